Context: an optimization exercise on an open-source flow, tuned for small area, a short achievable clock period and few clock cycles per item. The choices shown serve that exercise and are no tape-out recipe. RTL that was checked went through simulation tests only; none was proved equivalent to the original. Order is by start time. A run may have started before the one above it ended, and the first run may already hold edits. Not every run is shown, and edits may drop behaviour that the tests do not exercise. For runs 4 to 8, only the layout was checked, not whether the RTL still works.

--- flow/design.v ---
`default_nettype none
package kct_pkg;
	localparam int KCT_ENTRIES    = 16;
	localparam int KCT_KEY_BITS   = 8;
	localparam int KCT_COUNT_BITS = 16;
	typedef enum logic [1:0] {
		REQ_ADD     = 2'd0,
		REQ_CONSUME = 2'd1,
		REQ_QUERY   = 2'd2,
		REQ_CLEAR   = 2'd3
	} req_t;
	typedef enum logic [2:0] {
		STS_DONE     = 3'd0,
		STS_INVALID  = 3'd1,
		STS_FULL     = 3'd2,
		STS_SHORT    = 3'd3,
		STS_OVERFLOW = 3'd4
	} status_t;
endpackage
`default_nettype wire
`default_nettype none
module kct_cell #(
	parameter int KEY_BITS   = kct_pkg::KCT_KEY_BITS,
	parameter int COUNT_BITS = kct_pkg::KCT_COUNT_BITS
) (
	input  wire logic                  clk,
	input  wire logic                  arst_n,
	input  wire logic                  clr,       
	input  wire logic                  claim,     
	input  wire logic                  remove,    
	input  wire logic                  wr,        
	input  wire logic [KEY_BITS-1:0]   wkey,
	input  wire logic [COUNT_BITS-1:0] wcnt,
	input  wire logic [KEY_BITS-1:0]   in_key,
	output logic                       valid,
	output logic [COUNT_BITS-1:0]      cnt,
	output logic                       match_d
);
	logic                  valid_q;
	logic [KEY_BITS-1:0]   key_q;
	logic [COUNT_BITS-1:0] cnt_q;
	logic                  valid_d;
	logic [KEY_BITS-1:0]   key_d;
	always_comb begin
		if (clr)
			valid_d = 1'b0;
		else if (claim)
			valid_d = 1'b1;
		else if (remove)
			valid_d = 1'b0;
		else
			valid_d = valid_q;
		key_d   = claim ? wkey : key_q;
		match_d = valid_d && (key_d == in_key);
	end
	always_ff @(posedge clk or negedge arst_n) begin
		if (!arst_n)
			valid_q <= 1'b0;
		else
			valid_q <= valid_d;
	end
	always_ff @(posedge clk) begin
		key_q <= key_d;
		if (wr)
			cnt_q <= wcnt;
	end
	assign valid = valid_q;
	assign cnt   = cnt_q;
endmodule
`default_nettype wire
`default_nettype none
module keyed_count_table_top #(
	parameter int ENTRIES    = kct_pkg::KCT_ENTRIES,
	parameter int KEY_BITS   = kct_pkg::KCT_KEY_BITS,
	parameter int COUNT_BITS = kct_pkg::KCT_COUNT_BITS
) (
	input  wire logic        clk,
	input  wire logic        arst_n,
	input  wire logic        in_valid,
	output logic             in_ready,
	input  wire logic [1:0]  req_type,
	input  wire logic [7:0]  item_key,
	input  wire logic [15:0] amount,
	output logic             out_valid,
	input  wire logic        out_ready,
	output logic [2:0]       status,
	output logic             enough,
	output logic [15:0]      held_count
);
	logic [ENTRIES-1:0]    t_valid;
	logic [COUNT_BITS-1:0] t_cnt [ENTRIES];
	logic [ENTRIES-1:0]    t_match_d;
	logic [ENTRIES-1:0]    t_claim;
	logic [ENTRIES-1:0]    t_remove;
	logic [ENTRIES-1:0]    t_wr;
	logic                  e_vld_q;
	logic [1:0]            e_op_q;
	logic [KEY_BITS-1:0]   e_key_q;
	logic [15:0]           e_amt_q;
	logic [ENTRIES-1:0]    e_match_q;
	logic                  rdy_q;
	logic                  o_vld_q;
	logic [2:0]            o_sts_q;
	logic                  o_en_q;
	logic [15:0]           o_held_q;
	logic                  s_vld_q;
	logic [2:0]            s_sts_q;
	logic                  s_en_q;
	logic [15:0]           s_held_q;
	logic                  accept;
	logic                  exec;
	logic                  o_load;
	logic                  e_vld_d;
	logic                  s_vld_d;
	logic                  trivial;
	logic                  found;
	logic                  full;
	logic [ENTRIES-1:0]    free_oh;
	logic                  all_below;
	logic [COUNT_BITS-1:0] held;
	logic [COUNT_BITS:0]   sum;
	logic [COUNT_BITS:0]   diff;
	logic                  ovf;
	logic                  covers;
	logic                  is_add;
	logic                  is_con;
	logic                  is_qry;
	logic                  is_clr;
	logic                  do_set;
	logic                  do_claim;
	logic                  do_remove;
	logic [COUNT_BITS-1:0] wcnt;
	kct_pkg::status_t      r_sts;
	logic                  r_en;
	logic [15:0]           r_held;
	for (genvar i = 0; i < ENTRIES; i++) begin : g_cell
		kct_cell #(
			.KEY_BITS   (KEY_BITS),
			.COUNT_BITS (COUNT_BITS)
		) u_cell (
			.clk     (clk),
			.arst_n  (arst_n),
			.clr     (exec && is_clr),
			.claim   (t_claim[i]),
			.remove  (t_remove[i]),
			.wr      (t_wr[i]),
			.wkey    (e_key_q),
			.wcnt    (wcnt),
			.in_key  (item_key),
			.valid   (t_valid[i]),
			.cnt     (t_cnt[i]),
			.match_d (t_match_d[i])
		);
	end
	always_comb begin
		is_add  = (e_op_q == kct_pkg::REQ_ADD);
		is_con  = (e_op_q == kct_pkg::REQ_CONSUME);
		is_qry  = (e_op_q == kct_pkg::REQ_QUERY);
		is_clr  = (e_op_q == kct_pkg::REQ_CLEAR);
		trivial = (e_key_q == '0) || (e_amt_q == '0);
		found   = |e_match_q;
		full    = &t_valid;
		held    = '0;
		for (int i = 0; i < ENTRIES; i++)
			held = held | (t_cnt[i] & {COUNT_BITS{e_match_q[i]}});
		all_below = 1'b1;
		for (int i = 0; i < ENTRIES; i++) begin
			free_oh[i] = !t_valid[i] && all_below;
			all_below  = all_below && t_valid[i];
		end
		sum     = {1'b0, held} + {1'b0, e_amt_q};
		diff    = {1'b0, held} - {1'b0, e_amt_q};
		ovf     = sum[COUNT_BITS];
		covers  = !diff[COUNT_BITS];
		wcnt    = is_add ? sum[COUNT_BITS-1:0] : diff[COUNT_BITS-1:0];
		do_set    = exec && !trivial && found && ((is_add && !ovf) || (is_con && covers));
		do_claim  = exec && !trivial && !found && is_add && !full;
		do_remove = exec && !trivial && is_con && (held == e_amt_q);
		for (int i = 0; i < ENTRIES; i++) begin
			t_claim[i]  = do_claim && free_oh[i];
			t_remove[i] = do_remove && e_match_q[i];
			t_wr[i]     = t_claim[i] || (do_set && e_match_q[i]);
		end
		r_sts  = kct_pkg::STS_DONE;
		r_en   = 1'b1;
		r_held = held;
		unique case (e_op_q)
			kct_pkg::REQ_ADD: begin
				if (trivial) begin
					r_sts = kct_pkg::STS_INVALID;
				end else if (ovf) begin
					r_sts = kct_pkg::STS_OVERFLOW;
					r_en  = covers;
				end else if (!found && full) begin
					r_sts  = kct_pkg::STS_FULL;
					r_en   = 1'b0;
					r_held = '0;
				end else begin
					r_held = sum[COUNT_BITS-1:0];
				end
			end
			kct_pkg::REQ_CONSUME: begin
				if (trivial) begin
					r_en = 1'b1;
				end else if (!covers) begin
					r_sts = kct_pkg::STS_SHORT;
					r_en  = 1'b0;
				end else begin
					r_held = diff[COUNT_BITS-1:0];
				end
			end
			kct_pkg::REQ_QUERY: begin
				r_en = trivial || covers;
			end
			default: begin
				r_en   = trivial;
				r_held = '0;
			end
		endcase
	end
	always_comb begin
		in_ready = rdy_q;
		accept   = in_valid && rdy_q;
		exec     = e_vld_q && !s_vld_q;
		o_load   = !o_vld_q || out_ready;
		e_vld_d  = accept || (e_vld_q && !exec);
		s_vld_d  = s_vld_q ? !out_ready : (exec && !o_load);
	end
	always_ff @(posedge clk or negedge arst_n) begin
		if (!arst_n) begin
			rdy_q   <= 1'b1;
			e_vld_q <= 1'b0;
			o_vld_q <= 1'b0;
			s_vld_q <= 1'b0;
		end else begin
			rdy_q   <= !(e_vld_d && s_vld_d);
			e_vld_q <= e_vld_d;
			s_vld_q <= s_vld_d;
			if (o_load)
				o_vld_q <= s_vld_q || exec;
		end
	end
	always_ff @(posedge clk) begin
		if (accept) begin
			e_op_q    <= req_type;
			e_key_q   <= item_key;
			e_amt_q   <= amount;
			e_match_q <= t_match_d;
		end
		if (o_load) begin
			if (s_vld_q) begin
				o_sts_q  <= s_sts_q;
				o_en_q   <= s_en_q;
				o_held_q <= s_held_q;
			end else begin
				o_sts_q  <= r_sts;
				o_en_q   <= r_en;
				o_held_q <= r_held;
			end
		end
		if (exec && !o_load) begin
			s_sts_q  <= r_sts;
			s_en_q   <= r_en;
			s_held_q <= r_held;
		end
	end
	assign out_valid  = o_vld_q;
	assign status     = o_sts_q;
	assign enough     = o_en_q;
	assign held_count = o_held_q;
endmodule
`default_nettype wire
--- flow/run.sh ---
#!/bin/bash
# synth_recipe.tcl (not shown) runs the flow's synth.tcl, then flattens the netlist and writes it again
# the make line also repeats each setting of config.mk as NAME=value (left out here)
make -C /OpenROAD-flow-scripts/flow DESIGN_CONFIG=/design/flow/config.mk WORK_HOME=/design/flow/orfs CLKGATE_MAP_FILE= SYNTH_SCRIPT=/design/flow/synth_recipe.tcl finish
--- flow/config.mk ---
export PLATFORM = sky130hd
export DESIGN_NAME = keyed_count_table_top
export DESIGN_NICKNAME = keyed_count_table_top
export VERILOG_FILES = /design/flow/design.v
export SDC_FILE = /design/flow/constraint.sdc
export NUM_CORES = 4
export LEC_CHECK = 0
export CAP_MARGIN = 20
export CORE_MARGIN = 2
export CORE_UTILIZATION = 40
export PLACE_DENSITY = 0.6
export SLEW_MARGIN = 20
--- flow/constraint.sdc ---
create_clock -name core_clock -period 8.0 [get_ports {clk}]
set_input_delay 1.6000 -clock core_clock [delete_from_list [all_inputs] [get_ports {clk}]]
set_output_delay 1.6000 -clock core_clock [all_outputs]
set_load 0.01 [all_outputs]
==> impl_results.md, run 1 <==
- Synth Instances: 1,760
- Initial antenna violation count: 0
- GRT Resource Usage Total: 25.4%
- Synth cell types: 86
- Part of the cycle the worst path needs: 82.1%
- Depth of the worst hold-timing path: 2
- Synth area leaders: edfxtp_1 47%, dfxtp_1 12%, mux2_2 5.9%
- Synthesized area: about 22,000 um^2
- Vias after detailed routing: 15,500
- # nets final: about 1,900
- Routed length per instance: around 28 um
- Final-report hold violation count: 0
- Rel. slew slack: 20.9%
- Most frequent cells in the layout: 338 x edfxtp_1, 184 x nand2_1, 128 x dfxtp_1
- Leading area contributor after synthesis: edfxtp_1
- DP Wirelength: 49,800 um
- Avg Synthesized Cell Area: 12.4 um^2
- # diodes: 0
- Crit path DAT: 6810 ps
- WHS Endpoint: g_cell[15].u_cell.key_q[0]
- ANT nets after route: 0
- CP Depth: 13
- Final min period: 6570 ps
- RSZ-0062 raised after global routing: false
- Skew-Pair Late Insertion Delay: 630 ps
- Post-CTS Setup Bufs: 0
- Post-route DRC: 0
- Min-delay worst type: reg -> reg
- Synth Flop Type: edfxtp_1
- Reg2reg end: g_cell[7].u_cell.cnt_q[2]
- Final Max Slew Viols: 0
- GPL Wtd Cong: 0.958
- Initial drt markers: 2,064
- Number of synthesized flops with an enable pin: between 300 and 400
- R2R cell count: 13
- CTS max path bufs: 3
- First-pass GRT wire length: roughly 100,000 um
- Max-cap viol count: 0
- Largest delay share family, worst path: compound AO/OA/AOI/OAI gates
- Synthesized Nets: between 1,500 and 2,000
- Initial cell density of the core: approximately two fifths
- CP Class: reg -> reg
- Hold_buf cts: 0
- Port Buf Inserts: 51
- CP startpoint kind: flop
- CTS sink count: approximately 490
- Remaining global-route overflow: 0
- Num CTS Buffers: 49
- Worst Tran Pin Value: 1180 ps
- Max Clk Rate: 0.152 GHz
- Outcome: timing/DRC/antenna clean
- Worst path slowest cell: a211oi_4
- Sequential area share after synthesis: 60.6%
- Origin of the critical flop-to-flop path: e_match_q[1]
- Vias in the first global route: between 10,000 and 15,000
- Flops & latches, synth: 486
- Die H: 238 um
- Clock Skew: ~40 ps
- Final setup viols: 0
- Crit-path cells: a22o_1, a221oi_1, and3_1, nand4_1, ha_1, nor2_1, a221oi_1, nand3b_1, a21oi_1, nand3_1, a211oi_4, nand2_1, nand2_1
- Post-DR vias/cell: ~6.1
- Worst R2R Setup Slack: 1430 ps
- H-tree depth: 2
- Crit path largest cell delay: around 1000 ps
- Root buf cell: clkbuf_16
- Drt first pass iters: 6
- Share of cells above drive strength 1: 14.8%
- CP Data Required Time: 8240 ps
- Die span in x: 238 um
- Most common cell after layout, fill and taps aside: edfxtp_1
- Die area: 56,400 um^2
- Warnings from Yosys: 3
- Worst hold start: g_cell[15].u_cell.key_q[0]
- Num rows: 85
- Asr flop ratio synth: 4.12%
- Setup TNS: 0 ps
- CTS tree: done
- Area grow syn2layout: 13.7%
- Worst Path Buf+Inv: 0
- DRT Wirelength: 72,200 um
- Post-CTS sizing: 0
- Maximum net fanout on the critical path: 19
- Worst Setup End Kind: flop
- Top Ports: 52
- Largest net degree at the start of global routing: 44
- Standard cell core area: 53,900 um^2
- Yosys top cell area share: 46.5%
- Worst-path clk slew: 70 ps
==> sequential cells by signal, indices dropped and copies added, names as in the netlist, 2 cells and up <==
register / cells
e_op_q: 2
g_cell.u_cell.cnt_q: 256
g_cell.u_cell.key_q: 128
s_sts_q: 3
g_cell.u_cell.valid_q: 16
e_match_q: 16
e_amt_q: 16
o_sts_q: 3
e_key_q: 8
o_held_q: 16
s_held_q: 16
==> tightest hold or removal path, cell delays in order (launching register included) <==
cell     delay [ps]
dfxtp_1         310
nand2_1          50
nand2_1          40
==> kinds of logic (layout without fill, tap and decap cells) <==
logic type	after synthesis	count (layout)	synth area share (%)
flip-flops	486	486	60.6
AND/OR/NAND/NOR	474	474	10.9
AO/OA/AOI/OAI	351	351	12.0
buffers and inverters	167	246	3.07
multiplexers	125	125	6.43
XOR/XNOR	122	122	4.90
adder cells (fa/ha/maj)	35	35	2.08
==> cells in the mapped netlist, drive strengths merged, types with 43 or more instances <==
master and number:
edfxtp 338, nand2 184, dfxtp 128, mux2 116, xnor2 90, nor2 75
clkbuf 69, inv 59, a22oi 57, a21oi 50, a221oi 46, nand3 43
==> area by class of cell <==
| type | instances | area [um^2] |
|---|---|---|
| clock buffers | 70 | 1390 |
| clock inverters | 21 | 219 |
| fillers | 4853 | 29100 |
| inverters | 64 | 240 |
| multi-input cells | 1107 | 8070 |
| flip-flops and latches | 486 | 13200 |
| well taps | 696 | 871 |
| repair buffers | 91 | 811 |
==> metal layers <==
layer | share of wire (%) | vias up | track usage [%] | wire (um)
li1 | - | 6733 | - | -
met1 | 42 | 7767 | 36.0 | 30600
met2 | 46 | 829 | 40.6 | 33400
met3 | 8.7 | 125 | 4.06 | 6290
met4 | 2.7 | 0 | 6.77 | 1920
met5 | 0 | - | 0 | 0
==> stage by stage <==
| step | hold WS (ps) | cell area [um^2] | worst slack (ps) | util [%] | instances |
|---|---|---|---|---|---|
| finish | 452 | 24800 | 1430 | 46.0 | 2535 |
| CTS | 453 | 24800 | 1530 | 46.0 | 2535 |
| global route | 470 | 24800 | 1320 | 46.0 | 2535 |
| floorplan | 430 | 21800 | 3570 | - | 1760 |
| detailed placement | 444 | 23200 | 1520 | 43.0 | 2444 |
| global placement | 437 | 23200 | 1530 | 43.0 | 2444 |
==> worst max-delay path by stage <==
| stage | startpoint | endpoint | slack [ps] |
|---|---|---|---|
| 3_5_place_dp | e_match_q[1] | g_cell[7].u_cell.cnt_q[9] | 1520 |
| 6_report | e_match_q[1] | g_cell[7].u_cell.cnt_q[2] | 1430 |
| 4_1_cts | e_match_q[1] | g_cell[7].u_cell.cnt_q[2] | 1530 |
| 5_1_grt | e_match_q[1] | g_cell[7].u_cell.cnt_q[7] | 1320 |
| 2_1_floorplan | e_match_q[7] | g_cell[12].u_cell.cnt_q[0] | 3570 |
| 3_3_place_gp | e_match_q[1] | g_cell[7].u_cell.cnt_q[9] | 1530 |
Testbench counts, summed over its fixed seeds: cycles 12,016, items 12,000.
Power of run 1 is not shown: the default activity estimate is doubtful for this run.
==> run 2: changes to the inputs <==
--- a/flow/config.mk
+++ b/flow/config.mk
@@ -7,2 +7,3 @@
 export LEC_CHECK = 0
+export ABC_CLOCK_PERIOD_IN_PS = 3000
 export CAP_MARGIN = 20
@@ -11,2 +12,3 @@
 export PLACE_DENSITY = 0.6
+export SETUP_SLACK_MARGIN = 5.0
 export SLEW_MARGIN = 20
==> run 2 against run 1 <==
  * First-iteration DRC count decreased by 3.3%
  * Critical endpoint is now o_held_q[5]
  * Non-clock buffer count grew 244
  * Final area grew 20%
  * Maximum frequency grew 48%
  * Highest routed layer unchanged
  * Still clean on timing, DRC and antenna
==> impl_results.md, run 2 <==
- CP Data Required Time: 8360 ps
- Root buf cell: clkbuf_16
- Top Ports: 52
- Worst Tran Pin Value: approximately 950 ps
- Min-delay worst type: reg -> reg
- Port Buf Inserts: 51
- CP Class: reg -> reg
- Area of the multi-input gates: between 10,000 and 15,000 um^2
- Rel. slew slack: 36.0%
- Filler cell count: 4,331
- Largest net degree at the start of global routing: 44
- Share of cells above drive strength 1: 37.8%
- CTS tree: done
- Sequential area share after synthesis: 60.6%
- Part of the cycle the worst path needs: between 50% and 60%
- Area grow syn2layout: 36.7%
- Vias in the first global route: 16,100
- Worst path slowest cell: edfxtp_1
- # nets final: 2,123
- Synth area leaders: edfxtp_1 47%, dfxtp_1 12%, mux2_2 5.9%
- GPL Wtd Cong: 0.948
- Final Max Slew Viols: 0
- RSZ-0062 raised after global routing: true
- DRT Wirelength: 77,600 um
- DP Wirelength: around 45,000 um
- Flops & latches, synth: 486
- FF/Latch Area: between 10,000 and 15,000 um^2
- Crit-path cells: buf_6, a22o_1, a221oi_2, nand3_1, nor2_4, inv_2, ha_4, inv_2, fa_2, nor2_4, o311a_4, o311ai_4, buf_6, a2111o_1, buf_6, buf_6, a31oi_1, a311oi_1, o21ai_2, mux2_2
- Top flop regs: g_cell.u_cell.cnt_q (256), g_cell.u_cell.key_q (128)
- H-tree depth: 2
- Hold_buf cts: 0
- CTS max path bufs: 3
- Most Frequent Cell on Critical Path: buf_6
- Synthesized Nets: 1,825
- Remaining global-route overflow: 0
- Asr flop ratio synth: under 10%
- Crit path largest cell delay: 490 ps
- Synthesized area: 21,800 um^2
- Synth Flop Type: edfxtp_1
- Maximum net fanout on the critical path: 4
- Vias after detailed routing: 17,100
- Setup TNS: 0 ps
- Max-cap viol count: 0
- Die H: 238 um
- Standard cell core area: 53,900 um^2
- Most frequent cells in the layout: 338 x edfxtp_1, 201 x buf_4, 136 x nand2_1
- Num rows: 85
- Initial drt markers: 1,995
- Synth Instances: ~1,800
- ANT nets after route: 0
- CP startpoint kind: flop
- Max reg flops: between 200 and 300
- Final-report hold violation count: 0
- Post-DR vias/cell: 6.14
- Worst Setup End Kind: flop
- Yosys top cell area share: about 47%
- GRT Resource Usage Total: 26.1%
- Outcome: timing/DRC/antenna clean
- Skew-Pair Late Insertion Delay: roughly 620 ps
- Final min period: 4450 ps
- Worst-path clk slew: 60 ps
- # diodes: 0
- Most numerous cell in the Yosys netlist: edfxtp_1
- Avg Synthesized Cell Area: 12.4 um^2
- Post-route DRC: 0
- Num CTS Buffers: 49
- Clock Skew: 25.4 ps
- Leading area contributor after synthesis: edfxtp_1
- Initial cell density of the core: around 40%
- Synth cell count leaders: 338 x edfxtp_1, 184 x nand2_1, 128 x dfxtp_1
- Routed length per instance: between 20 and 30 um
- First-pass GRT wire length: 108,000 um
- Crit path DAT: 4810 ps
- Die span in x: 238 um
- Most flop-heavy register: g_cell.u_cell.cnt_q
- CTS sink count: 486
- Max Clk Rate: 0.225 GHz
- Final setup viols: 0
- Initial antenna violation count: 0
- Die area: 56,400 um^2
- Number of synthesized flops with an enable pin: between 300 and 400
- Warnings from Yosys: 3
- Most common cell after layout, fill and taps aside: edfxtp_1
- Synth cell types: 86
- Drt first pass iters: 6
## run 2: repair_timing
| item | 4_1_cts | 5_1_grt |
|---|---|---|
| endpoints found under the setup margin | 714 | 645 |
| cloned | 13 | 6 |
| gates resized for setup | 284 | 178 |
| pin swaps | 81 | 130 |
| setup buffers | 161 | 83 |
## run 2: routing by layer
layer / up-vias / routed length [um] / global-route usage, %
met1: 8525 / 30300 / 35.3
met4: 0 / 3710 / 10.0
met3: 235 / 7830 / 4.78
met5: - / 0 / 0
li1: 7312 / - / -
met2: 1063 / 35800 / 41.7
## run 2: cells by family (layout without fill, tap and decap cells)
| group | Yosys count | after routing | share of synthesized area [%] |
|---|---|---|---|
| DFF | 486 | 486 | 60.6 |
| and+or+nand+nor | 474 | 486 | 10.9 |
| AOI/OAI and AO/OA | 351 | 354 | 12.0 |
| buffers and inverters | 167 | 486 | 3.07 |
| muxes | 125 | 125 | 6.43 |
| xor gates and xnor gates | 122 | 122 | 4.90 |
| adders and majority gates | 35 | 35 | 2.08 |
## run 2: metrics by stage
step | cells | setup WS [ps] | cell area (um^2) | util (%) | hold WS (ps)
floorplan | 1760 | 4130 | 22500 | - | 430
global placement | 2440 | 2270 | 23600 | 43.8 | 436
detailed placement | 2440 | 2310 | 23600 | 43.8 | 442
CTS | 2701 | 3730 | 28200 | 52.2 | 450
global route | 2790 | 3510 | 29800 | 55.3 | 467
finish | 2790 | 3550 | 29800 | 55.3 | 446
## run 2: worst paths after layout
check | startpoint | to | slack [ps] | cells after the start
worst max-delay path | e_match_q[0] | o_held_q[5] | 3550 | 20
worst min-delay path | g_cell[5].u_cell.key_q[6] | g_cell[5].u_cell.key_q[6] | 450 | 2
worst max register to register | e_match_q[0] | o_held_q[5] | 3550 | 20
worst min register to register | g_cell[5].u_cell.key_q[6] | g_cell[5].u_cell.key_q[6] | 450 | 2
max in group asynchronous | arst_n | g_cell[3].u_cell.valid_q | 6610 | 1
min in group asynchronous | arst_n | o_vld_q | 980 | 1
## run 2: layout make-up
cell class,instances,area share (%)
flip-flops and latches,486,44.3
multi-input cells,1122,35.8
repair buffers,335,11.0
clock buffers,77,4.63
well taps,696,2.92
inverters,64,0.831
clock inverters,10,0.503
## run 2: worst max-delay path: cells and delay by family, from the launching register on
family | cells | cell delay [ps]
compound gates | 8 | 1920
fa+ha+maj | 2 | 400
buf+inv | 6 | 710
flops | 1 | 490
mux | 1 | 300
simple gates | 3 | 370
Power of run 2 is not shown: the default activity estimate is doubtful for this run.
==> run 3: changes to the inputs <==
--- a/flow/config.mk
+++ b/flow/config.mk
@@ -7,3 +7,3 @@
 export LEC_CHECK = 0
-export ABC_CLOCK_PERIOD_IN_PS = 3000
+export ABC_CLOCK_PERIOD_IN_PS = 4000
 export CAP_MARGIN = 20
@@ -12,3 +12,3 @@
 export PLACE_DENSITY = 0.6
-export SETUP_SLACK_MARGIN = 5.0
+export SETUP_SLACK_MARGIN = 4.0
 export SLEW_MARGIN = 20
==> run 3 against run 2 <==
  * Still clean
  * Register-to-register slack improved by 40 ps
  * Sequential share of layout area increased by 1.1 points
  * Clock skew increased by 22 ps
  * Cell count decreased by 0.75%
  * First-iteration DRC count increased by 3.0%
  * Critical path type unchanged
  * Critical endpoint is now o_held_q[1]
  * Largest cell class unchanged
==> impl_results.md, run 3 <==
- Die span in x: ~240 um
- DP Wirelength: 43,400 um
- Post-synthesis xor/xnor area fraction: 4.90%
- Port Buf Inserts: 51
- Asr flop ratio synth: 4.12%
- Final min period: between 4000 and 5000 ps
- Sequential area share after synthesis: 60.6%
- Max reg flops: 256
- Compound-Gate Fraction of Synth Area: between 10% and 20%
- Synthesized area: 21,800 um^2
- Origin of the critical flop-to-flop path: e_match_q[7]
- R2R cell count: 18
- Initial drt markers: ~2,100
- DRT Wirelength: 79,000 um
- Most common cell after layout, fill and taps aside: edfxtp_1
- Drt first pass iters: 5
- CP Class: reg -> reg
- Initial antenna violation count: 0
- CP Data Required Time: 8370 ps
- CTS sink count: 486
- Top flop regs: g_cell.u_cell.cnt_q (256), g_cell.u_cell.key_q (128)
- Most Frequent Cell on Critical Path: buf_6
- Most numerous cell in the Yosys netlist: edfxtp_1
- Final Max Slew Viols: 0
- Crit path DAT: 4780 ps
- Area grow syn2layout: 33.4%
- Vias in the first global route: 16,500
- Fraction of synthesized area in multiplexers: 6.43%
- Die area: 56,400 um^2
- CTS max path bufs: 3
- Depth of the worst hold-timing path: 2
- Initial cell density of the core: 40.5%
- Remaining global-route overflow: 0
- GRT Resource Usage Total: 26.8%
- Standard cell core area: 53,900 um^2
- Synth Instances: 1,760
- # diodes: 0
- Number of synthesized flops with an enable pin: 338
- Warnings from Yosys: 3
- CTS tree: done
- Top Ports: 52
- ANT nets after route: 0
- Max Clk Rate: 0.227 GHz
- First-pass GRT wire length: 111,000 um
- Main combinational cell family by area after synthesis: compound AO/OA/AOI/OAI gates
- Worst path slowest cell: edfxtp_1
- Leading area contributor after synthesis: edfxtp_1
- Die H: 238 um
- H-tree depth: 2
- Num CTS Buffers: 50
- Worst Setup End Kind: flop
- GPL Wtd Cong: 0.949
- Worst hold start: g_cell[15].u_cell.key_q[3]
- Rel. slew slack: 37.3%
- Outcome: timing/DRC/antenna clean
- Final setup viols: 0
- Largest net degree at the start of global routing: 27
- Worst R2R Setup Slack: 3590 ps
- Hold_buf cts: 0
- Adder-Cell Fraction of Synth Area: 2.08%
- Avg Synthesized Cell Area: roughly 12 um^2
- Share of cells above drive strength 1: between 30% and 40%
- Simple-Gate Fraction of Synth Area: between 10% and 20%
- # nets final: 2,099
- Setup TNS: 0 ps
- Synth cell types: 86
- WHS Endpoint: g_cell[15].u_cell.key_q[3]
- Synth cell count leaders: 338 x edfxtp_1, 184 x nand2_1, 128 x dfxtp_1
- Final-report hold violation count: 0
- Num rows: 85
- Synth area leaders: edfxtp_1 47%, dfxtp_1 12%, mux2_2 5.9%
- Root buf cell: clkbuf_16
- Post-DR vias/cell: ~6.2
- Skew-Pair Late Insertion Delay: 630 ps
- Yosys top cell area share: a little under half
- Most flop-heavy register: g_cell.u_cell.cnt_q
- Max-cap viol count: 0
- Crit path largest cell delay: roughly 480 ps
- Flops & latches, synth: 486
- Routed length per instance: 28.5 um
- Synthesized Nets: 1,825
- Most frequent cells in the layout: 338 x edfxtp_1, 184 x buf_4, 143 x nand2_1
- Reg2reg end: o_held_q[1]
- Crit-path cells: buf_6, buf_6, buf_16, a22o_1, a221oi_2, nand4_1, buf_6, ha_4, inv_6, a221oi_4, nand3b_1, a21oi_4, buf_4, buf_8, a41oi_4, a22oi_1, o31ai_2, mux2_2
- Synth Flop Type: edfxtp_1
- Worst-path clk slew: roughly 60 ps
- Part of the cycle the worst path needs: 55.1%
- RSZ-0062 raised after global routing: true
- Post-route DRC: 0
- Worst Tran Pin Value: 927 ps
- CP startpoint kind: flop
- Filler cell count: 4,379
- Vias after detailed routing: 17,100
- Clock Skew: 47.8 ps
- Min-delay worst type: reg -> reg
- Maximum net fanout on the critical path: 7
==> run 3: cell counts after synthesis <==
Identical to the previous run, type by type.
==> run 3: critical path, delay by kind of cell (launching register included) <==
family,cells,cell delay [ps]
adder cells (fa/ha/maj),1,320
buffers and inverters,7,900
AND/OR/NAND/NOR,2,370
flip-flops,1,480
AO/OA/AOI/OAI,7,1750
multiplexers,1,310
==> run 3: final cells by class <==
class,count,area [um^2],area share [%]
Timing Repair Buffer,309,3110,10.7
Clock buffer,66,1370,4.71
Tap cell,696,871,2.99
Sequential cell,486,13200,45.4
Inverter,64,260,0.894
Multi-Input combinational cell,1123,10000,34.5
Clock inverter,25,244,0.838
==> run 3: how the worst max path moves through the flow <==
| stage | start | to | slack [ps] | cells past startpoint |
|---|---|---|---|---|
| 2_1_floorplan | e_match_q[2] | o_held_q[7] | 4000 | 18 |
| 3_3_place_gp | e_match_q[13] | g_cell[15].u_cell.cnt_q[7] | 2280 | 13 |
| 3_5_place_dp | e_match_q[13] | g_cell[15].u_cell.cnt_q[0] | 2310 | 13 |
| 4_1_cts | e_match_q[7] | g_cell[2].u_cell.cnt_q[14] | 3720 | 21 |
| 5_1_grt | e_match_q[7] | o_held_q[1] | 3510 | 18 |
| 6_report | e_match_q[7] | o_held_q[1] | 3590 | 18 |
==> run 3: layer usage <==
layer	track usage [%]	share of wire (%)	up-vias
li1	-	-	7271
met1	35.2	39	8507
met2	42.7	45	1062
met3	5.60	10	266
met4	12.7	5.6	0
met5	0	0	-
==> run 3: stage by stage <==
step	setup slack, ps	hold WS, ps	cell area [um^2]	instances	utilization, %
floorplan	4000	430	21900	1760	-
global placement	2280	437	23300	2452	43.2
detailed placement	2310	441	23300	2452	43.1
CTS	3720	450	27900	2717	51.7
global route	3510	472	29100	2769	54.0
finish	3590	447	29100	2769	54.0
==> run 3: cells by family after synthesis <==
| family | count (synthesis) |
|---|---|
| flip-flops | 486 |
| XOR/XNOR | 122 |
| AO/OA/AOI/OAI | 351 |
| multiplexers | 125 |
| adder cells (fa/ha/maj) | 35 |
| buffers and inverters | 167 |
| AND/OR/NAND/NOR | 474 |
==> run 3: timing repair <==
action / 4_1_cts / 5_1_grt
cloned: 23 / 3
gates resized for setup: 269 / 156
pin swaps: 66 / 87
setup buffers: 151 / 49
endpoints found under the setup margin: 488 / 437
Power of run 3 is not shown: the default activity estimate is doubtful for this run.
==> run 4: changes to the inputs <==
--- a/flow/design.v
+++ b/flow/design.v
@@ -33,6 +33,6 @@
 	input  wire logic [COUNT_BITS-1:0] wcnt,
-	input  wire logic [KEY_BITS-1:0]   in_key,
+	input  wire logic [KEY_BITS-1:0]   cmp_key,
 	output logic                       valid,
 	output logic [COUNT_BITS-1:0]      cnt,
-	output logic                       match_d
+	output logic                       hit       
 );
@@ -42,3 +42,2 @@
 	logic                  valid_d;
-	logic [KEY_BITS-1:0]   key_d;
 	always_comb begin
@@ -52,4 +51,3 @@
 			valid_d = valid_q;
-		key_d   = claim ? wkey : key_q;
-		match_d = valid_d && (key_d == in_key);
+		hit = valid_q && (key_q == cmp_key);
 	end
@@ -62,3 +60,4 @@
 	always_ff @(posedge clk) begin
-		key_q <= key_d;
+		if (claim)
+			key_q <= wkey;
 		if (wr)
@@ -91,3 +90,3 @@
 	logic [COUNT_BITS-1:0] t_cnt [ENTRIES];
-	logic [ENTRIES-1:0]    t_match_d;
+	logic [ENTRIES-1:0]    t_hit;
 	logic [ENTRIES-1:0]    t_claim;
@@ -95,7 +94,14 @@
 	logic [ENTRIES-1:0]    t_wr;
-	logic                  e_vld_q;
-	logic [1:0]            e_op_q;
-	logic [KEY_BITS-1:0]   e_key_q;
-	logic [15:0]           e_amt_q;
-	logic [ENTRIES-1:0]    e_match_q;
+	logic                  r_vld_q;
+	logic [1:0]            r_op_q;
+	logic [KEY_BITS-1:0]   r_key_q;
+	logic [15:0]           r_amt_q;
+	logic                  x_vld_q;
+	logic [1:0]            x_op_q;
+	logic [KEY_BITS-1:0]   x_key_q;
+	logic [15:0]           x_amt_q;
+	logic                  x_triv_q;
+	logic                  x_found_q;
+	logic [ENTRIES-1:0]    x_match_q;
+	logic [COUNT_BITS-1:0] x_held_q;
 	logic                  rdy_q;
@@ -111,11 +117,15 @@
 	logic                  exec;
+	logic                  r_to_x;
 	logic                  o_load;
-	logic                  e_vld_d;
+	logic                  r_vld_d;
+	logic                  x_vld_d;
 	logic                  s_vld_d;
-	logic                  trivial;
-	logic                  found;
+	logic                  same;
+	logic                  x_clr;
+	logic [ENTRIES-1:0]    match_d;
+	logic [COUNT_BITS-1:0] held_tab;
+	logic [COUNT_BITS-1:0] held_d;
 	logic                  full;
+	logic                  all_below;
 	logic [ENTRIES-1:0]    free_oh;
-	logic                  all_below;
-	logic [COUNT_BITS-1:0] held;
 	logic [COUNT_BITS:0]   sum;
@@ -126,8 +136,4 @@
 	logic                  is_con;
-	logic                  is_qry;
-	logic                  is_clr;
-	logic                  do_set;
 	logic                  do_claim;
 	logic                  do_remove;
-	logic [COUNT_BITS-1:0] wcnt;
 	kct_pkg::status_t      r_sts;
@@ -142,3 +148,3 @@
 			.arst_n  (arst_n),
-			.clr     (exec && is_clr),
+			.clr     (x_clr),
 			.claim   (t_claim[i]),
@@ -146,8 +152,8 @@
 			.wr      (t_wr[i]),
-			.wkey    (e_key_q),
-			.wcnt    (wcnt),
-			.in_key  (item_key),
+			.wkey    (x_key_q),
+			.wcnt    (r_held),
+			.cmp_key (r_key_q),
 			.valid   (t_valid[i]),
 			.cnt     (t_cnt[i]),
-			.match_d (t_match_d[i])
+			.hit     (t_hit[i])
 		);
@@ -155,12 +161,6 @@
 	always_comb begin
-		is_add  = (e_op_q == kct_pkg::REQ_ADD);
-		is_con  = (e_op_q == kct_pkg::REQ_CONSUME);
-		is_qry  = (e_op_q == kct_pkg::REQ_QUERY);
-		is_clr  = (e_op_q == kct_pkg::REQ_CLEAR);
-		trivial = (e_key_q == '0) || (e_amt_q == '0);
-		found   = |e_match_q;
-		full    = &t_valid;
-		held    = '0;
-		for (int i = 0; i < ENTRIES; i++)
-			held = held | (t_cnt[i] & {COUNT_BITS{e_match_q[i]}});
+		is_add = (x_op_q == kct_pkg::REQ_ADD);
+		is_con = (x_op_q == kct_pkg::REQ_CONSUME);
+		x_clr  = exec && (x_op_q == kct_pkg::REQ_CLEAR);
+		full   = &t_valid;
 		all_below = 1'b1;
@@ -170,14 +170,12 @@
 		end
-		sum     = {1'b0, held} + {1'b0, e_amt_q};
-		diff    = {1'b0, held} - {1'b0, e_amt_q};
-		ovf     = sum[COUNT_BITS];
-		covers  = !diff[COUNT_BITS];
-		wcnt    = is_add ? sum[COUNT_BITS-1:0] : diff[COUNT_BITS-1:0];
-		do_set    = exec && !trivial && found && ((is_add && !ovf) || (is_con && covers));
-		do_claim  = exec && !trivial && !found && is_add && !full;
-		do_remove = exec && !trivial && is_con && (held == e_amt_q);
+		sum    = {1'b0, x_held_q} + {1'b0, x_amt_q};
+		diff   = {1'b0, x_held_q} - {1'b0, x_amt_q};
+		ovf    = sum[COUNT_BITS];
+		covers = !diff[COUNT_BITS];
+		do_claim  = exec && is_add && !x_triv_q && !x_found_q;
+		do_remove = exec && is_con && !x_triv_q && (x_held_q == x_amt_q);
 		for (int i = 0; i < ENTRIES; i++) begin
 			t_claim[i]  = do_claim && free_oh[i];
-			t_remove[i] = do_remove && e_match_q[i];
-			t_wr[i]     = t_claim[i] || (do_set && e_match_q[i]);
+			t_remove[i] = do_remove && x_match_q[i];
+			t_wr[i]     = t_claim[i] || (exec && x_match_q[i]);
 		end
@@ -185,6 +183,6 @@
 		r_en   = 1'b1;
-		r_held = held;
-		unique case (e_op_q)
+		r_held = x_held_q;
+		unique case (x_op_q)
 			kct_pkg::REQ_ADD: begin
-				if (trivial) begin
+				if (x_triv_q) begin
 					r_sts = kct_pkg::STS_INVALID;
@@ -193,6 +191,5 @@
 					r_en  = covers;
-				end else if (!found && full) begin
+				end else if (!x_found_q && full) begin
 					r_sts  = kct_pkg::STS_FULL;
 					r_en   = 1'b0;
-					r_held = '0;
 				end else begin
@@ -202,3 +199,3 @@
 			kct_pkg::REQ_CONSUME: begin
-				if (trivial) begin
+				if (x_triv_q) begin
 					r_en = 1'b1;
@@ -212,6 +209,6 @@
 			kct_pkg::REQ_QUERY: begin
-				r_en = trivial || covers;
+				r_en = x_triv_q || covers;
 			end
 			default: begin
-				r_en   = trivial;
+				r_en   = x_triv_q;
 				r_held = '0;
@@ -219,2 +216,18 @@
 		endcase
+	end
+	always_comb begin
+		same     = x_vld_q && (r_key_q == x_key_q);
+		held_tab = '0;
+		for (int i = 0; i < ENTRIES; i++)
+			held_tab = held_tab | (t_cnt[i] & {COUNT_BITS{t_hit[i]}});
+		if (x_clr) begin
+			match_d = '0;
+			held_d  = '0;
+		end else if (same) begin
+			match_d = t_claim | (x_match_q & ~t_remove);
+			held_d  = r_held;
+		end else begin
+			match_d = t_hit;
+			held_d  = held_tab;
+		end
 	end
@@ -223,5 +236,7 @@
 		accept   = in_valid && rdy_q;
-		exec     = e_vld_q && !s_vld_q;
+		exec     = x_vld_q && !s_vld_q;
+		r_to_x   = r_vld_q && (!x_vld_q || exec);
 		o_load   = !o_vld_q || out_ready;
-		e_vld_d  = accept || (e_vld_q && !exec);
+		r_vld_d  = accept || (r_vld_q && !r_to_x);
+		x_vld_d  = r_to_x || (x_vld_q && !exec);
 		s_vld_d  = s_vld_q ? !out_ready : (exec && !o_load);
@@ -231,3 +246,4 @@
 			rdy_q   <= 1'b1;
-			e_vld_q <= 1'b0;
+			r_vld_q <= 1'b0;
+			x_vld_q <= 1'b0;
 			o_vld_q <= 1'b0;
@@ -235,4 +251,5 @@
 		end else begin
-			rdy_q   <= !(e_vld_d && s_vld_d);
-			e_vld_q <= e_vld_d;
+			rdy_q   <= !(r_vld_d && x_vld_d && s_vld_d);
+			r_vld_q <= r_vld_d;
+			x_vld_q <= x_vld_d;
 			s_vld_q <= s_vld_d;
@@ -244,6 +261,14 @@
 		if (accept) begin
-			e_op_q    <= req_type;
-			e_key_q   <= item_key;
-			e_amt_q   <= amount;
-			e_match_q <= t_match_d;
+			r_op_q  <= req_type;
+			r_key_q <= item_key;
+			r_amt_q <= amount;
+		end
+		if (r_to_x) begin
+			x_op_q    <= r_op_q;
+			x_key_q   <= r_key_q;
+			x_amt_q   <= r_amt_q;
+			x_triv_q  <= (r_key_q == '0) || (r_amt_q == '0);
+			x_found_q <= |match_d;
+			x_match_q <= match_d;
+			x_held_q  <= held_d;
 		end
--- a/flow/config.mk
+++ b/flow/config.mk
@@ -7,3 +7,2 @@
 export LEC_CHECK = 0
-export ABC_CLOCK_PERIOD_IN_PS = 4000
 export CAP_MARGIN = 20
==> run 4 against run 3 <==
  * Maximum frequency up 14%
  * Highest routed layer unchanged
  * Critical path depth down 6
  * Critical endpoint is now o_held_q[5]
  * Via count down 20%
  * Routed wire length down 24%
==> impl_results.md, run 4 <==
- # nets final: around 1,700
- Min-delay worst type: reg -> reg
- Worst Tran Pin Value: 1210 ps
- CP Depth: 12
- Synth cell types: 80
- Skew-Pair Late Insertion Delay: 610 ps
- Leading area contributor after synthesis: edfxtp_1
- Standard cell core area: 56,300 um^2
- Top Ports: 52
- Routed length per instance: approximately 25 um
- Top flop regs: g_cell.u_cell.cnt_q (256), g_cell.u_cell.key_q (128)
- Die H: 242 um
- Crit path largest cell delay: 430 ps
- Outcome: timing/DRC/antenna clean
- CTS tree: done
- CP startpoint kind: flop
- RSZ-0062 raised after global routing: true
- GRT Resource Usage Total: 20.3%
- DRT Wirelength: about 60,000 um
- DP Wirelength: 36,800 um
- Sequential area share after synthesis: a little over two thirds
- CTS sink count: 531
- Worst-path clk slew: 60 ps
- Synthesized area: 22,700 um^2
- Avg Synthesized Cell Area: between 15 and 20 um^2
- Setup TNS: 0 ps
- Die span in x: 242 um
- Synth Instances: 1,509
- Synth cell count leaders: 510 x edfxtp_1, 142 x xnor2_1, 81 x a21oi_1
- Hold slack: 448 ps
- Num CTS Buffers: 50
- Hold_buf cts: 0
- Crit-path cells: inv_1, ha_1, inv_1, fa_1, a21o_1, a21oi_1, o211ai_1, a21o_1, a21oi_4, mux2i_1, o221ai_2, mux2_2
- Maximum net fanout on the critical path: 19
- Most common cell after layout, fill and taps aside: edfxtp_1
- Most frequent cells in the layout: 510 x edfxtp_1, 142 x xnor2_1, 81 x a21oi_1
- Max-cap viol count: 0
- Largest delay share family, worst path: compound AO/OA/AOI/OAI gates
- Die area: 58,600 um^2
- GPL Wtd Cong: 0.887
- Asr flop ratio synth: 3.95%
- H-tree depth: 2
- First-pass GRT wire length: 88,900 um
- Area grow syn2layout: 13.9%
- CP Data Required Time: 8350 ps
- ANT nets after route: 0
- Initial cell density of the core: between 40 and 50%
- Most numerous cell in the Yosys netlist: edfxtp_1
- Vias after detailed routing: 13,700
- Depth of the worst hold-timing path: 0
- Rel. slew slack: 19.0%
- Final min period: 3880 ps
- Synthesized Nets: about 1,600
- Yosys top cell area share: 67.5%
- Num rows: between 80 and 90
- Max reg flops: 256
- Synth area leaders: edfxtp_1 68%, xnor2_1 5.5%, dfrtp_1 2.2%
- Initial antenna violation count: 0
- Remaining global-route overflow: 0
- Final-report hold violation count: 0
- Synth Flop Type: edfxtp_1
- Final setup viols: 0
- Largest net degree at the start of global routing: 53
- Post-DR vias/cell: 5.71
- R2R cell count: 12
- Part of the cycle the worst path needs: 48.5%
- Flops & latches, synth: 531
- Initial drt markers: 1,381
- Vias in the first global route: around 13,000
- Drt first pass iters: 5
- Worst Setup End Kind: flop
- Share of cells above drive strength 1: 12.0%
- Most flop-heavy register: g_cell.u_cell.cnt_q
- # diodes: 0
- Worst path slowest cell: mux2_2
- Clock Skew: about 15 ps
- Max Clk Rate: 0.258 GHz
- CP Class: reg -> reg
- Post-route DRC: 0
- Port Buf Inserts: 51
- Worst Path Buf+Inv: 2
- Number of synthesized flops with an enable pin: 510
- Crit path DAT: 4230 ps
- Root buf cell: clkbuf_16
- Warnings from Yosys: 3
- CTS max path bufs: 3
- Final Max Slew Viols: 0
-- run 4: cell count changes in the layout (fill, tap and decap cells not counted), moves of 54 or more --
cell	before	now
dfxtp_1	128	0
edfxtp_1	338	510
nand2_1	143	74
mux2_2	105	19
buf_4	184	50
xnor2_1	88	142
-- run 4: kinds of logic after synthesis --
group,share of synthesized area [%]
compound gates,11.2
xor+xnor,6.10
fa+ha+maj,1.94
buf+inv,2.18
flops,69.8
mux,1.21
simple gates,7.56
-- run 4: worst register-to-register path, stage by stage (launching register included) --
cell	delay, ps
edfxtp_1	410
inv_1	100
ha_1	160
inv_1	60
fa_1	420
a21o_1	200
a21oi_1	220
o211ai_1	280
a21o_1	320
a21oi_4	370
mux2i_1	260
o221ai_2	400
mux2_2	430
-- run 4: final timing paths --
path | to | startpoint | slack [ps]
max | o_held_q[5] | x_held_q[0] | 4120
min | x_op_q[1] | r_op_q[1] | 450
max reg2reg | o_held_q[5] | x_held_q[0] | 4120
min reg2reg | x_op_q[1] | r_op_q[1] | 450
max in group asynchronous | rdy_q | arst_n | 6660
min in group asynchronous | g_cell[7].u_cell.valid_q | arst_n | 970
-- run 4: timing repair --
action,in CTS,in global routing
setup buffers,0,0
hold endpoints to repair,0,0
gates resized for setup,1,7
setup endpoints to repair,1,67
-- run 4: per-layer routing --
layer  GRT usage (%)  vias to the layer above  routed length, um
li1                -                     6043                  -
met1            28.6                     7022              26100
met2            33.1                      520              28500
met3            3.43                       78               4290
met4            4.76                        0               1220
met5               0                        -                  0
-- run 4: layout make-up --
| type | instances | area (um^2) |
|---|---|---|
| Fill cell | 4976 | 30400 |
| Sequential cell | 531 | 15800 |
| Multi-Input combinational cell | 868 | 6520 |
| Clock buffer | 67 | 1330 |
| Tap cell | 756 | 946 |
| Timing Repair Buffer | 101 | 881 |
| Clock inverter | 25 | 166 |
| Inverter | 43 | 161 |
-- run 4: through the flow --
| step | worst slack, ps | utilization [%] | instances | cell area (um^2) |
|---|---|---|---|---|
| after floorplan | 4160 | - | 1509 | 22700 |
| after global placement | 4050 | 43.2 | 2299 | 24300 |
| after detailed placement | 4000 | 43.2 | 2299 | 24300 |
| after CTS | 4030 | 45.9 | 2391 | 25800 |
| after global routing | 3910 | 45.9 | 2391 | 25800 |
| final | 4120 | 45.9 | 2391 | 25800 |
Power of run 4 is not shown: the default activity estimate is doubtful for this run.
==> run 5: changes to the inputs <==
--- a/flow/config.mk
+++ b/flow/config.mk
@@ -11,3 +11,3 @@
 export PLACE_DENSITY = 0.6
-export SETUP_SLACK_MARGIN = 4.0
+export SETUP_SLACK_MARGIN = 5.0
 export SLEW_MARGIN = 20
==> run 5 against run 4 <==
  * Final area increased by 9.5%
  * Core utilization increased by 4.4 points
  * Die area unchanged
  * Cell count increased by 5.4%
  * First-iteration DRC count decreased by 3.3%
  * Maximum frequency increased by 17%
  * Still clean on timing, DRC and antenna
  * Non-clock buffer count increased by 121
==> impl_results.md, run 5 <==
- Outcome: timing/DRC/antenna clean
- Most flop-heavy register: g_cell.u_cell.cnt_q
- Largest net degree at the start of global routing: 61
- Setup TNS: 0 ps
- First-pass GRT wire length: about 95,000 um
- Maximum net fanout on the critical path: 7
- Clock Skew: 17.3 ps
- CTS max path bufs: 3
- Most frequent cells in the layout: 510 x edfxtp_1, 142 x xnor2_1, 111 x buf_4
- RSZ-0062 raised after global routing: true
- Top flop regs: g_cell.u_cell.cnt_q (256), g_cell.u_cell.key_q (128)
- CTS tree: done
- Final min period: about 3300 ps
- Remaining global-route overflow: 0
- Port Buf Inserts: 51
- Compound-Gate Fraction of Synth Area: between 10% and 20%
- Simple-Gate Fraction of Synth Area: under 10%
- Vias after detailed routing: between 10,000 and 15,000
- Num rows: 87
- Final Max Slew Viols: 0
- Synth cell types: 80
- H-tree depth: 2
- Max reg flops: ~260
- Most numerous cell in the Yosys netlist: edfxtp_1
- Crit path DAT: 3700 ps
- Routed length per instance: 25.5 um
- Final-report hold violation count: 0
- Flops & latches, synth: 531
- Crit-path cells: ha_2, fa_2, nand2b_4, a221oi_4, nand2b_4, a211o_4, a211oi_4, buf_12, o2bb2ai_4, a221o_4, mux2_4
- DRT Wirelength: 64,400 um
- CTS sink count: 531
- ANT nets after route: 0
- Synthesized Nets: 1,573
- Largest delay share family, worst path: compound AO/OA/AOI/OAI gates
- Fraction of synthesized area in multiplexers: approximately 1.2%
- Sequential area share after synthesis: 69.8%
- Warnings from Yosys: 3
- Num CTS Buffers: 52
- Worst-path clk slew: ~70 ps
- Initial antenna violation count: 0
- Number of synthesized flops with an enable pin: 510
- Synth cell count leaders: 510 x edfxtp_1, 142 x xnor2_1, 81 x a21oi_1
- Drt first pass iters: 8
- Initial cell density of the core: 40.3%
- Most Frequent Cell on Critical Path: nand2b_4
- Worst Path Buf+Inv: 1
- GPL Wtd Cong: 0.872
- Synthesized area: 22,700 um^2
- Vias in the first global route: 14,400
- Max Clk Rate: 0.300 GHz
- Min-delay worst type: reg -> reg
- Synth Instances: between 1,500 and 2,000
- Final setup viols: 0
- Area grow syn2layout: 24.8%
- Worst Tran Pin Value: 1180 ps
- DP Wirelength: 36,500 um
- Die area: a little under 60,000 um^2
- Leading area contributor after synthesis: edfxtp_1
- Adder-Cell Fraction of Synth Area: 1.94%
- Top Ports: 52
- Post-DR vias/cell: approximately 5.8
- Avg Synthesized Cell Area: 15.0 um^2
- CP startpoint kind: flop
- Synth area leaders: edfxtp_1 68%, xnor2_1 5.5%, dfrtp_1 2.2%
- Skew-Pair Late Insertion Delay: 620 ps
- Post-route DRC: 0
- Part of the cycle the worst path needs: 41.6%
- Share of cells above drive strength 1: a little under a quarter
- Worst path slowest cell: a221o_4
- Root buf cell: clkbuf_16
- CP Class: reg -> reg
- Main combinational cell family by area after synthesis: compound AO/OA/AOI/OAI gates
- Die H: 242 um
- Crit path largest cell delay: ~530 ps
- Yosys top cell area share: between 60 and 70%
- CP Data Required Time: between 8000 and 9000 ps
- Hold_buf cts: 0
- # diodes: 0
- Initial drt markers: 1,335
- Most common cell after layout, fill and taps aside: edfxtp_1
- Post-synthesis xor/xnor area fraction: under 10%
- Standard cell core area: about 56,000 um^2
- Max-cap viol count: 0
- Die span in x: 242 um
- Rel. slew slack: 21.0%
- # nets final: 1,786
- Asr flop ratio synth: 3.95%
- Synth Flop Type: edfxtp_1
- GRT Resource Usage Total: a little over a fifth
- Worst Setup End Kind: flop
-- run 5: cell counts after synthesis --
No cell type changed its count.
-- run 5: stage by stage --
step / cells / setup WS, ps / cell area, um^2 / hold WS [ps] / utilization (%)
6_report: 2521 / 4670 / 28300 / 448 / 50.3
5_1_grt: 2521 / 4590 / 28300 / 456 / 50.3
4_1_cts: 2485 / 4680 / 27700 / 450 / 49.2
3_5_place_dp: 2291 / 4110 / 24400 / 427 / 43.4
3_3_place_gp: 2291 / 4130 / 24400 / 438 / 43.4
2_1_floorplan: 1509 / 4820 / 22800 / 400 / -
-- run 5: cell families after synthesis --
logic type      count (synthesis)
compound gates                341
xor+xnor                      158
fa+ha+maj                      34
buf+inv                       110
flops                         531
mux                            25
simple gates                  310
-- run 5: worst paths after layout --
check	startpoint	endpoint	slack, ps	cells after the start
setup reg to reg	x_amt_q[0]	o_held_q[14]	4670	11
hold reg to reg	r_amt_q[2]	x_amt_q[2]	450	0
max in group asynchronous	arst_n	rdy_q	6290	2
hold / removal	r_amt_q[2]	x_amt_q[2]	450	0
min in group asynchronous	arst_n	g_cell[8].u_cell.valid_q	1380	2
setup / recovery	x_amt_q[0]	o_held_q[14]	4670	11
-- run 5: area by class of cell --
cell class                      count  area, um^2
Fill cell                        4698       28000
Sequential cell                   531       15800
Multi-Input combinational cell    872        7450
Timing Repair Buffer              222        2250
Clock buffer                       68        1370
Tap cell                          756         946
Clock inverter                     29         277
Inverter                           43         161
-- run 5: layer usage --
metal,track usage [%],wire length [um]
met5,0,0
met4,5.52,1440
met3,3.11,4440
met2,35.8,31100
met1,29.8,27400
-- run 5: timing repair --
action                                 CTS  global route
cloned                                   7             4
setup endpoints to repair              606           398
setup buffers                           90            31
resized for setup                      179            57
endpoints found under the hold margin    0             0
pin swaps                               42            29
Power of run 5 is not shown: the default activity estimate is doubtful for this run.
==> run 6: changes to the inputs <==
--- a/flow/design.v
+++ b/flow/design.v
@@ -94,6 +94,2 @@
 	logic [ENTRIES-1:0]    t_wr;
-	logic                  r_vld_q;
-	logic [1:0]            r_op_q;
-	logic [KEY_BITS-1:0]   r_key_q;
-	logic [15:0]           r_amt_q;
 	logic                  x_vld_q;
@@ -117,5 +113,3 @@
 	logic                  exec;
-	logic                  r_to_x;
 	logic                  o_load;
-	logic                  r_vld_d;
 	logic                  x_vld_d;
@@ -154,3 +148,3 @@
 			.wcnt    (r_held),
-			.cmp_key (r_key_q),
+			.cmp_key (item_key),
 			.valid   (t_valid[i]),
@@ -218,3 +212,3 @@
 	always_comb begin
-		same     = x_vld_q && (r_key_q == x_key_q);
+		same     = x_vld_q && (item_key == x_key_q);
 		held_tab = '0;
@@ -237,6 +231,4 @@
 		exec     = x_vld_q && !s_vld_q;
-		r_to_x   = r_vld_q && (!x_vld_q || exec);
 		o_load   = !o_vld_q || out_ready;
-		r_vld_d  = accept || (r_vld_q && !r_to_x);
-		x_vld_d  = r_to_x || (x_vld_q && !exec);
+		x_vld_d  = accept || (x_vld_q && !exec);
 		s_vld_d  = s_vld_q ? !out_ready : (exec && !o_load);
@@ -246,3 +238,2 @@
 			rdy_q   <= 1'b1;
-			r_vld_q <= 1'b0;
 			x_vld_q <= 1'b0;
@@ -251,4 +242,3 @@
 		end else begin
-			rdy_q   <= !(r_vld_d && x_vld_d && s_vld_d);
-			r_vld_q <= r_vld_d;
+			rdy_q   <= !(x_vld_d && s_vld_d);
 			x_vld_q <= x_vld_d;
@@ -261,11 +251,6 @@
 		if (accept) begin
-			r_op_q  <= req_type;
-			r_key_q <= item_key;
-			r_amt_q <= amount;
-		end
-		if (r_to_x) begin
-			x_op_q    <= r_op_q;
-			x_key_q   <= r_key_q;
-			x_amt_q   <= r_amt_q;
-			x_triv_q  <= (r_key_q == '0) || (r_amt_q == '0);
+			x_op_q    <= req_type;
+			x_key_q   <= item_key;
+			x_amt_q   <= amount;
+			x_triv_q  <= (item_key == '0) || (amount == '0);
 			x_found_q <= |match_d;
--- a/flow/config.mk
+++ b/flow/config.mk
@@ -9,4 +9,4 @@
 export CORE_MARGIN = 2
-export CORE_UTILIZATION = 40
-export PLACE_DENSITY = 0.6
+export CORE_UTILIZATION = 60
+export PLACE_DENSITY = 0.7
 export SETUP_SLACK_MARGIN = 5.0
==> run 6 against run 5 <==
  * Non-clock buffer count rose by 83
  * Hold slack improved by 100 ps
  * Global-route usage rose by 13 points
  * Flip-flop and latch count fell by 27
  * Largest cell class unchanged
  * Worst setup slack got worse by 400 ps
  * Final area rose by 0.58%
  * Via count rose by 4.2%
==> impl_results.md, run 6 <==
- Part of the cycle the worst path needs: ~47%
- Die area: 37,500 um^2
- ANT nets after route: 0
- Top Ports: between 50 and 60
- Most common cell after layout, fill and taps aside: edfxtp_1
- Worst Path Buf+Inv: 1
- Worst R2R Setup Slack: ~4300 ps
- CP Data Required Time: ~8300 ps
- Yosys top cell area share: approximately 67%
- Final-report hold violation count: 0
- Initial antenna violation count: 0
- Root buf cell: clkbuf_16
- Simple-Gate Fraction of Synth Area: 7.17%
- Vias in the first global route: roughly 15,000
- Area grow syn2layout: 31.8%
- Synth cell types: 70
- H-tree depth: 2
- Synth Instances: ~1,500
- Remaining global-route overflow: 0
- Post-DR vias/cell: 6.71
- Largest net degree at the start of global routing: 62
- Final setup viols: 0
- Critical Path End: x_found_q
- Share of cells above drive strength 1: 31.3%
- Outcome: timing/DRC/antenna clean
- Maximum net fanout on the critical path: 12
- Main combinational cell family by area after synthesis: compound AO/OA/AOI/OAI gates
- Most flop-heavy register: g_cell.u_cell.cnt_q
- # nets final: ~1,800
- CTS max path bufs: 3
- Asr flop ratio synth: slightly below 4%
- Leading area contributor after synthesis: edfxtp_1
- GPL Wtd Cong: 0.892
- Post-route DRC: 0
- Area of the multi-input gates: 7750 um^2
- Top flop regs: g_cell.u_cell.cnt_q (256), g_cell.u_cell.key_q (128)
- CP startpoint kind: flop
- Synthesized area: 21,600 um^2
- Min-delay worst type: reg -> reg
- Worst-path clk slew: about 60 ps
- CTS sink count: 504
- Adder-Cell Fraction of Synth Area: just over 2%
- Crit-path cells: ha_2, nand4_1, nor2_1, nand3_2, buf_4, a21oi_1, o21ai_1, a21oi_1, or4b_1, or4_1
- Setup TNS: 0 ps
- Post-synthesis xor/xnor area fraction: 6.40%
- GRT Resource Usage Total: roughly a third
- Fraction of synthesized area in multiplexers: 1.51%
- Synth Flop Type: edfxtp_1
- Worst Setup SP: x_held_q[13]
- Synth cell count leaders: 484 x edfxtp_1, 145 x xnor2_1, 76 x a21oi_1
- Drt first pass iters: 7
- Initial cell density of the core: approximately 61%
- Synth area leaders: edfxtp_1 67%, xnor2_1 5.9%, dfrtp_1 2.2%
- Clock Skew: 33.7 ps
- DP Wirelength: between 30,000 and 40,000 um
- CTS tree: done
- Hold_buf cts: 0
- Initial drt markers: 2,056
- Crit path largest cell delay: ~550 ps
- Vias after detailed routing: 15,100
- # diodes: 0
- Worst path slowest cell: edfxtp_1
- Most numerous cell in the Yosys netlist: edfxtp_1
- Filler cell count: approximately 1,800
- Worst Setup End Kind: flop
- Most frequent cells in the layout: 484 x edfxtp_1, 130 x buf_4, 125 x xnor2_1
- CP Depth: 10
- Most Frequent Cell on Critical Path: a21oi_1
- Sequential area share after synthesis: 69.6%
- Max Clk Rate: approximately 0.27 GHz
- Avg Synthesized Cell Area: 14.8 um^2
- Reg2reg end: x_found_q
- Warnings from Yosys: 3
- Compound-Gate Fraction of Synth Area: between 10 and 15%
- Final min period: about 3700 ps
- Synthesized Nets: around 1,500
- RSZ-0062 raised after global routing: true
- Standard cell core area: 35,500 um^2
- Worst Tran Pin Value: 985 ps
- Port Buf Inserts: 51
- Die H: about 190 um
- Number of synthesized flops with an enable pin: a little under 500
- Origin of the critical flop-to-flop path: x_held_q[13]
- Crit path DAT: 4050 ps
- Skew-Pair Late Insertion Delay: 610 ps
- Final Max Slew Viols: 0
- Routed length per instance: 29.5 um
- CP Class: reg -> reg
- First-pass GRT wire length: 95,000 um
- Max reg flops: 256
- Largest delay share family, worst path: simple AND/OR/NAND/NOR gates
- R2R cell count: 10
- Num rows: between 60 and 70
- Flops & latches, synth: 504
- Num CTS Buffers: 50
- FF/Latch Area: 15,000 um^2
- Die span in x: 194 um
- Rel. slew slack: between 30% and 40%
- DRT Wirelength: 66,600 um
- Max-cap viol count: 0
-- run 6: layer usage --
layer / up-vias / wire (um) / global-route usage [%]
li1: 6299 / - / -
met1: 7493 / 25200 / 49.6
met2: 1123 / 30200 / 52.0
met3: 199 / 8530 / 7.88
met4: 0 / 2640 / 13.6
met5: - / 0 / 0
-- run 6: cells by family after synthesis --
family                   count (synthesis)
AO/OA/AOI/OAI                          331
XOR/XNOR                               158
buffers and inverters                  108
multiplexers                            30
adder cells (fa/ha/maj)                 34
flip-flops                             504
AND/OR/NAND/NOR                        298
-- run 6: metrics by stage --
step | instance area (um^2) | worst slack [ps] | hold WS [ps] | instances | util, %
floorplan | 22000 | 4140 | 494 | 1463 | -
global placement | 23100 | 2630 | 521 | 1953 | 65.0
detailed placement | 23100 | 2570 | 535 | 1953 | 65.0
CTS | 27600 | 4510 | 547 | 2210 | 77.7
global route | 28500 | 4170 | 559 | 2253 | 80.2
finish | 28500 | 4270 | 548 | 2253 | 80.2
-- run 6: worst min-delay path by stage --
stage / start / endpoint / slack (ps) / depth (start not counted)
finish: s_held_q[9] / o_held_q[9] / 550 / 1
global placement: s_sts_q[0] / o_sts_q[0] / 520 / 2
floorplan: x_vld_q / o_vld_q / 490 / 2
detailed placement: s_held_q[15] / o_held_q[15] / 540 / 1
global route: s_held_q[15] / o_held_q[15] / 560 / 1
CTS: s_held_q[3] / o_held_q[3] / 550 / 1
-- run 6: area by class of cell --
cell class                      count  share of cell area, %
Timing Repair Buffer              305                   11.9
Sequential cell                   504                   52.8
Tap cell                          461                   2.03
Multi-Input combinational cell    854                   27.2
Clock buffer                       68                   4.78
Inverter                           39                  0.563
Clock inverter                     22                  0.721
-- run 6: repair_timing --
action / in CTS / in global routing
setup endpoints to repair: 696 / 572
pin swaps: 95 / 69
gates resized for setup: 348 / 87
cloned: 13 / 0
setup buffers: 154 / 42
Power of run 6 is not shown: the default activity estimate is doubtful for this run.
==> run 7: changes to the inputs <==
--- a/flow/config.mk
+++ b/flow/config.mk
@@ -9,4 +9,4 @@
 export CORE_MARGIN = 2
-export CORE_UTILIZATION = 60
-export PLACE_DENSITY = 0.7
+export CORE_UTILIZATION = 40
+export PLACE_DENSITY = 0.6
 export SETUP_SLACK_MARGIN = 5.0
==> run 7 against run 6 <==
  * Still clean on timing, DRC and antenna
  * Die area rose by 49%
  * Via count fell by 5.0%
  * Core utilization fell by 27 points
  * Global-route usage fell by 12 points
  * Synthesized cell count did not move
  * Non-clock buffer count fell by 30
  * Clock skew rose by 11 ps
  * Worst setup slack improved by 120 ps
  * Cell count rose by 9.2%
==> impl_results.md, run 7 <==
- CP Class: in -> reg
- Yosys top cell area share: about two thirds
- Max Clk Rate: 0.277 GHz
- Leading area contributor after synthesis: edfxtp_1
- Min-delay worst type: reg -> reg
- Fraction of synthesized area in multiplexers: 1.51%
- Post-synthesis xor/xnor area fraction: 6.40%
- Flops & latches, synth: 504
- Top flop regs: g_cell.u_cell.cnt_q (256), g_cell.u_cell.key_q (128)
- # diodes: 0
- Synth cell types: 70
- Critical Path End: x_found_q
- R2R cell count: 10
- # nets final: 1,787
- CTS max path bufs: 3
- Number of synthesized flops with an enable pin: just under 500
- Initial antenna violation count: 0
- Adder-Cell Fraction of Synth Area: 2.04%
- Vias in the first global route: 14,200
- Initial drt markers: 1,509
- Synth Instances: 1,463
- Synthesized Nets: 1,527
- Worst Tran Pin Value: 1030 ps
- Outcome: timing/DRC/antenna clean
- Standard cell core area: about 54,000 um^2
- Most numerous cell in the Yosys netlist: edfxtp_1
- Crit path DAT: slightly below 4000 ps
- Reg2reg end: x_found_q
- Warnings from Yosys: 3
- Maximum net fanout on the critical path: 14
- Post-route DRC: 0
- Worst Setup SP: item_key[3]
- Die H: 236 um
- Synth Flop Type: edfxtp_1
- Die span in x: 236 um
- Simple-Gate Fraction of Synth Area: 7.17%
- Num rows: between 80 and 90
- Final min period: approximately 3600 ps
- Part of the cycle the worst path needs: 45.1%
- Largest net degree at the start of global routing: 62
- Worst R2R Setup Slack: 4440 ps
- RSZ-0062 raised after global routing: true
- CP startpoint kind: primary input
- Avg Synthesized Cell Area: 14.8 um^2
- Finished Cell Area: 28,600 um^2
- CTS tree: done
- Vias after detailed routing: 14,400
- Skew-Pair Late Insertion Delay: 610 ps
- CTS sink count: 504
- Clock Skew: 44.2 ps
- Routed length per instance: 26.0 um
- GPL Wtd Cong: 0.867
- Most common cell after layout, fill and taps aside: edfxtp_1
- Final-report hold violation count: 0
- Share of cells above drive strength 1: 29.1%
- H-tree depth: 2
- Origin of the critical flop-to-flop path: x_held_q[5]
- Worst-path clk slew: 70 ps
- Synth cell count leaders: 484 x edfxtp_1, 145 x xnor2_1, 76 x a21oi_1
- Max-cap viol count: 0
- DRT Wirelength: about 64,000 um
- Compound-Gate Fraction of Synth Area: 11.1%
- Initial cell density of the core: 40.3%
- Worst Setup End Kind: flop
- Final Max Slew Viols: 0
- Post-DR vias/cell: 5.84
- DP Area: between 20,000 and 25,000 um^2
- Drt first pass iters: 5
- Final setup viols: 0
- Asr flop ratio synth: 3.97%
- Synth area leaders: edfxtp_1 67%, xnor2_1 5.9%, dfrtp_1 2.2%
- Sequential area share after synthesis: between 60% and 70%
- Port Buf Inserts: 51
- GRT Resource Usage Total: about 23%
- First-pass GRT wire length: 94,200 um
- Remaining global-route overflow: 0
- CP Data Required Time: 8320 ps
- Num CTS Buffers: slightly below 50
- Root buf cell: clkbuf_16
- Most flop-heavy register: g_cell.u_cell.cnt_q
- Most frequent cells in the layout: 484 x edfxtp_1, 132 x xnor2_1, 96 x buf_4
- Setup TNS: 0 ps
- Die area: about 56,000 um^2
- Main combinational cell family by area after synthesis: compound AO/OA/AOI/OAI gates
- Synthesized area: 21,600 um^2
- Max reg flops: 256
- FF/Latch Area: 15,000 um^2
- Area grow syn2layout: 32.3%
- Rel. slew slack: 31.1%
- DP Wirelength: 35,200 um
- Filler cell count: 4,284
- Area of the multi-input gates: 7600 um^2
- Top Ports: 52
- ANT nets after route: 0
[run 7: worst min path at each step]
| stage | start | endpoint | slack [ps] | cells after the start |
|---|---|---|---|---|
| 2_1_floorplan | x_vld_q | o_vld_q | 490 | 2 |
| 5_1_grt | s_sts_q[0] | o_sts_q[0] | 570 | 2 |
| 3_5_place_dp | s_sts_q[0] | o_sts_q[0] | 510 | 2 |
| 4_1_cts | s_sts_q[0] | o_sts_q[0] | 530 | 2 |
| 3_3_place_gp | s_sts_q[0] | o_sts_q[0] | 510 | 2 |
| 6_report | s_sts_q[0] | o_sts_q[0] | 530 | 2 |
[run 7: cell type report]
| class | instances | share of cell area, % |
|---|---|---|
| clock buffer | 62 | 4.53 |
| clock inverter | 30 | 1.19 |
| inverter | 39 | 0.578 |
| multi-input combinational | 854 | 26.6 |
| sequential | 504 | 52.6 |
| tap | 696 | 3.05 |
| timing repair buffer | 275 | 11.5 |
[run 7: kinds of logic after synthesis]
group	Yosys count
AOI/OAI and AO/OA	331
buffers and inverters	108
DFF	504
muxes	30
xor gates and xnor gates	158
adders and majority gates	34
and+or+nand+nor	298
[run 7: metal layers]
metal | share of wire (%) | global-route usage (%) | vias to the layer above
li1 | - | - | 6233
met1 | 41 | 30.4 | 7380
met2 | 48 | 37.4 | 608
met3 | 7.8 | 4.73 | 143
met4 | 3.3 | 7.54 | 0
met5 | 0 | 0 | -
[run 7: worst max-delay path: stages]
cell,delay (ps)
buf_6,100
buf_12,120
buf_4,140
xnor2_1,120
nand4_1,190
nor3_2,90
buf_6,190
nor2_1,210
a211oi_4,70
a21oi_2,120
or4b_1,450
or4_1,520
[run 7: stage by stage]
stage                     utilization (%)  std cells  hold slack (ps)  setup slack [ps]
after floorplan                         -       1463              494              4140
after global placement               43.6       2188              512              2410
after detailed placement             43.6       2188              511              2330
after CTS                            52.1       2420              534              4500
after global routing                 53.3       2460              565              4340
final                                53.3       2460              533              4390
[run 7: repair_timing]
item	4_1_cts	5_1_grt
hold buffers	0	0
cloned	16	0
gates resized for setup	355	67
endpoints found under the setup margin	653	437
pin swaps	89	65
setup buffers	124	40
Power of run 7 is not shown: the default activity estimate is doubtful for this run.
==> run 8: changes to the inputs <==
--- a/flow/design.v
+++ b/flow/design.v
@@ -94,2 +94,6 @@
 	logic [ENTRIES-1:0]    t_wr;
+	logic                  r_vld_q;
+	logic [1:0]            r_op_q;
+	logic [KEY_BITS-1:0]   r_key_q;
+	logic [15:0]           r_amt_q;
 	logic                  x_vld_q;
@@ -107,11 +111,22 @@
 	logic [15:0]           o_held_q;
-	logic                  s_vld_q;
-	logic [2:0]            s_sts_q;
-	logic                  s_en_q;
-	logic [15:0]           s_held_q;
+	logic                  s0_vld_q;
+	logic [2:0]            s0_sts_q;
+	logic                  s0_en_q;
+	logic [15:0]           s0_held_q;
+	logic                  s1_vld_q;
+	logic [2:0]            s1_sts_q;
+	logic                  s1_en_q;
+	logic [15:0]           s1_held_q;
 	logic                  accept;
 	logic                  exec;
+	logic                  r_to_x;
 	logic                  o_load;
+	logic                  pop;
+	logic                  r_vld_d;
 	logic                  x_vld_d;
-	logic                  s_vld_d;
+	logic                  o_vld_d;
+	logic                  s0_vld_d;
+	logic                  s1_vld_d;
+	logic [1:0]            q_used;
+	logic [1:0]            q_used_d;
 	logic                  same;
@@ -148,3 +163,3 @@
 			.wcnt    (r_held),
-			.cmp_key (item_key),
+			.cmp_key (r_key_q),
 			.valid   (t_valid[i]),
@@ -212,3 +227,3 @@
 	always_comb begin
-		same     = x_vld_q && (item_key == x_key_q);
+		same     = x_vld_q && (r_key_q == x_key_q);
 		held_tab = '0;
@@ -228,8 +243,21 @@
 	always_comb begin
+		q_used   = 2'(o_vld_q) + 2'(s0_vld_q) + 2'(s1_vld_q);
 		in_ready = rdy_q;
 		accept   = in_valid && rdy_q;
-		exec     = x_vld_q && !s_vld_q;
+		exec     = x_vld_q;
 		o_load   = !o_vld_q || out_ready;
-		x_vld_d  = accept || (x_vld_q && !exec);
-		s_vld_d  = s_vld_q ? !out_ready : (exec && !o_load);
+		pop      = o_vld_q && out_ready;
+		r_to_x   = r_vld_q && (pop || (q_used + 2'(x_vld_q) <= 2'd2));
+		r_vld_d  = accept || (r_vld_q && !r_to_x);
+		x_vld_d  = r_to_x;
+		if (o_load) begin
+			o_vld_d  = s0_vld_q || exec;
+			s0_vld_d = s1_vld_q || (s0_vld_q && exec);
+			s1_vld_d = s1_vld_q && exec;
+		end else begin
+			o_vld_d  = o_vld_q;
+			s0_vld_d = s0_vld_q || exec;
+			s1_vld_d = s1_vld_q || (s0_vld_q && exec);
+		end
+		q_used_d = 2'(o_vld_d) + 2'(s0_vld_d) + 2'(s1_vld_d);
 	end
@@ -237,12 +265,15 @@
 		if (!arst_n) begin
-			rdy_q   <= 1'b1;
-			x_vld_q <= 1'b0;
-			o_vld_q <= 1'b0;
-			s_vld_q <= 1'b0;
+			rdy_q    <= 1'b1;
+			r_vld_q  <= 1'b0;
+			x_vld_q  <= 1'b0;
+			o_vld_q  <= 1'b0;
+			s0_vld_q <= 1'b0;
+			s1_vld_q <= 1'b0;
 		end else begin
-			rdy_q   <= !(x_vld_d && s_vld_d);
-			x_vld_q <= x_vld_d;
-			s_vld_q <= s_vld_d;
-			if (o_load)
-				o_vld_q <= s_vld_q || exec;
+			rdy_q    <= !r_vld_d || ({1'b0, q_used_d} + 3'(x_vld_d) <= 3'd2);
+			r_vld_q  <= r_vld_d;
+			x_vld_q  <= x_vld_d;
+			o_vld_q  <= o_vld_d;
+			s0_vld_q <= s0_vld_d;
+			s1_vld_q <= s1_vld_d;
 		end
@@ -251,15 +282,18 @@
 		if (accept) begin
-			x_op_q    <= req_type;
-			x_key_q   <= item_key;
-			x_amt_q   <= amount;
-			x_triv_q  <= (item_key == '0) || (amount == '0);
-			x_found_q <= |match_d;
-			x_match_q <= match_d;
-			x_held_q  <= held_d;
-		end
+			r_op_q  <= req_type;
+			r_key_q <= item_key;
+			r_amt_q <= amount;
+		end
+		x_op_q    <= r_op_q;
+		x_key_q   <= r_key_q;
+		x_amt_q   <= r_amt_q;
+		x_triv_q  <= (r_key_q == '0) || (r_amt_q == '0);
+		x_found_q <= |match_d;
+		x_match_q <= match_d;
+		x_held_q  <= held_d;
 		if (o_load) begin
-			if (s_vld_q) begin
-				o_sts_q  <= s_sts_q;
-				o_en_q   <= s_en_q;
-				o_held_q <= s_held_q;
+			if (s0_vld_q) begin
+				o_sts_q  <= s0_sts_q;
+				o_en_q   <= s0_en_q;
+				o_held_q <= s0_held_q;
 			end else begin
@@ -270,6 +304,17 @@
 		end
-		if (exec && !o_load) begin
-			s_sts_q  <= r_sts;
-			s_en_q   <= r_en;
-			s_held_q <= r_held;
+		if (o_load || !s0_vld_q) begin
+			if (o_load && s1_vld_q) begin
+				s0_sts_q  <= s1_sts_q;
+				s0_en_q   <= s1_en_q;
+				s0_held_q <= s1_held_q;
+			end else begin
+				s0_sts_q  <= r_sts;
+				s0_en_q   <= r_en;
+				s0_held_q <= r_held;
+			end
+		end
+		if (o_load || !s1_vld_q) begin
+			s1_sts_q  <= r_sts;
+			s1_en_q   <= r_en;
+			s1_held_q <= r_held;
 		end
==> run 8 against run 7 <==
  * Clock skew decreased by 13 ps
  * Area after synthesis increased by 6.6%
  * Clock-buffer cell count increased by 16
  * Highest routed layer unchanged
==> impl_results.md, run 8 <==
- Outcome: timing/DRC/antenna clean
- Crit path largest cell delay: 380 ps
- DRT Wirelength: 70,400 um
- Hold_buf cts: 0
- Worst Tran Pin Value: ~1000 ps
- GPL Wtd Cong: 0.865
- Sequential area share after synthesis: 68.9%
- Routed length per instance: 27.0 um
- Vias after detailed routing: 15,300
- Max reg flops: 256
- Vias in the first global route: 14,400
- R2R cell count: 12
- Avg Synthesized Cell Area: 14.7 um^2
- Num CTS Buffers: 58
- Post-synthesis xor/xnor area fraction: 6.01%
- Synth cell count leaders: 470 x edfxtp_1, 147 x xnor2_1, 75 x nand2_1
- Reg2reg end: o_held_q[4]
- ANT nets after route: 0
- CP Class: reg -> reg
- Die span in x: 244 um
- Main combinational cell family by area after synthesis: compound AO/OA/AOI/OAI gates
- Worst Setup End Kind: flop
- Filler cell count: 4,599
- CP startpoint kind: flop
- Final Max Slew Viols: 0
- Final setup viols: 0
- CTS sink count: roughly 550
- DP Wirelength: about 36,000 um
- Fraction of synthesized area in multiplexers: 2.05%
- Initial cell density of the core: between 40% and 50%
- Worst path slowest cell: a211o_4
- Initial drt markers: 1,861
- Synth Flop Type: edfxtp_1
- Root buf cell: clkbuf_16
- Top Ports: 52
- Worst Path Buf+Inv: 2
- Synthesized area: 23,000 um^2
- GRT Resource Usage Total: 22.6%
- Standard cell core area: 56,600 um^2
- Num rows: 87
- Origin of the critical flop-to-flop path: x_amt_q[0]
- Most flop-heavy register: g_cell.u_cell.cnt_q
- Crit path DAT: roughly 3700 ps
- Final-report hold violation count: 0
- Synth cell types: 88
- Synth Instances: 1,567
- CP Data Required Time: 8370 ps
- Top flop regs: g_cell.u_cell.cnt_q (256), g_cell.u_cell.key_q (128)
- Flops & latches, synth: 552
- Simple-Gate Fraction of Synth Area: 7.50%
- Max Clk Rate: 0.300 GHz
- Post-DR vias/cell: 5.86
- Largest delay share family, worst path: compound AO/OA/AOI/OAI gates
- Worst-path clk slew: around 60 ps
- Synth area leaders: edfxtp_1 61%, xnor2_1 5.6%, dfxtp_1 5.2%
- WHS Endpoint: x_op_q[0]
- Number of synthesized flops with an enable pin: between 400 and 500
- CTS max path bufs: 3
- Max-cap viol count: 0
- Post-route DRC: 0
- Die H: 244 um
- Warnings from Yosys: 3
- Most frequent cells in the layout: 470 x edfxtp_1, 144 x xnor2_1, 105 x buf_4
- Rel. slew slack: 30.3%
- Worst R2R Setup Slack: ~4700 ps
- Initial antenna violation count: 0
- Die area: 59,500 um^2
- Depth of the worst hold-timing path: 0
- Synthesized Nets: 1,637
- Part of the cycle the worst path needs: 41.6%
- Drt first pass iters: 6
- H-tree depth: 2
- # nets final: 1,878
- Crit-path cells: ha_4, fa_2, nor2b_4, o211ai_4, a21boi_4, a211o_4, or3_4, buf_12, mux2i_4, o22ai_4, buf_12, mux2_4
- CTS tree: done
- Largest net degree at the start of global routing: 38
- Leading area contributor after synthesis: edfxtp_1
- Min-delay worst type: reg -> reg
- Setup TNS: 0 ps
- Most common cell after layout, fill and taps aside: edfxtp_1
- Area grow syn2layout: 28.1%
- Share of cells above drive strength 1: 28.8%
- Compound-Gate Fraction of Synth Area: a little over a tenth
- Most numerous cell in the Yosys netlist: edfxtp_1
- Skew-Pair Late Insertion Delay: between 600 and 700 ps
- RSZ-0062 raised after global routing: true
- Adder-Cell Fraction of Synth Area: about 2.3%
- Clock Skew: 31.0 ps
- Most Frequent Cell on Critical Path: buf_12
- Remaining global-route overflow: 0
- Yosys top cell area share: between 60% and 70%
- Asr flop ratio synth: 3.99%
- First-pass GRT wire length: 98,800 um
- Port Buf Inserts: 51
- Worst hold start: r_op_q[0]
- Maximum net fanout on the critical path: 4
- Final min period: approximately 3300 ps
==> run 8: cell types whose count changed after synthesis, moves of 9 or more <==
cell / previous run / this run
mux2_2: 17 / 26
nor4_1: 22 / 10
a21oi_1: 76 / 63
edfxtp_1: 484 / 470
dfxtp_1: 0 / 60
nand2_1: 65 / 75
nand2b_1: 14 / 2
==> run 8: worst max path at each step <==
stage | start | endpoint | slack (ps) | cells past startpoint
floorplan | out_ready | rdy_q | 4320 | 12
global placement | out_ready | rdy_q | 3490 | 11
detailed placement | out_ready | rdy_q | 3470 | 11
CTS | x_amt_q[0] | o_held_q[11] | 4690 | 11
global route | x_amt_q[0] | o_held_q[4] | 4660 | 12
finish | x_amt_q[0] | o_held_q[4] | 4670 | 12
==> run 8: layout make-up <==
type                       count  area [um^2]  share of cell area, %
antenna                        1         2.50                0.00849
timing repair buffer         235         2330                   7.89
inverter                      46          200                  0.679
sequential                   552        15900                   54.0
clock inverter                25          259                  0.878
multi-input combinational    914         8250                   28.0
timing repair inverter         1         5.00                 0.0170
clock buffer                  78         1570                   5.32
tap                          756          946                   3.21
==> run 8: logic make-up (layout without fill, tap and decap cells) <==
| group | Yosys count | in the layout |
|---|---|---|
| other | 0 | 1 |
| buffers and inverters | 120 | 385 |
| muxes | 43 | 43 |
| xor gates and xnor gates | 158 | 158 |
| and+or+nand+nor | 321 | 325 |
| adders and majority gates | 40 | 40 |
| DFF | 552 | 552 |
| AOI/OAI and AO/OA | 333 | 348 |
==> run 8: per-stage QoR <==
| stage | utilization (%) | std cells | hold slack, ps | setup WS (ps) | area (um^2) |
|---|---|---|---|---|---|
| after floorplan | - | 1567 | 323 | 4320 | 23300 |
| after global placement | 43.9 | 2341 | 326 | 3490 | 24800 |
| after detailed placement | 43.9 | 2342 | 329 | 3470 | 24900 |
| after CTS | 50.3 | 2544 | 343 | 4690 | 28500 |
| after global routing | 52.1 | 2607 | 355 | 4660 | 29500 |
| final | 52.1 | 2608 | 346 | 4670 | 29500 |
==> run 8: repair_timing <==
| item | in CTS | in global routing |
|---|---|---|
| setup buffers | 84 | 54 |
| pin swaps | 54 | 57 |
| resized for setup | 246 | 108 |
| setup endpoints to repair | 571 | 412 |
| gates cloned | 15 | 9 |
==> run 8: routing by layer <==
layer | vias to the layer above | GRT usage, % | wire [um]
met5 | - | 0 | 0
met2 | 774 | 36.1 | 33400
li1 | 6573 | - | -
met3 | 180 | 3.62 | 5740
met4 | 0 | 9.65 | 3180
met1 | 7751 | 30.7 | 28200
Power of run 8 is not shown: the default activity estimate is doubtful for this run.
==> run 9: changes to the inputs <==
--- a/flow/design.v
+++ b/flow/design.v
@@ -111,10 +111,6 @@
 	logic [15:0]           o_held_q;
-	logic                  s0_vld_q;
-	logic [2:0]            s0_sts_q;
-	logic                  s0_en_q;
-	logic [15:0]           s0_held_q;
-	logic                  s1_vld_q;
-	logic [2:0]            s1_sts_q;
-	logic                  s1_en_q;
-	logic [15:0]           s1_held_q;
+	logic                  s_vld_q;
+	logic [2:0]            s_sts_q;
+	logic                  s_en_q;
+	logic [15:0]           s_held_q;
 	logic                  accept;
@@ -123,10 +119,5 @@
 	logic                  o_load;
-	logic                  pop;
 	logic                  r_vld_d;
 	logic                  x_vld_d;
-	logic                  o_vld_d;
-	logic                  s0_vld_d;
-	logic                  s1_vld_d;
-	logic [1:0]            q_used;
-	logic [1:0]            q_used_d;
+	logic                  s_vld_d;
 	logic                  same;
@@ -143,2 +134,4 @@
 	logic                  covers;
+	logic                  sel_sum;
+	logic                  sel_diff;
 	logic                  is_add;
@@ -190,5 +183,7 @@
 		end
+		sel_sum  = !x_triv_q && is_add && !ovf && (x_found_q || !full);
+		sel_diff = !x_triv_q && is_con && covers;
+		r_held   = sel_sum ? sum[COUNT_BITS-1:0] : sel_diff ? diff[COUNT_BITS-1:0] : x_held_q;
 		r_sts  = kct_pkg::STS_DONE;
 		r_en   = 1'b1;
-		r_held = x_held_q;
 		unique case (x_op_q)
@@ -201,6 +196,4 @@
 				end else if (!x_found_q && full) begin
-					r_sts  = kct_pkg::STS_FULL;
-					r_en   = 1'b0;
-				end else begin
-					r_held = sum[COUNT_BITS-1:0];
+					r_sts = kct_pkg::STS_FULL;
+					r_en  = 1'b0;
 				end
@@ -208,9 +201,5 @@
 			kct_pkg::REQ_CONSUME: begin
-				if (x_triv_q) begin
-					r_en = 1'b1;
-				end else if (!covers) begin
+				if (!x_triv_q && !covers) begin
 					r_sts = kct_pkg::STS_SHORT;
 					r_en  = 1'b0;
-				end else begin
-					r_held = diff[COUNT_BITS-1:0];
 				end
@@ -221,4 +210,3 @@
 			default: begin
-				r_en   = x_triv_q;
-				r_held = '0;
+				r_en = x_triv_q;
 			end
@@ -233,31 +221,23 @@
 			match_d = '0;
-			held_d  = '0;
 		end else if (same) begin
 			match_d = t_claim | (x_match_q & ~t_remove);
-			held_d  = r_held;
 		end else begin
 			match_d = t_hit;
-			held_d  = held_tab;
 		end
+		if (x_clr || r_op_q == kct_pkg::REQ_CLEAR)
+			held_d = '0;
+		else if (same)
+			held_d = r_held;
+		else
+			held_d = held_tab;
 	end
 	always_comb begin
-		q_used   = 2'(o_vld_q) + 2'(s0_vld_q) + 2'(s1_vld_q);
 		in_ready = rdy_q;
 		accept   = in_valid && rdy_q;
-		exec     = x_vld_q;
+		exec     = x_vld_q && !s_vld_q;
+		r_to_x   = r_vld_q && (!x_vld_q || exec);
 		o_load   = !o_vld_q || out_ready;
-		pop      = o_vld_q && out_ready;
-		r_to_x   = r_vld_q && (pop || (q_used + 2'(x_vld_q) <= 2'd2));
 		r_vld_d  = accept || (r_vld_q && !r_to_x);
-		x_vld_d  = r_to_x;
-		if (o_load) begin
-			o_vld_d  = s0_vld_q || exec;
-			s0_vld_d = s1_vld_q || (s0_vld_q && exec);
-			s1_vld_d = s1_vld_q && exec;
-		end else begin
-			o_vld_d  = o_vld_q;
-			s0_vld_d = s0_vld_q || exec;
-			s1_vld_d = s1_vld_q || (s0_vld_q && exec);
-		end
-		q_used_d = 2'(o_vld_d) + 2'(s0_vld_d) + 2'(s1_vld_d);
+		x_vld_d  = r_to_x || (x_vld_q && !exec);
+		s_vld_d  = s_vld_q ? !out_ready : (exec && !o_load);
 	end
@@ -265,15 +245,14 @@
 		if (!arst_n) begin
-			rdy_q    <= 1'b1;
-			r_vld_q  <= 1'b0;
-			x_vld_q  <= 1'b0;
-			o_vld_q  <= 1'b0;
-			s0_vld_q <= 1'b0;
-			s1_vld_q <= 1'b0;
+			rdy_q   <= 1'b1;
+			r_vld_q <= 1'b0;
+			x_vld_q <= 1'b0;
+			o_vld_q <= 1'b0;
+			s_vld_q <= 1'b0;
 		end else begin
-			rdy_q    <= !r_vld_d || ({1'b0, q_used_d} + 3'(x_vld_d) <= 3'd2);
-			r_vld_q  <= r_vld_d;
-			x_vld_q  <= x_vld_d;
-			o_vld_q  <= o_vld_d;
-			s0_vld_q <= s0_vld_d;
-			s1_vld_q <= s1_vld_d;
+			rdy_q   <= !(r_vld_d && x_vld_d && s_vld_d);
+			r_vld_q <= r_vld_d;
+			x_vld_q <= x_vld_d;
+			s_vld_q <= s_vld_d;
+			if (o_load)
+				o_vld_q <= s_vld_q || exec;
 		end
@@ -286,14 +265,16 @@
 		end
-		x_op_q    <= r_op_q;
-		x_key_q   <= r_key_q;
-		x_amt_q   <= r_amt_q;
-		x_triv_q  <= (r_key_q == '0) || (r_amt_q == '0);
-		x_found_q <= |match_d;
-		x_match_q <= match_d;
-		x_held_q  <= held_d;
+		if (r_to_x) begin
+			x_op_q    <= r_op_q;
+			x_key_q   <= r_key_q;
+			x_amt_q   <= r_amt_q;
+			x_triv_q  <= (r_key_q == '0) || (r_amt_q == '0);
+			x_found_q <= |match_d;
+			x_match_q <= match_d;
+			x_held_q  <= held_d;
+		end
 		if (o_load) begin
-			if (s0_vld_q) begin
-				o_sts_q  <= s0_sts_q;
-				o_en_q   <= s0_en_q;
-				o_held_q <= s0_held_q;
+			if (s_vld_q) begin
+				o_sts_q  <= s_sts_q;
+				o_en_q   <= s_en_q;
+				o_held_q <= s_held_q;
 			end else begin
@@ -304,17 +285,6 @@
 		end
-		if (o_load || !s0_vld_q) begin
-			if (o_load && s1_vld_q) begin
-				s0_sts_q  <= s1_sts_q;
-				s0_en_q   <= s1_en_q;
-				s0_held_q <= s1_held_q;
-			end else begin
-				s0_sts_q  <= r_sts;
-				s0_en_q   <= r_en;
-				s0_held_q <= r_held;
-			end
-		end
-		if (o_load || !s1_vld_q) begin
-			s1_sts_q  <= r_sts;
-			s1_en_q   <= r_en;
-			s1_held_q <= r_held;
+		if (exec && !o_load) begin
+			s_sts_q  <= r_sts;
+			s_en_q   <= r_en;
+			s_held_q <= r_held;
 		end
==> flow/flow/run.sh (new file) <==
#!/bin/bash
set -euo pipefail
bash standard.sh synth > synth.log 2>&1
bash standard.sh SETUP_SLACK_MARGIN=5.6 MATCH_CELL_FOOTPRINT=0 \
	"BUFFER_PORTS_ARGS=-buffer_cell sky130_fd_sc_hd__buf_4" finish > layout.log 2>&1
==> flow/standard.sh (new file) <==
#!/bin/bash
# synth_recipe.tcl (not shown) runs the flow's synth.tcl, then flattens the netlist and writes it again
# the make line also repeats each setting of config.mk as NAME=value (left out here)
make -C /OpenROAD-flow-scripts/flow DESIGN_CONFIG=/design/flow/config.mk WORK_HOME=/design/flow/orfs CLKGATE_MAP_FILE= SYNTH_SCRIPT=/design/flow/synth_recipe.tcl "${@:-finish}"
removed: flow/run.sh
==> run 9 against run 8 <==
  * Area after synthesis fell by 2.2%
  * Routed wire length fell by 5.2%
  * Clock-buffer cell count fell by 15
  * Flip-flop and latch count fell by 21
  * Maximum frequency rose by 5.1%
  * Cell count fell by 1.3%
  * Critical path depth rose by 2
==> impl_results.md, run 9 <==
- Max Clk Rate: approximately 0.32 GHz
- CTS sink count: 531
- Finished Cell Area: 29,400 um^2
- Root buf cell: clkbuf_16
- Most numerous cell in the Yosys netlist: edfxtp_1
- Die area: 58,200 um^2
- M2 GR Usage: 38.0%
- Clock Skew: 32.9 ps
- Worst path slowest cell: edfxtp_1
- Most frequent cells in the layout: 510 x edfxtp_1, 163 x buf_4, 110 x xnor2_1
- Initial antenna violation count: 0
- Hold_buf cts: 0
- Die span in x: 241 um
- Setup TNS: 0 ps
- Synth Instances: about 1,500
- Met1 usage: 30.9%
- Main combinational cell family by area after synthesis: compound AO/OA/AOI/OAI gates
- GR peak layer: met2
- DRT Wirelength: between 60,000 and 70,000 um
- Max reg flops: 256
- DP Wirelength: 37,200 um
- First-pass GRT wire length: 97,400 um
- Worst Setup End Kind: flop
- Initial cell density of the core: 40.7%
- H-tree depth: 2
- Standard cell core area: 55,400 um^2
- ANT nets after route: 0
- Post-DR vias/cell: 5.77
- Outcome: timing/DRC/antenna clean
- Synthesized area: between 20,000 and 25,000 um^2
- Initial drt markers: roughly 1,500
- Synthesized Nets: 1,581
- Max-cap viol count: 0
- Synth cell count leaders: 510 x edfxtp_1, 110 x xnor2_1, 81 x nand2_1
- Num CTS Buffers: 53
- Asr flop ratio synth: ~4%
- Worst-path clk slew: 60 ps
- Share of cells above drive strength 1: 33.3%
- Crit path DAT: 3540 ps
- Most common cell after layout, fill and taps aside: edfxtp_1
- Vias after detailed routing: around 15,000
- Sequential area share after synthesis: 70.3%
- Crit path largest cell delay: ~420 ps
- Final Max Slew Viols: 0
- Skew-Pair Late Insertion Delay: 630 ps
- Worst Tran Pin Value: between 900 and 1000 ps
- Crit-path cells: buf_4, ha_4, fa_2, nor2b_4, o21bai_4, a211o_1, buf_6, a21oi_4, buf_6, a221oi_4, o22ai_4, buf_4, buf_6, inv_6
- Warnings from Yosys: 3
- Min-delay worst type: reg -> reg
- Flops & latches, synth: 531
- GRT Resource Usage Total: 23.0%
- Part of the cycle the worst path needs: around two fifths
- # diodes: 0
- Routed length per instance: 25.9 um
- Simple-Gate Fraction of Synth Area: 7.78%
- Most Frequent Cell on Critical Path: buf_6
- Fraction of synthesized area in multiplexers: 0.594%
- Top flop regs: g_cell.u_cell.cnt_q (256), g_cell.u_cell.key_q (128)
- Compound-Gate Fraction of Synth Area: 11.8%
- # nets final: 1,847
- Area grow syn2layout: 30.4%
- Drt first pass iters: 7
- Top Ports: between 50 and 60
- Most flop-heavy register: g_cell.u_cell.cnt_q
- CTS tree: done
- Largest net degree at the start of global routing: 61
- Post-synthesis xor/xnor area fraction: 5.29%
- Synth area leaders: edfxtp_1 68%, xnor2_1 4.3%, a22oi_1 2.2%
- GPL Wtd Cong: just under 0.9
- Remaining global-route overflow: 0
- CP startpoint kind: flop
- Final min period: between 3000 and 4000 ps
- Adder-Cell Fraction of Synth Area: 1.96%
- Die H: about 240 um
- Final-report hold violation count: 0
- CP Class: reg -> reg
- CTS max path bufs: 3
- Yosys top cell area share: 68.0%
- CP Data Required Time: about 8400 ps
- Leading area contributor after synthesis: edfxtp_1
- Number of synthesized flops with an enable pin: 510
- Synth cell types: 89
- Port Buf Inserts: 51
- Avg Synthesized Cell Area: 14.9 um^2
- Final setup viols: 0
- Maximum net fanout on the critical path: 8
- Synth Flop Type: edfxtp_1
- M3 GR Usage: 4.06%
- Rel. slew slack: 34.1%
- Num rows: 86
- Vias in the first global route: between 10,000 and 15,000
- Post-route DRC: 0
- DP Area: approximately 24,000 um^2
- RSZ-0062 raised after global routing: true
run 9: kinds of logic after synthesis:
family	Yosys count
fa+ha+maj	34
buf+inv	114
flops	531
simple gates	335
xor+xnor	136
mux	12
compound gates	355
run 9: layout make-up:
cell class                      instances  area, um^2
Inverter                               42         206
Sequential cell                       531       15800
Fill cell                            4388       26000
Timing Repair inverter                  6        52.6
Tap cell                              748         936
Clock inverter                         34         350
Multi-Input combinational cell        875        7810
Clock buffer                           63        1360
Timing Repair Buffer                  274        2820
run 9: timing repair:
item	4_1_cts	5_1_grt
setup endpoints to repair	747	652
gates resized for setup	245	72
cloned	12	1
pin swaps	79	58
setup buffers	152	29
run 9: worst max-delay path: cells and delay by family, from the launching register on:
kind / cells / cell delay [ps]
flip-flops: 1 / 420
adder cells (fa/ha/maj): 2 / 520
AND/OR/NAND/NOR: 1 / 150
buffers and inverters: 6 / 830
AO/OA/AOI/OAI: 5 / 960
run 9: worst paths after layout:
path / end / slack [ps] / depth (start not counted) / start
worst max-delay path: g_cell[0].u_cell.cnt_q[6] / 4830 / 14 / x_amt_q[0]
worst min-delay path: x_amt_q[11] / 460 / 0 / r_amt_q[11]
worst max register to register: g_cell[0].u_cell.cnt_q[6] / 4830 / 14 / x_amt_q[0]
worst min register to register: x_amt_q[11] / 460 / 0 / r_amt_q[11]
max in group asynchronous: rdy_q / 6820 / 1 / arst_n
min in group asynchronous: g_cell[9].u_cell.valid_q / 870 / 1 / arst_n
run 9: stage by stage:
step | setup WS [ps] | utilization [%] | instances | hold slack (ps)
finish | 4830 | 53.0 | 2573 | 456
global route | 4760 | 53.0 | 2573 | 468
CTS | 4840 | 51.9 | 2543 | 458
detailed placement | 4040 | 43.9 | 2282 | 445
global placement | 4060 | 43.9 | 2281 | 438
floorplan | 5060 | - | 1517 | 421
run 9: layer usage:
metal	part of all wire, %	up-vias
li1	-	6470
met1	41	7624
met2	48	649
met3	7.9	112
met4	2.9	0
met5	0	-
Testbench counts for the RTL of run 9, summed over its fixed seeds: cycles 12,024, items 12,000.
Power of run 9 is not shown: the default activity estimate is doubtful for this run.
==> run 10: changes to the inputs <==
==> flow/run.sh (new file) <==
#!/bin/bash
# synth_recipe.tcl (not shown) runs the flow's synth.tcl, then flattens the netlist and writes it again
# the make line also repeats each setting of config.mk as NAME=value (left out here)
make -C /OpenROAD-flow-scripts/flow DESIGN_CONFIG=/design/flow/config.mk WORK_HOME=/design/flow/orfs CLKGATE_MAP_FILE= SYNTH_SCRIPT=/design/flow/synth_recipe.tcl finish
removed: flow/flow/run.sh
removed: flow/standard.sh
==> run 10 against run 9 <==
  * Critical path depth is 5 lower
  * Largest cell class unchanged
  * Die area stayed put
  * Core utilization is 2.3 points lower
  * Global-route usage is 0.69 points lower
  * Still clean on timing, DRC and antenna
  * Cell count is 2.7% lower
==> impl_results.md, run 10 <==
- Top Ports: 52
- Final Max Slew Viols: 0
- Hold_buf cts: 0
- Skew-Pair Late Insertion Delay: slightly above 600 ps
- Most flop-heavy register: g_cell.u_cell.cnt_q
- Synthesized Nets: 1,581
- Filler cell count: approximately 4,500
- Post-route DRC: 0
- CP Data Required Time: 8330 ps
- Die H: ~240 um
- First-pass GRT wire length: 94,500 um
- Post-DR vias/cell: 5.80
- Rel. slew slack: 32.3%
- Synth cell count leaders: 510 x edfxtp_1, 110 x xnor2_1, 81 x nand2_1
- Synth area leaders: edfxtp_1 68%, xnor2_1 4.3%, a22oi_1 2.2%
- DP Wirelength: between 30,000 and 40,000 um
- Origin of the critical flop-to-flop path: x_held_q[6]
- Final min period: 3200 ps
- Initial antenna violation count: 0
- Synth Flop Type: edfxtp_1
- Avg Synthesized Cell Area: 14.9 um^2
- Synth Instances: 1,517
- FF/Latch Area: approximately 16,000 um^2
- # diodes: 0
- Synth cell types: 89
- Clock Skew: 29.1 ps
- Leading area contributor after synthesis: edfxtp_1
- Sequential area share after synthesis: 70.3%
- Crit path largest cell delay: roughly 520 ps
- Num rows: 86
- Part of the cycle the worst path needs: 40.0%
- Max-cap viol count: 0
- Share of cells above drive strength 1: 25.3%
- Vias after detailed routing: 14,500
- Depth of the worst hold-timing path: 0
- Routed length per instance: 26.1 um
- Most frequent cells in the layout: 510 x edfxtp_1, 110 x xnor2_1, 109 x buf_4
- Worst path slowest cell: or4_4
- Die area: 58,200 um^2
- CTS max path bufs: 3
- Worst hold start: r_amt_q[12]
- Initial drt markers: 1,562
- Die span in x: approximately 240 um
- Top flop regs: g_cell.u_cell.cnt_q (256), g_cell.u_cell.key_q (128)
- Num CTS Buffers: 52
- GRT Resource Usage Total: around 22%
- Largest delay share family, worst path: compound AO/OA/AOI/OAI gates
- RSZ-0062 raised after global routing: true
- ANT nets after route: 0
- Vias in the first global route: 14,500
- R2R cell count: 9
- Most numerous cell in the Yosys netlist: edfxtp_1
- Max Clk Rate: between 0.3 and 0.4 GHz
- DRT Wirelength: roughly 65,000 um
- CP Class: reg -> reg
- Crit-path cells: ha_4, nor3b_4, or4_4, a211oi_4, o21a_2, nor2_4, a221o_1, a22o_4, mux2_4
- Port Buf Inserts: 51
- CTS tree: done
- Worst-path clk slew: 60 ps
- GPL Wtd Cong: 0.898
- Most common cell after layout, fill and taps aside: edfxtp_1
- Worst R2R Setup Slack: roughly 4800 ps
- Outcome: timing/DRC/antenna clean
- Flops & latches, synth: 531
- Standard cell core area: 55,400 um^2
- Worst Tran Pin Value: 1020 ps
- Final setup viols: 0
- Min-delay worst type: reg -> reg
- Number of synthesized flops with an enable pin: 510
- Asr flop ratio synth: under 10%
- Synthesized area: 22,500 um^2
- Final-report hold violation count: 0
- Worst Path Buf+Inv: 0
- Max reg flops: 256
- Root buf cell: clkbuf_16
- CTS sink count: between 500 and 600
- Setup TNS: 0 ps
- # nets final: 1,779
- Drt first pass iters: 5
- WHS Endpoint: x_amt_q[12]
- Initial cell density of the core: 40.7%
- Area of the multi-input gates: approximately 7400 um^2
- Remaining global-route overflow: 0
- Reg2reg end: o_held_q[11]
- Worst Setup End Kind: flop
- Crit path DAT: 3540 ps
- Area grow syn2layout: 24.8%
- CP startpoint kind: flop
- Warnings from Yosys: 3
- Worst Setup SP: x_held_q[6]
- H-tree depth: 2
- Yosys top cell area share: 68.0%
- Maximum net fanout on the critical path: 6
- Largest net degree at the start of global routing: 53
## run 10: worst max path at each step
stage,slack [ps],depth (start not counted),endpoint
5_1_grt,4750,14,g_cell[4].u_cell.cnt_q[6]
4_1_cts,4840,14,g_cell[10].u_cell.cnt_q[9]
2_1_floorplan,4990,11,o_held_q[1]
6_report,4800,9,o_held_q[11]
3_5_place_dp,3770,8,o_held_q[4]
3_3_place_gp,3790,7,g_cell[3].u_cell.cnt_q[15]
## run 10: stage by stage
stage          util (%)  cell area (um^2)  worst slack [ps]  hold slack, ps  std cells
2_1_floorplan         -             22600              4990             421       1517
3_3_place_gp       43.5             24100              3790             443       2285
3_5_place_dp       43.5             24100              3770             445       2285
4_1_cts            49.5             27400              4840             459       2468
5_1_grt            50.7             28100              4750             478       2504
6_report           50.7             28100              4800             462       2504
## run 10: cell type report
class / count / area share (%)
Sequential cell: 531 / 56.4
Inverter: 42 / 0.636
Timing Repair Buffer: 209 / 7.33
Timing Repair inverter: 4 / 0.120
Multi-Input combinational cell: 875 / 26.2
Clock inverter: 35 / 1.27
Clock buffer: 60 / 4.74
Tap cell: 748 / 3.33
## run 10: cells by family after synthesis
| logic type | share of synthesized area [%] |
|---|---|
| compound gates | 11.8 |
| simple gates | 7.78 |
| fa+ha+maj | 1.96 |
| buf+inv | 2.30 |
| flops | 70.3 |
| mux | 0.594 |
| xor+xnor | 5.29 |
## run 10: repair_timing
action / 4_1_cts / 5_1_grt
resized for setup: 209 / 93
pin swaps: 53 / 27
cloned: 5 / 3
setup endpoints to repair: 595 / 422
setup buffers: 83 / 33
## run 10: worst reg2reg max path: stages, from the launching register on
cell and delay (ps):
edfxtp_1 500, ha_4 290, nor3b_4 150, or4_4 520, a211oi_4 260, o21a_2 230, nor2_4 90, a221o_1 340
a22o_4 280, mux2_4 270
## run 10: layer usage
metal	vias up	part of all wire [%]	track usage, %
li1	6337	-	-
met1	7427	42	30.1
met2	627	46	35.7
met3	125	7.8	4.71
met4	0	3.5	8.10
met5	-	0	0
Power of run 10 is not shown: the default activity estimate is doubtful for this run.
==> run 11: changes to the inputs <==
--- a/flow/config.mk
+++ b/flow/config.mk
@@ -10,2 +10,4 @@
 export CORE_UTILIZATION = 40
+export CTS_BUF_LIST = sky130_fd_sc_hd__clkbuf_8
+export CTS_CLUSTER_SIZE = 24
 export PLACE_DENSITY = 0.6
==> run 11 against run 10 <==
  * Final area increased by 2.3%
  * Largest cell class unchanged
  * Sequential share of layout area decreased by 1.3 points
  * First-iteration DRC count increased by 17%
  * Critical path depth increased by 5
  * Cell count increased by 3.6%
  * Hold slack got worse by 4.8 ps
  * Register-to-register slack got worse by 50 ps
==> impl_results.md, run 11 <==
- Post-DR vias/cell: 5.72
- Crit path largest cell delay: 510 ps
- Port Buf Inserts: 51
- Root buf cell: clkbuf_8
- Standard cell core area: approximately 55,000 um^2
- CTS sink count: 531
- Top Ports: 52
- Warnings from Yosys: 3
- Sequential area share after synthesis: a little over two thirds
- Initial cell density of the core: approximately 41%
- Crit-path cells: ha_2, nor2b_2, a2111oi_4, a211oi_4, buf_6, o21ai_4, nand2_4, buf_4, a2bb2oi_2, mux2i_4, nor2_4, buf_12, buf_12, buf_16
- Synthesized Nets: between 1,500 and 2,000
- Synth Instances: 1,517
- Num CTS Buffers: 84
- Largest net degree at the start of global routing: 53
- FF/Latch Area: 15,800 um^2
- Final core occ: 51.9%
- Final min period: 3260 ps
- Synth area leaders: edfxtp_1 68%, xnor2_1 4.3%, a22oi_1 2.2%
- Final setup viols: 0
- Post-route DRC: 0
- Initial antenna violation count: 1
- Number of synthesized flops with an enable pin: 510
- Filler cell count: 4,465
- Most flop-heavy register: g_cell.u_cell.cnt_q
- DRT Wirelength: 66,900 um
- Maximum net fanout on the critical path: 5
- Initial drt markers: 1,833
- Die H: 241 um
- Setup TNS: 0 ps
- Part of the cycle the worst path needs: 40.7%
- DP Wirelength: 37,500 um
- Worst Setup End Kind: flop
- Worst path slowest cell: edfxtp_1
- Most frequent cells in the layout: 510 x edfxtp_1, 112 x buf_4, 110 x xnor2_1
- Max reg flops: 256
- Yosys top cell area share: 68.0%
- Setup WS pre-CTS: ~3800 ps
- CTS max path bufs: 3
- Max-cap viol count: 0
- Final Max Slew Viols: 0
- Remaining global-route overflow: 0
- Most numerous cell in the Yosys netlist: edfxtp_1
- Final-report hold violation count: 0
- Asr flop ratio synth: under 10%
- Rel. slew slack: 26.7%
- Share of cells above drive strength 1: 28.0%
- Min-delay worst type: reg -> reg
- GPL Wtd Cong: 0.898
- Num rows: 86
- Drt first pass iters: 6
- CP Class: reg -> reg
- Area grow syn2layout: 27.7%
- Worst hold start: r_amt_q[3]
- Die span in x: roughly 240 um
- Origin of the critical flop-to-flop path: x_held_q[6]
- CP Data Required Time: 8410 ps
- Leading area contributor after synthesis: edfxtp_1
- # nets final: 1,840
- Worst Setup SP: x_held_q[6]
- Synth cell count leaders: 510 x edfxtp_1, 110 x xnor2_1, 81 x nand2_1
- Worst Tran Pin Value: approximately 1100 ps
- Worst-path clk slew: ~60 ps
- Synthesized area: 22,500 um^2
- Area of the multi-input gates: 7530 um^2
- Routed length per instance: 25.8 um
- RSZ-0062 raised after global routing: true
- Largest delay share family, worst path: compound AO/OA/AOI/OAI gates
- Worst Path Buf+Inv: 5
- Setup ws final: ~4700 ps
- Vias after detailed routing: 14,800
- Hold_buf cts: 0
- H-tree depth: 3
- Crit path DAT: 3670 ps
- Outcome: timing/DRC/antenna clean
- Avg Synthesized Cell Area: 14.9 um^2
- Synth Flop Type: edfxtp_1
- Max Clk Rate: 0.307 GHz
- Top flop regs: g_cell.u_cell.cnt_q (256), g_cell.u_cell.key_q (128)
- Skew-Pair Late Insertion Delay: 680 ps
- GRT Resource Usage Total: 23.0%
- CTS tree: done
- Die area: 58,200 um^2
- First-pass GRT wire length: 97,300 um
- Most Frequent Cell on Critical Path: buf_12
- Synth cell types: a little under 90
- Clock Skew: around 40 ps
- ANT nets after route: 0
- Vias in the first global route: 14,800
- Most common cell after layout, fill and taps aside: edfxtp_1
- Flops & latches, synth: 531
- CP startpoint kind: flop
## run 11: cell counts after synthesis
Identical to the previous run, type by type.
## run 11: cell type report
| type | count | share of cell area [%] |
|---|---|---|
| diodes | 1 | 0.00870 |
| clock buffers | 87 | 4.16 |
| clock inverters | 67 | 1.48 |
| inverters | 42 | 0.613 |
| multi-input cells | 876 | 26.2 |
| flip-flops and latches | 531 | 55.1 |
| well taps | 748 | 3.25 |
| repair buffers | 240 | 9.22 |
| repair inverters | 1 | 0.0304 |
## run 11: final timing paths
| kind | slack, ps | endpoint | cells after the start |
|---|---|---|---|
| hold reg to reg | 460 | x_amt_q[3] | 0 |
| setup / recovery | 4740 | g_cell[13].u_cell.cnt_q[7] | 14 |
| hold / removal | 460 | x_amt_q[3] | 0 |
| max in group asynchronous | 6680 | g_cell[3].u_cell.valid_q | 1 |
| min in group asynchronous | 910 | g_cell[13].u_cell.valid_q | 1 |
| setup reg to reg | 4740 | g_cell[13].u_cell.cnt_q[7] | 14 |
## run 11: timing repair
| action | in CTS | in global routing |
|---|---|---|
| setup buffers | 101 | 34 |
| cloned | 15 | 3 |
| gates resized for setup | 243 | 94 |
| endpoints found under the setup margin | 592 | 350 |
| pin swaps | 68 | 31 |
## run 11: cell families (layout without fill, tap and decap cells)
kind of cell | count (synthesis) | after routing | synth area share [%]
AOI/OAI and AO/OA | 355 | 356 | 11.8
and+or+nand+nor | 335 | 338 | 7.78
buffers and inverters | 114 | 437 | 2.30
DFF | 531 | 531 | 70.3
muxes | 12 | 12 | 0.594
adders and majority gates | 34 | 34 | 1.96
xor gates and xnor gates | 136 | 136 | 5.29
other | 0 | 1 | 0
## run 11: stage by stage
step	hold WS (ps)	cells	instance area (um^2)
5_1_grt	479	2593	28800
6_report	458	2593	28800
3_5_place_dp	445	2285	24100
4_1_cts	458	2555	27900
2_1_floorplan	421	1517	22600
3_3_place_gp	443	2285	24100
## run 11: routing by layer
metal / vias up / GRT usage (%) / routed length, um
met2: 663 / 36.8 / 31700
met4: 0 / 8.38 / 1860
li1: 6475 / - / -
met5: - / 0 / 0
met3: 116 / 3.94 / 5610
met1: 7571 / 31.6 / 27700
Power of run 11 is not shown: the default activity estimate is doubtful for this run.
==> run 12: changes to the inputs <==
--- a/flow/config.mk
+++ b/flow/config.mk
@@ -9,6 +9,4 @@
 export CORE_MARGIN = 2
-export CORE_UTILIZATION = 40
-export CTS_BUF_LIST = sky130_fd_sc_hd__clkbuf_8
-export CTS_CLUSTER_SIZE = 24
-export PLACE_DENSITY = 0.6
+export CORE_UTILIZATION = 55
+export PLACE_DENSITY = 0.75
 export SETUP_SLACK_MARGIN = 5.0
==> run 12 against run 11 <==
  * Sequential share of layout area up 0.53 points
  * Hold slack got worse by 9.2 ps
  * Worst setup slack got worse by 81 ps
  * Maximum frequency decreased by 2.4%
  * Area after synthesis did not move
  * Clock skew is 11 ps lower
  * Non-clock buffer count up 3
  * Via count up 4.8%
  * Clock-buffer cell count decreased by 24
  * Largest cell class unchanged
  * First-iteration DRC count rose by 20%
==> impl_results.md, run 12 <==
- CTS max path bufs: 3
- Die area: 42,600 um^2
- CP Data Required Time: between 8000 and 9000 ps
- Warnings from Yosys: 3
- Rel. slew slack: 31.3%
- Leading area contributor after synthesis: edfxtp_1
- GR peak layer: met2
- Met1 usage: just over 40%
- Final min period: 3340 ps
- Share of cells above drive strength 1: 26.9%
- Vias after detailed routing: between 15,000 and 20,000
- Largest delay share family, worst path: buffers and inverters
- Depth of the worst hold-timing path: 0
- Crit path largest cell delay: around 460 ps
- First-pass GRT wire length: approximately 95,000 um
- Most Frequent Cell on Critical Path: buf_6
- Num rows: 74
- CP Depth: 14
- Hold_buf cts: 0
- Initial antenna violation count: 0
- Crit path DAT: approximately 3700 ps
- Standard cell core area: 40,600 um^2
- RSZ-0062 raised after global routing: true
- Worst Path Buf+Inv: 6
- Worst Setup End Kind: flop
- Die span in x: between 200 and 250 um
- # nets final: 1,811
- CP startpoint kind: flop
- Drt first pass iters: 6
- M2 GR Usage: between 40% and 50%
- # diodes: 0
- Maximum net fanout on the critical path: 8
- Synth Flop Type: edfxtp_1
- Top Ports: 52
- DRT Wirelength: 67,300 um
- Post-DR vias/cell: around 6.7
- Synth cell count leaders: 510 x edfxtp_1, 110 x xnor2_1, 81 x nand2_1
- Routed length per instance: a little under 30 um
- Part of the cycle the worst path needs: between 40% and 50%
- R2R cell count: 14
- ANT nets after route: 0
- Die H: 206 um
- Initial drt markers: between 2,000 and 2,500
- Synthesized area: 22,500 um^2
- Avg Synthesized Cell Area: 14.9 um^2
- Largest net degree at the start of global routing: 61
- Synth Instances: 1,517
- Filler cell count: 2,412
- CP Class: reg -> reg
- Vias in the first global route: about 15,000
- CTS sink count: 531
- Synthesized Nets: 1,581
- Max reg flops: 256
- Remaining global-route overflow: 0
- Port Buf Inserts: between 50 and 60
- Setup TNS: 0 ps
- GPL Wtd Cong: 0.917
- Area grow syn2layout: 26.5%
- M3 GR Usage: about 6.5%
- Crit-path cells: inv_1, ha_4, nor2b_1, or4_4, a211oi_4, buf_4, buf_6, o21bai_4, nor4_4, a31oi_4, o2111ai_4, clkinvlp_4, buf_6, buf_16
- Min-delay worst type: reg -> reg
- Post-route DRC: 0
- Worst Tran Pin Value: 1030 ps
- CTS tree: done
- Max-cap viol count: 0
- Final-report hold violation count: 0
- Worst path slowest cell: or4_4
- Final setup viols: 0
- Final Max Slew Viols: 0
- GRT Resource Usage Total: a little under a third
- Yosys top cell area share: about two thirds
- Most numerous cell in the Yosys netlist: edfxtp_1
- Outcome: timing/DRC/antenna clean
- Most common cell after layout, fill and taps aside: edfxtp_1
- Skew-Pair Late Insertion Delay: 620 ps
- Max Clk Rate: 0.300 GHz
- Initial cell density of the core: 55.4%
- Most flop-heavy register: g_cell.u_cell.cnt_q
- Sequential area share after synthesis: 70.3%
- DP Wirelength: 35,700 um
- H-tree depth: 2
- Root buf cell: clkbuf_16
- Top flop regs: g_cell.u_cell.cnt_q (256), g_cell.u_cell.key_q (128)
- Synth cell types: 89
- Clock Skew: between 20 and 30 ps
- Asr flop ratio synth: 3.95%
- Num CTS Buffers: 51
- Most frequent cells in the layout: 510 x edfxtp_1, 110 x xnor2_1, 110 x buf_4
- Synth area leaders: edfxtp_1 68%, xnor2_1 4.3%, a22oi_1 2.2%
- Flops & latches, synth: 531
- Number of synthesized flops with an enable pin: 510
- Worst-path clk slew: 70 ps
==> run 12: cell counts after synthesis <==
Identical to the previous run, type by type.
==> run 12: repair_timing <==
item	in CTS	in global routing
resized for setup	248	89
setup buffers	105	38
endpoints found under the setup margin	570	416
cloned	11	5
pin swaps	60	36
==> run 12: worst reg2reg max path: stages, from the launching register on <==
cell	delay (ps)
edfxtp_1	410
inv_1	160
ha_4	260
nor2b_1	170
or4_4	460
a211oi_4	190
buf_4	150
buf_6	100
o21bai_4	70
nor4_4	320
a31oi_4	70
o2111ai_4	170
clkinvlp_4	250
buf_6	180
buf_16	120
==> run 12: logic make-up after synthesis <==
family / after synthesis / synth area share [%]
adder cells (fa/ha/maj): 34 / 1.96
buffers and inverters: 114 / 2.30
AO/OA/AOI/OAI: 355 / 11.8
AND/OR/NAND/NOR: 335 / 7.78
flip-flops: 531 / 70.3
multiplexers: 12 / 0.594
XOR/XNOR: 136 / 5.29
==> run 12: worst paths after layout <==
kind | startpoint | endpoint | slack (ps)
worst max-delay path | x_amt_q[7] | g_cell[13].u_cell.cnt_q[14] | 4660
worst min-delay path | r_amt_q[10] | x_amt_q[10] | 450
worst max register to register | x_amt_q[7] | g_cell[13].u_cell.cnt_q[14] | 4660
worst min register to register | r_amt_q[10] | x_amt_q[10] | 450
max in group asynchronous | arst_n | x_vld_q | 6550
min in group asynchronous | arst_n | g_cell[13].u_cell.valid_q | 1010
==> run 12: area by class of cell <==
| cell class | count | area (um^2) | share of cell area [%] |
|---|---|---|---|
| clock inverter | 32 | 474 | 1.66 |
| timing repair inverter | 3 | 20.0 | 0.0703 |
| tap | 532 | 666 | 2.34 |
| timing repair buffer | 243 | 2550 | 8.96 |
| inverter | 42 | 190 | 0.667 |
| multi-input combinational | 875 | 7410 | 26.0 |
| clock buffer | 63 | 1340 | 4.71 |
| sequential | 531 | 15800 | 55.6 |
==> run 12: routing by layer <==
layer	routed length (um)	part of all wire, %	vias up
li1	-	-	6397
met1	24400	36	7709
met2	31700	47	1158
met3	7820	12	278
met4	3380	5.0	0
met5	0	0	-
==> run 12: per-stage QoR <==
stage / hold slack (ps) / util, % / std cells / setup slack (ps) / area [um^2]
2_1_floorplan: 421 / - / 1517 / 4990 / 22600
3_3_place_gp: 440 / 58.6 / 2067 / 4100 / 23800
3_5_place_dp: 442 / 58.6 / 2067 / 3980 / 23800
4_1_cts: 450 / 68.1 / 2278 / 4750 / 27700
5_1_grt: 466 / 70.1 / 2321 / 4630 / 28500
6_report: 448 / 70.1 / 2321 / 4660 / 28500
Power of run 12 is not shown: the default activity estimate is doubtful for this run.
==> run 13: changes to the inputs <==
--- a/flow/design.v
+++ b/flow/design.v
@@ -104,3 +104,4 @@
 	logic                  x_found_q;
-	logic [ENTRIES-1:0]    x_match_q;
+	logic [3:0]            x_idx_q;      
+	logic [ENTRIES-1:0]    x_match;
 	logic [COUNT_BITS-1:0] x_held_q;
@@ -124,3 +125,6 @@
 	logic                  x_clr;
-	logic [ENTRIES-1:0]    match_d;
+	logic                  found_d;
+	logic [3:0]            idx_d;
+	logic [3:0]            hit_idx;
+	logic [3:0]            free_idx;
 	logic [COUNT_BITS-1:0] held_tab;
@@ -176,2 +180,4 @@
 		covers = !diff[COUNT_BITS];
+		for (int i = 0; i < ENTRIES; i++)
+			x_match[i] = x_found_q && (x_idx_q == 4'(i));
 		do_claim  = exec && is_add && !x_triv_q && !x_found_q;
@@ -180,4 +186,4 @@
 			t_claim[i]  = do_claim && free_oh[i];
-			t_remove[i] = do_remove && x_match_q[i];
-			t_wr[i]     = t_claim[i] || (exec && x_match_q[i]);
+			t_remove[i] = do_remove && x_match[i];
+			t_wr[i]     = t_claim[i] || (exec && x_match[i]);
 		end
@@ -219,8 +225,19 @@
 			held_tab = held_tab | (t_cnt[i] & {COUNT_BITS{t_hit[i]}});
+		hit_idx  = '0;
+		free_idx = '0;
+		for (int i = 0; i < ENTRIES; i++) begin
+			if (t_hit[i])
+				hit_idx = hit_idx | 4'(i);
+			if (free_oh[i])
+				free_idx = free_idx | 4'(i);
+		end
 		if (x_clr) begin
-			match_d = '0;
+			found_d = 1'b0;
+			idx_d   = hit_idx;
 		end else if (same) begin
-			match_d = t_claim | (x_match_q & ~t_remove);
+			found_d = (do_claim && !full) || (x_found_q && !do_remove);
+			idx_d   = do_claim ? free_idx : x_idx_q;
 		end else begin
-			match_d = t_hit;
+			found_d = |t_hit;
+			idx_d   = hit_idx;
 		end
@@ -270,4 +287,4 @@
 			x_triv_q  <= (r_key_q == '0) || (r_amt_q == '0);
-			x_found_q <= |match_d;
-			x_match_q <= match_d;
+			x_found_q <= found_d;
+			x_idx_q   <= idx_d;
 			x_held_q  <= held_d;
--- a/flow/config.mk
+++ b/flow/config.mk
@@ -9,4 +9,4 @@
 export CORE_MARGIN = 2
-export CORE_UTILIZATION = 55
-export PLACE_DENSITY = 0.75
+export CORE_UTILIZATION = 40
+export PLACE_DENSITY = 0.6
 export SETUP_SLACK_MARGIN = 5.0
==> run 13 against run 12 <==
  * Final area is 4.9% lower
  * Via count decreased by 9.7%
  * Register-to-register slack improved by 70 ps
  * Still clean
  * Core utilization shrank 20 points
  * Critical path depth fell by 2
  * Highest routed layer unchanged
  * Critical path type unchanged
  * Worst setup slack better by 75 ps
  * Routed wire length down 7.7%
  * Area after synthesis fell by 2.5%
  * Maximum frequency up 2.3%
==> impl_results.md, run 13 <==
- DRT Wirelength: between 60,000 and 70,000 um
- CP startpoint kind: flop
- Synth cell types: 75
- Initial cell density of the core: 40.6%
- R2R cell count: 12
- Worst-path clk slew: 70 ps
- Drt first pass iters: 6
- Adder-Cell Fraction of Synth Area: 2.01%
- Vias in the first global route: 13,600
- Worst R2R Setup Slack: roughly 4700 ps
- Final Max Slew Viols: 0
- CP Data Required Time: around 8400 ps
- Die span in x: roughly 240 um
- Synthesized Nets: 1,529
- Min-delay worst type: reg -> reg
- First-pass GRT wire length: 90,800 um
- Root buf cell: clkbuf_16
- Post-synthesis xor/xnor area fraction: 5.42%
- Vias after detailed routing: 14,000
- Routed length per instance: 26.2 um
- Initial drt markers: 1,455
- Die H: 238 um
- H-tree depth: 2
- DP Wirelength: 35,500 um
- Flops & latches, synth: 519
- Number of synthesized flops with an enable pin: around 500
- Met2 wire length: slightly below 30,000 um
- Remaining global-route overflow: 0
- Post-route DRC: 0
- Synthesized area: between 20,000 and 25,000 um^2
- GPL Wtd Cong: 0.898
- Top flop regs: g_cell.u_cell.cnt_q (256), g_cell.u_cell.key_q (128)
- Synth area leaders: edfxtp_1 68%, xnor2_1 3.9%, dfrtp_1 2.3%
- Warnings from Yosys: 3
- Crit path DAT: 3610 ps
- Worst path slowest cell: edfxtp_1
- Max-cap viol count: 0
- CTS max path bufs: 3
- Top Ports: between 50 and 60
- Post-DR vias/cell: ~5.9
- Area grow syn2layout: 23.4%
- Synth Instances: 1,465
- Worst Tran Pin Value: 996 ps
- Largest net degree at the start of global routing: 28
- Routed length on met1: 26,700 um
- Yosys top cell area share: 68.1%
- Final-report hold violation count: 0
- Final min period: 3260 ps
- # nets final: 1,701
- Crit path largest cell delay: roughly 440 ps
- Maximum net fanout on the critical path: 5
- Num CTS Buffers: 51
- Sequential area share after synthesis: 70.5%
- Reg2reg end: o_held_q[11]
- Max reg flops: 256
- Port Buf Inserts: ~50
- Num rows: 85
- Standard cell core area: between 50,000 and 60,000 um^2
- Synth cell count leaders: 498 x edfxtp_1, 99 x xnor2_1, 57 x inv_1
- Most frequent cells in the layout: 498 x edfxtp_1, 99 x xnor2_1, 81 x buf_4
- Top Layer Used: met4
- Die area: 56,800 um^2
- CTS tree: done
- Worst Setup SP: x_held_q[0]
- CP Class: reg -> reg
- Most flop-heavy register: g_cell.u_cell.cnt_q
- CTS sink count: 519
- Largest delay share family, worst path: compound AO/OA/AOI/OAI gates
- Part of the cycle the worst path needs: 40.8%
- Fraction of synthesized area in multiplexers: 0.809%
- Crit-path cells: ha_2, inv_2, fa_2, nor2_4, o311ai_4, a41oi_4, a221oi_4, o21ba_4, buf_6, a221o_1, a22o_4, mux2_2
- Final setup viols: 0
- Clock Skew: 27.0 ps
- Worst Setup End Kind: flop
- Setup TNS: 0 ps
- Rel. slew slack: between 30% and 40%
- Met3 wire length: 4910 um
- Worst Path Buf+Inv: 2
- CP Depth: 12
- Critical Path End: o_held_q[11]
- Hold_buf cts: 0
- Compound-Gate Fraction of Synth Area: a little under an eighth
- Origin of the critical flop-to-flop path: x_held_q[0]
- Avg Synthesized Cell Area: ~15 um^2
- Simple-Gate Fraction of Synth Area: 7.25%
- Synth Flop Type: edfxtp_1
- ANT nets after route: 0
- Skew-Pair Late Insertion Delay: 630 ps
- # diodes: 0
- Filler cell count: 4,458
- Leading area contributor after synthesis: edfxtp_1
- Share of cells above drive strength 1: 22.4%
- Main combinational cell family by area after synthesis: compound AO/OA/AOI/OAI gates
- Initial antenna violation count: 0
- Most common cell after layout, fill and taps aside: edfxtp_1
- Area of the multi-input gates: 6890 um^2
- Max Clk Rate: 0.307 GHz
- FF/Latch Area: 15,500 um^2
- Most numerous cell in the Yosys netlist: edfxtp_1
- GRT Resource Usage Total: 21.6%
- Outcome: timing/DRC/antenna clean
- RSZ-0062 raised after global routing: true
- Asr flop ratio synth: 4.05%
-- run 13: changes by cell type in the layout (fill, tap and decap cells not counted), moves of 17 or more --
cell,previous run,this run
a221oi_1,15,32
a22oi_1,65,41
buf_4,110,81
buf_6,49,24
inv_1,32,49
nand2_1,76,53
-- run 13: cells by family (layout without fill, tap and decap cells) --
kind of cell,Yosys count,count (layout)
muxes,16,16
AOI/OAI and AO/OA,336,336
buffers and inverters,125,332
xor gates and xnor gates,136,136
and+or+nand+nor,299,302
adders and majority gates,34,34
DFF,519,519
-- run 13: through the flow --
step	setup slack, ps	utilization (%)	hold slack (ps)	area (um^2)	std cells
6_report	4740	50.2	455	27100	2371
5_1_grt	4650	50.2	476	27100	2371
3_3_place_gp	3820	43.5	442	23500	2184
2_1_floorplan	4980	-	421	22000	1465
4_1_cts	4730	48.6	464	26300	2323
3_5_place_dp	3770	43.5	438	23500	2185
-- run 13: what timing repair did --
action / CTS / global route
pin swaps: 24 / 23
gates resized for setup: 140 / 89
setup endpoints to repair: 574 / 334
setup buffers: 40 / 43
gates cloned: 7 / 5
-- run 13: worst min-delay path by stage --
stage                startpoint           to  slack (ps)  cells after the start
floorplan            r_key_q[0]   x_key_q[0]         420                      0
global placement     r_amt_q[7]   x_amt_q[7]         440                      0
detailed placement  r_amt_q[12]  x_amt_q[12]         440                      0
CTS                  r_amt_q[7]   x_amt_q[7]         460                      0
global route         r_amt_q[7]   x_amt_q[7]         480                      0
finish               r_amt_q[7]   x_amt_q[7]         460                      0
-- run 13: routing by layer --
layer,track usage (%),vias up
li1,-,6110
met1,30.7,7223
met2,35.0,622
met3,3.55,86
met4,4.94,0
met5,0,-
-- run 13: worst reg2reg max path, cell delays in order (launching register included) --
cell and delay (ps):
edfxtp_1 440, ha_2 220, inv_2 40, fa_2 360, nor2_4 160, o311ai_4 110, a41oi_4 250, a221oi_4 150
o21ba_4 280, buf_6 130, a221o_1 310, a22o_4 260, mux2_2 300
-- run 13: final cells by class --
cell class / count / share of cell area, %
clock inverters: 29 / 1.37
flip-flops and latches: 519 / 57.1
well taps: 696 / 3.21
repair inverters: 5 / 0.162
clock buffers: 62 / 5.05
multi-input cells: 824 / 25.4
repair buffers: 179 / 6.69
inverters: 57 / 0.969
Testbench counts for the RTL of run 13, summed over its fixed seeds: cycles 12,024, items 12,000.
Power of run 13 is not shown: the default activity estimate is doubtful for this run.
==> run 14: changes to the inputs <==
--- a/flow/config.mk
+++ b/flow/config.mk
@@ -10,2 +10,4 @@
 export CORE_UTILIZATION = 40
+export CTS_CLUSTER_DIAMETER = 150
+export CTS_CLUSTER_SIZE = 22
 export PLACE_DENSITY = 0.6
==> run 14 against run 13 <==
  * Critical path type unchanged
  * Clock-buffer cell count decreased by 25
  * Hold slack got worse by 0.84 ps
  * Register-to-register slack about the same
  * Critical path depth decreased by 3
  * Via count decreased by 1.7%
==> impl_results.md, run 14 <==
- Synth area leaders: edfxtp_1 68%, xnor2_1 3.9%, dfrtp_1 2.3%
- Final Max Slew Viols: 0
- Clock Skew: ~26 ps
- # nets final: 1,685
- Num CTS Buffers: 27
- Synthesized area: between 20,000 and 25,000 um^2
- Setup TNS: 0 ps
- Most numerous cell in the Yosys netlist: edfxtp_1
- H-tree depth: 1
- Synth cell types: 75
- Worst Setup End Kind: flop
- Synth Flop Type: edfxtp_1
- Max reg flops: about 260
- Synth cell count leaders: 498 x edfxtp_1, 99 x xnor2_1, 57 x inv_1
- Asr flop ratio synth: 4.05%
- Area grow syn2layout: 19.1%
- Vias after detailed routing: roughly 14,000
- Rel. slew slack: approximately 36%
- Final-report hold violation count: 0
- Die area: 56,800 um^2
- First-pass GRT wire length: 89,600 um
- Post-route DRC: 0
- Die span in x: 238 um
- Max-cap viol count: 0
- CP Class: reg -> reg
- Die H: 238 um
- Largest delay share family, worst path: simple AND/OR/NAND/NOR gates
- Flops & latches, synth: 519
- Initial cell density of the core: 40.6%
- Avg Synthesized Cell Area: 15.0 um^2
- Worst Path Buf+Inv: 2
- Synthesized Nets: 1,529
- Sequential area share after synthesis: a little over two thirds
- Final min period: roughly 3300 ps
- Num rows: 85
- Outcome: timing/DRC/antenna clean
- Initial drt markers: 1,510
- Yosys top cell area share: 68.1%
- DRT Wirelength: 60,700 um
- CTS sink count: around 520
- Crit path largest cell delay: 540 ps
- Skew-Pair Late Insertion Delay: 590 ps
- Leading area contributor after synthesis: edfxtp_1
- Warnings from Yosys: 3
- Remaining global-route overflow: 0
- Routed length per instance: 26.1 um
- Drt first pass iters: 6
- GRT Resource Usage Total: 21.1%
- Vias in the first global route: 13,300
- Top flop regs: g_cell.u_cell.cnt_q (256), g_cell.u_cell.key_q (128)
- Max Clk Rate: 0.305 GHz
- Worst Tran Pin Value: 956 ps
- Standard cell core area: ~54,000 um^2
- Synth Instances: 1,465
- ANT nets after route: 0
- GPL Wtd Cong: 0.898
- Crit-path cells: ha_4, or2_2, or4_4, o21ba_4, buf_12, buf_6, a221o_1, a22o_4, mux2_4
- CP startpoint kind: flop
- Most frequent cells in the layout: 498 x edfxtp_1, 99 x xnor2_1, 93 x buf_4
- Min-delay worst type: reg -> reg
- Largest net degree at the start of global routing: 28
- RSZ-0062 raised after global routing: true
- Maximum net fanout on the critical path: 8
- Root buf cell: clkbuf_16
- Initial antenna violation count: 0
- DP Wirelength: 35,500 um
- Part of the cycle the worst path needs: slightly above 40%
- Crit path DAT: 3610 ps
- Final setup viols: 0
- Number of synthesized flops with an enable pin: between 400 and 500
- Worst-path clk slew: 90 ps
- Share of cells above drive strength 1: 20.7%
- Post-DR vias/cell: 5.93
- Port Buf Inserts: 51
- CTS tree: done
- CTS max path bufs: 3
- Most flop-heavy register: g_cell.u_cell.cnt_q
- Most common cell after layout, fill and taps aside: edfxtp_1
- CP Data Required Time: approximately 8300 ps
- Top Ports: 52
- Worst path slowest cell: or4_4
==> run 14: metal layers <==
layer	GRT usage (%)	wire length, um	vias up
li1	-	-	6039
met1	30.7	26500	7104
met2	34.3	28700	587
met3	2.52	4410	73
met4	4.28	1140	0
met5	0	0	-
==> run 14: final cells by class <==
| class | count | area (um^2) |
|---|---|---|
| Multi-Input combinational cell | 822 | 6870 |
| Tap cell | 696 | 871 |
| Sequential cell | 519 | 15500 |
| Timing Repair Buffer | 192 | 1930 |
| Clock inverter | 1 | 11.3 |
| Timing Repair inverter | 2 | 18.8 |
| Antenna cell | 1 | 2.50 |
| Inverter | 57 | 245 |
| Fill cell | 4529 | 27900 |
| Clock buffer | 37 | 713 |
==> run 14: final timing paths <==
check / startpoint / endpoint / slack [ps] / depth (start not counted)
worst max-delay path: x_held_q[11] / o_held_q[3] / 4720 / 9
worst min-delay path: r_amt_q[7] / x_amt_q[7] / 450 / 0
worst max register to register: x_held_q[11] / o_held_q[3] / 4720 / 9
worst min register to register: r_amt_q[7] / x_amt_q[7] / 450 / 0
max in group asynchronous: arst_n / rdy_q / 6620 / 1
min in group asynchronous: arst_n / g_cell[5].u_cell.valid_q / 990 / 1
==> run 14: repair_timing <==
action | CTS | global route
endpoints found under the setup margin | 581 | 362
cloned | 9 | 0
pin swaps | 37 | 41
setup buffers | 46 | 48
hold buffers | 0 | 0
endpoints found under the hold margin | 0 | 0
gates resized for setup | 131 | 98
==> run 14: cells by family (layout without fill, tap and decap cells) <==
kind of cell             Yosys count  count (layout)  synth area share, %
flip-flops                       519             519                 70.5
AO/OA/AOI/OAI                    336             336                 11.5
AND/OR/NAND/NOR                  299             300                 7.25
XOR/XNOR                         136             136                 5.42
buffers and inverters            125             289                 2.53
adder cells (fa/ha/maj)           34              34                 2.01
multiplexers                      16              16                0.809
other                              0               1                    0
==> run 14: metrics by stage <==
step           instance area [um^2]  worst slack [ps]  cells  hold slack [ps]  util, %
2_1_floorplan                 22000              4980   1465              421        -
3_3_place_gp                  23500              3820   2184              442     43.5
3_5_place_dp                  23500              3770   2185              438     43.5
4_1_cts                       25300              4670   2278              462     46.8
5_1_grt                       26100              4650   2326              479     48.4
6_report                      26100              4720   2327              455     48.4
Power of run 14 is not shown: the default activity estimate is doubtful for this run.
==> run 15: changes to the inputs <==
--- a/flow/config.mk
+++ b/flow/config.mk
@@ -11,3 +11,3 @@
 export CTS_CLUSTER_DIAMETER = 150
-export CTS_CLUSTER_SIZE = 22
+export CTS_CLUSTER_SIZE = 26
 export PLACE_DENSITY = 0.6
==> run 15 against run 14 <==
  * Still clean on timing, DRC and antenna
  * Synthesized cell count unchanged
  * First-iteration DRC count down 8.9%
  * Worst setup slack better by 94 ps
  * Sequential share of layout area up 0.41 points
  * Clock skew down 5.5 ps
  * Routed wire length down 0.37%
  * Critical path type unchanged
  * Largest cell class unchanged
  * Highest routed layer unchanged
==> impl_results.md, run 15 <==
- Outcome: timing/DRC/antenna clean
- Final min period: 3180 ps
- CP Depth: 13
- Crit path DAT: approximately 3500 ps
- Maximum net fanout on the critical path: 7
- Hold_buf cts: 0
- CP Data Required Time: 8340 ps
- Final non-filler cell total: ~2,300
- Number of synthesized flops with an enable pin: 498
- Setup TNS: 0 ps
- Part of the cycle the worst path needs: 39.8%
- Vias after detailed routing: 13,700
- Synth cell types: 75
- Synthesized Nets: 1,529
- Synth Instances: around 1,500
- Clock Skew: 20.7 ps
- Initial antenna violation count: 0
- Reg2reg end: o_held_q[13]
- Origin of the critical flop-to-flop path: x_held_q[0]
- Root buf cell: clkbuf_16
- # diodes: 0
- Share of cells above drive strength 1: around 20%
- Area grow syn2layout: 18.2%
- Num CTS Buffers: 23
- Worst R2R Setup Slack: 4820 ps
- Critical Path End: o_held_q[13]
- Post-DR vias/cell: 5.95
- Skew-Pair Late Insertion Delay: 580 ps
- CTS max path bufs: 3
- Crit-path cells: ha_2, inv_2, fa_2, nor2_4, o311ai_4, a41oi_4, a221oi_4, o21ba_4, buf_6, a21oi_2, o21a_1, o22a_4, mux2_4
- # nets final: 1,673
- Largest delay share family, worst path: compound AO/OA/AOI/OAI gates
- Rel. slew slack: 36.5%
- Synth cell count leaders: 498 x edfxtp_1, 99 x xnor2_1, 57 x inv_1
- Flops & latches, synth: 519
- Final setup viols: 0
- Routed length per instance: 26.2 um
- Synthesized area: 22,000 um^2
- Top flop regs: g_cell.u_cell.cnt_q (256), g_cell.u_cell.key_q (128)
- DRT Wirelength: 60,500 um
- Worst-path clk slew: 110 ps
- Synth area leaders: edfxtp_1 68%, xnor2_1 3.9%, dfrtp_1 2.3%
- Drt first pass iters: 5
- Most frequent cells in the layout: 498 x edfxtp_1, 99 x xnor2_1, 87 x buf_4
- DP Wirelength: 35,500 um
- Vias in the first global route: 13,300
- M3 GR Usage: 2.30%
- M2 GR Usage: between 30% and 40%
- Most common cell after layout, fill and taps aside: edfxtp_1
- Worst Setup End Kind: flop
- Most flop-heavy register: g_cell.u_cell.cnt_q
- Final core occ: 48.1%
- CP startpoint kind: flop
- Num rows: 85
- Warnings from Yosys: 3
- Yosys top cell area share: between 60% and 70%
- Cell count after placement: between 2,000 and 2,500
- Initial drt markers: 1,375
- ANT nets after route: 0
- RSZ-0062 raised after global routing: true
- GRT Resource Usage Total: 20.9%
- Min-delay worst type: reg -> reg
- CTS sink count: 519
- Top Ports: 52
- CTS tree: done
- Final-report hold violation count: 0
- Initial cell density of the core: 40.6%
- Most numerous cell in the Yosys netlist: edfxtp_1
- Die span in x: 238 um
- Hold slack: roughly 460 ps
- Max Clk Rate: 0.314 GHz
- Leading area contributor after synthesis: edfxtp_1
- Die H: 238 um
- Final Max Slew Viols: 0
- Worst path slowest cell: edfxtp_1
- R2R cell count: 13
- Remaining global-route overflow: 0
- Max-cap viol count: 0
- Met1 usage: 30.5%
- Sequential area share after synthesis: 70.5%
- Die area: 56,800 um^2
- Port Buf Inserts: 51
- Max reg flops: 256
- GPL Wtd Cong: 0.898
- Synth Flop Type: edfxtp_1
- Largest net degree at the start of global routing: 28
- Asr flop ratio synth: between 4 and 5%
- CP Class: reg -> reg
- GR peak layer: met2
- Worst Setup SP: x_held_q[0]
- Worst Path Buf+Inv: 2
- Crit path largest cell delay: 480 ps
- H-tree depth: 1
- Worst Tran Pin Value: 949 ps
- Avg Synthesized Cell Area: 15.0 um^2
- Post-route DRC: 0
- Standard cell core area: roughly 54,000 um^2
- First-pass GRT wire length: between 80,000 and 90,000 um
[run 15: final cells by class]
type	instances	area, um^2
clock buffers	32	609
fillers	4570	28100
inverters	57	238
multi-input cells	823	6940
flip-flops and latches	519	15500
well taps	696	871
repair buffers	184	1820
repair inverters	1	7.51
[run 15: timing repair]
| item | CTS | global route |
|---|---|---|
| resized for setup | 132 | 107 |
| setup buffers | 41 | 48 |
| pin swaps | 39 | 32 |
| endpoints found under the setup margin | 590 | 353 |
| gates cloned | 5 | 1 |
[run 15: worst min-delay path by stage]
stage | startpoint | to | slack (ps) | cells past startpoint
after global placement | r_amt_q[7] | x_amt_q[7] | 440 | 0
final | r_amt_q[7] | x_amt_q[7] | 460 | 0
after detailed placement | r_amt_q[12] | x_amt_q[12] | 440 | 0
after floorplan | r_key_q[0] | x_key_q[0] | 420 | 0
after CTS | r_amt_q[7] | x_amt_q[7] | 470 | 0
after global routing | r_amt_q[7] | x_amt_q[7] | 480 | 0
[run 15: logic make-up (layout without fill, tap and decap cells)]
kind of cell | count (synthesis) | count (layout) | synth area share (%)
multiplexers | 16 | 16 | 0.809
flip-flops | 519 | 519 | 70.5
adder cells (fa/ha/maj) | 34 | 34 | 2.01
AO/OA/AOI/OAI | 336 | 336 | 11.5
AND/OR/NAND/NOR | 299 | 301 | 7.25
XOR/XNOR | 136 | 136 | 5.42
buffers and inverters | 125 | 274 | 2.53
[run 15: metal layers]
| metal | vias up | share of wire [%] |
|---|---|---|
| met4 | 0 | 1.9 |
| met3 | 78 | 6.5 |
| met2 | 517 | 47 |
| met1 | 7141 | 44 |
| li1 | 6010 | - |
| met5 | - | 0 |
[run 15: through the flow]
step	instance area, um^2	setup slack, ps
final	26000	4820
after global routing	26000	4710
after CTS	25000	4750
after detailed placement	23500	3770
after global placement	23500	3820
after floorplan	22000	4980
Power of run 15 is not shown: the default activity estimate is doubtful for this run.
==> run 16: changes to the inputs <==
--- a/flow/config.mk
+++ b/flow/config.mk
@@ -13,3 +13,3 @@
 export PLACE_DENSITY = 0.6
-export SETUP_SLACK_MARGIN = 5.0
+export SETUP_SLACK_MARGIN = 4.6
 export SLEW_MARGIN = 20
==> run 16 against run 15 <==
  * Maximum frequency fell by 5.0%
  * Hold slack improved by 9.2 ps
  * Clock skew rose by 4.4 ps
  * Die area did not move
  * First-iteration DRC count rose by 4.4%
  * Area after synthesis did not move
  * Critical endpoint is now x_held_q[12]
==> impl_results.md, run 16 <==
- Outcome: timing/DRC/antenna clean
- Clock Skew: about 25 ps
- Root buf cell: clkbuf_16
- Vias after detailed routing: 13,300
- Leading area contributor after synthesis: edfxtp_1
- Post-DR vias/cell: 5.89
- CP Class: reg -> reg
- CTS sink count: 519
- CTS tree: done
- Standard cell core area: 54,000 um^2
- Yosys top cell area share: 68.1%
- Rel. slew slack: 34.3%
- Most frequent cells in the layout: 498 x edfxtp_1, 99 x xnor2_1, 74 x buf_4
- Max Clk Rate: 0.299 GHz
- Synth Flop Type: edfxtp_1
- Crit-path cells: ha_2, inv_1, a21oi_1, a41oi_4, a221oi_4, o21ba_4, buf_4, a22oi_1, o22ai_2, a21oi_4, buf_4, o211a_1
- Share of cells above drive strength 1: 13.0%
- Post-route DRC: 0
- Remaining global-route overflow: 0
- Min-delay worst type: reg -> reg
- Synth cell types: 75
- Sequential area share after synthesis: between 70% and 80%
- Initial drt markers: 1,435
- Final-report hold violation count: 0
- GRT Resource Usage Total: 20.1%
- Initial antenna violation count: 0
- Synth cell count leaders: 498 x edfxtp_1, 99 x xnor2_1, 57 x inv_1
- Worst Setup End Kind: flop
- Largest net degree at the start of global routing: 28
- Synthesized Nets: 1,529
- Final setup viols: 0
- Most Frequent Cell on Critical Path: buf_4
- R2R cell count: 12
- Worst Tran Pin Value: 981 ps
- Setup TNS: 0 ps
- Die H: 238 um
- GPL Wtd Cong: 0.875
- Most flop-heavy register: g_cell.u_cell.cnt_q
- Worst hold start: r_amt_q[7]
- Number of synthesized flops with an enable pin: 498
- Die span in x: about 240 um
- Worst-path clk slew: 110 ps
- Routed length per instance: 25.6 um
- Top Ports: between 50 and 60
- Worst path slowest cell: edfxtp_1
- # nets final: 1,619
- CP startpoint kind: flop
- Most numerous cell in the Yosys netlist: edfxtp_1
- Port Buf Inserts: 51
- Warnings from Yosys: 3
- Reg2reg end: x_held_q[12]
- Synth area leaders: edfxtp_1 68%, xnor2_1 3.9%, dfrtp_1 2.3%
- Synth Instances: 1,465
- Num CTS Buffers: 23
- Asr flop ratio synth: 4.05%
- Num rows: 85
- Max reg flops: about 260
- Die area: 56,800 um^2
- Avg Synthesized Cell Area: about 15 um^2
- Max-cap viol count: 0
- Crit path largest cell delay: 460 ps
- Origin of the critical flop-to-flop path: x_held_q[5]
- Part of the cycle the worst path needs: 41.9%
- Area grow syn2layout: 12.5%
- First-pass GRT wire length: 85,400 um
- Most common cell after layout, fill and taps aside: edfxtp_1
- Skew-Pair Late Insertion Delay: 580 ps
- Cell count after placement: 2,190
- Final min period: 3350 ps
- DRT Wirelength: 57,900 um
- # diodes: 0
- Initial cell density of the core: 40.6%
- Top flop regs: g_cell.u_cell.cnt_q (256), g_cell.u_cell.key_q (128)
- Maximum net fanout on the critical path: 9
- WHS Endpoint: x_amt_q[7]
- Synthesized area: 22,000 um^2
- Drt first pass iters: 6
- RSZ-0062 raised after global routing: true
- Flops & latches, synth: 519
- Crit path DAT: 3690 ps
- Finished Cell Area: 24,700 um^2
- Hold_buf cts: 0
- CTS max path bufs: 3
- DP Area: 23,500 um^2
- Worst R2R Setup Slack: 4650 ps
- Depth of the worst hold-timing path: 0
- H-tree depth: 1
- ANT nets after route: 0
- DP Wirelength: 34,800 um
- Vias in the first global route: between 10,000 and 15,000
- Final Max Slew Viols: 0
- CP Data Required Time: 8340 ps
- Final non-filler cell total: approximately 2,300
==> run 16: kinds of logic after synthesis <==
family	after synthesis	share of synthesized area, %
xor gates and xnor gates	136	5.42
DFF	519	70.5
buffers and inverters	125	2.53
adders and majority gates	34	2.01
muxes	16	0.809
AOI/OAI and AO/OA	336	11.5
and+or+nand+nor	299	7.25
==> run 16: critical path: cells and delay by family, from the launching register on <==
kind	cells	cell delay, ps
compound gates	8	1770
fa+ha+maj	1	450
buf+inv	3	430
flops	1	460
==> run 16: routing by layer <==
layer / share of wire [%] / GRT usage [%] / routed length, um / vias to the layer above
li1: - / - / - / 5884
met1: 43 / 28.2 / 25000 / 6790
met2: 48 / 33.6 / 27500 / 540
met3: 6.8 / 2.24 / 3960 / 93
met4: 2.5 / 5.17 / 1430 / 0
met5: 0 / 0 / 0 / -
==> run 16: layout make-up <==
type                       count  area, um^2
clock buffer                  32         609
tap                          696         871
timing repair buffer         133        1220
multi-input combinational    821        6300
inverter                      57         221
fill                        4668       29300
sequential                   519       15500
==> run 16: what timing repair did <==
action | CTS | global route
resized for setup | 28 | 31
setup endpoints to repair | 463 | 258
setup buffers | 13 | 23
pin swaps | 6 | 10
==> run 16: how the worst max path moves through the flow <==
stage                     slack, ps      endpoint  cells after the start   startpoint
after floorplan                4800        s_en_q                      2    out_ready
after global placement         3910   o_held_q[7]                     10  x_held_q[2]
after detailed placement       3860  x_held_q[14]                     11   x_amt_q[0]
after CTS                      4570   o_held_q[7]                     12   x_amt_q[0]
after global routing           4540   o_held_q[4]                     11  x_held_q[5]
final                          4650  x_held_q[12]                     12  x_held_q[5]
==> run 16: metrics by stage <==
stage,utilization [%],setup WS (ps),hold WS (ps)
after CTS,45.0,4570,472
final,45.7,4650,471
after global placement,43.4,3910,446
after detailed placement,43.4,3860,441
after floorplan,-,4800,421
after global routing,45.7,4540,488
Power of run 16 is not shown: the default activity estimate is doubtful for this run.
==> run 17: changes to the inputs <==
--- a/flow/config.mk
+++ b/flow/config.mk
@@ -13,3 +13,3 @@
 export PLACE_DENSITY = 0.6
-export SETUP_SLACK_MARGIN = 4.6
+export SETUP_SLACK_MARGIN = 4.3
 export SLEW_MARGIN = 20
==> run 17 against run 16 <==
  * Sequential share of layout area grew 1.0 points
  * Cell count shrank 1.3%
  * Maximum frequency shrank 6.3%
  * Non-clock buffer count shrank 30
  * Global-route usage shrank 0.059 points
  * Routed wire length shrank 0.84%
  * Still clean on timing, DRC and antenna
  * Critical path depth shrank 2
  * Synthesized cell count is the same
  * Critical path type unchanged
  * Clock-buffer cell count is the same
  * Core utilization shrank 0.75 points
==> impl_results.md, run 17 <==
- Outcome: timing/DRC/antenna clean
- CP Data Required Time: 8350 ps
- Die area: 56,800 um^2
- Leading area contributor after synthesis: edfxtp_1
- Setup TNS: 0 ps
- DRT Wirelength: 57,400 um
- Root buf cell: clkbuf_16
- Avg Synthesized Cell Area: about 15 um^2
- Die span in x: 238 um
- Max-cap viol count: 0
- Worst-path clk slew: 120 ps
- Worst path slowest cell: edfxtp_1
- Skew-Pair Late Insertion Delay: 590 ps
- Number of synthesized flops with an enable pin: approximately 500
- Flops & latches, synth: 519
- Final-report hold violation count: 0
- Vias in the first global route: ~13,000
- FF/Latch Area: 15,500 um^2
- Reg2reg end: o_held_q[13]
- Area grow syn2layout: 10.6%
- Num rows: 85
- Post-route DRC: 0
- Worst Setup End Kind: flop
- Max Clk Rate: between 0.2 and 0.3 GHz
- Most flop-heavy register: g_cell.u_cell.cnt_q
- WHS Endpoint: x_amt_q[7]
- GR peak layer: met2
- H-tree depth: 1
- Synthesized Nets: roughly 1,500
- Port Buf Inserts: 51
- CTS tree: done
- Part of the cycle the worst path needs: between 40 and 50%
- Final min period: 3580 ps
- Synth cell count leaders: 498 x edfxtp_1, 99 x xnor2_1, 57 x inv_1
- Yosys top cell area share: ~70%
- DP Wirelength: 34,700 um
- Origin of the critical flop-to-flop path: x_held_q[6]
- Met1 usage: 28.4%
- Top Ports: 52
- Filler cell count: roughly 4,700
- Standard cell core area: 54,000 um^2
- Drt first pass iters: 6
- Die H: around 240 um
- Remaining global-route overflow: 0
- First-pass GRT wire length: 85,200 um
- # nets final: 1,589
- CP Class: reg -> reg
- Initial drt markers: 1,437
- Min-delay worst type: reg -> reg
- Synth Flop Type: edfxtp_1
- Worst R2R Setup Slack: 4420 ps
- Depth of the worst hold-timing path: 0
- Asr flop ratio synth: 4.05%
- Synth Instances: 1,465
- GPL Wtd Cong: 0.898
- Most numerous cell in the Yosys netlist: edfxtp_1
- Clock Skew: 29.8 ps
- ANT nets after route: 0
- Sequential area share after synthesis: 70.5%
- Post-DR vias/cell: 5.91
- Crit-path cells: ha_1, and2_1, a221oi_1, nand2_1, a221oi_4, o31ai_1, a31o_1, o21a_1, o22a_2, mux2_2
- M3 GR Usage: 2.28%
- Initial antenna violation count: 2
- Worst Tran Pin Value: 1100 ps
- Rel. slew slack: 26.9%
- RSZ-0062 raised after global routing: true
- Warnings from Yosys: 3
- Final setup viols: 0
- Initial cell density of the core: 40.6%
- CTS sink count: 519
- Worst hold start: r_amt_q[7]
- CTS max path bufs: 3
- Num CTS Buffers: 23
- Routed length per instance: 25.7 um
- Most frequent cells in the layout: 498 x edfxtp_1, 99 x xnor2_1, 54 x nand2_1
- Synthesized area: 22,000 um^2
- Top flop regs: g_cell.u_cell.cnt_q (256), g_cell.u_cell.key_q (128)
- Final Max Slew Viols: 0
- Most common cell after layout, fill and taps aside: edfxtp_1
- GRT Resource Usage Total: 20.1%
- Synth cell types: 75
- Vias after detailed routing: 13,200
- Crit path largest cell delay: around 450 ps
- Synth area leaders: edfxtp_1 68%, xnor2_1 3.9%, dfrtp_1 2.3%
- Crit path DAT: 3920 ps
- M2 GR Usage: 33.3%
- Share of cells above drive strength 1: 10.5%
- Maximum net fanout on the critical path: 19
- CP startpoint kind: flop
- Max reg flops: 256
- Largest net degree at the start of global routing: 38
- R2R cell count: 10
- Area of the multi-input gates: 6190 um^2
-- run 17: worst max path at each step --
stage / endpoint / start / slack, ps
floorplan: s_en_q / out_ready / 4480
CTS: o_held_q[4] / x_held_q[2] / 4280
detailed placement: o_held_q[4] / x_held_q[2] / 3730
global placement: g_cell[3].u_cell.cnt_q[2] / x_held_q[0] / 3840
finish: o_held_q[13] / x_held_q[6] / 4420
global route: x_held_q[14] / x_held_q[0] / 4280
-- run 17: timing repair --
item / CTS / global route
pin swaps: 0 / 3
endpoints found under the hold margin: 0 / 0
gates cloned: 0 / 0
setup buffers: 0 / 12
setup endpoints to repair: 336 / 171
gates resized for setup: 18 / 17
hold buffers: 0 / 0
-- run 17: through the flow --
step	instance area, um^2	utilization [%]	instances	hold slack, ps	setup WS (ps)
2_1_floorplan	22000	-	1465	421	4480
3_3_place_gp	23400	43.4	2184	440	3840
3_5_place_dp	23400	43.4	2184	444	3730
4_1_cts	24100	44.6	2216	474	4280
5_1_grt	24300	45.0	2229	498	4280
6_report	24300	45.0	2229	474	4420
-- run 17: critical path, delay by kind of cell, from the launching register on --
family,cells,cell delay [ps]
multiplexers,1,310
AND/OR/NAND/NOR,2,440
flip-flops,1,450
AO/OA/AOI/OAI,6,1710
adder cells (fa/ha/maj),1,420
-- run 17: cells by family (layout without fill, tap and decap cells) --
logic type               after synthesis  count (layout)  synth area share [%]
other                                  0               1                     0
AO/OA/AOI/OAI                        336             336                  11.5
adder cells (fa/ha/maj)               34              34                  2.01
AND/OR/NAND/NOR                      299             299                  7.25
flip-flops                           519             519                  70.5
buffers and inverters                125             192                  2.53
multiplexers                          16              16                 0.809
XOR/XNOR                             136             136                  5.42
-- run 17: final cells by class --
| cell class | instances | share of cell area, % |
|---|---|---|
| Sequential cell | 519 | 63.7 |
| Multi-Input combinational cell | 821 | 25.5 |
| Timing Repair Buffer | 103 | 3.79 |
| Tap cell | 696 | 3.58 |
| Clock buffer | 32 | 2.51 |
| Inverter | 57 | 0.912 |
| Antenna cell | 1 | 0.0103 |
-- run 17: routing by layer --
metal	vias to the layer above	part of all wire (%)
met1	6770	44
met3	81	6.4
li1	5824	-
met2	501	48
met4	2	2.2
met5	-	0.031
Power of run 17 is not shown: the default activity estimate is doubtful for this run.
==> run 18: changes to the inputs <==
--- a/flow/config.mk
+++ b/flow/config.mk
@@ -13,3 +13,3 @@
 export PLACE_DENSITY = 0.6
-export SETUP_SLACK_MARGIN = 4.3
+export SETUP_SLACK_MARGIN = 4.8
 export SLEW_MARGIN = 20
==> run 18 against run 17 <==
  * First-iteration DRC count rose by 3.9%
  * Clock-buffer cell count did not move
  * Synthesized cell count did not move
  * Maximum frequency rose by 7.3%
  * Via count rose by 2.3%
  * Worst setup slack improved by 240 ps
  * Sequential share of layout area fell by 2.8 points
  * Clock skew fell by 4.7 ps
  * Die area did not move
  * Highest routed layer is now met4
  * Area after synthesis did not move
  * Hold slack got worse by 16 ps
==> impl_results.md, run 18 <==
- Num CTS Buffers: 23
- Synth Flop Type: edfxtp_1
- DRT Wirelength: between 50,000 and 60,000 um
- Synthesized area: 22,000 um^2
- Number of synthesized flops with an enable pin: 498
- Vias after detailed routing: 13,500
- Yosys top cell area share: ~68%
- Die area: 56,800 um^2
- Max-cap viol count: 0
- Max reg flops: 256
- # diodes: 0
- Largest net degree at the start of global routing: 28
- Most common cell after layout, fill and taps aside: edfxtp_1
- Vias in the first global route: 13,100
- Routed length per instance: 25.6 um
- CTS tree: done
- Origin of the critical flop-to-flop path: x_held_q[0]
- Min-delay worst type: reg -> reg
- Root buf cell: clkbuf_16
- Routed length on met1: 25,000 um
- Crit path DAT: 3660 ps
- Final-report hold violation count: 0
- CP startpoint kind: flop
- Synth area leaders: edfxtp_1 68%, xnor2_1 3.9%, dfrtp_1 2.3%
- CTS max path bufs: 3
- Drt first pass iters: 8
- ANT nets after route: 0
- Post-route DRC: 0
- Reg2reg end: g_cell[12].u_cell.cnt_q[8]
- Top Layer Used: met4
- H-tree depth: 1
- Asr flop ratio synth: around 4%
- Filler cell count: ~4,600
- Setup TNS: 0 ps
- CTS sink count: a little over 500
- Worst hold start: r_amt_q[6]
- GPL Wtd Cong: 0.888
- Part of the cycle the worst path needs: a little over two fifths
- Most flop-heavy register: g_cell.u_cell.cnt_q
- Area grow syn2layout: 15.7%
- Flops & latches, synth: about 520
- Top flop regs: g_cell.u_cell.cnt_q (256), g_cell.u_cell.key_q (128)
- Final Max Slew Viols: 0
- Initial antenna violation count: 0
- Synth Instances: 1,465
- # nets final: 1,648
- Finished Cell Area: roughly 25,000 um^2
- Max Clk Rate: approximately 0.30 GHz
- Rel. slew slack: 37.2%
- Worst-path clk slew: 100 ps
- Skew-Pair Late Insertion Delay: 580 ps
- Worst R2R Setup Slack: 4670 ps
- Maximum net fanout on the critical path: 8
- DP Wirelength: 35,300 um
- Final min period: around 3300 ps
- Share of cells above drive strength 1: 17.0%
- Sequential area share after synthesis: around 71%
- Remaining global-route overflow: 0
- Avg Synthesized Cell Area: 15.0 um^2
- Num rows: 85
- Die H: between 200 and 250 um
- Initial cell density of the core: 40.6%
- Met3 wire length: about 4300 um
- Leading area contributor after synthesis: edfxtp_1
- Met2 wire length: 28,400 um
- Outcome: timing/DRC/antenna clean
- Port Buf Inserts: 51
- Warnings from Yosys: 3
- Final setup viols: 0
- Most frequent cells in the layout: 498 x edfxtp_1, 99 x xnor2_1, 78 x buf_4
- DP Area: ~23,000 um^2
- First-pass GRT wire length: 86,200 um
- Worst Setup SP: x_held_q[0]
- RSZ-0062 raised after global routing: true
- Worst Tran Pin Value: 938 ps
- CP Class: reg -> reg
- WHS Endpoint: x_amt_q[6]
- Initial drt markers: approximately 1,500
- GRT Resource Usage Total: 20.2%
- Standard cell core area: 54,000 um^2
- Clock Skew: 25.1 ps
- CP Data Required Time: 8330 ps
- Synth cell types: 75
- Depth of the worst hold-timing path: 0
- Synth cell count leaders: 498 x edfxtp_1, 99 x xnor2_1, 57 x inv_1
- Top Ports: 52
- R2R cell count: 16
- Post-DR vias/cell: 5.90
- Hold_buf cts: 0
- Die span in x: 238 um
- Most numerous cell in the Yosys netlist: edfxtp_1
- Worst Setup End Kind: flop
- Synthesized Nets: roughly 1,500
## run 18: cell counts after synthesis
No cell type changed its count.
## run 18: metal layers
layer  GRT usage [%]  up-vias
met2            34.0      565
met3            2.59       66
met4            4.20        0
met5               0        -
met1            28.3     6898
li1                -     5956
## run 18: cells by family after synthesis
kind of cell	Yosys count	share of synthesized area (%)
adders and majority gates	34	2.01
muxes	16	0.809
xor gates and xnor gates	136	5.42
and+or+nand+nor	299	7.25
AOI/OAI and AO/OA	336	11.5
buffers and inverters	125	2.53
DFF	519	70.5
## run 18: layout make-up
cell class / instances / area (um^2) / share of cell area (%)
multi-input cells: 822 / 6630 / 26.1
inverters: 57 / 238 / 0.936
repair inverters: 4 / 23.8 / 0.0936
well taps: 696 / 871 / 3.43
flip-flops and latches: 519 / 15500 / 60.9
clock buffers: 32 / 609 / 2.40
repair buffers: 157 / 1560 / 6.13
## run 18: how the worst max path moves through the flow
stage               cells past startpoint                          to  slack (ps)
floorplan                              13                 o_held_q[7]        4850
global placement                       10                 o_held_q[7]        3930
detailed placement                     10                 o_held_q[7]        3820
CTS                                    16   g_cell[6].u_cell.cnt_q[8]        4660
global route                           16  g_cell[12].u_cell.cnt_q[8]        4510
finish                                 16  g_cell[12].u_cell.cnt_q[8]        4670
## run 18: stage by stage
step                      utilization (%)  instances  hold WS, ps  worst slack (ps)
after floorplan                         -       1465          421              4850
after CTS                            45.8       2257          462              4660
final                                47.0       2287          459              4670
after global placement               43.4       2187          453              3930
after global routing                 47.0       2287          478              4510
after detailed placement             43.4       2187          440              3820
## run 18: timing repair
item,4_1_cts,5_1_grt
endpoints found under the setup margin,639,276
cloned,2,6
pin swaps,20,27
setup buffers,36,24
resized for setup,71,80
## run 18: critical path, stage by stage, from the launching register on
cell	delay, ps
edfxtp_1	440
ha_2	210
inv_2	50
fa_2	220
nor2_4	50
o311ai_4	230
a41oi_2	230
a221oi_4	390
buf_6	160
o21bai_4	90
buf_6	140
o22ai_4	140
nor2_2	70
o22ai_4	210
clkinvlp_4	170
buf_6	150
buf_16	130
Power of run 18 is not shown: the default activity estimate is doubtful for this run.
==> run 19: changes to the inputs <==
--- a/flow/config.mk
+++ b/flow/config.mk
@@ -12,4 +12,4 @@
 export CTS_CLUSTER_SIZE = 26
-export PLACE_DENSITY = 0.6
-export SETUP_SLACK_MARGIN = 4.8
+export PLACE_DENSITY = 0.7
+export SETUP_SLACK_MARGIN = 5.0
 export SLEW_MARGIN = 20
==> run 19 against run 18 <==
  * Die area unchanged
  * Clock-buffer cell count stayed put
  * Routed wire length is 2.5% lower
  * Maximum frequency is 5.9% higher
  * Sequential share of layout area down 0.066 points
  * Critical endpoint is now o_held_q[3]
  * Non-clock buffer count shrank 8
  * Clock skew grew 6.5 ps
==> impl_results.md, run 19 <==
- Outcome: timing/DRC/antenna clean
- Asr flop ratio synth: 4.05%
- Number of synthesized flops with an enable pin: 498
- Die H: 238 um
- Max reg flops: 256
- Most flop-heavy register: g_cell.u_cell.cnt_q
- Origin of the critical flop-to-flop path: x_held_q[11]
- Maximum net fanout on the critical path: 8
- Setup TNS: 0 ps
- Worst Setup End Kind: flop
- # diodes: 0
- First-pass GRT wire length: 84,800 um
- Final non-filler cell total: 2,277
- Filler cell count: 4,557
- Part of the cycle the worst path needs: 39.3%
- Post-DR vias/cell: 6.01
- Synthesized area: 22,000 um^2
- Rel. slew slack: 28.2%
- Avg Synthesized Cell Area: 15.0 um^2
- Top Ports: 52
- CP Data Required Time: 8320 ps
- Hold slack: 475 ps
- Vias in the first global route: 13,200
- Num rows: 85
- Flops & latches, synth: approximately 520
- Final min period: between 3000 and 4000 ps
- DP Area: 23,500 um^2
- Crit-path cells: ha_4, or2_2, or4_4, o21ba_4, buf_12, a221o_1, a22o_4, mux2_4
- Most frequent cells in the layout: 498 x edfxtp_1, 99 x xnor2_1, 68 x buf_4
- Worst path slowest cell: or4_4
- Synth cell count leaders: 498 x edfxtp_1, 99 x xnor2_1, 57 x inv_1
- Routed length per instance: 25.1 um
- Synth area leaders: edfxtp_1 68%, xnor2_1 3.9%, dfrtp_1 2.3%
- Vias after detailed routing: 13,700
- Area grow syn2layout: 15.8%
- Hold_buf cts: 0
- Post-route DRC: 0
- Max Clk Rate: 0.318 GHz
- Max-cap viol count: 0
- Root buf cell: clkbuf_16
- CTS tree: done
- Port Buf Inserts: 51
- R2R cell count: 8
- CTS sink count: 519
- Drt first pass iters: 5
- Synthesized Nets: 1,529
- Die span in x: 238 um
- Largest net degree at the start of global routing: 46
- Synth Flop Type: edfxtp_1
- Warnings from Yosys: 3
- Clock Skew: 31.6 ps
- H-tree depth: 1
- Finished Cell Area: between 20,000 and 30,000 um^2
- CP startpoint kind: flop
- Min-delay worst type: reg -> reg
- # nets final: 1,638
- Yosys top cell area share: between 60% and 70%
- DP Wirelength: 34,200 um
- CP Class: reg -> reg
- Crit path largest cell delay: 540 ps
- Final-report hold violation count: 0
- Initial cell density of the core: between 40% and 50%
- Final Max Slew Viols: 0
- Initial antenna violation count: 0
- Share of cells above drive strength 1: 18.1%
- Sequential area share after synthesis: approximately 71%
- Final setup viols: 0
- Num CTS Buffers: 23
- Worst-path clk slew: 120 ps
- ANT nets after route: 0
- Worst Setup SP: x_held_q[11]
- Reg2reg end: o_held_q[3]
- Synth cell types: 75
- DRT Wirelength: 57,200 um
- Critical Path End: o_held_q[3]
- Leading area contributor after synthesis: edfxtp_1
- GPL Wtd Cong: 0.914
- RSZ-0062 raised after global routing: true
- Top flop regs: g_cell.u_cell.cnt_q (256), g_cell.u_cell.key_q (128)
- Worst Tran Pin Value: approximately 1100 ps
- CTS max path bufs: 3
- Crit path DAT: 3470 ps
- Worst R2R Setup Slack: 4850 ps
- Cell count after placement: 2,183
- Most common cell after layout, fill and taps aside: edfxtp_1
- GRT Resource Usage Total: 19.8%
- Synth Instances: 1,465
- Skew-Pair Late Insertion Delay: about 580 ps
- Die area: roughly 57,000 um^2
- Remaining global-route overflow: 0
- Initial drt markers: 1,737
- Standard cell core area: roughly 54,000 um^2
- Most numerous cell in the Yosys netlist: edfxtp_1
[run 19: cell counts after synthesis]
No cell type changed its count.
[run 19: logic make-up after synthesis]
family / Yosys count / synth area share [%]
flops: 519 / 70.5
buf+inv: 125 / 2.53
mux: 16 / 0.809
xor+xnor: 136 / 5.42
simple gates: 299 / 7.25
fa+ha+maj: 34 / 2.01
compound gates: 336 / 11.5
[run 19: cell type report]
type | count | area [um^2] | share of cell area (%)
inverter | 57 | 229 | 0.900
timing repair buffer | 149 | 1420 | 5.57
sequential | 519 | 15500 | 60.9
tap | 696 | 871 | 3.42
clock buffer | 32 | 609 | 2.40
timing repair inverter | 1 | 7.51 | 0.0295
multi-input combinational | 823 | 6820 | 26.8
[run 19: worst max-delay path: cells and delay by family, from the launching register on]
family	cells	cell delay, ps
mux	1	260
simple gates	2	870
flops	1	500
compound gates	3	810
buf+inv	1	140
fa+ha+maj	1	300
[run 19: metal layers]
metal  track usage, %  wire length (um)
met4             5.45              1610
met3             2.80              4720
met1             27.4             23800
met5                0                 0
met2             32.8             27100
[run 19: through the flow]
step	setup slack, ps	utilization (%)
global placement	3950	43.5
floorplan	4980	-
CTS	4900	46.1
finish	4850	47.1
detailed placement	3910	43.5
global route	4780	47.1
[run 19: worst min path at each step]
| stage | endpoint | depth (start not counted) | from |
|---|---|---|---|
| 2_1_floorplan | x_key_q[0] | 0 | r_key_q[0] |
| 3_3_place_gp | x_amt_q[11] | 0 | r_amt_q[11] |
| 3_5_place_dp | x_amt_q[8] | 0 | r_amt_q[8] |
| 4_1_cts | x_amt_q[7] | 0 | r_amt_q[7] |
| 5_1_grt | x_amt_q[7] | 0 | r_amt_q[7] |
| 6_report | x_amt_q[7] | 0 | r_amt_q[7] |
[run 19: timing repair]
item                       in CTS  in global routing
setup buffers                  42                 16
gates resized for setup       120                 72
setup endpoints to repair     357                339
gates cloned                    1                  3
pin swaps                      32                 22
Power of run 19 is not shown: the default activity estimate is doubtful for this run.
==> run 20: changes to the inputs <==
--- a/flow/config.mk
+++ b/flow/config.mk
@@ -12,3 +12,3 @@
 export CTS_CLUSTER_SIZE = 26
-export PLACE_DENSITY = 0.7
+export PLACE_DENSITY = 0.8
 export SETUP_SLACK_MARGIN = 5.0
==> run 20 against run 19 <==
  * Still clean on timing, DRC and antenna
  * Clock skew down 6.2 ps
  * Global-route usage down 0.12 points
  * Non-clock buffer count up 21
  * Final area up 1.4%
  * Largest cell class unchanged
==> impl_results.md, run 20 <==
- Worst-path clk slew: around 100 ps
- CTS max path bufs: 3
- Final setup viols: 0
- Number of synthesized flops with an enable pin: 498
- R2R cell count: 10
- Setup TNS: 0 ps
- Synthesized Nets: roughly 1,500
- GPL Wtd Cong: approximately 0.88
- Standard cell core area: between 50,000 and 60,000 um^2
- Vias in the first global route: 13,700
- DP Wirelength: 33,800 um
- Rel. slew slack: 43.2%
- Die H: 238 um
- # nets final: 1,662
- Max reg flops: 256
- Area grow syn2layout: 17.5%
- Origin of the critical flop-to-flop path: x_held_q[8]
- Synth Instances: 1,465
- Setup ws final: approximately 4800 ps
- Remaining global-route overflow: 0
- Top Ports: 52
- Setup WS pre-CTS: between 3000 and 4000 ps
- CTS tree: done
- Synthesized area: 22,000 um^2
- Skew-Pair Late Insertion Delay: 580 ps
- DRT Wirelength: ~58,000 um
- Initial cell density of the core: 40.6%
- Max-cap viol count: 0
- Synth cell count leaders: 498 x edfxtp_1, 99 x xnor2_1, 57 x inv_1
- Initial antenna violation count: 0
- RSZ-0062 raised after global routing: true
- Min-delay worst type: reg -> reg
- Warnings from Yosys: 3
- ANT nets after route: 0
- Worst hold start: r_amt_q[8]
- Part of the cycle the worst path needs: 40.0%
- Final Max Slew Viols: 0
- Filler cell count: 4,401
- CP Data Required Time: 8250 ps
- Post-DR vias/cell: 6.10
- FF/Latch Area: 15,500 um^2
- Flops & latches, synth: slightly above 500
- Final non-filler cell total: roughly 2,300
- Clock Skew: 25.4 ps
- Final min period: 3200 ps
- Asr flop ratio synth: 4.05%
- Outcome: timing/DRC/antenna clean
- GRT Resource Usage Total: 19.7%
- Yosys top cell area share: 68.1%
- Crit path DAT: 3450 ps
- Synth cell types: 75
- Routed length per instance: 25.1 um
- Worst Tran Pin Value: between 800 and 900 ps
- Synth Flop Type: edfxtp_1
- H-tree depth: 1
- Num CTS Buffers: 23
- Maximum net fanout on the critical path: 8
- CTS sink count: 519
- Avg Synthesized Cell Area: 15.0 um^2
- Cell count after placement: approximately 2,200
- Most flop-heavy register: g_cell.u_cell.cnt_q
- Max Clk Rate: 0.312 GHz
- CP Class: reg -> reg
- Final core occ: between 40% and 50%
- Most numerous cell in the Yosys netlist: edfxtp_1
- # diodes: 0
- Die area: 56,800 um^2
- Share of cells above drive strength 1: 19.7%
- Top flop regs: g_cell.u_cell.cnt_q (256), g_cell.u_cell.key_q (128)
- Worst Setup End Kind: flop
- Depth of the worst hold-timing path: 0
- Post-route DRC: 0
- Sequential area share after synthesis: 70.5%
- Num rows: 85
- Worst Setup SP: x_held_q[8]
- CP startpoint kind: flop
- Final-report hold violation count: 0
- Die span in x: 238 um
- Vias after detailed routing: 14,000
- Initial drt markers: 1,799
- Drt first pass iters: 6
- Port Buf Inserts: 51
- Root buf cell: clkbuf_16
- Area of the multi-input gates: 6890 um^2
- Most common cell after layout, fill and taps aside: edfxtp_1
- Synth area leaders: edfxtp_1 68%, xnor2_1 3.9%, dfrtp_1 2.3%
- First-pass GRT wire length: between 80,000 and 90,000 um
- Largest net degree at the start of global routing: 28
- Leading area contributor after synthesis: edfxtp_1
- Most frequent cells in the layout: 498 x edfxtp_1, 99 x xnor2_1, 77 x buf_4
==> run 20: cell families after synthesis <==
logic type               count (synthesis)  share of synthesized area, %
AO/OA/AOI/OAI                          336                          11.5
AND/OR/NAND/NOR                        299                          7.25
XOR/XNOR                               136                          5.42
multiplexers                            16                         0.809
buffers and inverters                  125                          2.53
flip-flops                             519                          70.5
adder cells (fa/ha/maj)                 34                          2.01
==> run 20: worst paths after layout <==
check	endpoint	slack [ps]
worst max-delay path	g_cell[8].u_cell.cnt_q[6]	4800
worst min-delay path	x_amt_q[8]	470
worst max register to register	g_cell[8].u_cell.cnt_q[6]	4800
worst min register to register	x_amt_q[8]	470
max in group asynchronous	s_vld_q	6580
min in group asynchronous	g_cell[4].u_cell.valid_q	1000
==> run 20: metal layers <==
layer  vias up  GRT usage, %  wire, um
met2       903          33.7     28100
met1      6977          25.3     21700
met3       166          2.72      5420
met4         0          8.11      2510
met5         -             0         0
li1       5991             -         -
==> run 20: metrics by stage <==
step	hold WS (ps)	area [um^2]
detailed placement	444	23500
global placement	446	23500
CTS	471	25100
floorplan	421	22000
finish	468	25800
global route	488	25800
==> run 20: cell type report <==
| type | count | share of cell area (%) |
|---|---|---|
| flip-flops and latches | 519 | 60.0 |
| multi-input cells | 823 | 26.7 |
| repair buffers | 170 | 6.50 |
| well taps | 696 | 3.38 |
| clock buffers | 32 | 2.36 |
| inverters | 57 | 0.941 |
| repair inverters | 4 | 0.107 |
==> run 20: worst max-delay path, stage by stage (launching register included) <==
cell,delay [ps]
edfxtp_1,510
ha_1,520
nand2_1,180
nor3_2,340
o311ai_4,190
and2_4,240
buf_4,150
o22ai_1,120
nor2_1,90
o22ai_4,250
clkinvlp_4,300
==> run 20: what timing repair did <==
item	4_1_cts	5_1_grt
gates resized for setup	141	89
hold buffers	0	0
setup buffers	56	24
setup endpoints to repair	740	364
gates cloned	5	4
pin swaps	35	25
Power of run 20 is not shown: the default activity estimate is doubtful for this run.
==> run 21: changes to the inputs <==
--- a/flow/config.mk
+++ b/flow/config.mk
@@ -9,6 +9,6 @@
 export CORE_MARGIN = 2
-export CORE_UTILIZATION = 40
+export CORE_UTILIZATION = 45
 export CTS_CLUSTER_DIAMETER = 150
 export CTS_CLUSTER_SIZE = 26
-export PLACE_DENSITY = 0.8
+export PLACE_DENSITY = 0.65
 export SETUP_SLACK_MARGIN = 5.0
==> run 21 against run 20 <==
  * Sequential share of layout area is 0.47 points lower
  * Worst setup slack got worse by 48 ps
  * Die area down 11%
==> impl_results.md, run 21 <==
- Port Buf Inserts: between 50 and 60
- Crit path DAT: 3570 ps
- Area grow syn2layout: 18.4%
- CP Data Required Time: between 8000 and 9000 ps
- Clock Skew: 23.8 ps
- Maximum net fanout on the critical path: 8
- Final-report hold violation count: 0
- CTS sink count: 519
- DP Area: 23,400 um^2
- Worst hold start: r_amt_q[7]
- Die H: roughly 220 um
- Synth area leaders: edfxtp_1 68%, xnor2_1 3.9%, dfrtp_1 2.3%
- Num CTS Buffers: 23
- Warnings from Yosys: 3
- Worst path slowest cell: edfxtp_1
- Post-DR vias/cell: 6.17
- Vias after detailed routing: 13,900
- Die area: 50,600 um^2
- Max Clk Rate: approximately 0.3 GHz
- Outcome: timing/DRC/antenna clean
- Worst Tran Pin Value: 954 ps
- Final Max Slew Viols: 0
- Skew-Pair Late Insertion Delay: roughly 570 ps
- Worst-path clk slew: 110 ps
- Max reg flops: 256
- First-pass GRT wire length: 87,800 um
- CTS tree: done
- Remaining global-route overflow: 0
- Initial drt markers: 1,446
- Most common cell after layout, fill and taps aside: edfxtp_1
- Synthesized area: between 20,000 and 25,000 um^2
- Num rows: 80
- Root buf cell: clkbuf_16
- Synth Flop Type: edfxtp_1
- Largest delay share family, worst path: compound AO/OA/AOI/OAI gates
- Final min period: between 3000 and 4000 ps
- # diodes: 0
- Synth cell types: 75
- Initial cell density of the core: around 46%
- Synthesized Nets: 1,529
- Number of synthesized flops with an enable pin: 498
- Rel. slew slack: 36.2%
- Most numerous cell in the Yosys netlist: edfxtp_1
- Die span in x: 225 um
- GPL Wtd Cong: 0.883
- Asr flop ratio synth: roughly 4.0%
- Leading area contributor after synthesis: edfxtp_1
- GRT Resource Usage Total: 23.2%
- Most Frequent Cell on Critical Path: buf_6
- Synth cell count leaders: 498 x edfxtp_1, 99 x xnor2_1, 57 x inv_1
- Final setup viols: 0
- Worst Path Buf+Inv: 5
- Top Ports: 52
- Synth Instances: approximately 1,500
- Most flop-heavy register: g_cell.u_cell.cnt_q
- Drt first pass iters: 8
- DRT Wirelength: 59,400 um
- Top flop regs: g_cell.u_cell.cnt_q (256), g_cell.u_cell.key_q (128)
- Routed length per instance: approximately 26 um
- Largest net degree at the start of global routing: 28
- Part of the cycle the worst path needs: 40.6%
- CTS max path bufs: 3
- Avg Synthesized Cell Area: ~15 um^2
- H-tree depth: 1
- Initial antenna violation count: 0
- Most frequent cells in the layout: 498 x edfxtp_1, 99 x xnor2_1, 89 x buf_4
- Finished Cell Area: 26,000 um^2
- Post-route DRC: 0
- Vias in the first global route: 13,600
- Yosys top cell area share: between 60% and 70%
- Sequential area share after synthesis: 70.5%
- Flops & latches, synth: 519
- DP Wirelength: 34,600 um
- ANT nets after route: 0
- Setup TNS: 0 ps
- Worst Setup End Kind: flop
- Max-cap viol count: 0
- CP startpoint kind: flop
- Standard cell core area: 47,900 um^2
- # nets final: 1,687
- RSZ-0062 raised after global routing: true
- CP Class: reg -> reg
- Min-delay worst type: reg -> reg
- Filler cell count: 3,774
- Crit path largest cell delay: 490 ps
- Share of cells above drive strength 1: 20.7%
- Crit-path cells: buf_4, ha_1, nor2_1, a211oi_1, o31ai_1, nand3_1, o21ba_4, buf_6, buf_6, a21oi_2, o21a_1, o22a_4, buf_12, buf_16
- Origin of the critical flop-to-flop path: x_held_q[11]
- Worst Setup SP: x_held_q[11]
## run 21: changes by cell type in the layout (fill, tap and decap cells not counted), sizes merged
cell,before,now
clkinv,2,1
clkinvlp,3,2
o21ba,2,1
inv,56,57
o21bai,2,3
dlygate4sd2,21,22
clkdlybuf4s15,1,0
clkbuf,34,33
buf,118,145
## run 21: cells by family after synthesis
family                   synth area share, %
AND/OR/NAND/NOR                         7.25
XOR/XNOR                                5.42
AO/OA/AOI/OAI                           11.5
multiplexers                           0.809
buffers and inverters                   2.53
adder cells (fa/ha/maj)                 2.01
flip-flops                              70.5
## run 21: final cells by class
cell class | count | area [um^2] | share of cell area [%]
Clock buffer | 32 | 609 | 2.34
Timing Repair inverter | 3 | 26.3 | 0.101
Inverter | 57 | 231 | 0.890
Timing Repair Buffer | 196 | 2030 | 7.80
Multi-Input combinational cell | 823 | 6850 | 26.4
Tap cell | 615 | 769 | 2.96
Sequential cell | 519 | 15500 | 59.5
## run 21: repair_timing
item / in CTS / in global routing
cloned: 11 / 2
hold endpoints to repair: 0 / 0
endpoints found under the setup margin: 506 / 398
hold buffers: 0 / 0
pin swaps: 51 / 26
gates resized for setup: 175 / 64
setup buffers: 57 / 37
## run 21: path summary, 6_finish.rpt
path	end	slack, ps	cells after the start
worst max-delay path	s_held_q[13]	4750	14
worst min-delay path	x_amt_q[7]	470	0
worst max register to register	s_held_q[13]	4750	14
worst min register to register	x_amt_q[7]	470	0
max in group asynchronous	rdy_q	6630	1
min in group asynchronous	g_cell[3].u_cell.valid_q	990	1
## run 21: per-layer routing
metal / GRT usage, % / vias up / routed length (um)
met1: 32.5 / 7060 / 24600
met2: 38.4 / 658 / 28200
met5: 0 / - / 0
met3: 3.30 / 100 / 5080
li1: - / 6039 / -
met4: 6.13 / 0 / 1560
## run 21: metrics by stage
stage | instances | util (%) | hold slack (ps) | setup slack [ps]
2_1_floorplan | 1465 | - | 421 | 4980
3_3_place_gp | 2106 | 48.8 | 439 | 3940
3_5_place_dp | 2106 | 48.8 | 440 | 3870
4_1_cts | 2206 | 53.0 | 466 | 4770
5_1_grt | 2245 | 54.2 | 480 | 4670
6_report | 2245 | 54.2 | 468 | 4750
Power of run 21 is not shown: the default activity estimate is doubtful for this run.
==> run 22: changes to the inputs <==
--- a/flow/config.mk
+++ b/flow/config.mk
@@ -9,7 +9,7 @@
 export CORE_MARGIN = 2
-export CORE_UTILIZATION = 45
+export CORE_UTILIZATION = 40
 export CTS_CLUSTER_DIAMETER = 150
 export CTS_CLUSTER_SIZE = 26
-export PLACE_DENSITY = 0.65
-export SETUP_SLACK_MARGIN = 5.0
+export PLACE_DENSITY = 0.7
+export SETUP_SLACK_MARGIN = 4.8
 export SLEW_MARGIN = 20
==> run 22 against run 21 <==
  * Register-to-register slack worse by 30 ps
  * Clock skew hardly changed
  * Largest cell class unchanged
  * Core utilization is 7.7 points lower
  * Flip-flop and latch count stayed put
  * Routed wire length is 4.1% lower
==> impl_results.md, run 22 <==
- Worst Setup End Kind: flop
- CP startpoint kind: flop
- Adder-Cell Fraction of Synth Area: 2.01%
- Remaining global-route overflow: 0
- Crit-path cells: ha_2, inv_2, fa_2, nor2_4, o311ai_4, a41oi_2, a221oi_4, buf_4, o21ba_4, buf_12, a221o_1, a22o_4, mux2_4
- Most common cell after layout, fill and taps aside: edfxtp_1
- Filler cell count: 4,567
- Synth cell types: 75
- Max Clk Rate: 0.305 GHz
- Synthesized area: 22,000 um^2
- Compound-Gate Fraction of Synth Area: 11.5%
- Final core occ: 46.5%
- Worst-path clk slew: 110 ps
- Area grow syn2layout: 14.4%
- # nets final: approximately 1,600
- Top flop regs: g_cell.u_cell.cnt_q (256), g_cell.u_cell.key_q (128)
- Asr flop ratio synth: 4.05%
- # diodes: 0
- Worst Tran Pin Value: 927 ps
- Skew-Pair Late Insertion Delay: 580 ps
- Num rows: 85
- Final-report hold violation count: 0
- Avg Synthesized Cell Area: 15.0 um^2
- Sequential area share after synthesis: a little over two thirds
- Post-route DRC: 0
- Largest net degree at the start of global routing: 37
- H-tree depth: 1
- Number of synthesized flops with an enable pin: 498
- Drt first pass iters: 5
- Max-cap viol count: 0
- CP Data Required Time: 8330 ps
- CTS max path bufs: 3
- Flops & latches, synth: 519
- Min-delay worst type: reg -> reg
- Die area: 56,800 um^2
- Synthesized Nets: 1,529
- Clock Skew: 23.3 ps
- Root buf cell: clkbuf_16
- Crit path DAT: 3610 ps
- Port Buf Inserts: about 50
- Synth Instances: 1,465
- Rel. slew slack: about two fifths
- Crit path largest cell delay: 420 ps
- GPL Wtd Cong: 0.884
- GRT Resource Usage Total: 19.6%
- Part of the cycle the worst path needs: 41.0%
- Num CTS Buffers: 23
- Outcome: timing/DRC/antenna clean
- Vias after detailed routing: 13,600
- Initial antenna violation count: 0
- RSZ-0062 raised after global routing: true
- CTS sink count: roughly 520
- Share of cells above drive strength 1: 15.8%
- Final min period: around 3300 ps
- Maximum net fanout on the critical path: 7
- Post-synthesis xor/xnor area fraction: under 10%
- Final Max Slew Viols: 0
- Standard cell core area: between 50,000 and 60,000 um^2
- DP Wirelength: ~34,000 um
- FF/Latch Area: 15,500 um^2
- Synth Flop Type: edfxtp_1
- DRT Wirelength: around 57,000 um
- Top Ports: 52
- Die H: 238 um
- Post-DR vias/cell: 5.99
- ANT nets after route: 0
- Hold_buf cts: 0
- Vias in the first global route: 13,100
- Most flop-heavy register: g_cell.u_cell.cnt_q
- Warnings from Yosys: 3
- Synth cell count leaders: 498 x edfxtp_1, 99 x xnor2_1, 57 x inv_1
- CP Class: reg -> reg
- Simple-Gate Fraction of Synth Area: 7.25%
- Area of the multi-input gates: approximately 6600 um^2
- Max reg flops: 256
- Most frequent cells in the layout: 498 x edfxtp_1, 99 x xnor2_1, 70 x buf_4
- Synth area leaders: edfxtp_1 68%, xnor2_1 3.9%, dfrtp_1 2.3%
- Worst path slowest cell: fa_2
- Yosys top cell area share: 68.1%
- Routed length per instance: approximately 25 um
- Setup TNS: 0 ps
- Main combinational cell family by area after synthesis: compound AO/OA/AOI/OAI gates
- Most numerous cell in the Yosys netlist: edfxtp_1
- Initial drt markers: 1,566
- Initial cell density of the core: 40.6%
- CTS tree: done
- Fraction of synthesized area in multiplexers: 0.809%
- First-pass GRT wire length: about 84,000 um
- Leading area contributor after synthesis: edfxtp_1
- Die span in x: 238 um
- Final setup viols: 0
## run 22: cell counts after synthesis
No cell type changed its count.
## run 22: metal layers
layer	GRT usage, %	up-vias	wire (um)
met1	26.4	6926	23500
met2	33.4	642	27800
met5	0	-	0
met3	2.60	103	4120
li1	-	5925	-
met4	5.55	0	1560
## run 22: cells by family after synthesis
group,count (synthesis)
AND/OR/NAND/NOR,299
adder cells (fa/ha/maj),34
buffers and inverters,125
AO/OA/AOI/OAI,336
flip-flops,519
multiplexers,16
XOR/XNOR,136
## run 22: area by class of cell
cell class                 instances  area share (%)
inverter                          57           0.907
sequential                       519            61.6
timing repair buffer             143            5.38
clock buffer                      31            2.41
tap                              696            3.47
multi-input combinational        822            26.2
## run 22: stage by stage
stage	area, um^2	setup slack [ps]	hold WS [ps]	std cells
after floorplan	22000	4850	421	1465
after global placement	23400	3900	453	2188
after detailed placement	23400	3760	440	2188
after CTS	24600	4730	484	2248
after global routing	25100	4630	495	2268
final	25100	4720	483	2268
## run 22: final timing paths
kind | from | to | slack [ps] | depth (start not counted)
worst max-delay path | x_held_q[0] | o_held_q[11] | 4720 | 13
worst min-delay path | r_amt_q[6] | x_amt_q[6] | 480 | 0
worst max register to register | x_held_q[0] | o_held_q[11] | 4720 | 13
worst min register to register | r_amt_q[6] | x_amt_q[6] | 480 | 0
max in group asynchronous | arst_n | s_vld_q | 6610 | 1
min in group asynchronous | arst_n | g_cell[10].u_cell.valid_q | 1000 | 1
## run 22: timing repair
| item | CTS | global route |
|---|---|---|
| endpoints found under the setup margin | 600 | 259 |
| setup buffers | 28 | 19 |
| pin swaps | 13 | 31 |
| gates cloned | 1 | 1 |
| gates resized for setup | 58 | 83 |
## run 22: worst max-delay path, delay by kind of cell, from the launching register on
family / cells / cell delay, ps
simple gates: 1 / 130
flops: 1 / 380
fa+ha+maj: 2 / 610
buf+inv: 3 / 330
mux: 1 / 260
compound gates: 6 / 1330
Power of run 22 is not shown: the default activity estimate is doubtful for this run.

[static timing again, ports no longer ideal]
No port has a modelled driver above. Below, the same layouts with a new extraction and two added sets of constraints. Step 1: set_driving_cell puts a clkbuf_16 on clk and a buf_2 on each other input, an assumption about the parent block. Step 2, shift: input delay + t, output delay - t, t = (earliest + latest rising clock arrival at the registers) / 2. This alone moves slack from input paths to output paths. Three values: ideal, step 1, step 2; two values: the first two.
run | t, ns | slack for setup (ns) | hold slack, ns | slew at the worst register clock pin (ns) | worst slew at a driven data input, ns
run 1 | 0.665 | 1.428 / 1.428 / 1.428 | 0.452 / 0.452 / 0.452 | 0.07 / 0.07 | 0.05
run 2 | 0.665 | 3.551 / 3.551 / 3.539 | 0.446 / 0.446 / 0.446 | 0.07 / 0.07 | 0.03
run 3 | 0.664 | 3.590 / 3.590 / 3.517 | 0.447 / 0.447 / 0.447 | 0.07 / 0.07 | 0.04
run 4 | 0.661 | 4.119 / 4.119 / 4.119 | 0.448 / 0.448 / 0.448 | 0.07 / 0.07 | 0.07
run 5 | 0.663 | 4.672 / 4.672 / 4.423 | 0.448 / 0.448 / 0.448 | 0.07 / 0.07 | 0.04
run 6 | 0.651 | 4.273 / 4.273 / 3.639 | 0.548 / 0.548 / 0.548 | 0.07 / 0.07 | 0.05
run 7 | 0.651 | 4.394 / 4.414 / 3.763 | 0.533 / 0.533 / 0.533 | 0.07 / 0.07 | 0.07
run 8 | 0.671 | 4.668 / 4.668 / 4.198 | 0.346 / 0.346 / 0.346 | 0.06 / 0.06 | 0.04
run 9 | 0.672 | 4.830 / 4.830 / 4.830 | 0.456 / 0.456 / 0.456 | 0.06 / 0.06 | 0.04
run 10 | 0.656 | 4.796 / 4.796 / 4.466 | 0.462 / 0.462 / 0.462 | 0.07 / 0.07 | 0.04
run 11 | 0.710 | 4.744 / 4.744 / 4.365 | 0.458 / 0.458 / 0.458 | 0.07 / 0.07 | 0.04
run 12 | 0.658 | 4.663 / 4.663 / 4.476 | 0.448 / 0.448 / 0.448 | 0.07 / 0.07 | 0.05
run 13 | 0.669 | 4.738 / 4.738 / 4.437 | 0.455 / 0.455 / 0.455 | 0.07 / 0.07 | 0.05
run 14 | 0.641 | 4.724 / 4.724 / 4.464 | 0.455 / 0.455 / 0.455 | 0.10 / 0.10 | 0.06
run 15 | 0.625 | 4.818 / 4.818 / 4.471 | 0.462 / 0.462 / 0.462 | 0.11 / 0.11 | 0.05
run 16 | 0.626 | 4.651 / 4.651 / 4.570 | 0.471 / 0.471 / 0.471 | 0.11 / 0.11 | 0.05
run 17 | 0.626 | 4.425 / 4.425 / 4.425 | 0.474 / 0.474 / 0.474 | 0.12 / 0.12 | 0.06
run 18 | 0.629 | 4.669 / 4.669 / 4.569 | 0.459 / 0.459 / 0.459 | 0.11 / 0.11 | 0.05
run 19 | 0.629 | 4.854 / 4.854 / 4.474 | 0.475 / 0.475 / 0.475 | 0.12 / 0.12 | 0.05
run 20 | 0.621 | 4.799 / 4.799 / 4.468 | 0.468 / 0.468 / 0.468 | 0.11 / 0.11 | 0.05
run 21 | 0.620 | 4.751 / 4.751 / 4.496 | 0.468 / 0.468 / 0.468 | 0.12 / 0.12 | 0.05
run 22 | 0.629 | 4.720 / 4.720 / 4.513 | 0.483 / 0.483 / 0.483 | 0.11 / 0.11 | 0.06
After both steps every run listed still meets setup and hold. The setup slack of run 6, which loses most, moves by 0.000 ns with the drivers and by -0.634 ns with both steps.
